This is an optimization exercise on Yosys and OpenROAD, whose aim is small area, a short achievable clock period and few clock cycles per item, not a production implementation. At most, simulation tests tie the RTL to the original design; equivalence was not proved. The runs stand in the order in which they began. Some may have run side by side, so a run need not build on the results above it, and the first need not be the original design. The series may have gaps, and a smaller design here may also do less where the tests do not look. Function not checked in runs 6, 8, 9 and 13: the RTL went through the layout flow alone. Power is estimated from default activity; no workload was simulated.

===== run.sh =====
#!/bin/bash
# synth_recipe.tcl (not shown) runs the flow's synth.tcl, then flattens the netlist and writes it again
# the make line also repeats each setting of config.mk as NAME=value (left out here)
make -C /OpenROAD-flow-scripts/flow DESIGN_CONFIG=/design/flow/config.mk WORK_HOME=/design/flow/orfs CLKGATE_MAP_FILE= SYNTH_SCRIPT=/design/flow/synth_recipe.tcl finish

===== config.mk =====
export PLATFORM = sky130hd
export DESIGN_NAME = gc_trigger_policy_unit
export DESIGN_NICKNAME = gc_trigger_policy_unit
export VERILOG_FILES = /design/flow/design.v
export SDC_FILE = /design/flow/constraint.sdc
export NUM_CORES = 4
export LEC_CHECK = 0
export CAP_MARGIN = 20
export CORE_MARGIN = 2
export CORE_UTILIZATION = 40
export SLEW_MARGIN = 20

===== constraint.sdc =====
create_clock -name core_clock -period 10.0 [get_ports {clk}]
set_input_delay 2.0000 -clock core_clock [delete_from_list [all_inputs] [get_ports {clk}]]
set_output_delay 2.0000 -clock core_clock [all_outputs]
set_load 0.01 [all_outputs]

===== design.v =====
`timescale 1ns / 1ps
package gtp_pkg;
  localparam int CMD_W       = 3;
  localparam int ACT_W       = 2;
  localparam int TOTAL_IN_W  = 48;
  localparam int SLOT_W      = 32;
  localparam int PAGE_W      = 20;
  localparam int OBJ_W       = 32;
  localparam int CNT_OUT_W   = 32;
  localparam int SPP_W       = 16;
  localparam int PEAK_W      = 18;
  localparam int TOTAL_WIDTH_DEF   = 48;
  localparam int COUNTER_WIDTH_DEF = 32;
  localparam int PEAK_CAP_DEF      = 200000;
  localparam logic [SPP_W-1:0] SPP_RESET = 16'd408;
  localparam int RATIO_SCALE = 100;
  localparam int RATIO_FULL  = 97;
  localparam int MAJ_SCALE   = 50;
  localparam int MAJ_MARGIN  = 49;
  localparam logic [CMD_W-1:0] CMD_GC_START  = 3'd0;
  localparam logic [CMD_W-1:0] CMD_MARK_END  = 3'd1;
  localparam logic [CMD_W-1:0] CMD_SWEEP_END = 3'd2;
  localparam logic [CMD_W-1:0] CMD_RUN       = 3'd3;
  localparam logic [CMD_W-1:0] CMD_MINOR_OUT = 3'd4;
  localparam logic [CMD_W-1:0] CMD_CLEAR     = 3'd5;
  localparam logic [ACT_W-1:0] ACT_NONE  = 2'd0;
  localparam logic [ACT_W-1:0] ACT_SWEEP = 2'd1;
  localparam logic [ACT_W-1:0] ACT_MAJOR = 2'd2;
  localparam logic [ACT_W-1:0] ACT_MINOR = 2'd3;
endpackage
`timescale 1ns / 1ps
module gc_trigger_policy_unit
#(
  parameter int TOTAL_WIDTH   = gtp_pkg::TOTAL_WIDTH_DEF,
  parameter int COUNTER_WIDTH = gtp_pkg::COUNTER_WIDTH_DEF,
  parameter int PEAK_CAP      = gtp_pkg::PEAK_CAP_DEF
) (
  input  logic                  clk,
  input  logic                  rst_n,
  input  logic                  cfg_we,
  input  logic [gtp_pkg::SPP_W-1:0]      cfg_wdata,
  input  logic                  in_valid,
  output logic                  in_ready,
  input  logic [gtp_pkg::CMD_W-1:0]      in_cmd,
  input  logic [gtp_pkg::TOTAL_IN_W-1:0] in_allocated_total,
  input  logic [gtp_pkg::SLOT_W-1:0]     in_swept_slots,
  input  logic [gtp_pkg::PAGE_W-1:0]     in_empty_pages,
  input  logic [gtp_pkg::SLOT_W-1:0]     in_final_slots,
  input  logic [gtp_pkg::OBJ_W-1:0]      in_old_objects,
  input  logic [gtp_pkg::OBJ_W-1:0]      in_old_limit,
  input  logic [gtp_pkg::OBJ_W-1:0]      in_shady_objects,
  input  logic [gtp_pkg::OBJ_W-1:0]      in_shady_limit,
  input  logic                  in_became_major,
  output logic                  out_valid,
  input  logic                  out_ready,
  output logic [gtp_pkg::ACT_W-1:0]      out_action,
  output logic                  out_enabled,
  output logic [gtp_pkg::CNT_OUT_W-1:0]  out_major_tally,
  output logic [gtp_pkg::CNT_OUT_W-1:0]  out_minor_tally,
  output logic [gtp_pkg::CNT_OUT_W-1:0]  out_sweep_tally,
  output logic [gtp_pkg::CNT_OUT_W-1:0]  out_total_count
);
  localparam logic [2:0] OP_NONE  = 3'd0;
  localparam logic [2:0] OP_MAJOR = 3'd1;
  localparam logic [2:0] OP_MINOR = 3'd2;
  localparam logic [2:0] OP_SWEEP = 3'd3;
  localparam logic [2:0] OP_CLEAR = 3'd4;
  localparam int         QD       = 6;      
  logic       in_ready_r;
  logic [2:0] cnt_r;           
  logic       acc, pop;
  logic       out_valid_r;
  logic       q_ne;
  assign acc = in_valid & in_ready_r;
  assign pop = q_ne & (~out_valid_r | out_ready);
  always_ff @(posedge clk) begin
    if (!rst_n) begin
      cnt_r      <= 3'd0;
      in_ready_r <= 1'b1;
    end else begin
      cnt_r      <= cnt_r + {2'b00, acc} - {2'b00, pop};
      in_ready_r <= (cnt_r + {2'b00, acc} - {2'b00, pop}) < 3'(QD);
    end
  end
  assign in_ready = in_ready_r;
  logic        rst_q;           
  logic        i_v;
  logic [2:0]  i_cmd;
  logic [47:0] i_total;
  logic [31:0] i_swept, i_fin;
  logic [19:0] i_pages;
  logic [31:0] i_oobj, i_olim, i_sobj, i_slim;
  logic        i_became;
  logic        w1_we, w2_we;
  logic [15:0] w1_wd, w2_wd;
  always_ff @(posedge clk) begin
    rst_q    <= ~rst_n;
    i_v      <= rst_n & acc;
    i_cmd    <= in_cmd;
    i_total  <= in_allocated_total;
    i_swept  <= in_swept_slots;
    i_fin    <= in_final_slots;
    i_pages  <= in_empty_pages;
    i_oobj   <= in_old_objects;
    i_olim   <= in_old_limit;
    i_sobj   <= in_shady_objects;
    i_slim   <= in_shady_limit;
    i_became <= in_became_major;
    w1_we    <= cfg_we & rst_n;
    w1_wd    <= cfg_wdata;
    w2_we    <= w1_we;
    w2_wd    <= w1_wd;
  end
  logic [15:0] a_spp;
  logic        armed_r, pending_r;
  logic [47:0] prev_r;
  logic a_s, a_m, a_w, a_r, a_o, a_c;
  assign a_s = i_v & (i_cmd == gtp_pkg::CMD_GC_START);
  assign a_m = i_v & (i_cmd == gtp_pkg::CMD_MARK_END);
  assign a_w = i_v & (i_cmd == gtp_pkg::CMD_SWEEP_END);
  assign a_r = i_v & (i_cmd == gtp_pkg::CMD_RUN);
  assign a_o = i_v & (i_cmd == gtp_pkg::CMD_MINOR_OUT);
  assign a_c = i_v & (i_cmd == gtp_pkg::CMD_CLEAR);
  always_ff @(posedge clk) begin
    if (rst_q) begin
      a_spp     <= gtp_pkg::SPP_RESET;
      armed_r   <= 1'b0;
      pending_r <= 1'b0;
      prev_r    <= '0;
    end else begin
      if (w2_we) a_spp <= w2_wd;
      if (a_r) armed_r <= 1'b1;
      if (armed_r && a_m) pending_r <= 1'b1;
      if (armed_r && a_w) pending_r <= 1'b0;
      if (a_r) prev_r <= i_total;
    end
  end
  logic [47:0] a_d;
  assign a_d = i_total - prev_r;
  logic [39:0] a_fo, a_fs;
  assign a_fo = {8'd0, i_oobj, 6'd0} + {8'd0, i_oobj, 5'd0} + {8'd0, i_oobj, 2'd0}
              - {8'd0, i_olim, 6'd0} - {8'd0, i_olim, 5'd0} - {8'd0, i_olim};
  assign a_fs = {8'd0, i_sobj, 6'd0} + {8'd0, i_sobj, 5'd0} + {8'd0, i_sobj, 2'd0}
              - {8'd0, i_slim, 6'd0} - {8'd0, i_slim, 5'd0} - {8'd0, i_slim};
  logic [19:0] a_pg;
  logic [31:0] a_sw, a_fn;
  logic [36:0] a_row0, a_row1, a_row2;
  assign a_pg = i_pages;
  assign a_sw = i_swept;
  assign a_fn = i_fin;
  wire cs1 = (a_pg[11] & a_spp[0]) ^ (a_pg[10] & a_spp[1]);
  wire cs2 = (a_pg[11] & a_spp[0]) & (a_pg[10] & a_spp[1]);
  wire cs3 = (a_pg[12] & a_spp[0]) ^ (a_pg[11] & a_spp[1]) ^ (a_pg[10] & a_spp[2]);
  wire cs4 = ((a_pg[12] & a_spp[0]) & (a_pg[11] & a_spp[1])) | ((a_pg[12] & a_spp[0]) & (a_pg[10] & a_spp[2])) | ((a_pg[11] & a_spp[1]) & (a_pg[10] & a_spp[2]));
  wire cs5 = (a_pg[9] & a_spp[3]) ^ (a_pg[8] & a_spp[4]);
  wire cs6 = (a_pg[9] & a_spp[3]) & (a_pg[8] & a_spp[4]);
  wire cs7 = (a_pg[13] & a_spp[0]) ^ (a_pg[12] & a_spp[1]) ^ (a_pg[11] & a_spp[2]);
  wire cs8 = ((a_pg[13] & a_spp[0]) & (a_pg[12] & a_spp[1])) | ((a_pg[13] & a_spp[0]) & (a_pg[11] & a_spp[2])) | ((a_pg[12] & a_spp[1]) & (a_pg[11] & a_spp[2]));
  wire cs9 = (a_pg[10] & a_spp[3]) ^ (a_pg[9] & a_spp[4]) ^ (a_pg[8] & a_spp[5]);
  wire cs10 = ((a_pg[10] & a_spp[3]) & (a_pg[9] & a_spp[4])) | ((a_pg[10] & a_spp[3]) & (a_pg[8] & a_spp[5])) | ((a_pg[9] & a_spp[4]) & (a_pg[8] & a_spp[5]));
  wire cs11 = (a_pg[7] & a_spp[6]) ^ (a_pg[6] & a_spp[7]);
  wire cs12 = (a_pg[7] & a_spp[6]) & (a_pg[6] & a_spp[7]);
  wire cs13 = (a_pg[14] & a_spp[0]) ^ (a_pg[13] & a_spp[1]) ^ (a_pg[12] & a_spp[2]);
  wire cs14 = ((a_pg[14] & a_spp[0]) & (a_pg[13] & a_spp[1])) | ((a_pg[14] & a_spp[0]) & (a_pg[12] & a_spp[2])) | ((a_pg[13] & a_spp[1]) & (a_pg[12] & a_spp[2]));
  wire cs15 = (a_pg[11] & a_spp[3]) ^ (a_pg[10] & a_spp[4]) ^ (a_pg[9] & a_spp[5]);
  wire cs16 = ((a_pg[11] & a_spp[3]) & (a_pg[10] & a_spp[4])) | ((a_pg[11] & a_spp[3]) & (a_pg[9] & a_spp[5])) | ((a_pg[10] & a_spp[4]) & (a_pg[9] & a_spp[5]));
  wire cs17 = (a_pg[8] & a_spp[6]) ^ (a_pg[7] & a_spp[7]) ^ (a_pg[6] & a_spp[8]);
  wire cs18 = ((a_pg[8] & a_spp[6]) & (a_pg[7] & a_spp[7])) | ((a_pg[8] & a_spp[6]) & (a_pg[6] & a_spp[8])) | ((a_pg[7] & a_spp[7]) & (a_pg[6] & a_spp[8]));
  wire cs19 = (a_pg[5] & a_spp[9]) ^ (a_pg[4] & a_spp[10]);
  wire cs20 = (a_pg[5] & a_spp[9]) & (a_pg[4] & a_spp[10]);
  wire cs21 = (a_pg[15] & a_spp[0]) ^ (a_pg[14] & a_spp[1]) ^ (a_pg[13] & a_spp[2]);
  wire cs22 = ((a_pg[15] & a_spp[0]) & (a_pg[14] & a_spp[1])) | ((a_pg[15] & a_spp[0]) & (a_pg[13] & a_spp[2])) | ((a_pg[14] & a_spp[1]) & (a_pg[13] & a_spp[2]));
  wire cs23 = (a_pg[12] & a_spp[3]) ^ (a_pg[11] & a_spp[4]) ^ (a_pg[10] & a_spp[5]);
  wire cs24 = ((a_pg[12] & a_spp[3]) & (a_pg[11] & a_spp[4])) | ((a_pg[12] & a_spp[3]) & (a_pg[10] & a_spp[5])) | ((a_pg[11] & a_spp[4]) & (a_pg[10] & a_spp[5]));
  wire cs25 = (a_pg[9] & a_spp[6]) ^ (a_pg[8] & a_spp[7]) ^ (a_pg[7] & a_spp[8]);
  wire cs26 = ((a_pg[9] & a_spp[6]) & (a_pg[8] & a_spp[7])) | ((a_pg[9] & a_spp[6]) & (a_pg[7] & a_spp[8])) | ((a_pg[8] & a_spp[7]) & (a_pg[7] & a_spp[8]));
  wire cs27 = (a_pg[6] & a_spp[9]) ^ (a_pg[5] & a_spp[10]) ^ (a_pg[4] & a_spp[11]);
  wire cs28 = ((a_pg[6] & a_spp[9]) & (a_pg[5] & a_spp[10])) | ((a_pg[6] & a_spp[9]) & (a_pg[4] & a_spp[11])) | ((a_pg[5] & a_spp[10]) & (a_pg[4] & a_spp[11]));
  wire cs29 = (a_pg[3] & a_spp[12]) ^ (a_pg[2] & a_spp[13]);
  wire cs30 = (a_pg[3] & a_spp[12]) & (a_pg[2] & a_spp[13]);
  wire cs31 = (a_pg[16] & a_spp[0]) ^ (a_pg[15] & a_spp[1]) ^ (a_pg[14] & a_spp[2]);
  wire cs32 = ((a_pg[16] & a_spp[0]) & (a_pg[15] & a_spp[1])) | ((a_pg[16] & a_spp[0]) & (a_pg[14] & a_spp[2])) | ((a_pg[15] & a_spp[1]) & (a_pg[14] & a_spp[2]));
  wire cs33 = (a_pg[13] & a_spp[3]) ^ (a_pg[12] & a_spp[4]) ^ (a_pg[11] & a_spp[5]);
  wire cs34 = ((a_pg[13] & a_spp[3]) & (a_pg[12] & a_spp[4])) | ((a_pg[13] & a_spp[3]) & (a_pg[11] & a_spp[5])) | ((a_pg[12] & a_spp[4]) & (a_pg[11] & a_spp[5]));
  wire cs35 = (a_pg[10] & a_spp[6]) ^ (a_pg[9] & a_spp[7]) ^ (a_pg[8] & a_spp[8]);
  wire cs36 = ((a_pg[10] & a_spp[6]) & (a_pg[9] & a_spp[7])) | ((a_pg[10] & a_spp[6]) & (a_pg[8] & a_spp[8])) | ((a_pg[9] & a_spp[7]) & (a_pg[8] & a_spp[8]));
  wire cs37 = (a_pg[7] & a_spp[9]) ^ (a_pg[6] & a_spp[10]) ^ (a_pg[5] & a_spp[11]);
  wire cs38 = ((a_pg[7] & a_spp[9]) & (a_pg[6] & a_spp[10])) | ((a_pg[7] & a_spp[9]) & (a_pg[5] & a_spp[11])) | ((a_pg[6] & a_spp[10]) & (a_pg[5] & a_spp[11]));
  wire cs39 = (a_pg[4] & a_spp[12]) ^ (a_pg[3] & a_spp[13]) ^ (a_pg[2] & a_spp[14]);
  wire cs40 = ((a_pg[4] & a_spp[12]) & (a_pg[3] & a_spp[13])) | ((a_pg[4] & a_spp[12]) & (a_pg[2] & a_spp[14])) | ((a_pg[3] & a_spp[13]) & (a_pg[2] & a_spp[14]));
  wire cs41 = (a_pg[17] & a_spp[0]) ^ (a_pg[16] & a_spp[1]) ^ (a_pg[15] & a_spp[2]);
  wire cs42 = ((a_pg[17] & a_spp[0]) & (a_pg[16] & a_spp[1])) | ((a_pg[17] & a_spp[0]) & (a_pg[15] & a_spp[2])) | ((a_pg[16] & a_spp[1]) & (a_pg[15] & a_spp[2]));
  wire cs43 = (a_pg[14] & a_spp[3]) ^ (a_pg[13] & a_spp[4]) ^ (a_pg[12] & a_spp[5]);
  wire cs44 = ((a_pg[14] & a_spp[3]) & (a_pg[13] & a_spp[4])) | ((a_pg[14] & a_spp[3]) & (a_pg[12] & a_spp[5])) | ((a_pg[13] & a_spp[4]) & (a_pg[12] & a_spp[5]));
  wire cs45 = (a_pg[11] & a_spp[6]) ^ (a_pg[10] & a_spp[7]) ^ (a_pg[9] & a_spp[8]);
  wire cs46 = ((a_pg[11] & a_spp[6]) & (a_pg[10] & a_spp[7])) | ((a_pg[11] & a_spp[6]) & (a_pg[9] & a_spp[8])) | ((a_pg[10] & a_spp[7]) & (a_pg[9] & a_spp[8]));
  wire cs47 = (a_pg[8] & a_spp[9]) ^ (a_pg[7] & a_spp[10]) ^ (a_pg[6] & a_spp[11]);
  wire cs48 = ((a_pg[8] & a_spp[9]) & (a_pg[7] & a_spp[10])) | ((a_pg[8] & a_spp[9]) & (a_pg[6] & a_spp[11])) | ((a_pg[7] & a_spp[10]) & (a_pg[6] & a_spp[11]));
  wire cs49 = (a_pg[5] & a_spp[12]) ^ (a_pg[4] & a_spp[13]) ^ (a_pg[3] & a_spp[14]);
  wire cs50 = ((a_pg[5] & a_spp[12]) & (a_pg[4] & a_spp[13])) | ((a_pg[5] & a_spp[12]) & (a_pg[3] & a_spp[14])) | ((a_pg[4] & a_spp[13]) & (a_pg[3] & a_spp[14]));
  wire cs51 = (a_pg[18] & a_spp[0]) ^ (a_pg[17] & a_spp[1]) ^ (a_pg[16] & a_spp[2]);
  wire cs52 = ((a_pg[18] & a_spp[0]) & (a_pg[17] & a_spp[1])) | ((a_pg[18] & a_spp[0]) & (a_pg[16] & a_spp[2])) | ((a_pg[17] & a_spp[1]) & (a_pg[16] & a_spp[2]));
  wire cs53 = (a_pg[15] & a_spp[3]) ^ (a_pg[14] & a_spp[4]) ^ (a_pg[13] & a_spp[5]);
  wire cs54 = ((a_pg[15] & a_spp[3]) & (a_pg[14] & a_spp[4])) | ((a_pg[15] & a_spp[3]) & (a_pg[13] & a_spp[5])) | ((a_pg[14] & a_spp[4]) & (a_pg[13] & a_spp[5]));
  wire cs55 = (a_pg[12] & a_spp[6]) ^ (a_pg[11] & a_spp[7]) ^ (a_pg[10] & a_spp[8]);
  wire cs56 = ((a_pg[12] & a_spp[6]) & (a_pg[11] & a_spp[7])) | ((a_pg[12] & a_spp[6]) & (a_pg[10] & a_spp[8])) | ((a_pg[11] & a_spp[7]) & (a_pg[10] & a_spp[8]));
  wire cs57 = (a_pg[9] & a_spp[9]) ^ (a_pg[8] & a_spp[10]) ^ (a_pg[7] & a_spp[11]);
  wire cs58 = ((a_pg[9] & a_spp[9]) & (a_pg[8] & a_spp[10])) | ((a_pg[9] & a_spp[9]) & (a_pg[7] & a_spp[11])) | ((a_pg[8] & a_spp[10]) & (a_pg[7] & a_spp[11]));
  wire cs59 = (a_pg[6] & a_spp[12]) ^ (a_pg[5] & a_spp[13]) ^ (a_pg[4] & a_spp[14]);
  wire cs60 = ((a_pg[6] & a_spp[12]) & (a_pg[5] & a_spp[13])) | ((a_pg[6] & a_spp[12]) & (a_pg[4] & a_spp[14])) | ((a_pg[5] & a_spp[13]) & (a_pg[4] & a_spp[14]));
  wire cs61 = (a_pg[19] & a_spp[0]) ^ (a_pg[18] & a_spp[1]) ^ (a_pg[17] & a_spp[2]);
  wire cs62 = ((a_pg[19] & a_spp[0]) & (a_pg[18] & a_spp[1])) | ((a_pg[19] & a_spp[0]) & (a_pg[17] & a_spp[2])) | ((a_pg[18] & a_spp[1]) & (a_pg[17] & a_spp[2]));
  wire cs63 = (a_pg[16] & a_spp[3]) ^ (a_pg[15] & a_spp[4]) ^ (a_pg[14] & a_spp[5]);
  wire cs64 = ((a_pg[16] & a_spp[3]) & (a_pg[15] & a_spp[4])) | ((a_pg[16] & a_spp[3]) & (a_pg[14] & a_spp[5])) | ((a_pg[15] & a_spp[4]) & (a_pg[14] & a_spp[5]));
  wire cs65 = (a_pg[13] & a_spp[6]) ^ (a_pg[12] & a_spp[7]) ^ (a_pg[11] & a_spp[8]);
  wire cs66 = ((a_pg[13] & a_spp[6]) & (a_pg[12] & a_spp[7])) | ((a_pg[13] & a_spp[6]) & (a_pg[11] & a_spp[8])) | ((a_pg[12] & a_spp[7]) & (a_pg[11] & a_spp[8]));
  wire cs67 = (a_pg[10] & a_spp[9]) ^ (a_pg[9] & a_spp[10]) ^ (a_pg[8] & a_spp[11]);
  wire cs68 = ((a_pg[10] & a_spp[9]) & (a_pg[9] & a_spp[10])) | ((a_pg[10] & a_spp[9]) & (a_pg[8] & a_spp[11])) | ((a_pg[9] & a_spp[10]) & (a_pg[8] & a_spp[11]));
  wire cs69 = (a_pg[7] & a_spp[12]) ^ (a_pg[6] & a_spp[13]) ^ (a_pg[5] & a_spp[14]);
  wire cs70 = ((a_pg[7] & a_spp[12]) & (a_pg[6] & a_spp[13])) | ((a_pg[7] & a_spp[12]) & (a_pg[5] & a_spp[14])) | ((a_pg[6] & a_spp[13]) & (a_pg[5] & a_spp[14]));
  wire cs71 = (a_pg[19] & a_spp[1]) ^ (a_pg[18] & a_spp[2]) ^ (a_pg[17] & a_spp[3]);
  wire cs72 = ((a_pg[19] & a_spp[1]) & (a_pg[18] & a_spp[2])) | ((a_pg[19] & a_spp[1]) & (a_pg[17] & a_spp[3])) | ((a_pg[18] & a_spp[2]) & (a_pg[17] & a_spp[3]));
  wire cs73 = (a_pg[16] & a_spp[4]) ^ (a_pg[15] & a_spp[5]) ^ (a_pg[14] & a_spp[6]);
  wire cs74 = ((a_pg[16] & a_spp[4]) & (a_pg[15] & a_spp[5])) | ((a_pg[16] & a_spp[4]) & (a_pg[14] & a_spp[6])) | ((a_pg[15] & a_spp[5]) & (a_pg[14] & a_spp[6]));
  wire cs75 = (a_pg[13] & a_spp[7]) ^ (a_pg[12] & a_spp[8]) ^ (a_pg[11] & a_spp[9]);
  wire cs76 = ((a_pg[13] & a_spp[7]) & (a_pg[12] & a_spp[8])) | ((a_pg[13] & a_spp[7]) & (a_pg[11] & a_spp[9])) | ((a_pg[12] & a_spp[8]) & (a_pg[11] & a_spp[9]));
  wire cs77 = (a_pg[10] & a_spp[10]) ^ (a_pg[9] & a_spp[11]) ^ (a_pg[8] & a_spp[12]);
  wire cs78 = ((a_pg[10] & a_spp[10]) & (a_pg[9] & a_spp[11])) | ((a_pg[10] & a_spp[10]) & (a_pg[8] & a_spp[12])) | ((a_pg[9] & a_spp[11]) & (a_pg[8] & a_spp[12]));
  wire cs79 = (a_pg[7] & a_spp[13]) ^ (a_pg[6] & a_spp[14]);
  wire cs80 = (a_pg[7] & a_spp[13]) & (a_pg[6] & a_spp[14]);
  wire cs81 = (a_pg[19] & a_spp[2]) ^ (a_pg[18] & a_spp[3]) ^ (a_pg[17] & a_spp[4]);
  wire cs82 = ((a_pg[19] & a_spp[2]) & (a_pg[18] & a_spp[3])) | ((a_pg[19] & a_spp[2]) & (a_pg[17] & a_spp[4])) | ((a_pg[18] & a_spp[3]) & (a_pg[17] & a_spp[4]));
  wire cs83 = (a_pg[16] & a_spp[5]) ^ (a_pg[15] & a_spp[6]) ^ (a_pg[14] & a_spp[7]);
  wire cs84 = ((a_pg[16] & a_spp[5]) & (a_pg[15] & a_spp[6])) | ((a_pg[16] & a_spp[5]) & (a_pg[14] & a_spp[7])) | ((a_pg[15] & a_spp[6]) & (a_pg[14] & a_spp[7]));
  wire cs85 = (a_pg[13] & a_spp[8]) ^ (a_pg[12] & a_spp[9]) ^ (a_pg[11] & a_spp[10]);
  wire cs86 = ((a_pg[13] & a_spp[8]) & (a_pg[12] & a_spp[9])) | ((a_pg[13] & a_spp[8]) & (a_pg[11] & a_spp[10])) | ((a_pg[12] & a_spp[9]) & (a_pg[11] & a_spp[10]));
  wire cs87 = (a_pg[10] & a_spp[11]) ^ (a_pg[9] & a_spp[12]) ^ (a_pg[8] & a_spp[13]);
  wire cs88 = ((a_pg[10] & a_spp[11]) & (a_pg[9] & a_spp[12])) | ((a_pg[10] & a_spp[11]) & (a_pg[8] & a_spp[13])) | ((a_pg[9] & a_spp[12]) & (a_pg[8] & a_spp[13]));
  wire cs89 = (a_pg[19] & a_spp[3]) ^ (a_pg[18] & a_spp[4]) ^ (a_pg[17] & a_spp[5]);
  wire cs90 = ((a_pg[19] & a_spp[3]) & (a_pg[18] & a_spp[4])) | ((a_pg[19] & a_spp[3]) & (a_pg[17] & a_spp[5])) | ((a_pg[18] & a_spp[4]) & (a_pg[17] & a_spp[5]));
  wire cs91 = (a_pg[16] & a_spp[6]) ^ (a_pg[15] & a_spp[7]) ^ (a_pg[14] & a_spp[8]);
  wire cs92 = ((a_pg[16] & a_spp[6]) & (a_pg[15] & a_spp[7])) | ((a_pg[16] & a_spp[6]) & (a_pg[14] & a_spp[8])) | ((a_pg[15] & a_spp[7]) & (a_pg[14] & a_spp[8]));
  wire cs93 = (a_pg[13] & a_spp[9]) ^ (a_pg[12] & a_spp[10]) ^ (a_pg[11] & a_spp[11]);
  wire cs94 = ((a_pg[13] & a_spp[9]) & (a_pg[12] & a_spp[10])) | ((a_pg[13] & a_spp[9]) & (a_pg[11] & a_spp[11])) | ((a_pg[12] & a_spp[10]) & (a_pg[11] & a_spp[11]));
  wire cs95 = (a_pg[19] & a_spp[4]) ^ (a_pg[18] & a_spp[5]) ^ (a_pg[17] & a_spp[6]);
  wire cs96 = ((a_pg[19] & a_spp[4]) & (a_pg[18] & a_spp[5])) | ((a_pg[19] & a_spp[4]) & (a_pg[17] & a_spp[6])) | ((a_pg[18] & a_spp[5]) & (a_pg[17] & a_spp[6]));
  wire cs97 = (a_pg[16] & a_spp[7]) ^ (a_pg[15] & a_spp[8]) ^ (a_pg[14] & a_spp[9]);
  wire cs98 = ((a_pg[16] & a_spp[7]) & (a_pg[15] & a_spp[8])) | ((a_pg[16] & a_spp[7]) & (a_pg[14] & a_spp[9])) | ((a_pg[15] & a_spp[8]) & (a_pg[14] & a_spp[9]));
  wire cs99 = (a_pg[19] & a_spp[5]) ^ (a_pg[18] & a_spp[6]) ^ (a_pg[17] & a_spp[7]);
  wire cs100 = ((a_pg[19] & a_spp[5]) & (a_pg[18] & a_spp[6])) | ((a_pg[19] & a_spp[5]) & (a_pg[17] & a_spp[7])) | ((a_pg[18] & a_spp[6]) & (a_pg[17] & a_spp[7]));
  wire cs101 = (a_pg[7] & a_spp[0]) ^ (a_pg[6] & a_spp[1]);
  wire cs102 = (a_pg[7] & a_spp[0]) & (a_pg[6] & a_spp[1]);
  wire cs103 = (a_pg[8] & a_spp[0]) ^ (a_pg[7] & a_spp[1]) ^ (a_pg[6] & a_spp[2]);
  wire cs104 = ((a_pg[8] & a_spp[0]) & (a_pg[7] & a_spp[1])) | ((a_pg[8] & a_spp[0]) & (a_pg[6] & a_spp[2])) | ((a_pg[7] & a_spp[1]) & (a_pg[6] & a_spp[2]));
  wire cs105 = (a_pg[5] & a_spp[3]) ^ (a_pg[4] & a_spp[4]);
  wire cs106 = (a_pg[5] & a_spp[3]) & (a_pg[4] & a_spp[4]);
  wire cs107 = (a_pg[9] & a_spp[0]) ^ (a_pg[8] & a_spp[1]) ^ (a_pg[7] & a_spp[2]);
  wire cs108 = ((a_pg[9] & a_spp[0]) & (a_pg[8] & a_spp[1])) | ((a_pg[9] & a_spp[0]) & (a_pg[7] & a_spp[2])) | ((a_pg[8] & a_spp[1]) & (a_pg[7] & a_spp[2]));
  wire cs109 = (a_pg[6] & a_spp[3]) ^ (a_pg[5] & a_spp[4]) ^ (a_pg[4] & a_spp[5]);
  wire cs110 = ((a_pg[6] & a_spp[3]) & (a_pg[5] & a_spp[4])) | ((a_pg[6] & a_spp[3]) & (a_pg[4] & a_spp[5])) | ((a_pg[5] & a_spp[4]) & (a_pg[4] & a_spp[5]));
  wire cs111 = (a_pg[3] & a_spp[6]) ^ (a_pg[2] & a_spp[7]);
  wire cs112 = (a_pg[3] & a_spp[6]) & (a_pg[2] & a_spp[7]);
  wire cs113 = (a_pg[10] & a_spp[0]) ^ (a_pg[9] & a_spp[1]) ^ (a_pg[8] & a_spp[2]);
  wire cs114 = ((a_pg[10] & a_spp[0]) & (a_pg[9] & a_spp[1])) | ((a_pg[10] & a_spp[0]) & (a_pg[8] & a_spp[2])) | ((a_pg[9] & a_spp[1]) & (a_pg[8] & a_spp[2]));
  wire cs115 = (a_pg[7] & a_spp[3]) ^ (a_pg[6] & a_spp[4]) ^ (a_pg[5] & a_spp[5]);
  wire cs116 = ((a_pg[7] & a_spp[3]) & (a_pg[6] & a_spp[4])) | ((a_pg[7] & a_spp[3]) & (a_pg[5] & a_spp[5])) | ((a_pg[6] & a_spp[4]) & (a_pg[5] & a_spp[5]));
  wire cs117 = (a_pg[4] & a_spp[6]) ^ (a_pg[3] & a_spp[7]) ^ (a_pg[2] & a_spp[8]);
  wire cs118 = ((a_pg[4] & a_spp[6]) & (a_pg[3] & a_spp[7])) | ((a_pg[4] & a_spp[6]) & (a_pg[2] & a_spp[8])) | ((a_pg[3] & a_spp[7]) & (a_pg[2] & a_spp[8]));
  wire cs119 = (a_pg[1] & a_spp[9]) ^ (a_pg[0] & a_spp[10]);
  wire cs120 = (a_pg[1] & a_spp[9]) & (a_pg[0] & a_spp[10]);
  wire cs121 = (a_pg[9] & a_spp[2]) ^ (a_pg[8] & a_spp[3]) ^ (a_pg[7] & a_spp[4]);
  wire cs122 = ((a_pg[9] & a_spp[2]) & (a_pg[8] & a_spp[3])) | ((a_pg[9] & a_spp[2]) & (a_pg[7] & a_spp[4])) | ((a_pg[8] & a_spp[3]) & (a_pg[7] & a_spp[4]));
  wire cs123 = (a_pg[6] & a_spp[5]) ^ (a_pg[5] & a_spp[6]) ^ (a_pg[4] & a_spp[7]);
  wire cs124 = ((a_pg[6] & a_spp[5]) & (a_pg[5] & a_spp[6])) | ((a_pg[6] & a_spp[5]) & (a_pg[4] & a_spp[7])) | ((a_pg[5] & a_spp[6]) & (a_pg[4] & a_spp[7]));
  wire cs125 = (a_pg[3] & a_spp[8]) ^ (a_pg[2] & a_spp[9]) ^ (a_pg[1] & a_spp[10]);
  wire cs126 = ((a_pg[3] & a_spp[8]) & (a_pg[2] & a_spp[9])) | ((a_pg[3] & a_spp[8]) & (a_pg[1] & a_spp[10])) | ((a_pg[2] & a_spp[9]) & (a_pg[1] & a_spp[10]));
  wire cs127 = (a_pg[0] & a_spp[11]) ^ a_sw[11] ^ ~a_fn[11];
  wire cs128 = ((a_pg[0] & a_spp[11]) & a_sw[11]) | ((a_pg[0] & a_spp[11]) & ~a_fn[11]) | (a_sw[11] & ~a_fn[11]);
  wire cs129 = (a_pg[7] & a_spp[5]) ^ (a_pg[6] & a_spp[6]) ^ (a_pg[5] & a_spp[7]);
  wire cs130 = ((a_pg[7] & a_spp[5]) & (a_pg[6] & a_spp[6])) | ((a_pg[7] & a_spp[5]) & (a_pg[5] & a_spp[7])) | ((a_pg[6] & a_spp[6]) & (a_pg[5] & a_spp[7]));
  wire cs131 = (a_pg[4] & a_spp[8]) ^ (a_pg[3] & a_spp[9]) ^ (a_pg[2] & a_spp[10]);
  wire cs132 = ((a_pg[4] & a_spp[8]) & (a_pg[3] & a_spp[9])) | ((a_pg[4] & a_spp[8]) & (a_pg[2] & a_spp[10])) | ((a_pg[3] & a_spp[9]) & (a_pg[2] & a_spp[10]));
  wire cs133 = (a_pg[1] & a_spp[11]) ^ (a_pg[0] & a_spp[12]) ^ a_sw[12];
  wire cs134 = ((a_pg[1] & a_spp[11]) & (a_pg[0] & a_spp[12])) | ((a_pg[1] & a_spp[11]) & a_sw[12]) | ((a_pg[0] & a_spp[12]) & a_sw[12]);
  wire cs135 = ~a_fn[12] ^ cs3 ^ cs5;
  wire cs136 = (~a_fn[12] & cs3) | (~a_fn[12] & cs5) | (cs3 & cs5);
  wire cs137 = (a_pg[5] & a_spp[8]) ^ (a_pg[4] & a_spp[9]) ^ (a_pg[3] & a_spp[10]);
  wire cs138 = ((a_pg[5] & a_spp[8]) & (a_pg[4] & a_spp[9])) | ((a_pg[5] & a_spp[8]) & (a_pg[3] & a_spp[10])) | ((a_pg[4] & a_spp[9]) & (a_pg[3] & a_spp[10]));
  wire cs139 = (a_pg[2] & a_spp[11]) ^ (a_pg[1] & a_spp[12]) ^ (a_pg[0] & a_spp[13]);
  wire cs140 = ((a_pg[2] & a_spp[11]) & (a_pg[1] & a_spp[12])) | ((a_pg[2] & a_spp[11]) & (a_pg[0] & a_spp[13])) | ((a_pg[1] & a_spp[12]) & (a_pg[0] & a_spp[13]));
  wire cs141 = a_sw[13] ^ ~a_fn[13] ^ cs7;
  wire cs142 = (a_sw[13] & ~a_fn[13]) | (a_sw[13] & cs7) | (~a_fn[13] & cs7);
  wire cs143 = cs9 ^ cs11 ^ cs4;
  wire cs144 = (cs9 & cs11) | (cs9 & cs4) | (cs11 & cs4);
  wire cs145 = (a_pg[3] & a_spp[11]) ^ (a_pg[2] & a_spp[12]) ^ (a_pg[1] & a_spp[13]);
  wire cs146 = ((a_pg[3] & a_spp[11]) & (a_pg[2] & a_spp[12])) | ((a_pg[3] & a_spp[11]) & (a_pg[1] & a_spp[13])) | ((a_pg[2] & a_spp[12]) & (a_pg[1] & a_spp[13]));
  wire cs147 = (a_pg[0] & a_spp[14]) ^ a_sw[14] ^ ~a_fn[14];
  wire cs148 = ((a_pg[0] & a_spp[14]) & a_sw[14]) | ((a_pg[0] & a_spp[14]) & ~a_fn[14]) | (a_sw[14] & ~a_fn[14]);
  wire cs149 = cs13 ^ cs15 ^ cs17;
  wire cs150 = (cs13 & cs15) | (cs13 & cs17) | (cs15 & cs17);
  wire cs151 = cs19 ^ cs8 ^ cs10;
  wire cs152 = (cs19 & cs8) | (cs19 & cs10) | (cs8 & cs10);
  wire cs153 = (a_pg[1] & a_spp[14]) ^ (a_pg[0] & a_spp[15]) ^ a_sw[15];
  wire cs154 = ((a_pg[1] & a_spp[14]) & (a_pg[0] & a_spp[15])) | ((a_pg[1] & a_spp[14]) & a_sw[15]) | ((a_pg[0] & a_spp[15]) & a_sw[15]);
  wire cs155 = ~a_fn[15] ^ cs21 ^ cs23;
  wire cs156 = (~a_fn[15] & cs21) | (~a_fn[15] & cs23) | (cs21 & cs23);
  wire cs157 = cs25 ^ cs27 ^ cs29;
  wire cs158 = (cs25 & cs27) | (cs25 & cs29) | (cs27 & cs29);
  wire cs159 = cs14 ^ cs16 ^ cs18;
  wire cs160 = (cs14 & cs16) | (cs14 & cs18) | (cs16 & cs18);
  wire cs161 = (a_pg[1] & a_spp[15]) ^ a_sw[16] ^ ~a_fn[16];
  wire cs162 = ((a_pg[1] & a_spp[15]) & a_sw[16]) | ((a_pg[1] & a_spp[15]) & ~a_fn[16]) | (a_sw[16] & ~a_fn[16]);
  wire cs163 = cs31 ^ cs33 ^ cs35;
  wire cs164 = (cs31 & cs33) | (cs31 & cs35) | (cs33 & cs35);
  wire cs165 = cs37 ^ cs39 ^ cs22;
  wire cs166 = (cs37 & cs39) | (cs37 & cs22) | (cs39 & cs22);
  wire cs167 = cs24 ^ cs26 ^ cs28;
  wire cs168 = (cs24 & cs26) | (cs24 & cs28) | (cs26 & cs28);
  wire cs169 = (a_pg[2] & a_spp[15]) ^ a_sw[17] ^ ~a_fn[17];
  wire cs170 = ((a_pg[2] & a_spp[15]) & a_sw[17]) | ((a_pg[2] & a_spp[15]) & ~a_fn[17]) | (a_sw[17] & ~a_fn[17]);
  wire cs171 = cs41 ^ cs43 ^ cs45;
  wire cs172 = (cs41 & cs43) | (cs41 & cs45) | (cs43 & cs45);
  wire cs173 = cs47 ^ cs49 ^ cs32;
  wire cs174 = (cs47 & cs49) | (cs47 & cs32) | (cs49 & cs32);
  wire cs175 = cs34 ^ cs36 ^ cs38;
  wire cs176 = (cs34 & cs36) | (cs34 & cs38) | (cs36 & cs38);
  wire cs177 = (a_pg[3] & a_spp[15]) ^ a_sw[18] ^ ~a_fn[18];
  wire cs178 = ((a_pg[3] & a_spp[15]) & a_sw[18]) | ((a_pg[3] & a_spp[15]) & ~a_fn[18]) | (a_sw[18] & ~a_fn[18]);
  wire cs179 = cs51 ^ cs53 ^ cs55;
  wire cs180 = (cs51 & cs53) | (cs51 & cs55) | (cs53 & cs55);
  wire cs181 = cs57 ^ cs59 ^ cs42;
  wire cs182 = (cs57 & cs59) | (cs57 & cs42) | (cs59 & cs42);
  wire cs183 = cs44 ^ cs46 ^ cs48;
  wire cs184 = (cs44 & cs46) | (cs44 & cs48) | (cs46 & cs48);
  wire cs185 = (a_pg[4] & a_spp[15]) ^ a_sw[19] ^ ~a_fn[19];
  wire cs186 = ((a_pg[4] & a_spp[15]) & a_sw[19]) | ((a_pg[4] & a_spp[15]) & ~a_fn[19]) | (a_sw[19] & ~a_fn[19]);
  wire cs187 = cs61 ^ cs63 ^ cs65;
  wire cs188 = (cs61 & cs63) | (cs61 & cs65) | (cs63 & cs65);
  wire cs189 = cs67 ^ cs69 ^ cs52;
  wire cs190 = (cs67 & cs69) | (cs67 & cs52) | (cs69 & cs52);
  wire cs191 = cs54 ^ cs56 ^ cs58;
  wire cs192 = (cs54 & cs56) | (cs54 & cs58) | (cs56 & cs58);
  wire cs193 = (a_pg[5] & a_spp[15]) ^ a_sw[20] ^ ~a_fn[20];
  wire cs194 = ((a_pg[5] & a_spp[15]) & a_sw[20]) | ((a_pg[5] & a_spp[15]) & ~a_fn[20]) | (a_sw[20] & ~a_fn[20]);
  wire cs195 = cs71 ^ cs73 ^ cs75;
  wire cs196 = (cs71 & cs73) | (cs71 & cs75) | (cs73 & cs75);
  wire cs197 = cs77 ^ cs79 ^ cs62;
  wire cs198 = (cs77 & cs79) | (cs77 & cs62) | (cs79 & cs62);
  wire cs199 = cs64 ^ cs66 ^ cs68;
  wire cs200 = (cs64 & cs66) | (cs64 & cs68) | (cs66 & cs68);
  wire cs201 = (a_pg[7] & a_spp[14]) ^ (a_pg[6] & a_spp[15]) ^ a_sw[21];
  wire cs202 = ((a_pg[7] & a_spp[14]) & (a_pg[6] & a_spp[15])) | ((a_pg[7] & a_spp[14]) & a_sw[21]) | ((a_pg[6] & a_spp[15]) & a_sw[21]);
  wire cs203 = ~a_fn[21] ^ cs81 ^ cs83;
  wire cs204 = (~a_fn[21] & cs81) | (~a_fn[21] & cs83) | (cs81 & cs83);
  wire cs205 = cs85 ^ cs87 ^ cs72;
  wire cs206 = (cs85 & cs87) | (cs85 & cs72) | (cs87 & cs72);
  wire cs207 = cs74 ^ cs76 ^ cs78;
  wire cs208 = (cs74 & cs76) | (cs74 & cs78) | (cs76 & cs78);
  wire cs209 = (a_pg[10] & a_spp[12]) ^ (a_pg[9] & a_spp[13]) ^ (a_pg[8] & a_spp[14]);
  wire cs210 = ((a_pg[10] & a_spp[12]) & (a_pg[9] & a_spp[13])) | ((a_pg[10] & a_spp[12]) & (a_pg[8] & a_spp[14])) | ((a_pg[9] & a_spp[13]) & (a_pg[8] & a_spp[14]));
  wire cs211 = (a_pg[7] & a_spp[15]) ^ a_sw[22] ^ ~a_fn[22];
  wire cs212 = ((a_pg[7] & a_spp[15]) & a_sw[22]) | ((a_pg[7] & a_spp[15]) & ~a_fn[22]) | (a_sw[22] & ~a_fn[22]);
  wire cs213 = cs89 ^ cs91 ^ cs93;
  wire cs214 = (cs89 & cs91) | (cs89 & cs93) | (cs91 & cs93);
  wire cs215 = cs82 ^ cs84 ^ cs86;
  wire cs216 = (cs82 & cs84) | (cs82 & cs86) | (cs84 & cs86);
  wire cs217 = (a_pg[13] & a_spp[10]) ^ (a_pg[12] & a_spp[11]) ^ (a_pg[11] & a_spp[12]);
  wire cs218 = ((a_pg[13] & a_spp[10]) & (a_pg[12] & a_spp[11])) | ((a_pg[13] & a_spp[10]) & (a_pg[11] & a_spp[12])) | ((a_pg[12] & a_spp[11]) & (a_pg[11] & a_spp[12]));
  wire cs219 = (a_pg[10] & a_spp[13]) ^ (a_pg[9] & a_spp[14]) ^ (a_pg[8] & a_spp[15]);
  wire cs220 = ((a_pg[10] & a_spp[13]) & (a_pg[9] & a_spp[14])) | ((a_pg[10] & a_spp[13]) & (a_pg[8] & a_spp[15])) | ((a_pg[9] & a_spp[14]) & (a_pg[8] & a_spp[15]));
  wire cs221 = a_sw[23] ^ ~a_fn[23] ^ cs95;
  wire cs222 = (a_sw[23] & ~a_fn[23]) | (a_sw[23] & cs95) | (~a_fn[23] & cs95);
  wire cs223 = cs97 ^ cs90 ^ cs92;
  wire cs224 = (cs97 & cs90) | (cs97 & cs92) | (cs90 & cs92);
  wire cs225 = (a_pg[16] & a_spp[8]) ^ (a_pg[15] & a_spp[9]) ^ (a_pg[14] & a_spp[10]);
  wire cs226 = ((a_pg[16] & a_spp[8]) & (a_pg[15] & a_spp[9])) | ((a_pg[16] & a_spp[8]) & (a_pg[14] & a_spp[10])) | ((a_pg[15] & a_spp[9]) & (a_pg[14] & a_spp[10]));
  wire cs227 = (a_pg[13] & a_spp[11]) ^ (a_pg[12] & a_spp[12]) ^ (a_pg[11] & a_spp[13]);
  wire cs228 = ((a_pg[13] & a_spp[11]) & (a_pg[12] & a_spp[12])) | ((a_pg[13] & a_spp[11]) & (a_pg[11] & a_spp[13])) | ((a_pg[12] & a_spp[12]) & (a_pg[11] & a_spp[13]));
  wire cs229 = (a_pg[10] & a_spp[14]) ^ (a_pg[9] & a_spp[15]) ^ a_sw[24];
  wire cs230 = ((a_pg[10] & a_spp[14]) & (a_pg[9] & a_spp[15])) | ((a_pg[10] & a_spp[14]) & a_sw[24]) | ((a_pg[9] & a_spp[15]) & a_sw[24]);
  wire cs231 = ~a_fn[24] ^ cs99 ^ cs96;
  wire cs232 = (~a_fn[24] & cs99) | (~a_fn[24] & cs96) | (cs99 & cs96);
  wire cs233 = (a_pg[19] & a_spp[6]) ^ (a_pg[18] & a_spp[7]) ^ (a_pg[17] & a_spp[8]);
  wire cs234 = ((a_pg[19] & a_spp[6]) & (a_pg[18] & a_spp[7])) | ((a_pg[19] & a_spp[6]) & (a_pg[17] & a_spp[8])) | ((a_pg[18] & a_spp[7]) & (a_pg[17] & a_spp[8]));
  wire cs235 = (a_pg[16] & a_spp[9]) ^ (a_pg[15] & a_spp[10]) ^ (a_pg[14] & a_spp[11]);
  wire cs236 = ((a_pg[16] & a_spp[9]) & (a_pg[15] & a_spp[10])) | ((a_pg[16] & a_spp[9]) & (a_pg[14] & a_spp[11])) | ((a_pg[15] & a_spp[10]) & (a_pg[14] & a_spp[11]));
  wire cs237 = (a_pg[13] & a_spp[12]) ^ (a_pg[12] & a_spp[13]) ^ (a_pg[11] & a_spp[14]);
  wire cs238 = ((a_pg[13] & a_spp[12]) & (a_pg[12] & a_spp[13])) | ((a_pg[13] & a_spp[12]) & (a_pg[11] & a_spp[14])) | ((a_pg[12] & a_spp[13]) & (a_pg[11] & a_spp[14]));
  wire cs239 = (a_pg[10] & a_spp[15]) ^ a_sw[25] ^ ~a_fn[25];
  wire cs240 = ((a_pg[10] & a_spp[15]) & a_sw[25]) | ((a_pg[10] & a_spp[15]) & ~a_fn[25]) | (a_sw[25] & ~a_fn[25]);
  wire cs241 = (a_pg[19] & a_spp[7]) ^ (a_pg[18] & a_spp[8]) ^ (a_pg[17] & a_spp[9]);
  wire cs242 = ((a_pg[19] & a_spp[7]) & (a_pg[18] & a_spp[8])) | ((a_pg[19] & a_spp[7]) & (a_pg[17] & a_spp[9])) | ((a_pg[18] & a_spp[8]) & (a_pg[17] & a_spp[9]));
  wire cs243 = (a_pg[16] & a_spp[10]) ^ (a_pg[15] & a_spp[11]) ^ (a_pg[14] & a_spp[12]);
  wire cs244 = ((a_pg[16] & a_spp[10]) & (a_pg[15] & a_spp[11])) | ((a_pg[16] & a_spp[10]) & (a_pg[14] & a_spp[12])) | ((a_pg[15] & a_spp[11]) & (a_pg[14] & a_spp[12]));
  wire cs245 = (a_pg[13] & a_spp[13]) ^ (a_pg[12] & a_spp[14]) ^ (a_pg[11] & a_spp[15]);
  wire cs246 = ((a_pg[13] & a_spp[13]) & (a_pg[12] & a_spp[14])) | ((a_pg[13] & a_spp[13]) & (a_pg[11] & a_spp[15])) | ((a_pg[12] & a_spp[14]) & (a_pg[11] & a_spp[15]));
  wire cs247 = (a_pg[19] & a_spp[8]) ^ (a_pg[18] & a_spp[9]) ^ (a_pg[17] & a_spp[10]);
  wire cs248 = ((a_pg[19] & a_spp[8]) & (a_pg[18] & a_spp[9])) | ((a_pg[19] & a_spp[8]) & (a_pg[17] & a_spp[10])) | ((a_pg[18] & a_spp[9]) & (a_pg[17] & a_spp[10]));
  wire cs249 = (a_pg[16] & a_spp[11]) ^ (a_pg[15] & a_spp[12]) ^ (a_pg[14] & a_spp[13]);
  wire cs250 = ((a_pg[16] & a_spp[11]) & (a_pg[15] & a_spp[12])) | ((a_pg[16] & a_spp[11]) & (a_pg[14] & a_spp[13])) | ((a_pg[15] & a_spp[12]) & (a_pg[14] & a_spp[13]));
  wire cs251 = (a_pg[19] & a_spp[9]) ^ (a_pg[18] & a_spp[10]) ^ (a_pg[17] & a_spp[11]);
  wire cs252 = ((a_pg[19] & a_spp[9]) & (a_pg[18] & a_spp[10])) | ((a_pg[19] & a_spp[9]) & (a_pg[17] & a_spp[11])) | ((a_pg[18] & a_spp[10]) & (a_pg[17] & a_spp[11]));
  wire cs253 = (a_pg[4] & a_spp[0]) ^ (a_pg[3] & a_spp[1]);
  wire cs254 = (a_pg[4] & a_spp[0]) & (a_pg[3] & a_spp[1]);
  wire cs255 = (a_pg[5] & a_spp[0]) ^ (a_pg[4] & a_spp[1]) ^ (a_pg[3] & a_spp[2]);
  wire cs256 = ((a_pg[5] & a_spp[0]) & (a_pg[4] & a_spp[1])) | ((a_pg[5] & a_spp[0]) & (a_pg[3] & a_spp[2])) | ((a_pg[4] & a_spp[1]) & (a_pg[3] & a_spp[2]));
  wire cs257 = (a_pg[2] & a_spp[3]) ^ (a_pg[1] & a_spp[4]);
  wire cs258 = (a_pg[2] & a_spp[3]) & (a_pg[1] & a_spp[4]);
  wire cs259 = (a_pg[6] & a_spp[0]) ^ (a_pg[5] & a_spp[1]) ^ (a_pg[4] & a_spp[2]);
  wire cs260 = ((a_pg[6] & a_spp[0]) & (a_pg[5] & a_spp[1])) | ((a_pg[6] & a_spp[0]) & (a_pg[4] & a_spp[2])) | ((a_pg[5] & a_spp[1]) & (a_pg[4] & a_spp[2]));
  wire cs261 = (a_pg[3] & a_spp[3]) ^ (a_pg[2] & a_spp[4]) ^ (a_pg[1] & a_spp[5]);
  wire cs262 = ((a_pg[3] & a_spp[3]) & (a_pg[2] & a_spp[4])) | ((a_pg[3] & a_spp[3]) & (a_pg[1] & a_spp[5])) | ((a_pg[2] & a_spp[4]) & (a_pg[1] & a_spp[5]));
  wire cs263 = (a_pg[0] & a_spp[6]) ^ a_sw[6];
  wire cs264 = (a_pg[0] & a_spp[6]) & a_sw[6];
  wire cs265 = (a_pg[5] & a_spp[2]) ^ (a_pg[4] & a_spp[3]) ^ (a_pg[3] & a_spp[4]);
  wire cs266 = ((a_pg[5] & a_spp[2]) & (a_pg[4] & a_spp[3])) | ((a_pg[5] & a_spp[2]) & (a_pg[3] & a_spp[4])) | ((a_pg[4] & a_spp[3]) & (a_pg[3] & a_spp[4]));
  wire cs267 = (a_pg[2] & a_spp[5]) ^ (a_pg[1] & a_spp[6]) ^ (a_pg[0] & a_spp[7]);
  wire cs268 = ((a_pg[2] & a_spp[5]) & (a_pg[1] & a_spp[6])) | ((a_pg[2] & a_spp[5]) & (a_pg[0] & a_spp[7])) | ((a_pg[1] & a_spp[6]) & (a_pg[0] & a_spp[7]));
  wire cs269 = a_sw[7] ^ ~a_fn[7] ^ cs101;
  wire cs270 = (a_sw[7] & ~a_fn[7]) | (a_sw[7] & cs101) | (~a_fn[7] & cs101);
  wire cs271 = (a_pg[3] & a_spp[5]) ^ (a_pg[2] & a_spp[6]) ^ (a_pg[1] & a_spp[7]);
  wire cs272 = ((a_pg[3] & a_spp[5]) & (a_pg[2] & a_spp[6])) | ((a_pg[3] & a_spp[5]) & (a_pg[1] & a_spp[7])) | ((a_pg[2] & a_spp[6]) & (a_pg[1] & a_spp[7]));
  wire cs273 = (a_pg[0] & a_spp[8]) ^ a_sw[8] ^ ~a_fn[8];
  wire cs274 = ((a_pg[0] & a_spp[8]) & a_sw[8]) | ((a_pg[0] & a_spp[8]) & ~a_fn[8]) | (a_sw[8] & ~a_fn[8]);
  wire cs275 = cs103 ^ cs105 ^ cs102;
  wire cs276 = (cs103 & cs105) | (cs103 & cs102) | (cs105 & cs102);
  wire cs277 = (a_pg[1] & a_spp[8]) ^ (a_pg[0] & a_spp[9]) ^ a_sw[9];
  wire cs278 = ((a_pg[1] & a_spp[8]) & (a_pg[0] & a_spp[9])) | ((a_pg[1] & a_spp[8]) & a_sw[9]) | ((a_pg[0] & a_spp[9]) & a_sw[9]);
  wire cs279 = ~a_fn[9] ^ cs107 ^ cs109;
  wire cs280 = (~a_fn[9] & cs107) | (~a_fn[9] & cs109) | (cs107 & cs109);
  wire cs281 = cs111 ^ cs104 ^ cs106;
  wire cs282 = (cs111 & cs104) | (cs111 & cs106) | (cs104 & cs106);
  wire cs283 = a_sw[10] ^ ~a_fn[10] ^ cs113;
  wire cs284 = (a_sw[10] & ~a_fn[10]) | (a_sw[10] & cs113) | (~a_fn[10] & cs113);
  wire cs285 = cs115 ^ cs117 ^ cs119;
  wire cs286 = (cs115 & cs117) | (cs115 & cs119) | (cs117 & cs119);
  wire cs287 = cs108 ^ cs110 ^ cs112;
  wire cs288 = (cs108 & cs110) | (cs108 & cs112) | (cs110 & cs112);
  wire cs289 = cs1 ^ cs121 ^ cs123;
  wire cs290 = (cs1 & cs121) | (cs1 & cs123) | (cs121 & cs123);
  wire cs291 = cs125 ^ cs127 ^ cs114;
  wire cs292 = (cs125 & cs127) | (cs125 & cs114) | (cs127 & cs114);
  wire cs293 = cs116 ^ cs118 ^ cs120;
  wire cs294 = (cs116 & cs118) | (cs116 & cs120) | (cs118 & cs120);
  wire cs295 = cs2 ^ cs129 ^ cs131;
  wire cs296 = (cs2 & cs129) | (cs2 & cs131) | (cs129 & cs131);
  wire cs297 = cs133 ^ cs135 ^ cs122;
  wire cs298 = (cs133 & cs135) | (cs133 & cs122) | (cs135 & cs122);
  wire cs299 = cs124 ^ cs126 ^ cs128;
  wire cs300 = (cs124 & cs126) | (cs124 & cs128) | (cs126 & cs128);
  wire cs301 = cs6 ^ cs137 ^ cs139;
  wire cs302 = (cs6 & cs137) | (cs6 & cs139) | (cs137 & cs139);
  wire cs303 = cs141 ^ cs143 ^ cs130;
  wire cs304 = (cs141 & cs143) | (cs141 & cs130) | (cs143 & cs130);
  wire cs305 = cs132 ^ cs134 ^ cs136;
  wire cs306 = (cs132 & cs134) | (cs132 & cs136) | (cs134 & cs136);
  wire cs307 = cs12 ^ cs145 ^ cs147;
  wire cs308 = (cs12 & cs145) | (cs12 & cs147) | (cs145 & cs147);
  wire cs309 = cs149 ^ cs151 ^ cs138;
  wire cs310 = (cs149 & cs151) | (cs149 & cs138) | (cs151 & cs138);
  wire cs311 = cs140 ^ cs142 ^ cs144;
  wire cs312 = (cs140 & cs142) | (cs140 & cs144) | (cs142 & cs144);
  wire cs313 = cs20 ^ cs153 ^ cs155;
  wire cs314 = (cs20 & cs153) | (cs20 & cs155) | (cs153 & cs155);
  wire cs315 = cs157 ^ cs159 ^ cs146;
  wire cs316 = (cs157 & cs159) | (cs157 & cs146) | (cs159 & cs146);
  wire cs317 = cs148 ^ cs150 ^ cs152;
  wire cs318 = (cs148 & cs150) | (cs148 & cs152) | (cs150 & cs152);
  wire cs319 = cs30 ^ cs161 ^ cs163;
  wire cs320 = (cs30 & cs161) | (cs30 & cs163) | (cs161 & cs163);
  wire cs321 = cs165 ^ cs167 ^ cs154;
  wire cs322 = (cs165 & cs167) | (cs165 & cs154) | (cs167 & cs154);
  wire cs323 = cs156 ^ cs158 ^ cs160;
  wire cs324 = (cs156 & cs158) | (cs156 & cs160) | (cs158 & cs160);
  wire cs325 = cs40 ^ cs169 ^ cs171;
  wire cs326 = (cs40 & cs169) | (cs40 & cs171) | (cs169 & cs171);
  wire cs327 = cs173 ^ cs175 ^ cs162;
  wire cs328 = (cs173 & cs175) | (cs173 & cs162) | (cs175 & cs162);
  wire cs329 = cs164 ^ cs166 ^ cs168;
  wire cs330 = (cs164 & cs166) | (cs164 & cs168) | (cs166 & cs168);
  wire cs331 = cs50 ^ cs177 ^ cs179;
  wire cs332 = (cs50 & cs177) | (cs50 & cs179) | (cs177 & cs179);
  wire cs333 = cs181 ^ cs183 ^ cs170;
  wire cs334 = (cs181 & cs183) | (cs181 & cs170) | (cs183 & cs170);
  wire cs335 = cs172 ^ cs174 ^ cs176;
  wire cs336 = (cs172 & cs174) | (cs172 & cs176) | (cs174 & cs176);
  wire cs337 = cs60 ^ cs185 ^ cs187;
  wire cs338 = (cs60 & cs185) | (cs60 & cs187) | (cs185 & cs187);
  wire cs339 = cs189 ^ cs191 ^ cs178;
  wire cs340 = (cs189 & cs191) | (cs189 & cs178) | (cs191 & cs178);
  wire cs341 = cs180 ^ cs182 ^ cs184;
  wire cs342 = (cs180 & cs182) | (cs180 & cs184) | (cs182 & cs184);
  wire cs343 = cs70 ^ cs193 ^ cs195;
  wire cs344 = (cs70 & cs193) | (cs70 & cs195) | (cs193 & cs195);
  wire cs345 = cs197 ^ cs199 ^ cs186;
  wire cs346 = (cs197 & cs199) | (cs197 & cs186) | (cs199 & cs186);
  wire cs347 = cs188 ^ cs190 ^ cs192;
  wire cs348 = (cs188 & cs190) | (cs188 & cs192) | (cs190 & cs192);
  wire cs349 = cs80 ^ cs201 ^ cs203;
  wire cs350 = (cs80 & cs201) | (cs80 & cs203) | (cs201 & cs203);
  wire cs351 = cs205 ^ cs207 ^ cs194;
  wire cs352 = (cs205 & cs207) | (cs205 & cs194) | (cs207 & cs194);
  wire cs353 = cs196 ^ cs198 ^ cs200;
  wire cs354 = (cs196 & cs198) | (cs196 & cs200) | (cs198 & cs200);
  wire cs355 = cs88 ^ cs209 ^ cs211;
  wire cs356 = (cs88 & cs209) | (cs88 & cs211) | (cs209 & cs211);
  wire cs357 = cs213 ^ cs215 ^ cs202;
  wire cs358 = (cs213 & cs215) | (cs213 & cs202) | (cs215 & cs202);
  wire cs359 = cs204 ^ cs206 ^ cs208;
  wire cs360 = (cs204 & cs206) | (cs204 & cs208) | (cs206 & cs208);
  wire cs361 = cs94 ^ cs217 ^ cs219;
  wire cs362 = (cs94 & cs217) | (cs94 & cs219) | (cs217 & cs219);
  wire cs363 = cs221 ^ cs223 ^ cs210;
  wire cs364 = (cs221 & cs223) | (cs221 & cs210) | (cs223 & cs210);
  wire cs365 = cs212 ^ cs214 ^ cs216;
  wire cs366 = (cs212 & cs214) | (cs212 & cs216) | (cs214 & cs216);
  wire cs367 = cs98 ^ cs225 ^ cs227;
  wire cs368 = (cs98 & cs225) | (cs98 & cs227) | (cs225 & cs227);
  wire cs369 = cs229 ^ cs231 ^ cs218;
  wire cs370 = (cs229 & cs231) | (cs229 & cs218) | (cs231 & cs218);
  wire cs371 = cs220 ^ cs222 ^ cs224;
  wire cs372 = (cs220 & cs222) | (cs220 & cs224) | (cs222 & cs224);
  wire cs373 = cs100 ^ cs233 ^ cs235;
  wire cs374 = (cs100 & cs233) | (cs100 & cs235) | (cs233 & cs235);
  wire cs375 = cs237 ^ cs239 ^ cs226;
  wire cs376 = (cs237 & cs239) | (cs237 & cs226) | (cs239 & cs226);
  wire cs377 = cs228 ^ cs230 ^ cs232;
  wire cs378 = (cs228 & cs230) | (cs228 & cs232) | (cs230 & cs232);
  wire cs379 = a_sw[26] ^ ~a_fn[26] ^ cs241;
  wire cs380 = (a_sw[26] & ~a_fn[26]) | (a_sw[26] & cs241) | (~a_fn[26] & cs241);
  wire cs381 = cs243 ^ cs245 ^ cs234;
  wire cs382 = (cs243 & cs245) | (cs243 & cs234) | (cs245 & cs234);
  wire cs383 = cs236 ^ cs238 ^ cs240;
  wire cs384 = (cs236 & cs238) | (cs236 & cs240) | (cs238 & cs240);
  wire cs385 = (a_pg[13] & a_spp[14]) ^ (a_pg[12] & a_spp[15]) ^ a_sw[27];
  wire cs386 = ((a_pg[13] & a_spp[14]) & (a_pg[12] & a_spp[15])) | ((a_pg[13] & a_spp[14]) & a_sw[27]) | ((a_pg[12] & a_spp[15]) & a_sw[27]);
  wire cs387 = ~a_fn[27] ^ cs247 ^ cs249;
  wire cs388 = (~a_fn[27] & cs247) | (~a_fn[27] & cs249) | (cs247 & cs249);
  wire cs389 = cs242 ^ cs244 ^ cs246;
  wire cs390 = (cs242 & cs244) | (cs242 & cs246) | (cs244 & cs246);
  wire cs391 = (a_pg[16] & a_spp[12]) ^ (a_pg[15] & a_spp[13]) ^ (a_pg[14] & a_spp[14]);
  wire cs392 = ((a_pg[16] & a_spp[12]) & (a_pg[15] & a_spp[13])) | ((a_pg[16] & a_spp[12]) & (a_pg[14] & a_spp[14])) | ((a_pg[15] & a_spp[13]) & (a_pg[14] & a_spp[14]));
  wire cs393 = (a_pg[13] & a_spp[15]) ^ a_sw[28] ^ ~a_fn[28];
  wire cs394 = ((a_pg[13] & a_spp[15]) & a_sw[28]) | ((a_pg[13] & a_spp[15]) & ~a_fn[28]) | (a_sw[28] & ~a_fn[28]);
  wire cs395 = cs251 ^ cs248 ^ cs250;
  wire cs396 = (cs251 & cs248) | (cs251 & cs250) | (cs248 & cs250);
  wire cs397 = (a_pg[19] & a_spp[10]) ^ (a_pg[18] & a_spp[11]) ^ (a_pg[17] & a_spp[12]);
  wire cs398 = ((a_pg[19] & a_spp[10]) & (a_pg[18] & a_spp[11])) | ((a_pg[19] & a_spp[10]) & (a_pg[17] & a_spp[12])) | ((a_pg[18] & a_spp[11]) & (a_pg[17] & a_spp[12]));
  wire cs399 = (a_pg[16] & a_spp[13]) ^ (a_pg[15] & a_spp[14]) ^ (a_pg[14] & a_spp[15]);
  wire cs400 = ((a_pg[16] & a_spp[13]) & (a_pg[15] & a_spp[14])) | ((a_pg[16] & a_spp[13]) & (a_pg[14] & a_spp[15])) | ((a_pg[15] & a_spp[14]) & (a_pg[14] & a_spp[15]));
  wire cs401 = a_sw[29] ^ ~a_fn[29] ^ cs252;
  wire cs402 = (a_sw[29] & ~a_fn[29]) | (a_sw[29] & cs252) | (~a_fn[29] & cs252);
  wire cs403 = (a_pg[19] & a_spp[11]) ^ (a_pg[18] & a_spp[12]) ^ (a_pg[17] & a_spp[13]);
  wire cs404 = ((a_pg[19] & a_spp[11]) & (a_pg[18] & a_spp[12])) | ((a_pg[19] & a_spp[11]) & (a_pg[17] & a_spp[13])) | ((a_pg[18] & a_spp[12]) & (a_pg[17] & a_spp[13]));
  wire cs405 = (a_pg[16] & a_spp[14]) ^ (a_pg[15] & a_spp[15]) ^ a_sw[30];
  wire cs406 = ((a_pg[16] & a_spp[14]) & (a_pg[15] & a_spp[15])) | ((a_pg[16] & a_spp[14]) & a_sw[30]) | ((a_pg[15] & a_spp[15]) & a_sw[30]);
  wire cs407 = (a_pg[19] & a_spp[12]) ^ (a_pg[18] & a_spp[13]) ^ (a_pg[17] & a_spp[14]);
  wire cs408 = ((a_pg[19] & a_spp[12]) & (a_pg[18] & a_spp[13])) | ((a_pg[19] & a_spp[12]) & (a_pg[17] & a_spp[14])) | ((a_pg[18] & a_spp[13]) & (a_pg[17] & a_spp[14]));
  wire cs409 = (a_pg[2] & a_spp[0]) ^ (a_pg[1] & a_spp[1]);
  wire cs410 = (a_pg[2] & a_spp[0]) & (a_pg[1] & a_spp[1]);
  wire cs411 = (a_pg[3] & a_spp[0]) ^ (a_pg[2] & a_spp[1]) ^ (a_pg[1] & a_spp[2]);
  wire cs412 = ((a_pg[3] & a_spp[0]) & (a_pg[2] & a_spp[1])) | ((a_pg[3] & a_spp[0]) & (a_pg[1] & a_spp[2])) | ((a_pg[2] & a_spp[1]) & (a_pg[1] & a_spp[2]));
  wire cs413 = (a_pg[0] & a_spp[3]) ^ a_sw[3];
  wire cs414 = (a_pg[0] & a_spp[3]) & a_sw[3];
  wire cs415 = (a_pg[2] & a_spp[2]) ^ (a_pg[1] & a_spp[3]) ^ (a_pg[0] & a_spp[4]);
  wire cs416 = ((a_pg[2] & a_spp[2]) & (a_pg[1] & a_spp[3])) | ((a_pg[2] & a_spp[2]) & (a_pg[0] & a_spp[4])) | ((a_pg[1] & a_spp[3]) & (a_pg[0] & a_spp[4]));
  wire cs417 = a_sw[4] ^ ~a_fn[4] ^ cs253;
  wire cs418 = (a_sw[4] & ~a_fn[4]) | (a_sw[4] & cs253) | (~a_fn[4] & cs253);
  wire cs419 = (a_pg[0] & a_spp[5]) ^ a_sw[5] ^ ~a_fn[5];
  wire cs420 = ((a_pg[0] & a_spp[5]) & a_sw[5]) | ((a_pg[0] & a_spp[5]) & ~a_fn[5]) | (a_sw[5] & ~a_fn[5]);
  wire cs421 = cs255 ^ cs257 ^ cs254;
  wire cs422 = (cs255 & cs257) | (cs255 & cs254) | (cs257 & cs254);
  wire cs423 = ~a_fn[6] ^ cs259 ^ cs261;
  wire cs424 = (~a_fn[6] & cs259) | (~a_fn[6] & cs261) | (cs259 & cs261);
  wire cs425 = cs263 ^ cs256 ^ cs258;
  wire cs426 = (cs263 & cs256) | (cs263 & cs258) | (cs256 & cs258);
  wire cs427 = cs265 ^ cs267 ^ cs269;
  wire cs428 = (cs265 & cs267) | (cs265 & cs269) | (cs267 & cs269);
  wire cs429 = cs260 ^ cs262 ^ cs264;
  wire cs430 = (cs260 & cs262) | (cs260 & cs264) | (cs262 & cs264);
  wire cs431 = cs271 ^ cs273 ^ cs275;
  wire cs432 = (cs271 & cs273) | (cs271 & cs275) | (cs273 & cs275);
  wire cs433 = cs266 ^ cs268 ^ cs270;
  wire cs434 = (cs266 & cs268) | (cs266 & cs270) | (cs268 & cs270);
  wire cs435 = cs277 ^ cs279 ^ cs281;
  wire cs436 = (cs277 & cs279) | (cs277 & cs281) | (cs279 & cs281);
  wire cs437 = cs272 ^ cs274 ^ cs276;
  wire cs438 = (cs272 & cs274) | (cs272 & cs276) | (cs274 & cs276);
  wire cs439 = cs283 ^ cs285 ^ cs287;
  wire cs440 = (cs283 & cs285) | (cs283 & cs287) | (cs285 & cs287);
  wire cs441 = cs278 ^ cs280 ^ cs282;
  wire cs442 = (cs278 & cs280) | (cs278 & cs282) | (cs280 & cs282);
  wire cs443 = cs289 ^ cs291 ^ cs293;
  wire cs444 = (cs289 & cs291) | (cs289 & cs293) | (cs291 & cs293);
  wire cs445 = cs284 ^ cs286 ^ cs288;
  wire cs446 = (cs284 & cs286) | (cs284 & cs288) | (cs286 & cs288);
  wire cs447 = cs295 ^ cs297 ^ cs299;
  wire cs448 = (cs295 & cs297) | (cs295 & cs299) | (cs297 & cs299);
  wire cs449 = cs290 ^ cs292 ^ cs294;
  wire cs450 = (cs290 & cs292) | (cs290 & cs294) | (cs292 & cs294);
  wire cs451 = cs301 ^ cs303 ^ cs305;
  wire cs452 = (cs301 & cs303) | (cs301 & cs305) | (cs303 & cs305);
  wire cs453 = cs296 ^ cs298 ^ cs300;
  wire cs454 = (cs296 & cs298) | (cs296 & cs300) | (cs298 & cs300);
  wire cs455 = cs307 ^ cs309 ^ cs311;
  wire cs456 = (cs307 & cs309) | (cs307 & cs311) | (cs309 & cs311);
  wire cs457 = cs302 ^ cs304 ^ cs306;
  wire cs458 = (cs302 & cs304) | (cs302 & cs306) | (cs304 & cs306);
  wire cs459 = cs313 ^ cs315 ^ cs317;
  wire cs460 = (cs313 & cs315) | (cs313 & cs317) | (cs315 & cs317);
  wire cs461 = cs308 ^ cs310 ^ cs312;
  wire cs462 = (cs308 & cs310) | (cs308 & cs312) | (cs310 & cs312);
  wire cs463 = cs319 ^ cs321 ^ cs323;
  wire cs464 = (cs319 & cs321) | (cs319 & cs323) | (cs321 & cs323);
  wire cs465 = cs314 ^ cs316 ^ cs318;
  wire cs466 = (cs314 & cs316) | (cs314 & cs318) | (cs316 & cs318);
  wire cs467 = cs325 ^ cs327 ^ cs329;
  wire cs468 = (cs325 & cs327) | (cs325 & cs329) | (cs327 & cs329);
  wire cs469 = cs320 ^ cs322 ^ cs324;
  wire cs470 = (cs320 & cs322) | (cs320 & cs324) | (cs322 & cs324);
  wire cs471 = cs331 ^ cs333 ^ cs335;
  wire cs472 = (cs331 & cs333) | (cs331 & cs335) | (cs333 & cs335);
  wire cs473 = cs326 ^ cs328 ^ cs330;
  wire cs474 = (cs326 & cs328) | (cs326 & cs330) | (cs328 & cs330);
  wire cs475 = cs337 ^ cs339 ^ cs341;
  wire cs476 = (cs337 & cs339) | (cs337 & cs341) | (cs339 & cs341);
  wire cs477 = cs332 ^ cs334 ^ cs336;
  wire cs478 = (cs332 & cs334) | (cs332 & cs336) | (cs334 & cs336);
  wire cs479 = cs343 ^ cs345 ^ cs347;
  wire cs480 = (cs343 & cs345) | (cs343 & cs347) | (cs345 & cs347);
  wire cs481 = cs338 ^ cs340 ^ cs342;
  wire cs482 = (cs338 & cs340) | (cs338 & cs342) | (cs340 & cs342);
  wire cs483 = cs349 ^ cs351 ^ cs353;
  wire cs484 = (cs349 & cs351) | (cs349 & cs353) | (cs351 & cs353);
  wire cs485 = cs344 ^ cs346 ^ cs348;
  wire cs486 = (cs344 & cs346) | (cs344 & cs348) | (cs346 & cs348);
  wire cs487 = cs355 ^ cs357 ^ cs359;
  wire cs488 = (cs355 & cs357) | (cs355 & cs359) | (cs357 & cs359);
  wire cs489 = cs350 ^ cs352 ^ cs354;
  wire cs490 = (cs350 & cs352) | (cs350 & cs354) | (cs352 & cs354);
  wire cs491 = cs361 ^ cs363 ^ cs365;
  wire cs492 = (cs361 & cs363) | (cs361 & cs365) | (cs363 & cs365);
  wire cs493 = cs356 ^ cs358 ^ cs360;
  wire cs494 = (cs356 & cs358) | (cs356 & cs360) | (cs358 & cs360);
  wire cs495 = cs367 ^ cs369 ^ cs371;
  wire cs496 = (cs367 & cs369) | (cs367 & cs371) | (cs369 & cs371);
  wire cs497 = cs362 ^ cs364 ^ cs366;
  wire cs498 = (cs362 & cs364) | (cs362 & cs366) | (cs364 & cs366);
  wire cs499 = cs373 ^ cs375 ^ cs377;
  wire cs500 = (cs373 & cs375) | (cs373 & cs377) | (cs375 & cs377);
  wire cs501 = cs368 ^ cs370 ^ cs372;
  wire cs502 = (cs368 & cs370) | (cs368 & cs372) | (cs370 & cs372);
  wire cs503 = cs379 ^ cs381 ^ cs383;
  wire cs504 = (cs379 & cs381) | (cs379 & cs383) | (cs381 & cs383);
  wire cs505 = cs374 ^ cs376 ^ cs378;
  wire cs506 = (cs374 & cs376) | (cs374 & cs378) | (cs376 & cs378);
  wire cs507 = cs385 ^ cs387 ^ cs389;
  wire cs508 = (cs385 & cs387) | (cs385 & cs389) | (cs387 & cs389);
  wire cs509 = cs380 ^ cs382 ^ cs384;
  wire cs510 = (cs380 & cs382) | (cs380 & cs384) | (cs382 & cs384);
  wire cs511 = cs391 ^ cs393 ^ cs395;
  wire cs512 = (cs391 & cs393) | (cs391 & cs395) | (cs393 & cs395);
  wire cs513 = cs386 ^ cs388 ^ cs390;
  wire cs514 = (cs386 & cs388) | (cs386 & cs390) | (cs388 & cs390);
  wire cs515 = cs397 ^ cs399 ^ cs401;
  wire cs516 = (cs397 & cs399) | (cs397 & cs401) | (cs399 & cs401);
  wire cs517 = cs392 ^ cs394 ^ cs396;
  wire cs518 = (cs392 & cs394) | (cs392 & cs396) | (cs394 & cs396);
  wire cs519 = ~a_fn[30] ^ cs403 ^ cs405;
  wire cs520 = (~a_fn[30] & cs403) | (~a_fn[30] & cs405) | (cs403 & cs405);
  wire cs521 = cs398 ^ cs400 ^ cs402;
  wire cs522 = (cs398 & cs400) | (cs398 & cs402) | (cs400 & cs402);
  wire cs523 = (a_pg[16] & a_spp[15]) ^ a_sw[31] ^ ~a_fn[31];
  wire cs524 = ((a_pg[16] & a_spp[15]) & a_sw[31]) | ((a_pg[16] & a_spp[15]) & ~a_fn[31]) | (a_sw[31] & ~a_fn[31]);
  wire cs525 = cs407 ^ cs404 ^ cs406;
  wire cs526 = (cs407 & cs404) | (cs407 & cs406) | (cs404 & cs406);
  wire cs527 = (a_pg[19] & a_spp[13]) ^ (a_pg[18] & a_spp[14]) ^ (a_pg[17] & a_spp[15]);
  wire cs528 = ((a_pg[19] & a_spp[13]) & (a_pg[18] & a_spp[14])) | ((a_pg[19] & a_spp[13]) & (a_pg[17] & a_spp[15])) | ((a_pg[18] & a_spp[14]) & (a_pg[17] & a_spp[15]));
  wire cs529 = (a_pg[1] & a_spp[0]) ^ (a_pg[0] & a_spp[1]);
  wire cs530 = (a_pg[1] & a_spp[0]) & (a_pg[0] & a_spp[1]);
  wire cs531 = (a_pg[0] & a_spp[2]) ^ a_sw[2] ^ ~a_fn[2];
  wire cs532 = ((a_pg[0] & a_spp[2]) & a_sw[2]) | ((a_pg[0] & a_spp[2]) & ~a_fn[2]) | (a_sw[2] & ~a_fn[2]);
  wire cs533 = ~a_fn[3] ^ cs411 ^ cs413;
  wire cs534 = (~a_fn[3] & cs411) | (~a_fn[3] & cs413) | (cs411 & cs413);
  wire cs535 = cs415 ^ cs417 ^ cs412;
  wire cs536 = (cs415 & cs417) | (cs415 & cs412) | (cs417 & cs412);
  wire cs537 = cs419 ^ cs421 ^ cs416;
  wire cs538 = (cs419 & cs421) | (cs419 & cs416) | (cs421 & cs416);
  wire cs539 = cs423 ^ cs425 ^ cs420;
  wire cs540 = (cs423 & cs425) | (cs423 & cs420) | (cs425 & cs420);
  wire cs541 = cs427 ^ cs429 ^ cs424;
  wire cs542 = (cs427 & cs429) | (cs427 & cs424) | (cs429 & cs424);
  wire cs543 = cs431 ^ cs433 ^ cs428;
  wire cs544 = (cs431 & cs433) | (cs431 & cs428) | (cs433 & cs428);
  wire cs545 = cs435 ^ cs437 ^ cs432;
  wire cs546 = (cs435 & cs437) | (cs435 & cs432) | (cs437 & cs432);
  wire cs547 = cs439 ^ cs441 ^ cs436;
  wire cs548 = (cs439 & cs441) | (cs439 & cs436) | (cs441 & cs436);
  wire cs549 = cs443 ^ cs445 ^ cs440;
  wire cs550 = (cs443 & cs445) | (cs443 & cs440) | (cs445 & cs440);
  wire cs551 = cs447 ^ cs449 ^ cs444;
  wire cs552 = (cs447 & cs449) | (cs447 & cs444) | (cs449 & cs444);
  wire cs553 = cs451 ^ cs453 ^ cs448;
  wire cs554 = (cs451 & cs453) | (cs451 & cs448) | (cs453 & cs448);
  wire cs555 = cs455 ^ cs457 ^ cs452;
  wire cs556 = (cs455 & cs457) | (cs455 & cs452) | (cs457 & cs452);
  wire cs557 = cs459 ^ cs461 ^ cs456;
  wire cs558 = (cs459 & cs461) | (cs459 & cs456) | (cs461 & cs456);
  wire cs559 = cs463 ^ cs465 ^ cs460;
  wire cs560 = (cs463 & cs465) | (cs463 & cs460) | (cs465 & cs460);
  wire cs561 = cs467 ^ cs469 ^ cs464;
  wire cs562 = (cs467 & cs469) | (cs467 & cs464) | (cs469 & cs464);
  wire cs563 = cs471 ^ cs473 ^ cs468;
  wire cs564 = (cs471 & cs473) | (cs471 & cs468) | (cs473 & cs468);
  wire cs565 = cs475 ^ cs477 ^ cs472;
  wire cs566 = (cs475 & cs477) | (cs475 & cs472) | (cs477 & cs472);
  wire cs567 = cs479 ^ cs481 ^ cs476;
  wire cs568 = (cs479 & cs481) | (cs479 & cs476) | (cs481 & cs476);
  wire cs569 = cs483 ^ cs485 ^ cs480;
  wire cs570 = (cs483 & cs485) | (cs483 & cs480) | (cs485 & cs480);
  wire cs571 = cs487 ^ cs489 ^ cs484;
  wire cs572 = (cs487 & cs489) | (cs487 & cs484) | (cs489 & cs484);
  wire cs573 = cs491 ^ cs493 ^ cs488;
  wire cs574 = (cs491 & cs493) | (cs491 & cs488) | (cs493 & cs488);
  wire cs575 = cs495 ^ cs497 ^ cs492;
  wire cs576 = (cs495 & cs497) | (cs495 & cs492) | (cs497 & cs492);
  wire cs577 = cs499 ^ cs501 ^ cs496;
  wire cs578 = (cs499 & cs501) | (cs499 & cs496) | (cs501 & cs496);
  wire cs579 = cs503 ^ cs505 ^ cs500;
  wire cs580 = (cs503 & cs505) | (cs503 & cs500) | (cs505 & cs500);
  wire cs581 = cs507 ^ cs509 ^ cs504;
  wire cs582 = (cs507 & cs509) | (cs507 & cs504) | (cs509 & cs504);
  wire cs583 = cs511 ^ cs513 ^ cs508;
  wire cs584 = (cs511 & cs513) | (cs511 & cs508) | (cs513 & cs508);
  wire cs585 = cs515 ^ cs517 ^ cs512;
  wire cs586 = (cs515 & cs517) | (cs515 & cs512) | (cs517 & cs512);
  wire cs587 = cs519 ^ cs521 ^ cs516;
  wire cs588 = (cs519 & cs521) | (cs519 & cs516) | (cs521 & cs516);
  wire cs589 = cs523 ^ cs525 ^ cs520;
  wire cs590 = (cs523 & cs525) | (cs523 & cs520) | (cs525 & cs520);
  wire cs591 = cs408 ^ cs527 ^ cs524;
  wire cs592 = (cs408 & cs527) | (cs408 & cs524) | (cs527 & cs524);
  wire cs593 = (a_pg[19] & a_spp[14]) ^ (a_pg[18] & a_spp[15]);
  wire cs594 = (a_pg[19] & a_spp[14]) & (a_pg[18] & a_spp[15]);
  assign a_row0 = {1'b0, 1'b0, (a_pg[19] & a_spp[15]), cs528, cs526, cs522, cs518, cs514, cs510, cs506, cs502, cs498, cs494, cs490, cs486, cs482, cs478, cs474, cs470, cs466, cs462, cs458, cs454, cs450, cs446, cs442, cs438, cs434, cs430, cs426, cs422, cs418, cs414, cs410, cs409, a_sw[1], (a_pg[0] & a_spp[0])};
  assign a_row1 = {1'b0, 1'b0, cs594, cs593, cs591, cs589, cs587, cs585, cs583, cs581, cs579, cs577, cs575, cs573, cs571, cs569, cs567, cs565, cs563, cs561, cs559, cs557, cs555, cs553, cs551, cs549, cs547, cs545, cs543, cs541, cs539, cs537, cs535, cs533, cs531, ~a_fn[1], a_sw[0]};
  assign a_row2 = {1'b0, 1'b0, 1'b0, cs592, cs590, cs588, cs586, cs584, cs582, cs580, cs578, cs576, cs574, cs572, cs570, cs568, cs566, cs564, cs562, cs560, cs558, cs556, cs554, cs552, cs550, cs548, cs546, cs544, cs542, cs540, cs538, cs536, cs534, cs532, cs530, cs529, ~a_fn[0]};
  logic        b_v, b_s, b_w, b_r, b_o, b_c;
  logic        b_arm, b_en, b_pend, b_upd, b_full, b_became;
  logic [47:0] b_total, b_d;
  logic [36:0] b_row0, b_row1, b_row2;
  always_ff @(posedge clk) begin
    b_v      <= i_v & rst_n;
    b_s      <= a_s;
    b_w      <= a_w;
    b_r      <= a_r;
    b_o      <= a_o;
    b_c      <= a_c;
    b_arm    <= armed_r;
    b_en     <= armed_r | a_r;
    b_pend   <= pending_r;
    b_upd    <= (prev_r != '0);
    b_full   <= ~a_fo[39] | ~a_fs[39];
    b_became <= i_became;
    b_total  <= i_total;
    b_d      <= a_d;
    b_row0   <= a_row0;
    b_row1   <= a_row1;
    b_row2   <= a_row2;
  end
  logic [47:0] start_r, limit_r, mean_r;
  logic [17:0] peak_r;
  logic [47:0] b_limit;
  assign b_limit = start_r + {11'd0, b_row0} + {11'd0, b_row1} + {11'd0, b_row2}
                 + 48'hFFFF_0000_0001;
  logic [47:0] b_blend, b_mean;
  assign b_blend = {2'b00, b_d[47:2]} + {2'b00, mean_r[47:2]} + {1'b0, mean_r[47:2], 1'b0}
                 + {46'd0, mean_r[1] & mean_r[0], mean_r[1] & ~mean_r[0]};
  assign b_mean  = (mean_r == '0) ? b_d : b_blend;
  logic [17:0] b_dcap, b_peak;
  assign b_dcap = (b_d > 48'(PEAK_CAP)) ? 18'(PEAK_CAP) : b_d[17:0];
  assign b_peak = (b_dcap > peak_r) ? b_dcap : peak_r;
  always_ff @(posedge clk) begin
    if (rst_q) begin
      start_r <= '0;
      limit_r <= '0;
      mean_r  <= '0;
      peak_r  <= '0;
    end else if (b_v) begin
      if (b_arm && b_s) begin
        start_r <= b_total;
        limit_r <= '0;
      end
      if (b_arm && b_w) limit_r <= b_limit;
      if (b_r && b_upd) begin
        mean_r <= b_mean;
        peak_r <= b_peak;
      end
    end
  end
  logic [47:0] b_gap;
  assign b_gap = limit_r - b_total;
  logic        c_v, c_r, c_o, c_c, c_en, c_pend, c_lnz, c_full, c_ge, c_uz, c_became;
  logic [47:0] c_gap;
  always_ff @(posedge clk) begin
    c_v      <= b_v & rst_n;
    c_r      <= b_r;
    c_o      <= b_o;
    c_c      <= b_c;
    c_en     <= b_en;
    c_pend   <= b_pend;
    c_lnz    <= (limit_r != '0);
    c_full   <= b_full;
    c_ge     <= (b_total >= limit_r);
    c_uz     <= (b_gap[47:18] == '0);
    c_became <= b_became;
    c_gap    <= b_gap;
  end
  logic [26:0] c_mm;
  assign c_mm = {3'd0, c_gap[17:0], 5'd0} + {4'd0, c_gap[17:0], 4'd0} + {8'd0, c_gap[17:0], 1'b0}
              - {4'd0, peak_r, 5'd0} - {5'd0, peak_r, 4'd0} - {9'd0, peak_r} - 27'd1;
  logic       c_major, c_minor;
  logic [1:0] c_act;
  logic [2:0] c_op;
  assign c_major = c_full & (c_ge | (c_uz & c_mm[26]));
  assign c_minor = c_ge | (c_gap <= mean_r);
  always_comb begin
    c_act = gtp_pkg::ACT_NONE;
    c_op  = OP_NONE;
    if (c_r) begin
      if (c_pend) begin
        c_act = gtp_pkg::ACT_SWEEP;
        c_op  = OP_SWEEP;
      end else if (c_lnz) begin
        if (c_major) begin
          c_act = gtp_pkg::ACT_MAJOR;
          c_op  = OP_MAJOR;
        end else if (c_minor) begin
          c_act = gtp_pkg::ACT_MINOR;
        end
      end
    end else if (c_o) begin
      c_op = c_became ? OP_MAJOR : OP_MINOR;
    end else if (c_c) begin
      c_op = OP_CLEAR;
    end
  end
  logic [5:0] q_mem [QD];
  logic [2:0] q_wp, q_rp, q_n;
  logic [5:0] q_head;
  assign q_ne   = (q_n != 3'd0);
  assign q_head = q_mem[q_rp];
  always_ff @(posedge clk) begin
    if (c_v) q_mem[q_wp] <= {c_act, c_en, c_op};
  end
  always_ff @(posedge clk) begin
    if (!rst_n) begin
      q_wp <= 3'd0;
      q_rp <= 3'd0;
      q_n  <= 3'd0;
    end else begin
      if (c_v) q_wp <= (q_wp == 3'(QD - 1)) ? 3'd0 : q_wp + 3'd1;
      if (pop) q_rp <= (q_rp == 3'(QD - 1)) ? 3'd0 : q_rp + 3'd1;
      q_n <= q_n + {2'b00, c_v} - {2'b00, pop};
    end
  end
  logic [31:0] major_r, minor_r, sweep_r, total_r;
  logic [1:0]  act_r;
  logic        en_r;
  logic [2:0]  h_op;
  assign h_op = q_head[2:0];
  always_ff @(posedge clk) begin
    if (!rst_n) out_valid_r <= 1'b0;
    else if (pop) out_valid_r <= 1'b1;
    else if (out_ready) out_valid_r <= 1'b0;
  end
  always_ff @(posedge clk) begin
    if (rst_q) begin
      major_r <= '0;
      minor_r <= '0;
      sweep_r <= '0;
      total_r <= '0;
    end else if (pop) begin
      act_r <= q_head[5:4];
      en_r  <= q_head[3];
      case (h_op)
        OP_MAJOR: begin major_r <= major_r + 32'd1; total_r <= total_r + 32'd1; end
        OP_MINOR: begin minor_r <= minor_r + 32'd1; total_r <= total_r + 32'd1; end
        OP_SWEEP: begin sweep_r <= sweep_r + 32'd1; total_r <= total_r + 32'd1; end
        OP_CLEAR: begin major_r <= '0; minor_r <= '0; sweep_r <= '0; total_r <= '0; end
        default: ;
      endcase
    end
  end
  assign out_valid       = out_valid_r;
  assign out_action      = act_r;
  assign out_enabled     = en_r;
  assign out_major_tally = major_r;
  assign out_minor_tally = minor_r;
  assign out_sweep_tally = sweep_r;
  assign out_total_count = total_r;
endmodule

==> results of run 1 <==
[metrics by stage]
| stage | power, uW | worst slack (ns) | cells | area [um2] |
|---|---|---|---|---|
| after global placement | 9544 | 3.961 | 8688 | 68750 |
| after global routing | 15200 | 3.318 | 8901 | 73000 |
| final | 14130 | 3.817 | 8903 | 73000 |
| after detailed placement | 9618 | 3.856 | 8688 | 68760 |
| after CTS | 14320 | 3.825 | 8900 | 72990 |
| after floorplan | 8236 | 4.585 | 6376 | 62460 |
[cell usage after synthesis (all sizes together) (9+ instances only)]
library cell,number,area [um2]
o21a,35,262.8
edfxtp,39,1171
fa,680,13610
and4,9,78.83
and3,59,369.1
nand3,107,540.5
nor2,357,1340
o21bai,27,202.7
o21ai,199,996.0
a31o,11,96.34
a211oi,73,553.0
o31a,9,78.83
nand4,78,488.0
clkbuf,174,653.1
ha,511,6394
nand2,569,2136
o211ai,22,165.2
nor4,56,362.8
a22oi,26,195.2
inv,863,3239
and2,231,1445
nor3b,9,67.56
nand2b,46,287.8
nor2b,38,245.2
nor3,48,245.2
dfxtp,944,18900
a21oi,402,2023
xor2,130,1139
a41oi,10,95.10
a31oi,33,227.7
or3,45,281.5
o31ai,14,115.1
or2,9,56.31
a21o,171,1284
xnor2,154,1349
buf,17,73.82
mux2i,47,483.0
[cell families (layout without fill, tap and decap cells)]
kind of cell,after synthesis,after routing
and+or+nand+nor,1684,1684
adders and majority gates,1191,1191
AOI/OAI and AO/OA,1119,1119
buffers and inverters,1055,1521
DFF,983,983
xor gates and xnor gates,284,284
muxes,60,60
other,0,3
[state kept, by name, summed over array words and instances (netlist names), 34 cells and up, named ones only]
register / count
b_d: 48
b_total: 48
c_gap: 48
i_total: 48
limit_r: 48
mean_r: 48
prev_r: 48
start_r: 48
q_mem: 36
b_row0: 35
b_row1: 35
b_row2: 34
[power groups by stage]
stage | logic, uW | registers [uW] | clock network (uW)
floorplan | 3750 | 4490 | 0
global placement | 4920 | 4630 | 0
detailed placement | 4990 | 4630 | 0
CTS | 5050 | 4550 | 4720
global route | 5750 | 4580 | 4870
finish | 4990 | 4540 | 4600
[cell usage in the layout, fill, tap and decap left out, types with 10 or more instances in the layout]
master and count:
edfxtp_1 39, and2_1 231, inv_1 863, fa_1 680, buf_4 28, clkbuf_16 113
a211oi_1 72, nand2b_1 46, xnor2_1 154, nor2_1 357, nand2_1 569, bufinv_16 20
nor3_1 44, o21bai_1 27, nand4_1 78, clkinv_2 16, a22oi_1 26, a21o_1 170
a21oi_1 399, o21ai_0 194, o211ai_1 22, clkbuf_8 14, ha_1 511, o31ai_1 12
a31oi_1 31, clkinv_4 11, clkdlybuf4s50_1 417, nand3_1 103, mux2i_1 46, nor2b_1 37
dfxtp_1 941, xor2_1 130, a31o_2 11, o21a_1 35, and3_1 57, or3_1 45
clkinvlp_4 10, nor4_1 53
[path summary, 6_finish.rpt]
check	from	to	slack [ns]	cells past startpoint
worst max-delay path	peak_r[4]	q_mem[2][5]	3.82	27
worst min-delay path	w1_we	w2_we	0.32	0
worst max register to register	peak_r[4]	q_mem[2][5]	3.82	27
worst min register to register	w1_we	w2_we	0.32	0
[routing by layer]
metal / GRT usage / vias up / wire length, um
met5: 0 / - / 13
li1: - / 21760 / -
met3: 0.03225 / 190 / 8570
met2: 0.3457 / 944 / 77970
met1: 0.2813 / 22150 / 75130
met4: 0.04834 / 2 / 3252
[final cells by class]
cell class              instances  area, um2  share of cell area
inverters                     864       3243             0.04442
clock buffers                 136       3054             0.04184
repair buffers                445       4384             0.06005
well taps                    2058       2575             0.03527
multi-input cells            4338      38490              0.5273
diodes                          3      7.507           0.0001028
flip-flops and latches        983      20080              0.2750
clock inverters                76       1172             0.01606
==> qor.yml, run 1 <==
crit_family: "compound AO/OA/AOI/OAI gates"
die_area_um2: 159300
status: "finished clean"
cts_tree: "done"
numCtsBuffers: 111
cp_data_required_time_ns: 10.56
min_period_ns: 6.183
worst_pin_slew_ns: 1.178
grt_usage: 0.2070
critical_path_buf_inv_count: 4
drv_cap: 0
timing.hold.ws_ns: 0.3154
wirelength_um: 164900
path_class: "register to register"
synth_edf_count: 39
hold_viol: 0
yosys_warnings: 1
cts_setup_buffers: 0
hpwl_um: 130300
synthSimpleGateAreaFrac: 0.1303
synth_xor_area_frac: 0.03982
syn_nets: 7852
p_clk_frac: 0.325
min_period_over_period: 0.6183
worstPathArrival_ns: 6.74
maxSlewViolCount: 0
setup_viol: 0
finClkSkew_ns: 0.09264
cts_resized: 0
crit_top_cell: "inv_1"
synthMuxAreaShare: 0.01116
cts-root-buf: "clkbuf_16"
die_h_um: 399.2
numClockSinks: 983
start_kind: "register"
async_flop_share: 0
fin_setup_tns_ns: 0
routed_via_density: 5.059
core_area_um2: 155700
gp_congestion: 0.9037
max_stage_delay_ns: 0.55
synth_fa_ha_area_frac: 0.3203
cts_hold_buf: 0
drt-initial-drc-count: 2668
min_path_type: "register to register"
rsz0062_at_grt: "no"
ys_ff_latch: 983
pwr-share-comb: 0.353
clk_path_buf_depth: 3
seqPwrFrac: 0.321
slew_headroom: 0.2133
nets: 8219
vias: 45040
first_global_vias: 46100
swShare: 0.3465
synth_ff_type: "dfxtp_1"
io_pins: 418
wire_per_inst_um: 18.53
grt_max_degree: 91
rows: 145
synth_compound_area_frac: 0.1136
grt_pass1_wl_um: 259200
cpMaxStageDelayCell: "fa_1"
power_density_nw_per_um2: 193.5
syn_inst: 6376
dr.pass1.iters: 5
drive_gt1_frac: 0.04443
ys_seq_area_frac: 0.3213
fmaxAchievable_mhz: 161.7
syn_to_final_growth_pct: 16.88
grt-ovfl-total: 0
fill_cells: 14690
die_w_um: 399.2
p_int_uw: 9232
io_buffers: 417
initial_core_util: 0.4013
h-tree-depth: 3
postRouteAntennaNets: 0
vdd_drop_max_mv: 0.1684
crit_path_end_kind: "register"
synth_comb_area_leader: "adder cells"
antenna_found_initial: 7
synth_area_um2: 62460
path_clk_slew_ns: 0.06
power_switching_uw: 4896
drc_errors: 0
ys_types: 91
p_leak_uw: 0.03163
clock_latency_ns: 0.79
fin_util: 0.4690
postSynthAreaPerCell_um2: 9.796
cp_max_fo: 6
Testbench counts, summed over its fixed seeds: cycles 9,640, items 9,600.
==> run 2, diff against run 1 <==
--- a/config.mk
+++ b/config.mk
@@ -9,3 +9,4 @@
 export CORE_MARGIN = 2
 export CORE_UTILIZATION = 40
+export SETUP_SLACK_MARGIN = 5
 export SLEW_MARGIN = 20
==> qor.yml, run 2 <==
synth_fa_ha_area_frac: 0.3203  # unchanged
slew_headroom: 0.2310  # was 0.2133
crit_family: "adder cells"  # was compound AO/OA/AOI/OAI gates
postSynthAreaPerCell_um2: 9.796  # unchanged
grt_max_degree: 91  # unchanged
fmaxAchievable_mhz: 187.8  # was 161.7 MHz
drv_cap: 0  # unchanged
routed_via_density: 5.089  # was 5.059
start_kind: "register"  # unchanged
status: "finished clean"  # unchanged
layout_setup_ws_ns: 4.675  # was 3.817 ns
hold_viol: 0  # unchanged
syn_to_final_growth_pct: 17.95  # was 16.88%
ys_types: 91  # unchanged
synth_comb_area_leader: "adder cells"  # unchanged
io_buffers: 417  # unchanged
min_path_type: "register to register"  # unchanged
rsz0062_at_grt: "yes"  # was no
mostFrequentLayoutCells: "dfxtp_1, inv_1, fa_1"  # unchanged
h-tree-depth: 3  # unchanged
synth_edf_count: 39  # unchanged
syn_inst: 6376  # unchanged
synth.area.top_cells: "dfxtp_1, fa_1, ha_1"  # unchanged
yosys_warnings: 1  # unchanged
postRouteAntennaNets: 0  # unchanged
drc_errors: 0  # unchanged
syn_nets: 7852  # unchanged
path_clk_slew_ns: 0.06  # about the same
dp_cells: 8684  # was 8688
synthMuxAreaShare: 0.01116  # unchanged
hpwl_um: 130300  # about the same
core_area_um2: 155700  # unchanged
setup_viol: 0  # unchanged
p_leak_uw: 0.03177  # was 0.03163 uW
crit_path_end_kind: "register"  # unchanged
synth.most_common_cell: "dfxtp_1"  # unchanged
synth_area_um2: 62460  # unchanged
min_period_over_period: 0.5325  # was 0.6183
max_stage_delay_ns: 0.53  # was 0.55 ns
die_h_um: 399.2  # unchanged
wirelength_um: 165500  # was 164900 um
drive_gt1_frac: 0.06066  # was 0.04443
clk_path_buf_depth: 3  # unchanged
dr.pass1.iters: 6  # was 5
cp_max_fo: 6  # unchanged
cp_data_required_time_ns: 10.52  # was 10.56 ns
numClockSinks: 983  # unchanged
drt-initial-drc-count: 2849  # was 2668
initial_core_util: 0.4013  # unchanged
fill_cells: 14680  # was 14690
yosys-top-cells-count: "dfxtp_1, inv_1, fa_1"  # unchanged
dp_slack_ns: 4.325  # was 3.856 ns
grt_usage: 0.2073  # was 0.2070
die_area_um2: 159300  # unchanged
synth_xor_area_frac: 0.03982  # unchanged
synth_ff_type: "dfxtp_1"  # unchanged
cts-root-buf: "clkbuf_16"  # unchanged
cts_hold_buf: 0  # unchanged
antenna_found_initial: 14  # was 7
nets: 8240  # was 8219
ys_seq_area_frac: 0.3213  # unchanged
ys_ff_latch: 983  # unchanged
rows: 145  # unchanged
gp_congestion: 0.8978  # was 0.9037
worst_pin_slew_ns: 1.152  # was 1.178 ns
grt-ovfl-total: 0  # unchanged
clock_latency_ns: 0.78  # was 0.79 ns
synth_top_cell_by_area: "dfxtp_1"  # unchanged
worstPathArrival_ns: 5.85  # was 6.74 ns
numCtsBuffers: 110  # was 111
synthSimpleGateAreaFrac: 0.1303  # unchanged
synth_compound_area_frac: 0.1136  # unchanged
critical_path_buf_inv_count: 3  # was 4
cts_tree: "done"  # unchanged
die_w_um: 399.2  # unchanged
maxSlewViolCount: 0  # unchanged
grt_pass1_wl_um: 259900  # was 259200 um
vdd_drop_max_mv: 0.1569  # was 0.1684 mV
layout_commonest_cell: "dfxtp_1"  # unchanged
path_class: "register to register"  # unchanged
finClkSkew_ns: 0.07337  # was 0.09264 ns
min_period_ns: 5.325  # was 6.183 ns
vias: 45390  # was 45040
first_global_vias: 46280  # was 46100
io_pins: 418  # unchanged
cpMaxStageDelayCell: "fa_1"  # unchanged
power_density_nw_per_um2: 194.7  # was 193.5 nW/um2
fin_setup_tns_ns: 0  # unchanged
synth_top_cell_area_share: 0.3026  # unchanged
async_flop_share: 0  # unchanged
wire_per_inst_um: 18.55  # was 18.53 um
stdcell_count: 8919  # was 8903
[run 2: through the flow]
| step | hold slack (ns) | area [um2] | total power [uW] | utilization |
|---|---|---|---|---|
| final | 0.3199 | 73680 | 14340 | 0.4733 |
| after global routing | 0.3286 | 73670 | 15390 | 0.4733 |
| after CTS | 0.3262 | 73300 | 14390 | 0.4709 |
| after detailed placement | 0.3121 | 68900 | 9658 | 0.4426 |
| after global placement | 0.3127 | 68870 | 9586 | 0.4424 |
| after floorplan | 0.3096 | 62620 | 8275 | - |
[run 2: cells by family after synthesis]
| family | count (synthesis) |
|---|---|
| AO/OA/AOI/OAI | 1119 |
| adder cells (fa/ha/maj) | 1191 |
| multiplexers | 60 |
| AND/OR/NAND/NOR | 1684 |
| buffers and inverters | 1055 |
| flip-flops | 983 |
| XOR/XNOR | 284 |
[run 2: final cells by class]
class,count,area [um2],area share
Multi-Input combinational cell,4338,39010,0.5295
Antenna cell,3,7.507,0.0001019
Tap cell,2058,2575,0.03495
Clock buffer,137,2997,0.04067
Inverter,864,3251,0.04412
Timing Repair Buffer,467,4573,0.06207
Clock inverter,69,1160,0.01574
Sequential cell,983,20100,0.2728
[run 2: repair_timing]
action | CTS | global route
setup buffers | 16 | 10
pin swaps | 36 | 52
cloned | 0 | 0
setup endpoints to repair | 28 | 37
gates resized for setup | 34 | 63
[run 2: power breakdown]
part / switching [uW] / total, uW / internal, uW / leakage [uW]
logic: 2850 / 5250 / 2400 / 0.0216
clock network: 1810 / 4540 / 2730 / 0.00199
registers: 303 / 4550 / 4240 / 0.00819
[run 2: path summary, 6_finish.rpt]
path,start,end,slack [ns],cells after the start
setup / recovery,peak_r[4],q_mem[2][0],4.68,25
hold / removal,b_c,c_c,0.32,0
setup reg to reg,peak_r[4],q_mem[2][0],4.68,25
hold reg to reg,b_c,c_c,0.32,0
[run 2: per-layer routing]
layer / vias to the layer above / share of wire / GRT usage
met5: - / 0.00014 / 0
met4: 4 / 0.022 / 0.05142
met3: 234 / 0.057 / 0.03584
met2: 1072 / 0.47 / 0.3427
met1: 22270 / 0.45 / 0.2813
li1: 21810 / - / -
--- run 3: outline of the changes from run 2 ---
design.v: 902 -> 1641 lines; modules unchanged: 0
  gc_trigger_policy_unit: edited, 871 -> 1610 lines, shown in part
==> module gc_trigger_policy_unit, changes in run 3, first 53 of 2201 lines <==
@@ -30,17 +30,15 @@
   output logic [gtp_pkg::CNT_OUT_W-1:0]  out_total_count
 );
-  localparam logic [2:0] OP_NONE  = 3'd0;
-  localparam logic [2:0] OP_MAJOR = 3'd1;
-  localparam logic [2:0] OP_MINOR = 3'd2;
-  localparam logic [2:0] OP_SWEEP = 3'd3;
-  localparam logic [2:0] OP_CLEAR = 3'd4;
-  localparam int         QD       = 6;      
+  localparam int QD = 7;      
   logic       in_ready_r;
   logic [2:0] cnt_r;           
-  logic       acc, pop;
+  logic       acc, load, pop;
   logic       out_valid_r;
   logic       q_ne;
-  assign acc = in_valid & in_ready_r;
-  assign pop = q_ne & (~out_valid_r | out_ready);
+  assign acc  = in_valid & in_ready_r;
+  assign load = out_ready | ~out_valid_r;    
+  assign pop  = load & q_ne;
+  logic [2:0] cnt_nxt;
+  assign cnt_nxt = cnt_r + {2'b00, acc} - {2'b00, pop};
   always_ff @(posedge clk) begin
     if (!rst_n) begin
@@ -48,6 +46,6 @@
       in_ready_r <= 1'b1;
     end else begin
-      cnt_r      <= cnt_r + {2'b00, acc} - {2'b00, pop};
-      in_ready_r <= (cnt_r + {2'b00, acc} - {2'b00, pop}) < 3'(QD);
+      cnt_r      <= cnt_nxt;
+      in_ready_r <= cnt_nxt < 3'(QD);
     end
   end
@@ -81,7 +79,19 @@
     w2_wd    <= w1_wd;
   end
-  logic [15:0] a_spp;
+  logic [7:0]  a_bo, a_bt, a_bn;
+  logic        a_b8;
+  logic [7:0]  w_bo, w_bt, w_bn;
+  logic [17:0] w_y;
+  assign w_y = {1'b0, w2_wd, 1'b0};      
+  always_comb begin
+    for (int k = 0; k < 8; k++) begin
+      w_bn[k] = w_y[2*k+2] & ~(w_y[2*k+1] & w_y[2*k]);
+      w_bo[k] = w_y[2*k+1] ^ w_y[2*k];
+      w_bt[k] = (w_y[2*k+2] & ~w_y[2*k+1] & ~w_y[2*k]) | (~w_y[2*k+2] & w_y[2*k+1] & w_y[2*k]);
+    end
+  end
+  localparam logic [24:0] BOOTH_RST = 25'h00a1e00;
   logic        armed_r, pending_r;
-  logic [47:0] prev_r;
==> qor.yml, run 3 <==
numCtsBuffers: 119  # was 110
drt-initial-drc-count: 3035  # was 2849
power_density_nw_per_um2: 214.0  # was 194.7 nW/um2
rsz0062_at_grt: "no"  # was yes
setup_viol: 0  # unchanged
largest_reg_flops: 49
cp_data_required_time_ns: 10.58  # was 10.52 ns
vdd_drop_max_mv: 0.1557  # was 0.1569 mV
ys_ff_latch: 1082  # was 983
grt-ovfl-total: 0  # unchanged
diodes: 0  # was 3
first_global_vias: 46370  # was 46280
stdcell_count: 8991  # was 8919
gp_congestion: 0.8842  # was 0.8978
drv_cap: 0  # unchanged
syn_nets: 7746  # was 7852
die_h_um: 403.9  # was 399.2 um
rrSetupSlack_ns: 5.47  # was 4.68 ns
synth.most_common_cell: "inv_1"  # was dfxtp_1
h-tree-depth: 3  # unchanged
layout_commonest_cell: "inv_1"  # was dfxtp_1
start_kind: "register"  # unchanged
worst_pin_slew_ns: 1.175  # was 1.152 ns
synth.area.top_cells: "dfxtp_1, fa_1, edfxtp_1"  # was dfxtp_1, fa_1, ha_1
grt_pass1_wl_um: 265200  # was 259900 um
min_to: "w2_wd[12]"  # was c_c
finClkSkew_ns: 0.02381  # was 0.07337 ns
min_period_over_period: 0.4526  # was 0.5325
hpwl_um: 133300  # was 130300 um
final-seq-area_um2: 23470  # was 20100 um2
postRouteAntennaNets: 0  # unchanged
hold_start: "w1_wd[12]"  # was b_c
die_w_um: 403.9  # was 399.2 um
cts_tree: "done"  # unchanged
yosys-top-cells-count: "inv_1, dfxtp_1, fa_1"  # was dfxtp_1, inv_1, fa_1
ys_seq_area_frac: 0.3668  # was 0.3213
postSynthAreaPerCell_um2: 9.850  # was 9.796 um2
rows: 146  # was 145
die_area_um2: 163100  # was 159300 um2
dp_cells: 8766  # was 8684
synth_top_cell_by_area: "dfxtp_1"  # unchanged
finalPower_uw: 15890  # was 14340 uW
hold_viol: 0  # unchanged
wire_per_inst_um: 18.82  # was 18.55 um
fill_cells: 14960  # was 14680
clock_latency_ns: 0.76  # was 0.78 ns
slew_headroom: 0.2156  # was 0.2310
io_buffers: 417  # unchanged
wirelength_um: 169200  # was 165500 um
min_path_cells: 0  # unchanged
cts_setup_buffers: 0  # was 16
initial_core_util: 0.4034  # was 0.4013
vias: 45960  # was 45390
status: "finished clean"  # unchanged
drc_errors: 0  # unchanged
grt_usage: 0.2057  # was 0.2073
cts_hold_buf: 0  # unchanged
multi_input_area_um2: 35880  # was 39010 um2
clk_path_buf_depth: 3  # unchanged
syn_inst: 6493  # was 6376
maxSlewViolCount: 0  # unchanged
synth_top_cell_area_share: 0.2823  # was 0.3026
grt_max_degree: 68  # was 91
core_area_um2: 158600  # was 155700 um2
min_path_type: "register to register"  # unchanged
antenna_found_initial: 2  # was 14
fin_util: 0.4680  # was 0.4733
synth_area_um2: 63960  # was 62460 um2
synth_edf_count: 180  # was 39
yosys_warnings: 1  # unchanged
path_clk_slew_ns: 0.06  # about the same
dr.pass1.iters: 6  # unchanged
fmaxAchievable_mhz: 221.0  # was 187.8 MHz
drive_gt1_frac: 0.04408  # was 0.06066
routed_via_density: 5.111  # was 5.089
cp_max_fo: 4  # was 6
io_pins: 418  # unchanged
reg2reg_from: "mean_r[5]"  # was peak_r[4]
r2r_end: "mean_r[46]"  # was q_mem[2][0]
ys_types: 86  # was 91
mostFrequentLayoutCells: "inv_1, dfxtp_1, fa_1"  # was dfxtp_1, inv_1, fa_1
fin_setup_tns_ns: 0  # unchanged
min_period_ns: 4.526  # was 5.325 ns
path_class: "register to register"  # unchanged
p_leak_uw: 0.03136  # was 0.03177 uW
startpoint: "mean_r[5]"  # was peak_r[4]
async_flop_share: 0  # unchanged
syn_to_final_growth_pct: 16.03  # was 17.95%
regMostFlops: "q_mem"
r2r.worst_path.cells: 13  # was 25
crit_path_end_kind: "register"  # unchanged
nets: 8068  # was 8240
worstPathArrival_ns: 5.11  # was 5.85 ns
numClockSinks: 1082  # was 983
synth_ff_type: "dfxtp_1"  # unchanged
cts-root-buf: "clkbuf_16"  # unchanged
run 3: cell count changes after synthesis, moves of 102 or more:
| cell | change |
|---|---|
| inv_1 | +144 |
| and2_1 | -187 |
| a22oi_1 | +147 |
| ha_1 | -126 |
| nand2_1 | -102 |
| edfxtp_1 | +141 |
run 3: what timing repair did:
| action | 4_1_cts | 5_1_grt |
|---|---|---|
| gates cloned | 0 | 0 |
| endpoints found under the setup margin | 6 | 9 |
| resized for setup | 1 | 5 |
| endpoints found under the hold margin | 0 | 0 |
run 3: cell type report:
| type | count | area share |
|---|---|---|
| inverter | 1011 | 0.05113 |
| clock buffer | 151 | 0.04451 |
| tap | 2072 | 0.03493 |
| clock inverter | 74 | 0.01087 |
| multi-input combinational | 4158 | 0.4835 |
| sequential | 1082 | 0.3162 |
| timing repair buffer | 443 | 0.05884 |
run 3: worst max path at each step:
stage                        endpoint  slack [ns]  depth (start not counted)
final                      mean_r[46]        5.47                         13
after global routing      major_r[31]        5.04                         15
after CTS                 total_r[28]        5.18                         17
after detailed placement  total_r[28]        4.88                         17
after global placement    total_r[28]        4.92                         17
after floorplan           total_r[28]        5.92                         20
run 3: critical path, stage by stage, from the launching register on:
cell and delay [ns]:
dfxtp_1 0.43, fa_1 0.46, ha_1 0.37, nand3_1 0.13
o221ai_1 0.38, nor4b_2 0.32, a211oi_2 0.13, or4_1 0.57
a311oi_2 0.37, nor2_1 0.16, a311oi_1 0.33, o211ai_1 0.14
a2111oi_0 0.43, a2111oi_0 0.14
run 3: logic make-up (layout without fill, tap and decap cells):
| group | count (synthesis) | count (layout) | share of synthesized area |
|---|---|---|---|
| mux | 45 | 45 | 0.008588 |
| fa+ha+maj | 981 | 981 | 0.2598 |
| simple gates | 1494 | 1494 | 0.1109 |
| xor+xnor | 427 | 427 | 0.05847 |
| flops | 1082 | 1082 | 0.3668 |
| compound gates | 1211 | 1211 | 0.1216 |
| buf+inv | 1253 | 1679 | 0.07369 |
run 3: report_power, final:
| part | internal (uW) | switching, uW | leakage (uW) |
|---|---|---|---|
| clock network | 2620 | 1930 | 0.00199 |
| registers | 5080 | 585 | 0.00938 |
| logic | 2540 | 3120 | 0.0200 |
| total | 10200 | 5640 | 0.0314 |
run 3: metal layers:
layer	global-route usage	vias up	share of wire
li1	-	22190	-
met1	0.2691	22290	0.44
met2	0.3511	1190	0.48
met3	0.03260	285	0.051
met4	0.05905	2	0.029
met5	0	-	0.000089
run 3: stage by stage:
stage	setup WS (ns)	area (um2)	hold WS, ns
floorplan	5.922	63960	0.3096
global placement	4.917	70050	0.3101
detailed placement	4.876	70070	0.3121
CTS	5.182	74180	0.3224
global route	5.036	74210	0.3277
finish	5.474	74210	0.3211
Testbench counts for the RTL of run 3, summed over its fixed seeds: cycles 9,648, items 9,600.
==> run 4, diff against run 3 <==
==> flow/run.sh (new file) <==
#!/bin/bash
# The standard layout, with timing repair aimed 7 ns below the clock period
# (a 3 ns target) instead of at the period itself. Clock, constraints and
# synthesis are the standard flow's own.
set -euo pipefail
bash standard.sh SETUP_SLACK_MARGIN=7 finish > standard.log 2>&1
==> standard.sh (new file) <==
#!/bin/bash
# synth_recipe.tcl (not shown) runs the flow's synth.tcl, then flattens the netlist and writes it again
# the make line also repeats each setting of config.mk as NAME=value (left out here)
make -C /OpenROAD-flow-scripts/flow DESIGN_CONFIG=/design/flow/config.mk WORK_HOME=/design/flow/orfs CLKGATE_MAP_FILE= SYNTH_SCRIPT=/design/flow/synth_recipe.tcl "${@:-finish}"
--- a/config.mk
+++ b/config.mk
@@ -9,4 +9,3 @@
 export CORE_MARGIN = 2
 export CORE_UTILIZATION = 40
-export SETUP_SLACK_MARGIN = 5
 export SLEW_MARGIN = 20
removed: run.sh
==> qor.yml, run 4 <==
status: "finished clean"  # unchanged
clk_path_buf_depth: 3  # unchanged
hold_start: "w1_wd[10]"  # was w1_wd[12]
drc_errors: 0  # unchanged
ys_types: 86  # unchanged
worst_pin_slew_ns: 1.152  # was 1.175 ns
cp_max_fo: 4  # unchanged
grt-ovfl-total: 0  # unchanged
layout_setup_ws_ns: 6.206  # was 5.474 ns
synth.area.top_cells: "dfxtp_1, fa_1, edfxtp_1"  # unchanged
first_global_vias: 49360  # was 46370
fin_setup_tns_ns: 0  # unchanged
layout_commonest_cell: "inv_1"  # unchanged
drv_cap: 0  # unchanged
path_class: "register to register"  # unchanged
grt_pass1_wl_um: 284300  # was 265200 um
min_period_over_period: 0.3794  # was 0.4526
numClockSinks: 1082  # unchanged
synth_ff_type: "dfxtp_1"  # unchanged
die_h_um: 403.9  # unchanged
reg2reg_from: "mean_r[3]"  # was mean_r[5]
min_period_ns: 3.794  # was 4.526 ns
rsz0062_at_grt: "yes"  # was no
nets: 8562  # was 8068
finClkSkew_ns: 0.03050  # was 0.02381 ns
syn_inst: 6493  # unchanged
slew_headroom: 0.2252  # was 0.2156
diodes: 0  # unchanged
yosys_warnings: 1  # unchanged
rows: 146  # unchanged
cts-root-buf: "clkbuf_16"  # unchanged
cp_data_required_time_ns: 10.67  # was 10.58 ns
vdd_drop_max_mv: 0.1746  # was 0.1557 mV
start_kind: "register"  # unchanged
hold_viol: 0  # unchanged
synth_area_um2: 63960  # unchanged
syn_nets: 7746  # unchanged
min_path_cells: 0  # unchanged
routed_via_density: 5.159  # was 5.111
core_area_um2: 158600  # unchanged
die_w_um: 403.9  # unchanged
cts_hold_buf: 0  # unchanged
grt_max_degree: 133  # was 68
die_area_um2: 163100  # unchanged
ys_seq_area_frac: 0.3668  # unchanged
path_clk_slew_ns: 0.07  # was 0.06 ns
numCtsBuffers: 118  # was 119
dp_slack_ns: 5.673  # was 4.876 ns
grt_usage: 0.2234  # was 0.2057
wirelength_um: 189600  # was 169200 um
syn_to_final_growth_pct: 29.15  # was 16.03%
power_density_nw_per_um2: 215.3  # was 214.0 nW/um2
min_to: "w2_wd[10]"  # was w2_wd[12]
p_leak_uw: 0.03504  # was 0.03136 uW
drt-initial-drc-count: 3357  # was 3035
io_pins: 418  # unchanged
clock_latency_ns: 0.77  # was 0.76 ns
worstPathArrival_ns: 4.47  # was 5.11 ns
yosys-top-cells-count: "inv_1, dfxtp_1, fa_1"  # unchanged
dr.pass1.iters: 5  # was 6
initial_core_util: 0.4034  # unchanged
synth.most_common_cell: "inv_1"  # unchanged
gp_congestion: 0.9199  # was 0.8842
cts_tree: "done"  # unchanged
vias: 48920  # was 45960
async_flop_share: 0  # unchanged
postSynthAreaPerCell_um2: 9.850  # unchanged
postRouteAntennaNets: 0  # unchanged
drive_gt1_frac: 0.2355  # was 0.04408
antenna_found_initial: 4  # was 2
setup_viol: 0  # unchanged
fill_cells: 14070  # was 14960
ys_ff_latch: 1082  # unchanged
regMostFlops: "q_mem"  # unchanged
synth_top_cell_area_share: 0.2823  # unchanged
io_buffers: 417  # unchanged
maxSlewViolCount: 0  # unchanged
largest_reg_flops: 49  # unchanged
mostFrequentLayoutCells: "inv_1, dfxtp_1, fa_1"  # unchanged
hpwl_um: 136300  # was 133300 um
r2r.worst_path.cells: 15  # was 13
min_path_type: "register to register"  # unchanged
rrSetupSlack_ns: 6.21  # was 5.47 ns
r2r_end: "mean_r[44]"  # was mean_r[46]
synth_top_cell_by_area: "dfxtp_1"  # unchanged
crit_path_end_kind: "register"  # unchanged
h-tree-depth: 3  # unchanged
synth_edf_count: 180  # unchanged
wire_per_inst_um: 20.00  # was 18.82 um
fmaxAchievable_mhz: 263.6  # was 221.0 MHz
==> run 4: cell count changes in the layout (fill, tap and decap cells not counted), moves of 86 or more <==
cell / change
ha_1: -87
dfxtp_2: +103
buf_6: +124
dfxtp_1: -189
dfxtp_4: +86
buf_2: +88
buf_4: +380
clkdlybuf4s50_1: -135
==> run 4: kinds of logic (layout without fill, tap and decap cells) <==
kind of cell    after synthesis  after routing  share of synthesized area
mux                          45             45                   0.008588
fa+ha+maj                   981            981                     0.2598
flops                      1082           1082                     0.3668
compound gates             1211           1211                     0.1216
simple gates               1494           1494                     0.1109
buf+inv                    1253           2170                    0.07369
xor+xnor                    427            427                    0.05847
==> run 4: worst max-delay path: stages, from the launching register on <==
cell and delay, ns:
dfxtp_4 0.37, fa_2 0.61, fa_2 0.26, a21oi_4 0.08, o221ai_4 0.24, nor4b_4 0.32, a211oi_4 0.09, or4_4 0.46
a311oi_4 0.31, nor2_4 0.07, buf_4 0.14, buf_6 0.12, o31ai_4 0.20, xor2_2 0.17, mux2i_1 0.09, a211oi_1 0.20
==> run 4: routing by layer <==
metal / up-vias / wire (um) / track usage
li1: 23200 / - / -
met1: 23880 / 80380 / 0.2899
met2: 1448 / 90160 / 0.3698
met3: 391 / 11150 / 0.04071
met4: 4 / 7899 / 0.08569
met5: - / 23 / 0
==> run 4: worst max path at each step <==
stage / start / end
2_1_floorplan: out_ready / cnt_r[2]
3_3_place_gp: out_ready / q_n[2]
3_5_place_dp: out_ready / q_n[2]
4_1_cts: mean_r[5] / mean_r[46]
5_1_grt: mean_r[5] / mean_r[46]
6_report: mean_r[3] / mean_r[44]
==> run 4: area by class of cell <==
class	instances	area (um2)	area share
Tap cell	2072	2592	0.03139
Timing Repair Buffer	938	8467	0.1025
Clock inverter	72	954.7	0.01156
Clock buffer	149	3262	0.03949
Sequential cell	1082	23920	0.2896
Multi-Input combinational cell	4158	39580	0.4792
Inverter	1011	3825	0.04631
==> run 4: where the power goes <==
part           switching (uW)  internal, uW  total [uW]
logic                    4020          3510        7520
registers                 447          5080        5530
clock network            1940          2790        4740
==> run 4: repair_timing <==
action,4_1_cts,5_1_grt
pin swaps,239,310
endpoints found under the setup margin,556,397
setup buffers,325,163
resized for setup,1069,562
cloned,2,3
==> run 4: metrics by stage <==
stage          cell area (um2)  hold WS [ns]  utilization  power (uW)  instances
2_1_floorplan            65440        0.3096            -        9753       6493
3_3_place_gp             71050        0.3124       0.4481       11560       8766
3_5_place_dp             71070        0.3121       0.4482       11650       8767
4_1_cts                  79170        0.3274       0.4993       17140       9315
5_1_grt                  82600        0.3305       0.5209       18920       9482
6_report                 82600        0.3240       0.5209       17790       9482
==> run 5, diff against run 4 <==
==> flow/run.sh (replaced) <==
#!/bin/bash
# The standard layout (the standard flow's synthesis, clock and constraints), with two
# changes to how it is built: the port buffers are the small, fast buf_1
# (every port still gets one), and timing repair aims 6.5 ns below the clock
# period instead of at it.
set -euo pipefail
bash standard.sh SETUP_SLACK_MARGIN=6.5 "BUFFER_PORTS_ARGS=-buffer_cell sky130_fd_sc_hd__buf_1" finish > standard.log 2>&1
--- a/config.mk
+++ b/config.mk
@@ -8,4 +8,5 @@
 export CAP_MARGIN = 20
 export CORE_MARGIN = 2
-export CORE_UTILIZATION = 40
+export CORE_UTILIZATION = 60
+export PLACE_DENSITY = 0.72
 export SLEW_MARGIN = 20
==> qor.yml, run 5 <==
grt-ovfl-total: 0  # unchanged
synth_top_cell_by_area: "dfxtp_1"  # unchanged
multi_input_area_um2: 37370  # was 39580 um2
async_flop_share: 0  # unchanged
syn_inst: 6493  # unchanged
mostFrequentLayoutCells: "inv_1, dfxtp_1, fa_1"  # unchanged
power_switching_uw: 5881  # was 6408 uW
die_h_um: 330.5  # was 403.9 um
finalPower_uw: 16120  # was 17790 uW
fill_cells: 7985  # was 14070
cpMaxStageDelayCell: "fa_1"  # was fa_2
rsz0062_at_grt: "yes"  # unchanged
path_clk_slew_ns: 0.06  # was 0.07 ns
final-seq-area_um2: 23620  # was 23920 um2
maxSlewViolCount: 0  # unchanged
synthSimpleGateAreaFrac: 0.1109  # unchanged
ys_seq_area_frac: 0.3668  # unchanged
io_buffers: 417  # unchanged
synth_area_um2: 63960  # unchanged
status: "finished clean"  # unchanged
p_clk_frac: 0.266  # about the same
routed_via_density: 5.718  # was 5.159
synth_top_cell_area_share: 0.2823  # unchanged
synth_ff_type: "dfxtp_1"  # unchanged
cts_tree: "done"  # unchanged
grt_usage: 0.2992  # was 0.2234
crit_path_end_kind: "register"  # unchanged
initial_core_util: 0.6059  # was 0.4034
syn_nets: 7746  # unchanged
seqPwrFrac: 0.352  # was 0.311
ys_types: 86  # unchanged
numCtsBuffers: 109  # was 118
vias: 47980  # was 48920
gp_congestion: 0.9298  # was 0.9199
p_leak_uw: 0.03098  # was 0.03504 uW
postSynthAreaPerCell_um2: 9.850  # unchanged
synth.most_common_cell: "inv_1"  # unchanged
first_global_vias: 47400  # was 49360
swShare: 0.3649  # was 0.3603
fin_util: 0.6915  # was 0.5209
grt_max_degree: 133  # unchanged
pwr-share-comb: 0.382  # was 0.423
dr.pass1.iters: 8  # was 5
hold_viol: 0  # unchanged
slew_headroom: 0.3213  # was 0.2252
p_int_uw: 10240  # was 11380 uW
synth_edf_count: 180  # unchanged
dp_cells: 8083  # was 8767
clk_path_buf_depth: 3  # unchanged
synthMuxAreaShare: 0.008588  # unchanged
min_period_ns: 3.870  # was 3.794 ns
crit_top_cell: "a2111oi_2"  # was fa_2
worst_pin_slew_ns: 1.009  # was 1.152 ns
fin_setup_tns_ns: 0  # unchanged
io_pins: 418  # unchanged
max_stage_delay_ns: 0.51  # was 0.61 ns
regMostFlops: "q_mem"  # unchanged
largest_reg_flops: 49  # unchanged
layout_setup_ws_ns: 6.130  # was 6.206 ns
finClkSkew_ns: 0.02927  # was 0.03050 ns
clock_latency_ns: 0.72  # was 0.77 ns
worstPathArrival_ns: 4.42  # was 4.47 ns
min_path_type: "register to register"  # unchanged
yosys-top-cells-count: "inv_1, dfxtp_1, fa_1"  # unchanged
core_area_um2: 105600  # was 158600 um2
path_class: "register to register"  # unchanged
stdcell_count: 8392  # was 9482
path_cells: "fa_1 -> ha_4 -> nand3_4 -> o221ai_4 -> nor4b_4 -> a211oi_4 -> or4_4 -> a311oi_4 -> nor2_4 -> a311oi_2 -> o211ai_1 -> a2111oi_2 -> a2111oi_2"  # was fa_2 -> fa_2 -> a21oi_4 -> o221ai_4 -> nor4b_4 -> a211oi_4 -> or4_4 -> a311oi_4 -> nor2_4 -> buf_4 -> buf_6 -> o31ai_4 -> xor2_2 -> mux2i_1 -> a211oi_1
syn_to_final_growth_pct: 14.13  # was 29.15%
synth_xor_area_frac: 0.05847  # unchanged
cp_data_required_time_ns: 10.55  # was 10.67 ns
start_kind: "register"  # unchanged
synth_comb_area_leader: "adder cells"  # unchanged
yosys_warnings: 1  # unchanged
postRouteAntennaNets: 0  # unchanged
antenna_found_initial: 3  # was 4
min_period_over_period: 0.3870  # was 0.3794
cp_max_fo: 4  # unchanged
critical_path_buf_inv_count: 0  # was 2
synth_fa_ha_area_frac: 0.2598  # unchanged
drive_gt1_frac: 0.09517  # was 0.2355
ys_ff_latch: 1082  # unchanged
die_area_um2: 109200  # was 163100 um2
layout_commonest_cell: "inv_1"  # unchanged
numClockSinks: 1082  # unchanged
drt-initial-drc-count: 3551  # was 3357
grt_pass1_wl_um: 257900  # was 284300 um
synth.area.top_cells: "dfxtp_1, fa_1, edfxtp_1"  # unchanged
hpwl_um: 122900  # was 136300 um
wire_per_inst_um: 19.80  # was 20.00 um
die_w_um: 330.5  # was 403.9 um
synth_compound_area_frac: 0.1216  # unchanged
fmaxAchievable_mhz: 258.4  # was 263.6 MHz
cts_hold_buf: 0  # unchanged
drc_errors: 0  # unchanged
setup_viol: 0  # unchanged
vdd_drop_max_mv: 0.2164  # was 0.1746 mV
power_density_nw_per_um2: 220.8  # was 215.3 nW/um2
crit_family: "compound AO/OA/AOI/OAI gates"  # unchanged
h-tree-depth: 3  # unchanged
dp_slack_ns: 5.142  # was 5.673 ns
rows: 119  # was 146
wirelength_um: 166200  # was 189600 um
drv_cap: 0  # unchanged
cts-root-buf: "clkbuf_16"  # unchanged
nets: 8158  # was 8562
run 5: cells by family after synthesis:
kind of cell / Yosys count
AOI/OAI and AO/OA: 1211
DFF: 1082
buffers and inverters: 1253
muxes: 45
and+or+nand+nor: 1494
adders and majority gates: 981
xor gates and xnor gates: 427
run 5: power by group through the flow:
| stage | sequential [uW] | clock [uW] | combinational, uW |
|---|---|---|---|
| after detailed placement | 5740 | 0 | 5420 |
| after global routing | 5730 | 4520 | 6900 |
| after CTS | 5650 | 4350 | 5790 |
| after global placement | 5720 | 0 | 5280 |
| after floorplan | 5570 | 0 | 4040 |
| final | 5670 | 4290 | 6160 |
run 5: final timing paths:
kind / end / slack (ns) / cells past startpoint / start
max reg2reg: mean_r[46] / 6.13 / 13 / b_d[6]
min: d_c / 0.32 / 0 / c_c
max: mean_r[46] / 6.13 / 13 / b_d[6]
min reg2reg: d_c / 0.32 / 0 / c_c
run 5: final cells by class:
class,instances,area share
clock buffers,141,0.04189
flip-flops and latches,1082,0.3236
multi-input cells,4159,0.5120
diodes,3,0.0001028
well taps,1391,0.02384
inverters,1011,0.05223
repair buffers,542,0.03622
clock inverters,63,0.01016
run 5: per-stage QoR:
| stage | instance area [um2] | hold slack [ns] |
|---|---|---|
| 2_1_floorplan | 64210 | 0.3096 |
| 3_3_place_gp | 66780 | 0.3097 |
| 3_5_place_dp | 66790 | 0.3121 |
| 4_1_cts | 71690 | 0.3020 |
| 5_1_grt | 72990 | 0.3200 |
| 6_report | 73000 | 0.3150 |
run 5: timing repair:
action / in CTS / in global routing
setup buffers: 39 / 59
pin swaps: 78 / 119
gates resized for setup: 205 / 201
gates cloned: 2 / 2
endpoints found under the setup margin: 207 / 129
run 5: layer usage:
layer | wire length [um] | part of all wire | track usage | up-vias
met2 | 78130 | 0.47 | 0.4856 | 1782
met3 | 11030 | 0.066 | 0.04090 | 368
li1 | - | - | - | 22390
met4 | 6633 | 0.040 | 0.1123 | 0
met5 | 0 | 0 | 0 | -
met1 | 70370 | 0.42 | 0.4105 | 23450
==> run 6, diff against run 5 <==
--- a/design.v
+++ b/design.v
@@ -61,5 +61,5 @@
   output logic [gtp_pkg::CNT_OUT_W-1:0]  out_total_count
 );
-  localparam int QD = 7;      
+  localparam int QD = 5;      
   logic       in_ready_r;
   logic [2:0] cnt_r;           
@@ -90,29 +90,21 @@
   logic [31:0] i_oobj, i_olim, i_sobj, i_slim;
   logic        i_became;
-  logic        w1_we, w2_we;
-  logic [15:0] w1_wd, w2_wd;
-  always_ff @(posedge clk) begin
-    rst_q    <= ~rst_n;
-    i_v      <= rst_n & acc;
-    i_cmd    <= in_cmd;
-    i_total  <= in_allocated_total;
-    i_swept  <= in_swept_slots;
-    i_fin    <= in_final_slots;
-    i_pages  <= in_empty_pages;
-    i_oobj   <= in_old_objects;
-    i_olim   <= in_old_limit;
-    i_sobj   <= in_shady_objects;
-    i_slim   <= in_shady_limit;
-    i_became <= in_became_major;
-    w1_we    <= cfg_we & rst_n;
-    w1_wd    <= cfg_wdata;
-    w2_we    <= w1_we;
-    w2_wd    <= w1_wd;
-  end
+  always_ff @(posedge clk) rst_q <= ~rst_n;
+  assign i_v      = acc & rst_n;
+  assign i_cmd    = in_cmd;
+  assign i_total  = in_allocated_total;
+  assign i_swept  = in_swept_slots;
+  assign i_fin    = in_final_slots;
+  assign i_pages  = in_empty_pages;
+  assign i_oobj   = in_old_objects;
+  assign i_olim   = in_old_limit;
+  assign i_sobj   = in_shady_objects;
+  assign i_slim   = in_shady_limit;
+  assign i_became = in_became_major;
   logic [7:0]  a_bo, a_bt, a_bn;
   logic        a_b8;
   logic [7:0]  w_bo, w_bt, w_bn;
   logic [17:0] w_y;
-  assign w_y = {1'b0, w2_wd, 1'b0};      
+  assign w_y = {1'b0, cfg_wdata, 1'b0};   
   always_comb begin
     for (int k = 0; k < 8; k++) begin
@@ -133,5 +125,5 @@
   assign a_c = i_v & (i_cmd == gtp_pkg::CMD_CLEAR);
   always_ff @(posedge clk) begin
-    if (rst_q) begin
+    if (!rst_n) begin
       {a_b8, a_bn, a_bt, a_bo} <= BOOTH_RST;
       armed_r   <= 1'b0;
@@ -140,5 +132,5 @@
       start_r   <= '0;
     end else begin
-      if (w2_we) {a_b8, a_bn, a_bt, a_bo} <= {w2_wd[15], w_bn, w_bt, w_bo};
+      if (cfg_we) {a_b8, a_bn, a_bt, a_bo} <= {cfg_wdata[15], w_bn, w_bt, w_bo};
       if (a_r) armed_r <= 1'b1;
       if (armed_r && a_m) pending_r <= 1'b1;
@@ -1335,4 +1327,11 @@
   logic [47:0] b_gap;
   assign b_gap = limit_r - b_total;
+  logic        b_blo, b_uz;
+  logic [29:0] b_lh, b_th;
+  assign b_blo = (limit_r[17:0] < b_total[17:0]);
+  assign b_lh  = limit_r[47:18];
+  assign b_th  = ~b_total[47:18];
+  assign b_uz  = b_blo ? ((b_lh ^ b_th) == {b_lh[28:0] | b_th[28:0], 1'b0})
+                       : (limit_r[47:18] == b_total[47:18]);
   logic        c_v, c_r, c_o, c_c, c_en, c_pend, c_lnz, c_full, c_ge, c_uz, c_became;
   logic [47:0] c_gap;
@@ -1347,5 +1346,5 @@
     c_full   <= b_full;
     c_ge     <= (b_total >= limit_r);
-    c_uz     <= (b_gap[47:18] == '0);
+    c_uz     <= b_uz;
     c_became <= b_became;
     c_gap    <= b_gap;
==> qor.yml, run 6 <==
drive_gt1_frac: 0.2057  # was 0.09517
hold_viol: 0  # unchanged
core_area_um2: 96280  # was 105600 um2
cts-root-buf: "clkbuf_16"  # unchanged
antenna_found_initial: 13  # was 3
pwr-share-comb: 0.485  # was 0.382
min_path_type: "register to register"  # unchanged
h-tree-depth: 3  # unchanged
io_pins: 418  # unchanged
numCtsBuffers: 87  # was 109
drt-initial-drc-count: 3700  # was 3551
power_switching_uw: 5978  # was 5881 uW
postSynthAreaPerCell_um2: 9.372  # was 9.850 um2
die_area_um2: 99200  # was 109200 um2
start_kind: "primary input"  # was register
die_w_um: 315.0  # was 330.5 um
io_buffers: 417  # unchanged
swShare: 0.3940  # was 0.3649
wirelength_um: 164800  # was 166200 um
grt_usage: 0.3243  # was 0.2992
dr.pass1.iters: 6  # was 8
layout_commonest_cell: "inv_1"  # unchanged
drc_errors: 0  # unchanged
vias: 46490  # was 47980
worstPathArrival_ns: 4.82  # was 4.42 ns
p_clk_frac: 0.238  # was 0.266
p_int_uw: 9195  # was 10240 uW
ys_ff_latch: 769  # was 1082
synth_area_um2: 58020  # was 63960 um2
r2r.worst_path.cells: 8  # was 13
finClkSkew_ns: 0.02816  # was 0.02927 ns
initial_core_util: 0.6026  # was 0.6059
status: "finished clean"  # unchanged
synth.area.top_cells: "dfxtp_1, fa_1, ha_1"  # was dfxtp_1, fa_1, edfxtp_1
ys_seq_area_frac: 0.2940  # was 0.3668
grt-ovfl-total: 0  # unchanged
async_flop_share: 0  # unchanged
die_h_um: 315.0  # was 330.5 um
fmaxAchievable_mhz: 233.9  # was 258.4 MHz
yosys-top-cells-count: "inv_1, dfxtp_1, fa_1"  # unchanged
rows: 114  # was 119
vdd_drop_max_mv: 0.2093  # was 0.2164 mV
setup_viol: 0  # unchanged
numClockSinks: 769  # was 1082
routed_via_density: 5.770  # was 5.718
power_density_nw_per_um2: 214.2  # was 220.8 nW/um2
synth_top_cell_by_area: "dfxtp_1"  # unchanged
mostFrequentLayoutCells: "inv_1, dfxtp_1, fa_1"  # unchanged
min_period_over_period: 0.4275  # was 0.3870
clock_latency_ns: 0.68  # was 0.72 ns
p_leak_uw: 0.03007  # was 0.03098 uW
synth_edf_count: 166  # was 180
grt_pass1_wl_um: 253900  # was 257900 um
hpwl_um: 119400  # was 122900 um
syn_inst: 6190  # was 6493
worst_pin_slew_ns: 1.301  # was 1.009 ns
min_period_ns: 4.275  # was 3.870 ns
slew_headroom: 0.1314  # was 0.3213
path_class: "primary input to register"  # was register to register
first_global_vias: 46700  # was 47400
cts_hold_buf: 0  # unchanged
seqPwrFrac: 0.277  # was 0.352
clk_path_buf_depth: 3  # unchanged
synth.most_common_cell: "inv_1"  # unchanged
crit_path_end_kind: "register"  # unchanged
syn_to_final_growth_pct: 22.08  # was 14.13%
min_path_cells: 0  # unchanged
fin_util: 0.7356  # was 0.6915
gp_congestion: 0.9239  # was 0.9298
cts_tree: "done"  # unchanged
wire_per_inst_um: 20.46  # was 19.80 um
syn_nets: 7476  # was 7746
fin_setup_tns_ns: 0  # unchanged
ys_types: 97  # was 86
path_clk_slew_ns: 0.06  # about the same
yosys_warnings: 1  # unchanged
cp_max_fo: 5  # was 4
maxSlewViolCount: 0  # unchanged
synth_ff_type: "dfxtp_1"  # unchanged
synth_top_cell_area_share: 0.2081  # was 0.2823
drv_cap: 0  # unchanged
rsz0062_at_grt: "yes"  # unchanged
cp_data_required_time_ns: 10.54  # was 10.55 ns
grt_max_degree: 80  # was 133
nets: 7986  # was 8158
postRouteAntennaNets: 0  # unchanged
==> run 6: cell count changes after synthesis, moves of 15 or more <==
cell      change
dfxtp_1     -299
ha_1         +33
nor2_1       -27
xnor2_1      +25
a22o_1       +24
inv_1        +24
nor3_1       -24
clkbuf_1     +23
nand4_1      -23
a21oi_1      -19
xor2_1       +17
nand2_1      -16
nor2b_1      +15
==> run 6: metrics by stage <==
step | worst slack (ns) | power, uW | cell area [um2] | hold WS (ns) | instances
after floorplan | 5.292 | 8697 | 60130 | 0.3096 | 6190
after global placement | 4.444 | 10080 | 62000 | 0.3104 | 7677
after detailed placement | 4.513 | 10290 | 62020 | 0.3121 | 7678
after CTS | 5.837 | 14640 | 68590 | 0.3118 | 7965
after global routing | 5.698 | 16180 | 70820 | 0.3197 | 8054
final | 5.725 | 15170 | 70830 | 0.3155 | 8057
==> run 6: path summary, 6_finish.rpt <==
check,start,to,slack [ns]
setup / recovery,in_empty_pages[8],b_row1[12],5.72
hold / removal,b_en,c_en,0.32
setup reg to reg,a_bt[3],b_row1[23],6.02
hold reg to reg,b_en,c_en,0.32
==> run 6: final cells by class <==
cell class / count / area [um2]
Multi-Input combinational cell: 4133 / 40030
Sequential cell: 769 / 17140
Clock inverter: 56 / 872.1
Clock buffer: 101 / 2372
Inverter: 1035 / 3934
Fill cell: 6784 / 25450
Tap cell: 1276 / 1597
Timing Repair Buffer: 674 / 4843
Antenna cell: 13 / 32.53
==> run 6: layer usage <==
metal / global-route usage / wire length (um)
met2: 0.5336 / 78270
met4: 0.1502 / 8653
met1: 0.4231 / 67060
met3: 0.04815 / 10860
met5: 0 / 0
==> run 6: power groups by stage <==
stage	clock network (uW)	logic, uW	registers [uW]
detailed placement	0	6030	4260
CTS	3640	6800	4190
floorplan	0	4510	4190
global route	3760	8160	4270
global placement	0	5840	4240
finish	3610	7360	4200
==> run 6: cells by family after synthesis <==
group                    after synthesis  share of synthesized area
AND/OR/NAND/NOR                     1403                     0.1147
buffers and inverters               1288                    0.08355
AO/OA/AOI/OAI                       1212                     0.1356
adder cells (fa/ha/maj)             1014                     0.2936
flip-flops                           769                     0.2940
XOR/XNOR                             469                    0.07080
multiplexers                          35                   0.007742
==> run 6: critical path: stages <==
cell	delay [ns]
buf_12	0.11
buf_12	0.14
buf_8	0.13
a22oi_2	0.14
xor2_1	0.27
fa_2	0.50
inv_2	0.07
fa_1	0.45
fa_2	0.57
fa_2	0.43
==> run 6: repair_timing <==
item                                    CTS  global route
resized for setup                       659           418
pin swaps                               325           317
hold endpoints to repair                  0             0
cloned                                    6             3
endpoints found under the setup margin  255           285
setup buffers                           124            76
==> run 7, diff against run 6 <==
==> design.v: back to that of run 3 <==
--- a/config.mk
+++ b/config.mk
@@ -8,5 +8,4 @@
 export CAP_MARGIN = 20
 export CORE_MARGIN = 2
-export CORE_UTILIZATION = 60
-export PLACE_DENSITY = 0.72
+export CORE_UTILIZATION = 40
 export SLEW_MARGIN = 20
==> qor.yml, run 7 <==
fin_util: 0.4686  # was 0.7356
ys_types: 86  # was 97
regMostFlops: "q_mem"
hpwl_um: 133300  # was 119400 um
start_kind: "register"  # was primary input
layout_commonest_cell: "inv_1"  # unchanged
rows: 146  # was 114
layout_setup_ws_ns: 6.213  # was 5.725 ns
p_leak_uw: 0.03133  # was 0.03007 uW
hold_viol: 0  # unchanged
dp_cells: 8765  # was 7678
core_area_um2: 158600  # was 96280 um2
gp_congestion: 0.8916  # was 0.9239
crit_path_end_kind: "register"  # unchanged
syn_inst: 6493  # was 6190
synth_top_cell_by_area: "dfxtp_1"  # unchanged
cp-endpoint: "mean_r[32]"  # was b_row1[12]
yosys-top-cells-count: "inv_1, dfxtp_1, fa_1"  # unchanged
wirelength_um: 173000  # was 164800 um
synth.most_common_cell: "inv_1"  # unchanged
numClockSinks: 1082  # was 769
h-tree-depth: 3  # unchanged
worst_pin_slew_ns: 1.203  # was 1.301 ns
nets: 8187  # was 7986
first_global_vias: 47610  # was 46700
fmaxAchievable_mhz: 264.1  # was 233.9 MHz
rsz0062_at_grt: "yes"  # unchanged
drc_errors: 0  # unchanged
syn_to_final_growth_pct: 16.18  # was 22.08%
antenna_found_initial: 3  # was 13
initial_core_util: 0.4034  # was 0.6026
async_flop_share: 0  # unchanged
slew_headroom: 0.1894  # was 0.1314
mostFrequentLayoutCells: "inv_1, dfxtp_1, fa_1"  # unchanged
drive_gt1_frac: 0.1049  # was 0.2057
postSynthAreaPerCell_um2: 9.850  # was 9.372 um2
yosys_warnings: 1  # unchanged
wire_per_inst_um: 18.99  # was 20.46 um
path_cells: "fa_1 -> ha_4 -> a21oi_2 -> o21ai_2 -> a21bo_2 -> a211oi_4 -> buf_4 -> buf_4 -> o21ai_1 -> a21oi_2 -> o221ai_2 -> or4_1 -> nand4_1 -> a21oi_1"  # was buf_12 -> buf_12 -> buf_8 -> a22oi_2 -> xor2_1 -> fa_2 -> inv_2 -> fa_1 -> fa_2 -> fa_2
cpMaxStageDelayCell: "fa_1"  # was fa_2
synth_edf_count: 180  # was 166
status: "finished clean"  # unchanged
power_density_nw_per_um2: 218.5  # was 214.2 nW/um2
grt_pass1_wl_um: 269300  # was 253900 um
clk_path_buf_depth: 3  # unchanged
die_area_um2: 163100  # was 99200 um2
drv_cap: 0  # unchanged
synth_area_um2: 63960  # was 58020 um2
vias: 46820  # was 46490
routed_via_density: 5.139  # was 5.770
vdd_drop_max_mv: 0.1502  # was 0.2093 mV
fill_cells: 14890  # was 6784
cts_tree: "done"  # unchanged
die_w_um: 403.9  # was 315.0 um
dr.pass1.iters: 8  # was 6
startpoint: "b_d[9]"  # was in_empty_pages[8]
synth_top_cell_area_share: 0.2823  # was 0.2081
cts-root-buf: "clkbuf_16"  # unchanged
maxSlewViolCount: 0  # unchanged
min_period_over_period: 0.3787  # was 0.4275
r2r.worst_path.cells: 14  # was 8
drt-initial-drc-count: 3296  # was 3700
setup_viol: 0  # unchanged
path_class: "register to register"  # was primary input to register
min_path_type: "register to register"  # unchanged
syn_nets: 7746  # was 7476
stdcell_count: 9109  # was 8057
grt-ovfl-total: 0  # unchanged
postRouteAntennaNets: 0  # unchanged
max_stage_delay_ns: 0.59  # was 0.57 ns
grt_usage: 0.2090  # was 0.3243
fin_setup_tns_ns: 0  # unchanged
finClkSkew_ns: 0.05010  # was 0.02816 ns
io_buffers: 417  # unchanged
rrSetupSlack_ns: 6.21  # was 6.02 ns
min_period_ns: 3.787  # was 4.275 ns
synth_ff_type: "dfxtp_1"  # unchanged
cp_max_fo: 7  # was 5
largest_reg_flops: 49
reg2reg_from: "b_d[9]"  # was a_bt[3]
cp_data_required_time_ns: 10.56  # was 10.54 ns
clock_latency_ns: 0.77  # was 0.68 ns
path_clk_slew_ns: 0.06  # about the same
ys_seq_area_frac: 0.3668  # was 0.2940
io_pins: 418  # unchanged
numCtsBuffers: 118  # was 87
grt_max_degree: 160  # was 80
die_h_um: 403.9  # was 315.0 um
r2r_end: "mean_r[32]"  # was b_row1[23]
dp_slack_ns: 5.193  # was 4.513 ns
ys_ff_latch: 1082  # was 769
worstPathArrival_ns: 4.35  # was 4.82 ns
synth.area.top_cells: "dfxtp_1, fa_1, edfxtp_1"  # was dfxtp_1, fa_1, ha_1
run 7: cell types whose count changed in the layout (fill, tap and decap cells not counted), moves of 91 or more:
cell	delta
fa_1	+95
dfxtp_1	+263
fa_2	-95
buf_1	+106
inv_1	+93
a22oi_1	+91
inv_2	-111
a22oi_2	-100
run 7: power breakdown:
part | total, uW | internal (uW) | switching (uW)
clock network | 4520 | 2590 | 1920
logic | 6080 | 2630 | 3450
registers | 5640 | 5090 | 549
run 7: logic make-up (layout without fill, tap and decap cells):
logic type / count (synthesis) / count (layout) / share of synthesized area
other: 0 / 1 / 0
and+or+nand+nor: 1494 / 1494 / 0.1109
muxes: 45 / 45 / 0.008588
buffers and inverters: 1253 / 1796 / 0.07369
adders and majority gates: 981 / 981 / 0.2598
xor gates and xnor gates: 427 / 427 / 0.05847
DFF: 1082 / 1082 / 0.3668
AOI/OAI and AO/OA: 1211 / 1211 / 0.1216
run 7: critical path, delay by kind of cell, from the launching register on:
family / cells / cell delay [ns]
compound gates: 8 / 1.49
simple gates: 2 / 0.62
fa+ha+maj: 2 / 0.84
flops: 1 / 0.36
buf+inv: 2 / 0.26
run 7: what timing repair did:
action	CTS	global route
gates resized for setup	244	186
pin swaps	78	125
hold buffers	0	0
setup endpoints to repair	248	140
cloned	2	0
setup buffers	48	71
run 7: per-layer routing:
metal  share of wire  global-route usage  vias up  wire, um
met4           0.030             0.06134        0      5147
met3           0.049             0.03248      288      8521
met5               0                   0        -         0
met2            0.48              0.3536     1260     82850
li1                -                   -    22440         -
met1            0.44              0.2756    22830     76490
run 7: cell type report:
type | count | area [um2] | area share
Antenna cell | 1 | 2.502 | 0.00003368
Clock buffer | 157 | 3279 | 0.04413
Clock inverter | 65 | 789.5 | 0.01063
Inverter | 1011 | 3812 | 0.05131
Multi-Input combinational cell | 4158 | 37410 | 0.5035
Sequential cell | 1082 | 23600 | 0.3176
Tap cell | 2072 | 2592 | 0.03489
Timing Repair Buffer | 563 | 2815 | 0.03789
run 7: per-stage QoR:
stage | total power, uW | hold slack, ns | area, um2
detailed placement | 11240 | 0.3121 | 67660
finish | 16230 | 0.3064 | 74310
CTS | 16190 | 0.2902 | 73020
floorplan | 9617 | 0.3096 | 64210
global route | 17380 | 0.3090 | 74310
global placement | 11110 | 0.3110 | 67660
run 7: worst min-delay path by stage:
stage / endpoint / depth (start not counted) / slack (ns) / startpoint
floorplan: b_became / 0 / 0.31 / i_became
global placement: w2_wd[1] / 0 / 0.31 / w1_wd[1]
detailed placement: w2_wd[0] / 0 / 0.31 / w1_wd[0]
CTS: d_full / 0 / 0.29 / c_full
global route: d_full / 0 / 0.31 / c_full
finish: d_full / 0 / 0.31 / c_full
Testbench counts for the RTL of run 7, summed over its fixed seeds: cycles 9,648, items 9,600.
==> run 8: too many edits to list; what changed since run 7 <==
design.v: 1641 -> 1835 lines; modules unchanged: 0
  gc_trigger_policy_unit: edited, 1610 -> 1804 lines, shown in part
==> module gc_trigger_policy_unit, changes in run 8, first 56 of 1250 lines <==
@@ -30,5 +30,5 @@
   output logic [gtp_pkg::CNT_OUT_W-1:0]  out_total_count
 );
-  localparam int QD = 7;      
+  localparam int QD = 5;      
   logic       in_ready_r;
   logic [2:0] cnt_r;           
@@ -59,29 +59,21 @@
   logic [31:0] i_oobj, i_olim, i_sobj, i_slim;
   logic        i_became;
-  logic        w1_we, w2_we;
-  logic [15:0] w1_wd, w2_wd;
-  always_ff @(posedge clk) begin
-    rst_q    <= ~rst_n;
-    i_v      <= rst_n & acc;
-    i_cmd    <= in_cmd;
-    i_total  <= in_allocated_total;
-    i_swept  <= in_swept_slots;
-    i_fin    <= in_final_slots;
-    i_pages  <= in_empty_pages;
-    i_oobj   <= in_old_objects;
-    i_olim   <= in_old_limit;
-    i_sobj   <= in_shady_objects;
-    i_slim   <= in_shady_limit;
-    i_became <= in_became_major;
-    w1_we    <= cfg_we & rst_n;
-    w1_wd    <= cfg_wdata;
-    w2_we    <= w1_we;
-    w2_wd    <= w1_wd;
-  end
+  always_ff @(posedge clk) rst_q <= ~rst_n;
+  assign i_v      = acc & rst_n;
+  assign i_cmd    = in_cmd;
+  assign i_total  = in_allocated_total;
+  assign i_swept  = in_swept_slots;
+  assign i_fin    = in_final_slots;
+  assign i_pages  = in_empty_pages;
+  assign i_oobj   = in_old_objects;
+  assign i_olim   = in_old_limit;
+  assign i_sobj   = in_shady_objects;
+  assign i_slim   = in_shady_limit;
+  assign i_became = in_became_major;
   logic [7:0]  a_bo, a_bt, a_bn;
   logic        a_b8;
   logic [7:0]  w_bo, w_bt, w_bn;
   logic [17:0] w_y;
-  assign w_y = {1'b0, w2_wd, 1'b0};      
+  assign w_y = {1'b0, cfg_wdata, 1'b0};   
   always_comb begin
     for (int k = 0; k < 8; k++) begin
@@ -102,5 +94,5 @@
   assign a_c = i_v & (i_cmd == gtp_pkg::CMD_CLEAR);
   always_ff @(posedge clk) begin
-    if (rst_q) begin
+    if (!rst_n) begin
       {a_b8, a_bn, a_bt, a_bo} <= BOOTH_RST;
--- a/config.mk
+++ b/config.mk
@@ -8,4 +8,5 @@
 export CAP_MARGIN = 20
 export CORE_MARGIN = 2
-export CORE_UTILIZATION = 40
+export CORE_UTILIZATION = 60
+export PLACE_DENSITY = 0.72
 export SLEW_MARGIN = 20
==> qor.yml, run 8 <==
io_pins: 418  # unchanged
initial_core_util: 0.6054  # was 0.4034
slew_headroom: 0.2165  # was 0.1894
routed_via_density: 5.669  # was 5.139
synth_area_um2: 61600  # was 63960 um2
drt-initial-drc-count: 3682  # was 3296
h-tree-depth: 3  # unchanged
max_stage_delay_ns: 0.49  # was 0.59 ns
die_w_um: 324.4  # was 403.9 um
antenna_found_initial: 13  # was 3
die_h_um: 324.4  # was 403.9 um
synth_ff_type: "dfxtp_1"  # unchanged
ys_types: 84  # was 86
seqPwrFrac: 0.341  # was 0.347
fmaxAchievable_mhz: 249.0  # was 264.1 MHz
power_switching_uw: 4843  # was 5925 uW
critical_path_buf_inv_count: 3  # was 2
crit_top_cell: "fa_1"
p_leak_uw: 0.03129  # was 0.03133 uW
fill_cells: 7331  # was 14890
status: "finished clean"  # unchanged
syn_to_final_growth_pct: 20.94  # was 16.18%
async_flop_share: 0  # unchanged
yosys-top-cells-count: "inv_1, dfxtp_1, fa_1"  # unchanged
postRouteAntennaNets: 0  # unchanged
rsz0062_at_grt: "yes"  # unchanged
dr.pass1.iters: 6  # was 8
synth_top_cell_area_share: 0.2184  # was 0.2823
fin_util: 0.7323  # was 0.4686
numClockSinks: 838  # was 1082
ys_seq_area_frac: 0.2993  # was 0.3668
fin_setup_tns_ns: 0  # unchanged
layout_setup_ws_ns: 5.983  # was 6.213 ns
ys_ff_latch: 838  # was 1082
crit_family: "adder cells"  # was compound AO/OA/AOI/OAI gates
cp_max_fo: 3  # was 7
worst_pin_slew_ns: 1.174  # was 1.203 ns
finClkSkew_ns: 0.02834  # was 0.05010 ns
grt_pass1_wl_um: 266000  # was 269300 um
grt_max_degree: 96  # was 160
rows: 117  # was 146
path_cells: "buf_4 -> ha_4 -> fa_1 -> inv_1 -> fa_1 -> inv_1 -> fa_1 -> nor2_2 -> nor3_2 -> a221oi_2 -> nor2_1 -> a21oi_1 -> nor2_1"  # was fa_1 -> ha_4 -> a21oi_2 -> o21ai_2 -> a21bo_2 -> a211oi_4 -> buf_4 -> buf_4 -> o21ai_1 -> a21oi_2 -> o221ai_2 -> or4_1 -> nand4_1 -> a21oi_1
min_period_over_period: 0.4017  # was 0.3787
path_class: "primary input to register"  # was register to register
syn_nets: 7963  # was 7746
stdcell_count: 8543  # was 9109
drv_cap: 0  # unchanged
layout_commonest_cell: "inv_1"  # unchanged
postSynthAreaPerCell_um2: 9.374  # was 9.850 um2
synth_edf_count: 166  # was 180
synth.most_common_cell: "inv_1"  # unchanged
cp_data_required_time_ns: 10.54  # was 10.56 ns
swShare: 0.3641  # was 0.3650
drive_gt1_frac: 0.2021  # was 0.1049
synth_top_cell_by_area: "dfxtp_1"  # unchanged
gp_congestion: 0.9428  # was 0.8916
synth.area.top_cells: "dfxtp_1, fa_1, ha_1"  # was dfxtp_1, fa_1, edfxtp_1
dp_slack_ns: 4.987  # was 5.193 ns
setup_viol: 0  # unchanged
crit_path_end_kind: "register"  # unchanged
hold_viol: 0  # unchanged
clk_path_buf_depth: 3  # unchanged
core_area_um2: 101700  # was 158600 um2
min_path_type: "register to register"  # unchanged
path_clk_slew_ns: 0.06  # about the same
syn_inst: 6571  # was 6493
clock_latency_ns: 0.69  # was 0.77 ns
maxSlewViolCount: 0  # unchanged
power_density_nw_per_um2: 178.5  # was 218.5 nW/um2
min_period_ns: 4.017  # was 3.787 ns
drc_errors: 0  # unchanged
pwr-share-comb: 0.389  # was 0.375
post_dp_cell_area_um2: 65830  # was 67660 um2
start_kind: "primary input"  # was register
vdd_drop_max_mv: 0.1923  # was 0.1502 mV
grt-ovfl-total: 0  # unchanged
yosys_warnings: 1  # unchanged
first_global_vias: 49130  # was 47610
nets: 8483  # was 8187
cpMaxStageDelayCell: "fa_1"  # unchanged
vias: 48430  # was 46820
numCtsBuffers: 93  # was 118
p_clk_frac: 0.270  # was 0.278
io_buffers: 417  # unchanged
dp_cells: 8145  # was 8765
wirelength_um: 169500  # was 173000 um
cts-root-buf: "clkbuf_16"  # unchanged
grt_usage: 0.3162  # was 0.2090
p_int_uw: 8456  # was 10310 uW
hpwl_um: 124200  # was 133300 um
final_area_um2: 74500  # was 74310 um2
wire_per_inst_um: 19.84  # was 18.99 um
cts_tree: "done"  # unchanged
mostFrequentLayoutCells: "inv_1, dfxtp_1, fa_1"  # unchanged
worstPathArrival_ns: 4.56  # was 4.35 ns
die_area_um2: 105200  # was 163100 um2
==> run 8: layout make-up <==
class	count	area [um2]	area share
clock buffer	129	2669	0.03582
tap	1368	1712	0.02297
sequential	838	18550	0.2490
clock inverter	43	540.5	0.007255
inverter	1170	4452	0.05976
antenna	7	17.52	0.0002351
multi-input combinational	4306	41790	0.5610
timing repair buffer	682	4771	0.06404
==> run 8: timing repair <==
item / in CTS / in global routing
endpoints found under the setup margin: 381 / 266
gates resized for setup: 681 / 387
hold buffers: 0 / 0
setup buffers: 144 / 67
pin swaps: 295 / 243
gates cloned: 8 / 0
==> run 8: power by group through the flow <==
stage	sequential, uW	combinational [uW]	clock (uW)
floorplan	4510	3120	0
global placement	4570	4210	0
detailed placement	4590	4370	0
CTS	4530	4830	3640
global route	4610	5810	3770
finish	4540	5170	3590
==> run 8: cell families (layout without fill, tap and decap cells) <==
kind of cell             Yosys count  after routing  share of synthesized area
XOR/XNOR                         442            442                    0.06285
adder cells (fa/ha/maj)         1119           1119                     0.3041
AO/OA/AOI/OAI                   1213           1213                     0.1257
multiplexers                      31             31                   0.006784
other                              0              7                          0
AND/OR/NAND/NOR                 1501           1501                     0.1141
flip-flops                       838            838                     0.2993
buffers and inverters           1427           2024                    0.08714
==> run 8: path summary, 6_finish.rpt <==
check | from | end | slack, ns | cells after the start
hold / removal | c_r | d_r | 0.32 | 0
setup / recovery | in_old_objects[16] | b_fogp[11] | 5.98 | 13
setup reg to reg | mean_r[21] | mean_r[47] | 6.26 | 12
hold reg to reg | c_r | d_r | 0.32 | 0
==> run 8: through the flow <==
stage	power (uW)	hold slack, ns
2_1_floorplan	7627	0.3096
3_3_place_gp	8789	0.3138
3_5_place_dp	8959	0.3139
4_1_cts	13000	0.3151
5_1_grt	14190	0.3250
6_report	13300	0.3160
==> run 8: metal layers <==
metal | wire length (um) | part of all wire | track usage | up-vias
li1 | - | - | - | 22630
met1 | 70330 | 0.41 | 0.4137 | 23670
met2 | 80740 | 0.48 | 0.5234 | 1691
met3 | 10640 | 0.063 | 0.04861 | 439
met4 | 7774 | 0.046 | 0.1351 | 4
met5 | 27 | 0.00016 | 0 | -
--- run 9: outline of the changes from run 8 ---
design.v: 1835 -> 1955 lines; modules unchanged: 0
  gc_trigger_policy_unit: edited, 1804 -> 1924 lines, shown in part
==> module gc_trigger_policy_unit, changes in run 9, first 56 of 1599 lines <==
@@ -30,5 +30,5 @@
   output logic [gtp_pkg::CNT_OUT_W-1:0]  out_total_count
 );
-  localparam int QD = 5;      
+  localparam int QD = 7;      
   logic       in_ready_r;
   logic [2:0] cnt_r;           
@@ -59,21 +59,29 @@
   logic [31:0] i_oobj, i_olim, i_sobj, i_slim;
   logic        i_became;
-  always_ff @(posedge clk) rst_q <= ~rst_n;
-  assign i_v      = acc & rst_n;
-  assign i_cmd    = in_cmd;
-  assign i_total  = in_allocated_total;
-  assign i_swept  = in_swept_slots;
-  assign i_fin    = in_final_slots;
-  assign i_pages  = in_empty_pages;
-  assign i_oobj   = in_old_objects;
-  assign i_olim   = in_old_limit;
-  assign i_sobj   = in_shady_objects;
-  assign i_slim   = in_shady_limit;
-  assign i_became = in_became_major;
+  logic        w1_we, w2_we;
+  logic [15:0] w1_wd, w2_wd;
+  always_ff @(posedge clk) begin
+    rst_q    <= ~rst_n;
+    i_v      <= rst_n & acc;
+    i_cmd    <= in_cmd;
+    i_total  <= in_allocated_total;
+    i_swept  <= in_swept_slots;
+    i_fin    <= in_final_slots;
+    i_pages  <= in_empty_pages;
+    i_oobj   <= in_old_objects;
+    i_olim   <= in_old_limit;
+    i_sobj   <= in_shady_objects;
+    i_slim   <= in_shady_limit;
+    i_became <= in_became_major;
+    w1_we    <= cfg_we & rst_n;
+    w1_wd    <= cfg_wdata;
+    w2_we    <= w1_we;
+    w2_wd    <= w1_wd;
+  end
   logic [7:0]  a_bo, a_bt, a_bn;
   logic        a_b8;
   logic [7:0]  w_bo, w_bt, w_bn;
   logic [17:0] w_y;
-  assign w_y = {1'b0, cfg_wdata, 1'b0};   
+  assign w_y = {1'b0, w2_wd, 1'b0};      
   always_comb begin
     for (int k = 0; k < 8; k++) begin
@@ -94,5 +102,5 @@
   assign a_c = i_v & (i_cmd == gtp_pkg::CMD_CLEAR);
   always_ff @(posedge clk) begin
-    if (!rst_n) begin
+    if (rst_q) begin
       {a_b8, a_bn, a_bt, a_bo} <= BOOTH_RST;
--- a/config.mk
+++ b/config.mk
@@ -8,5 +8,4 @@
 export CAP_MARGIN = 20
 export CORE_MARGIN = 2
-export CORE_UTILIZATION = 60
-export PLACE_DENSITY = 0.72
+export CORE_UTILIZATION = 40
 export SLEW_MARGIN = 20
==> qor.yml, run 9 <==
mostFrequentLayoutCells: "inv_1, dfxtp_1, fa_1"  # unchanged
path_class: "register to register"  # was primary input to register
grt_usage: 0.2019  # was 0.3162
cp-endpoint: "total_r[28]"  # was b_fogp[11]
die_area_um2: 176400  # was 105200 um2
wirelength_um: 176000  # was 169500 um
synth.most_common_cell: "inv_1"  # unchanged
syn_to_final_growth_pct: 14.43  # was 20.94%
postRouteAntennaNets: 0  # unchanged
final_area_um2: 79200  # was 74500 um2
layout_commonest_cell: "inv_1"  # unchanged
drive_gt1_frac: 0.07497  # was 0.2021
rrSetupSlack_ns: 6.51  # was 6.26 ns
die_w_um: 420.0  # was 324.4 um
synth_edf_count: 159  # was 166
h-tree-depth: 4  # was 3
cts_tree: "done"  # unchanged
slew_headroom: 0.2826  # was 0.2165
r2r.worst_path.cells: 14  # was 12
fmaxAchievable_mhz: 286.2  # was 249.0 MHz
first_global_vias: 50070  # was 49130
grt_max_degree: 189  # was 96
rsz0062_at_grt: "yes"  # unchanged
wire_per_inst_um: 17.99  # was 19.84 um
yosys_warnings: 1  # unchanged
hold_start: "w1_wd[12]"  # was c_r
finClkSkew_ns: 0.02418  # was 0.02834 ns
min_period_over_period: 0.3494  # was 0.4017
core_area_um2: 171700  # was 101700 um2
dr.pass1.iters: 8  # was 6
status: "finished clean"  # unchanged
worstPathArrival_ns: 4.12  # was 4.56 ns
critical_path_buf_inv_count: 1  # was 3
routed_via_density: 4.919  # was 5.669
worst-path-stages: 14  # was 13
clk_path_buf_depth: 3  # unchanged
clock_latency_ns: 0.79  # was 0.69 ns
vdd_drop_max_mv: 0.1606  # was 0.1923 mV
async_flop_share: 0  # unchanged
p_leak_uw: 0.03425  # was 0.03129 uW
cp_max_fo: 6  # was 3
cts_hold_buf: 0  # unchanged
start_kind: "register"  # was primary input
antenna_found_initial: 3  # was 13
cts-root-buf: "clkbuf_16"  # unchanged
drv_cap: 0  # unchanged
path_cells: "buf_6 -> mux2i_1 -> mux4_2 -> or3b_4 -> o21ai_2 -> ha_4 -> ha_4 -> nand3_2 -> nor2_4 -> nand2_2 -> nor3_4 -> nand4_1 -> or3_1 -> a21oi_1"  # was buf_4 -> ha_4 -> fa_1 -> inv_1 -> fa_1 -> inv_1 -> fa_1 -> nor2_2 -> nor3_2 -> a221oi_2 -> nor2_1 -> a21oi_1 -> nor2_1
initial_core_util: 0.4030  # was 0.6054
cpMaxStageDelayCell: "mux4_2"  # was fa_1
crit_family: "simple AND/OR/NAND/NOR gates"  # was adder cells
grt_pass1_wl_um: 279000  # was 266000 um
worst_pin_slew_ns: 1.076  # was 1.174 ns
numCtsBuffers: 140  # was 93
setup_viol: 0  # unchanged
crit_path_end_kind: "register"  # unchanged
post_dp_cell_area_um2: 73190  # was 65830 um2
maxSlewViolCount: 0  # unchanged
min_path_type: "register to register"  # unchanged
synth_top_cell_area_share: 0.2890  # was 0.2184
rows: 152  # was 117
postSynthAreaPerCell_um2: 9.962  # was 9.374 um2
path_clk_slew_ns: 0.06  # about the same
synth_top_cell_by_area: "dfxtp_1"  # unchanged
grt-ovfl-total: 0  # unchanged
synth.area.top_cells: "dfxtp_1, fa_1, ha_1"  # unchanged
nets: 8811  # was 8483
die_h_um: 420.0  # was 324.4 um
gp_congestion: 0.8954  # was 0.9428
io_buffers: 417  # unchanged
syn_nets: 8401  # was 7963
crit_top_cell: "ha_4"  # was fa_1
hold_viol: 0  # unchanged
hpwl_um: 135100  # was 124200 um
min_period_ns: 3.494  # was 4.017 ns
drc_errors: 0  # unchanged
min_path_cells: 0  # unchanged
dp_slack_ns: 5.576  # was 4.987 ns
syn_inst: 6947  # was 6571
ys_types: 75  # was 84
ys_seq_area_frac: 0.3580  # was 0.2993
r2r_end: "total_r[28]"  # was mean_r[47]
yosys-top-cells-count: "inv_1, dfxtp_1, fa_1"  # unchanged
fin_setup_tns_ns: 0  # unchanged
cp_data_required_time_ns: 10.62  # was 10.54 ns
synth_ff_type: "dfxtp_1"  # unchanged
io_pins: 418  # unchanged
ys_ff_latch: 1158  # was 838
layout_setup_ws_ns: 6.506  # was 5.983 ns
synth_area_um2: 69210  # was 61600 um2
max_stage_delay_ns: 0.54  # was 0.49 ns
vias: 48130  # was 48430
power_density_nw_per_um2: 190.0  # was 178.5 nW/um2
drt-initial-drc-count: 2837  # was 3682
numClockSinks: 1158  # was 838
run 9: cell count changes after synthesis, sizes merged, moves of 27 or more:
cell / change
o21ai: -70
xor2: +53
inv: +163
fa: +135
nand2: +66
ha: -73
a21oi: -27
nor3: -67
nand3: +108
mux2i: +44
nor2: -61
dfxtp: +327
xnor2: -90
run 9: per-stage QoR:
| stage | total power [uW] | std cells | hold slack [ns] | util |
|---|---|---|---|---|
| final | 15040 | 9784 | 0.3217 | 0.4612 |
| after CTS | 15210 | 9745 | 0.3226 | 0.4576 |
| after floorplan | 8527 | 6947 | 0.3096 | - |
| after global routing | 16100 | 9782 | 0.3223 | 0.4611 |
| after global placement | 9573 | 9442 | 0.3110 | 0.4262 |
| after detailed placement | 9745 | 9442 | 0.3121 | 0.4262 |
run 9: cells by family after synthesis:
family          count (synthesis)  share of synthesized area
compound gates               1048                    0.09652
fa+ha+maj                    1181                     0.2965
mux                            72                    0.01130
flops                        1158                     0.3580
buf+inv                      1594                    0.08667
simple gates                 1489                    0.09981
xor+xnor                      405                    0.05125
run 9: worst min path at each step:
stage	endpoint	slack (ns)
after floorplan	b_became	0.31
after CTS	w2_wd[12]	0.32
final	w2_wd[12]	0.32
after detailed placement	w2_wd[12]	0.31
after global placement	w2_wd[12]	0.31
after global routing	w2_wd[12]	0.32
run 9: what timing repair did:
action                                  4_1_cts  5_1_grt
endpoints found under the setup margin      175      145
setup buffers                                46       34
pin swaps                                    19       27
resized for setup                            95       77
gates cloned                                  2        0
run 9: metal layers:
metal / track usage / wire, um / vias to the layer above
met1: 0.2695 / 78210 / 23470
li1: - / - / 23110
met5: 0 / 0 / -
met4: 0.08267 / 7090 / 0
met3: 0.03335 / 10000 / 296
met2: 0.3252 / 80670 / 1250
run 9: area by class of cell:
class,instances,area (um2)
antenna,4,10.01
clock buffer,176,3832
clock inverter,79,967.2
fill,16140,92540
inverter,1334,5015
multi-input combinational,4197,39180
sequential,1158,24850
tap,2310,2890
timing repair buffer,526,2464
run 9: power breakdown:
group,internal [uW],total (uW),switching [uW]
clock,3100,5260,2160
sequential,5380,5920,536
combinational,1660,3870,2210
total,10100,15000,4910
==> run 10, diff against run 9 <==
--- a/design.v
+++ b/design.v
@@ -1306,305 +1306,12 @@
   assign b_fs_neg = b_fsgp[20] ^ (b_fsgp[19] | b_fsgp[18] & (b_fsgp[17] | b_fsgp[16] & (b_fsgp[15] | b_fsgp[14] & (b_fsgp[13] | b_fsgp[12] & (b_fsgp[11] | b_fsgp[10] & (b_fsgp[9] | b_fsgp[8] & (b_fsgp[7] | b_fsgp[6] & (b_fsgp[5] | b_fsgp[4] & (b_fsgp[3] | b_fsgp[2] & (b_fsgp[1]))))))))));
   assign b_full = ~b_fo_neg | ~b_fs_neg;
-  logic [47:0] ls_r, lc_r, ms_r, mc_r;
-  logic        me_r;
+  logic [47:0] limit_r, mean_r;
   logic [17:0] peak_r;
-  logic [47:0] b_ls, b_lc;
-  assign b_ls = b_row0 ^ b_row1 ^ b_row2;
-  assign b_lc = {(b_row0[46:0] & b_row1[46:0]) | (b_row0[46:0] & b_row2[46:0])
-                 | (b_row1[46:0] & b_row2[46:0]), 1'b0};
-  logic [49:0] b_mp, b_mq;
-  wire mn1 = ms_r[0] ^ mc_r[0];
-  wire mn2 = ms_r[0] & mc_r[0];
-  wire mn3 = b_d[2] ^ ms_r[1] ^ mc_r[1];
-  wire mn4 = (b_d[2] & ms_r[1]) | (b_d[2] & mc_r[1]) | (ms_r[1] & mc_r[1]);
-  wire mn5 = b_d[3] ^ ms_r[2] ^ mc_r[2];
-  wire mn6 = (b_d[3] & ms_r[2]) | (b_d[3] & mc_r[2]) | (ms_r[2] & mc_r[2]);
-  wire mn7 = b_d[4] ^ ms_r[3] ^ mc_r[3];
-  wire mn8 = (b_d[4] & ms_r[3]) | (b_d[4] & mc_r[3]) | (ms_r[3] & mc_r[3]);
-  wire mn9 = b_d[5] ^ ms_r[4] ^ mc_r[4];
-  wire mn10 = (b_d[5] & ms_r[4]) | (b_d[5] & mc_r[4]) | (ms_r[4] & mc_r[4]);
-  wire mn11 = b_d[6] ^ ms_r[5] ^ mc_r[5];
-  wire mn12 = (b_d[6] & ms_r[5]) | (b_d[6] & mc_r[5]) | (ms_r[5] & mc_r[5]);
-  wire mn13 = b_d[7] ^ ms_r[6] ^ mc_r[6];
-  wire mn14 = (b_d[7] & ms_r[6]) | (b_d[7] & mc_r[6]) | (ms_r[6] & mc_r[6]);
-  wire mn15 = b_d[8] ^ ms_r[7] ^ mc_r[7];
-  wire mn16 = (b_d[8] & ms_r[7]) | (b_d[8] & mc_r[7]) | (ms_r[7] & mc_r[7]);
-  wire mn17 = b_d[9] ^ ms_r[8] ^ mc_r[8];
-  wire mn18 = (b_d[9] & ms_r[8]) | (b_d[9] & mc_r[8]) | (ms_r[8] & mc_r[8]);
-  wire mn19 = b_d[10] ^ ms_r[9] ^ mc_r[9];
-  wire mn20 = (b_d[10] & ms_r[9]) | (b_d[10] & mc_r[9]) | (ms_r[9] & mc_r[9]);
-  wire mn21 = b_d[11] ^ ms_r[10] ^ mc_r[10];
-  wire mn22 = (b_d[11] & ms_r[10]) | (b_d[11] & mc_r[10]) | (ms_r[10] & mc_r[10]);
-  wire mn23 = b_d[12] ^ ms_r[11] ^ mc_r[11];
-  wire mn24 = (b_d[12] & ms_r[11]) | (b_d[12] & mc_r[11]) | (ms_r[11] & mc_r[11]);
-  wire mn25 = b_d[13] ^ ms_r[12] ^ mc_r[12];
-  wire mn26 = (b_d[13] & ms_r[12]) | (b_d[13] & mc_r[12]) | (ms_r[12] & mc_r[12]);
-  wire mn27 = b_d[14] ^ ms_r[13] ^ mc_r[13];
-  wire mn28 = (b_d[14] & ms_r[13]) | (b_d[14] & mc_r[13]) | (ms_r[13] & mc_r[13]);
-  wire mn29 = b_d[15] ^ ms_r[14] ^ mc_r[14];
-  wire mn30 = (b_d[15] & ms_r[14]) | (b_d[15] & mc_r[14]) | (ms_r[14] & mc_r[14]);
-  wire mn31 = b_d[16] ^ ms_r[15] ^ mc_r[15];
-  wire mn32 = (b_d[16] & ms_r[15]) | (b_d[16] & mc_r[15]) | (ms_r[15] & mc_r[15]);
-  wire mn33 = b_d[17] ^ ms_r[16] ^ mc_r[16];
-  wire mn34 = (b_d[17] & ms_r[16]) | (b_d[17] & mc_r[16]) | (ms_r[16] & mc_r[16]);
-  wire mn35 = b_d[18] ^ ms_r[17] ^ mc_r[17];
-  wire mn36 = (b_d[18] & ms_r[17]) | (b_d[18] & mc_r[17]) | (ms_r[17] & mc_r[17]);
-  wire mn37 = b_d[19] ^ ms_r[18] ^ mc_r[18];
-  wire mn38 = (b_d[19] & ms_r[18]) | (b_d[19] & mc_r[18]) | (ms_r[18] & mc_r[18]);
-  wire mn39 = b_d[20] ^ ms_r[19] ^ mc_r[19];
-  wire mn40 = (b_d[20] & ms_r[19]) | (b_d[20] & mc_r[19]) | (ms_r[19] & mc_r[19]);
-  wire mn41 = b_d[21] ^ ms_r[20] ^ mc_r[20];
-  wire mn42 = (b_d[21] & ms_r[20]) | (b_d[21] & mc_r[20]) | (ms_r[20] & mc_r[20]);
-  wire mn43 = b_d[22] ^ ms_r[21] ^ mc_r[21];
-  wire mn44 = (b_d[22] & ms_r[21]) | (b_d[22] & mc_r[21]) | (ms_r[21] & mc_r[21]);
-  wire mn45 = b_d[23] ^ ms_r[22] ^ mc_r[22];
-  wire mn46 = (b_d[23] & ms_r[22]) | (b_d[23] & mc_r[22]) | (ms_r[22] & mc_r[22]);
-  wire mn47 = b_d[24] ^ ms_r[23] ^ mc_r[23];
-  wire mn48 = (b_d[24] & ms_r[23]) | (b_d[24] & mc_r[23]) | (ms_r[23] & mc_r[23]);
-  wire mn49 = b_d[25] ^ ms_r[24] ^ mc_r[24];
-  wire mn50 = (b_d[25] & ms_r[24]) | (b_d[25] & mc_r[24]) | (ms_r[24] & mc_r[24]);
-  wire mn51 = b_d[26] ^ ms_r[25] ^ mc_r[25];
-  wire mn52 = (b_d[26] & ms_r[25]) | (b_d[26] & mc_r[25]) | (ms_r[25] & mc_r[25]);
-  wire mn53 = b_d[27] ^ ms_r[26] ^ mc_r[26];
-  wire mn54 = (b_d[27] & ms_r[26]) | (b_d[27] & mc_r[26]) | (ms_r[26] & mc_r[26]);
-  wire mn55 = b_d[28] ^ ms_r[27] ^ mc_r[27];
-  wire mn56 = (b_d[28] & ms_r[27]) | (b_d[28] & mc_r[27]) | (ms_r[27] & mc_r[27]);
-  wire mn57 = b_d[29] ^ ms_r[28] ^ mc_r[28];
-  wire mn58 = (b_d[29] & ms_r[28]) | (b_d[29] & mc_r[28]) | (ms_r[28] & mc_r[28]);
-  wire mn59 = b_d[30] ^ ms_r[29] ^ mc_r[29];
-  wire mn60 = (b_d[30] & ms_r[29]) | (b_d[30] & mc_r[29]) | (ms_r[29] & mc_r[29]);
-  wire mn61 = b_d[31] ^ ms_r[30] ^ mc_r[30];
-  wire mn62 = (b_d[31] & ms_r[30]) | (b_d[31] & mc_r[30]) | (ms_r[30] & mc_r[30]);
-  wire mn63 = b_d[32] ^ ms_r[31] ^ mc_r[31];
-  wire mn64 = (b_d[32] & ms_r[31]) | (b_d[32] & mc_r[31]) | (ms_r[31] & mc_r[31]);
-  wire mn65 = b_d[33] ^ ms_r[32] ^ mc_r[32];
-  wire mn66 = (b_d[33] & ms_r[32]) | (b_d[33] & mc_r[32]) | (ms_r[32] & mc_r[32]);
-  wire mn67 = b_d[34] ^ ms_r[33] ^ mc_r[33];
-  wire mn68 = (b_d[34] & ms_r[33]) | (b_d[34] & mc_r[33]) | (ms_r[33] & mc_r[33]);
-  wire mn69 = b_d[35] ^ ms_r[34] ^ mc_r[34];
-  wire mn70 = (b_d[35] & ms_r[34]) | (b_d[35] & mc_r[34]) | (ms_r[34] & mc_r[34]);
-  wire mn71 = b_d[36] ^ ms_r[35] ^ mc_r[35];
-  wire mn72 = (b_d[36] & ms_r[35]) | (b_d[36] & mc_r[35]) | (ms_r[35] & mc_r[35]);
-  wire mn73 = b_d[37] ^ ms_r[36] ^ mc_r[36];
-  wire mn74 = (b_d[37] & ms_r[36]) | (b_d[37] & mc_r[36]) | (ms_r[36] & mc_r[36]);
-  wire mn75 = b_d[38] ^ ms_r[37] ^ mc_r[37];
-  wire mn76 = (b_d[38] & ms_r[37]) | (b_d[38] & mc_r[37]) | (ms_r[37] & mc_r[37]);
-  wire mn77 = b_d[39] ^ ms_r[38] ^ mc_r[38];
-  wire mn78 = (b_d[39] & ms_r[38]) | (b_d[39] & mc_r[38]) | (ms_r[38] & mc_r[38]);
-  wire mn79 = b_d[40] ^ ms_r[39] ^ mc_r[39];
-  wire mn80 = (b_d[40] & ms_r[39]) | (b_d[40] & mc_r[39]) | (ms_r[39] & mc_r[39]);
-  wire mn81 = b_d[41] ^ ms_r[40] ^ mc_r[40];
-  wire mn82 = (b_d[41] & ms_r[40]) | (b_d[41] & mc_r[40]) | (ms_r[40] & mc_r[40]);
-  wire mn83 = b_d[42] ^ ms_r[41] ^ mc_r[41];
-  wire mn84 = (b_d[42] & ms_r[41]) | (b_d[42] & mc_r[41]) | (ms_r[41] & mc_r[41]);
-  wire mn85 = b_d[43] ^ ms_r[42] ^ mc_r[42];
-  wire mn86 = (b_d[43] & ms_r[42]) | (b_d[43] & mc_r[42]) | (ms_r[42] & mc_r[42]);
-  wire mn87 = b_d[44] ^ ms_r[43] ^ mc_r[43];
-  wire mn88 = (b_d[44] & ms_r[43]) | (b_d[44] & mc_r[43]) | (ms_r[43] & mc_r[43]);
-  wire mn89 = b_d[45] ^ ms_r[44] ^ mc_r[44];
-  wire mn90 = (b_d[45] & ms_r[44]) | (b_d[45] & mc_r[44]) | (ms_r[44] & mc_r[44]);
-  wire mn91 = b_d[46] ^ ms_r[45] ^ mc_r[45];
-  wire mn92 = (b_d[46] & ms_r[45]) | (b_d[46] & mc_r[45]) | (ms_r[45] & mc_r[45]);
-  wire mn93 = b_d[47] ^ ms_r[46] ^ mc_r[46];
-  wire mn94 = (b_d[47] & ms_r[46]) | (b_d[47] & mc_r[46]) | (ms_r[46] & mc_r[46]);
-  wire mn95 = ms_r[1] ^ mc_r[1];
-  wire mn96 = ms_r[1] & mc_r[1];
-  wire mn97 = ms_r[2] ^ mc_r[2] ^ mn3;
-  wire mn98 = (ms_r[2] & mc_r[2]) | (ms_r[2] & mn3) | (mc_r[2] & mn3);
-  wire mn99 = ms_r[3] ^ mc_r[3] ^ mn5;
-  wire mn100 = (ms_r[3] & mc_r[3]) | (ms_r[3] & mn5) | (mc_r[3] & mn5);
-  wire mn101 = ms_r[4] ^ mc_r[4] ^ mn7;
-  wire mn102 = (ms_r[4] & mc_r[4]) | (ms_r[4] & mn7) | (mc_r[4] & mn7);
-  wire mn103 = ms_r[5] ^ mc_r[5] ^ mn9;
-  wire mn104 = (ms_r[5] & mc_r[5]) | (ms_r[5] & mn9) | (mc_r[5] & mn9);
-  wire mn105 = ms_r[6] ^ mc_r[6] ^ mn11;
-  wire mn106 = (ms_r[6] & mc_r[6]) | (ms_r[6] & mn11) | (mc_r[6] & mn11);
-  wire mn107 = ms_r[7] ^ mc_r[7] ^ mn13;
-  wire mn108 = (ms_r[7] & mc_r[7]) | (ms_r[7] & mn13) | (mc_r[7] & mn13);
-  wire mn109 = ms_r[8] ^ mc_r[8] ^ mn15;
-  wire mn110 = (ms_r[8] & mc_r[8]) | (ms_r[8] & mn15) | (mc_r[8] & mn15);
-  wire mn111 = ms_r[9] ^ mc_r[9] ^ mn17;
-  wire mn112 = (ms_r[9] & mc_r[9]) | (ms_r[9] & mn17) | (mc_r[9] & mn17);
-  wire mn113 = ms_r[10] ^ mc_r[10] ^ mn19;
-  wire mn114 = (ms_r[10] & mc_r[10]) | (ms_r[10] & mn19) | (mc_r[10] & mn19);
-  wire mn115 = ms_r[11] ^ mc_r[11] ^ mn21;
-  wire mn116 = (ms_r[11] & mc_r[11]) | (ms_r[11] & mn21) | (mc_r[11] & mn21);
-  wire mn117 = ms_r[12] ^ mc_r[12] ^ mn23;
-  wire mn118 = (ms_r[12] & mc_r[12]) | (ms_r[12] & mn23) | (mc_r[12] & mn23);
-  wire mn119 = ms_r[13] ^ mc_r[13] ^ mn25;
-  wire mn120 = (ms_r[13] & mc_r[13]) | (ms_r[13] & mn25) | (mc_r[13] & mn25);
-  wire mn121 = ms_r[14] ^ mc_r[14] ^ mn27;
-  wire mn122 = (ms_r[14] & mc_r[14]) | (ms_r[14] & mn27) | (mc_r[14] & mn27);
-  wire mn123 = ms_r[15] ^ mc_r[15] ^ mn29;
-  wire mn124 = (ms_r[15] & mc_r[15]) | (ms_r[15] & mn29) | (mc_r[15] & mn29);
-  wire mn125 = ms_r[16] ^ mc_r[16] ^ mn31;
-  wire mn126 = (ms_r[16] & mc_r[16]) | (ms_r[16] & mn31) | (mc_r[16] & mn31);
-  wire mn127 = ms_r[17] ^ mc_r[17] ^ mn33;
-  wire mn128 = (ms_r[17] & mc_r[17]) | (ms_r[17] & mn33) | (mc_r[17] & mn33);
-  wire mn129 = ms_r[18] ^ mc_r[18] ^ mn35;
-  wire mn130 = (ms_r[18] & mc_r[18]) | (ms_r[18] & mn35) | (mc_r[18] & mn35);
-  wire mn131 = ms_r[19] ^ mc_r[19] ^ mn37;
-  wire mn132 = (ms_r[19] & mc_r[19]) | (ms_r[19] & mn37) | (mc_r[19] & mn37);
-  wire mn133 = ms_r[20] ^ mc_r[20] ^ mn39;
-  wire mn134 = (ms_r[20] & mc_r[20]) | (ms_r[20] & mn39) | (mc_r[20] & mn39);
-  wire mn135 = ms_r[21] ^ mc_r[21] ^ mn41;
-  wire mn136 = (ms_r[21] & mc_r[21]) | (ms_r[21] & mn41) | (mc_r[21] & mn41);
-  wire mn137 = ms_r[22] ^ mc_r[22] ^ mn43;
-  wire mn138 = (ms_r[22] & mc_r[22]) | (ms_r[22] & mn43) | (mc_r[22] & mn43);
-  wire mn139 = ms_r[23] ^ mc_r[23] ^ mn45;
-  wire mn140 = (ms_r[23] & mc_r[23]) | (ms_r[23] & mn45) | (mc_r[23] & mn45);
-  wire mn141 = ms_r[24] ^ mc_r[24] ^ mn47;
-  wire mn142 = (ms_r[24] & mc_r[24]) | (ms_r[24] & mn47) | (mc_r[24] & mn47);
-  wire mn143 = ms_r[25] ^ mc_r[25] ^ mn49;
-  wire mn144 = (ms_r[25] & mc_r[25]) | (ms_r[25] & mn49) | (mc_r[25] & mn49);
-  wire mn145 = ms_r[26] ^ mc_r[26] ^ mn51;
-  wire mn146 = (ms_r[26] & mc_r[26]) | (ms_r[26] & mn51) | (mc_r[26] & mn51);
-  wire mn147 = ms_r[27] ^ mc_r[27] ^ mn53;
-  wire mn148 = (ms_r[27] & mc_r[27]) | (ms_r[27] & mn53) | (mc_r[27] & mn53);
-  wire mn149 = ms_r[28] ^ mc_r[28] ^ mn55;
-  wire mn150 = (ms_r[28] & mc_r[28]) | (ms_r[28] & mn55) | (mc_r[28] & mn55);
-  wire mn151 = ms_r[29] ^ mc_r[29] ^ mn57;
-  wire mn152 = (ms_r[29] & mc_r[29]) | (ms_r[29] & mn57) | (mc_r[29] & mn57);
-  wire mn153 = ms_r[30] ^ mc_r[30] ^ mn59;
-  wire mn154 = (ms_r[30] & mc_r[30]) | (ms_r[30] & mn59) | (mc_r[30] & mn59);
-  wire mn155 = ms_r[31] ^ mc_r[31] ^ mn61;
-  wire mn156 = (ms_r[31] & mc_r[31]) | (ms_r[31] & mn61) | (mc_r[31] & mn61);
-  wire mn157 = ms_r[32] ^ mc_r[32] ^ mn63;
-  wire mn158 = (ms_r[32] & mc_r[32]) | (ms_r[32] & mn63) | (mc_r[32] & mn63);
-  wire mn159 = ms_r[33] ^ mc_r[33] ^ mn65;
-  wire mn160 = (ms_r[33] & mc_r[33]) | (ms_r[33] & mn65) | (mc_r[33] & mn65);
-  wire mn161 = ms_r[34] ^ mc_r[34] ^ mn67;
-  wire mn162 = (ms_r[34] & mc_r[34]) | (ms_r[34] & mn67) | (mc_r[34] & mn67);
-  wire mn163 = ms_r[35] ^ mc_r[35] ^ mn69;
-  wire mn164 = (ms_r[35] & mc_r[35]) | (ms_r[35] & mn69) | (mc_r[35] & mn69);
-  wire mn165 = ms_r[36] ^ mc_r[36] ^ mn71;
-  wire mn166 = (ms_r[36] & mc_r[36]) | (ms_r[36] & mn71) | (mc_r[36] & mn71);
-  wire mn167 = ms_r[37] ^ mc_r[37] ^ mn73;
-  wire mn168 = (ms_r[37] & mc_r[37]) | (ms_r[37] & mn73) | (mc_r[37] & mn73);
-  wire mn169 = ms_r[38] ^ mc_r[38] ^ mn75;
-  wire mn170 = (ms_r[38] & mc_r[38]) | (ms_r[38] & mn75) | (mc_r[38] & mn75);
-  wire mn171 = ms_r[39] ^ mc_r[39] ^ mn77;
-  wire mn172 = (ms_r[39] & mc_r[39]) | (ms_r[39] & mn77) | (mc_r[39] & mn77);
-  wire mn173 = ms_r[40] ^ mc_r[40] ^ mn79;
-  wire mn174 = (ms_r[40] & mc_r[40]) | (ms_r[40] & mn79) | (mc_r[40] & mn79);
-  wire mn175 = ms_r[41] ^ mc_r[41] ^ mn81;
-  wire mn176 = (ms_r[41] & mc_r[41]) | (ms_r[41] & mn81) | (mc_r[41] & mn81);
-  wire mn177 = ms_r[42] ^ mc_r[42] ^ mn83;
-  wire mn178 = (ms_r[42] & mc_r[42]) | (ms_r[42] & mn83) | (mc_r[42] & mn83);
-  wire mn179 = ms_r[43] ^ mc_r[43] ^ mn85;
-  wire mn180 = (ms_r[43] & mc_r[43]) | (ms_r[43] & mn85) | (mc_r[43] & mn85);
-  wire mn181 = ms_r[44] ^ mc_r[44] ^ mn87;
-  wire mn182 = (ms_r[44] & mc_r[44]) | (ms_r[44] & mn87) | (mc_r[44] & mn87);
-  wire mn183 = ms_r[45] ^ mc_r[45] ^ mn89;
-  wire mn184 = (ms_r[45] & mc_r[45]) | (ms_r[45] & mn89) | (mc_r[45] & mn89);
-  wire mn185 = ms_r[46] ^ mc_r[46] ^ mn91;
-  wire mn186 = (ms_r[46] & mc_r[46]) | (ms_r[46] & mn91) | (mc_r[46] & mn91);
-  wire mn187 = ms_r[47] ^ mc_r[47] ^ mn93;
-  wire mn188 = (ms_r[47] & mc_r[47]) | (ms_r[47] & mn93) | (mc_r[47] & mn93);
-  wire mn189 = ms_r[47] ^ mc_r[47];
-  wire mn190 = ms_r[47] & mc_r[47];
-  wire mn191 = ms_r[0] ^ mc_r[0];
-  wire mn192 = ms_r[0] & mc_r[0];
-  wire mn193 = me_r ^ mn1 ^ mn95;
-  wire mn194 = (me_r & mn1) | (me_r & mn95) | (mn1 & mn95);
-  wire mn195 = mn2 ^ mn97 ^ mn96;
-  wire mn196 = (mn2 & mn97) | (mn2 & mn96) | (mn97 & mn96);
-  wire mn197 = mn4 ^ mn99 ^ mn98;
-  wire mn198 = (mn4 & mn99) | (mn4 & mn98) | (mn99 & mn98);
-  wire mn199 = mn6 ^ mn101 ^ mn100;
-  wire mn200 = (mn6 & mn101) | (mn6 & mn100) | (mn101 & mn100);
-  wire mn201 = mn8 ^ mn103 ^ mn102;
-  wire mn202 = (mn8 & mn103) | (mn8 & mn102) | (mn103 & mn102);
-  wire mn203 = mn10 ^ mn105 ^ mn104;
-  wire mn204 = (mn10 & mn105) | (mn10 & mn104) | (mn105 & mn104);
-  wire mn205 = mn12 ^ mn107 ^ mn106;
-  wire mn206 = (mn12 & mn107) | (mn12 & mn106) | (mn107 & mn106);
-  wire mn207 = mn14 ^ mn109 ^ mn108;
-  wire mn208 = (mn14 & mn109) | (mn14 & mn108) | (mn109 & mn108);
-  wire mn209 = mn16 ^ mn111 ^ mn110;
-  wire mn210 = (mn16 & mn111) | (mn16 & mn110) | (mn111 & mn110);
-  wire mn211 = mn18 ^ mn113 ^ mn112;
-  wire mn212 = (mn18 & mn113) | (mn18 & mn112) | (mn113 & mn112);
-  wire mn213 = mn20 ^ mn115 ^ mn114;
-  wire mn214 = (mn20 & mn115) | (mn20 & mn114) | (mn115 & mn114);
-  wire mn215 = mn22 ^ mn117 ^ mn116;
-  wire mn216 = (mn22 & mn117) | (mn22 & mn116) | (mn117 & mn116);
-  wire mn217 = mn24 ^ mn119 ^ mn118;
-  wire mn218 = (mn24 & mn119) | (mn24 & mn118) | (mn119 & mn118);
-  wire mn219 = mn26 ^ mn121 ^ mn120;
-  wire mn220 = (mn26 & mn121) | (mn26 & mn120) | (mn121 & mn120);
-  wire mn221 = mn28 ^ mn123 ^ mn122;
-  wire mn222 = (mn28 & mn123) | (mn28 & mn122) | (mn123 & mn122);
-  wire mn223 = mn30 ^ mn125 ^ mn124;
-  wire mn224 = (mn30 & mn125) | (mn30 & mn124) | (mn125 & mn124);
-  wire mn225 = mn32 ^ mn127 ^ mn126;
-  wire mn226 = (mn32 & mn127) | (mn32 & mn126) | (mn127 & mn126);
-  wire mn227 = mn34 ^ mn129 ^ mn128;
-  wire mn228 = (mn34 & mn129) | (mn34 & mn128) | (mn129 & mn128);
-  wire mn229 = mn36 ^ mn131 ^ mn130;
-  wire mn230 = (mn36 & mn131) | (mn36 & mn130) | (mn131 & mn130);
-  wire mn231 = mn38 ^ mn133 ^ mn132;
-  wire mn232 = (mn38 & mn133) | (mn38 & mn132) | (mn133 & mn132);
-  wire mn233 = mn40 ^ mn135 ^ mn134;
-  wire mn234 = (mn40 & mn135) | (mn40 & mn134) | (mn135 & mn134);
-  wire mn235 = mn42 ^ mn137 ^ mn136;
-  wire mn236 = (mn42 & mn137) | (mn42 & mn136) | (mn137 & mn136);
-  wire mn237 = mn44 ^ mn139 ^ mn138;
-  wire mn238 = (mn44 & mn139) | (mn44 & mn138) | (mn139 & mn138);
-  wire mn239 = mn46 ^ mn141 ^ mn140;
-  wire mn240 = (mn46 & mn141) | (mn46 & mn140) | (mn141 & mn140);
-  wire mn241 = mn48 ^ mn143 ^ mn142;
-  wire mn242 = (mn48 & mn143) | (mn48 & mn142) | (mn143 & mn142);
-  wire mn243 = mn50 ^ mn145 ^ mn144;
-  wire mn244 = (mn50 & mn145) | (mn50 & mn144) | (mn145 & mn144);
-  wire mn245 = mn52 ^ mn147 ^ mn146;
-  wire mn246 = (mn52 & mn147) | (mn52 & mn146) | (mn147 & mn146);
-  wire mn247 = mn54 ^ mn149 ^ mn148;
-  wire mn248 = (mn54 & mn149) | (mn54 & mn148) | (mn149 & mn148);
-  wire mn249 = mn56 ^ mn151 ^ mn150;
-  wire mn250 = (mn56 & mn151) | (mn56 & mn150) | (mn151 & mn150);
-  wire mn251 = mn58 ^ mn153 ^ mn152;
-  wire mn252 = (mn58 & mn153) | (mn58 & mn152) | (mn153 & mn152);
-  wire mn253 = mn60 ^ mn155 ^ mn154;
-  wire mn254 = (mn60 & mn155) | (mn60 & mn154) | (mn155 & mn154);
-  wire mn255 = mn62 ^ mn157 ^ mn156;
-  wire mn256 = (mn62 & mn157) | (mn62 & mn156) | (mn157 & mn156);
-  wire mn257 = mn64 ^ mn159 ^ mn158;
-  wire mn258 = (mn64 & mn159) | (mn64 & mn158) | (mn159 & mn158);
-  wire mn259 = mn66 ^ mn161 ^ mn160;
-  wire mn260 = (mn66 & mn161) | (mn66 & mn160) | (mn161 & mn160);
-  wire mn261 = mn68 ^ mn163 ^ mn162;
-  wire mn262 = (mn68 & mn163) | (mn68 & mn162) | (mn163 & mn162);
-  wire mn263 = mn70 ^ mn165 ^ mn164;
-  wire mn264 = (mn70 & mn165) | (mn70 & mn164) | (mn165 & mn164);
-  wire mn265 = mn72 ^ mn167 ^ mn166;
-  wire mn266 = (mn72 & mn167) | (mn72 & mn166) | (mn167 & mn166);
-  wire mn267 = mn74 ^ mn169 ^ mn168;
-  wire mn268 = (mn74 & mn169) | (mn74 & mn168) | (mn169 & mn168);
-  wire mn269 = mn76 ^ mn171 ^ mn170;
-  wire mn270 = (mn76 & mn171) | (mn76 & mn170) | (mn171 & mn170);
-  wire mn271 = mn78 ^ mn173 ^ mn172;
-  wire mn272 = (mn78 & mn173) | (mn78 & mn172) | (mn173 & mn172);
-  wire mn273 = mn80 ^ mn175 ^ mn174;
-  wire mn274 = (mn80 & mn175) | (mn80 & mn174) | (mn175 & mn174);
-  wire mn275 = mn82 ^ mn177 ^ mn176;
-  wire mn276 = (mn82 & mn177) | (mn82 & mn176) | (mn177 & mn176);
-  wire mn277 = mn84 ^ mn179 ^ mn178;
-  wire mn278 = (mn84 & mn179) | (mn84 & mn178) | (mn179 & mn178);
-  wire mn279 = mn86 ^ mn181 ^ mn180;
-  wire mn280 = (mn86 & mn181) | (mn86 & mn180) | (mn181 & mn180);
-  wire mn281 = mn88 ^ mn183 ^ mn182;
-  wire mn282 = (mn88 & mn183) | (mn88 & mn182) | (mn183 & mn182);
-  wire mn283 = mn90 ^ mn185 ^ mn184;
-  wire mn284 = (mn90 & mn185) | (mn90 & mn184) | (mn185 & mn184);
-  wire mn285 = mn92 ^ mn187 ^ mn186;
-  wire mn286 = (mn92 & mn187) | (mn92 & mn186) | (mn187 & mn186);
-  wire mn287 = mn94 ^ mn189 ^ mn188;
-  wire mn288 = (mn94 & mn189) | (mn94 & mn188) | (mn189 & mn188);
-  assign b_mp = {mn190, mn287, mn285, mn283, mn281, mn279, mn277, mn275, mn273, mn271, mn269, mn267, mn265, mn263, mn261, mn259, mn257, mn255, mn253, mn251, mn249, mn247, mn245, mn243, mn241, mn239, mn237, mn235, mn233, mn231, mn229, mn227, mn225, mn223, mn221, mn219, mn217, mn215, mn213, mn211, mn209, mn207, mn205, mn203, mn201, mn199, mn197, mn195, mn193, me_r};
-  assign b_mq = {mn288, mn286, mn284, mn282, mn280, mn278, mn276, mn274, mn272, mn270, mn268, mn266, mn264, mn262, mn260, mn258, mn256, mn254, mn252, mn250, mn248, mn246, mn244, mn242, mn240, mn238, mn236, mn234, mn232, mn230, mn228, mn226, mn224, mn222, mn220, mn218, mn216, mn214, mn212, mn210, mn208, mn206, mn204, mn202, mn200, mn198, mn196, mn194, mn192, mn191};
-  logic        b_mz, b_me;
-  assign b_mz = (ms_r == '0) & (mc_r == '0) & ~me_r;
-  assign b_me = (b_mp[1] & b_mq[1]) | ((b_mp[1] ^ b_mq[1]) & b_mp[0] & b_mq[0]);
+  logic [47:0] b_limit;
+  assign b_limit = b_row0 + b_row1 + b_row2;
+  logic [47:0] b_blend, b_mean;
+  assign b_blend = {2'b00, b_d[47:2]} + {2'b00, mean_r[47:2]} + {1'b0, mean_r[47:2], 1'b0}
+                 + {46'd0, mean_r[1] & mean_r[0], mean_r[1] & ~mean_r[0]};
+  assign b_mean  = (mean_r == '0) ? b_d : b_blend;
   logic        b_dgtcap, b_dgtpk;
   logic [17:0] b_peak;
@@ -1614,35 +1321,26 @@
   always_ff @(posedge clk) begin
     if (rst_q) begin
-      ls_r   <= '0;
-      lc_r   <= '0;
-      ms_r   <= '0;
-      mc_r   <= '0;
-      me_r   <= 1'b0;
-      peak_r <= '0;
+      limit_r <= '0;
+      mean_r  <= '0;
+      peak_r  <= '0;
     end else if (b_v) begin
-      if (b_arm && b_s) begin
-        ls_r <= '0;
-        lc_r <= '0;
-      end
-      if (b_arm && b_w) begin
-        ls_r <= b_ls;
-        lc_r <= b_lc;
-      end
+      if (b_arm && b_s) limit_r <= '0;
+      if (b_arm && b_w) limit_r <= b_limit;
       if (b_r && b_upd) begin
-        ms_r   <= b_mz ? b_d : b_mp[49:2];
-        mc_r   <= b_mz ? 48'd0 : b_mq[49:2];
-        me_r   <= ~b_mz & b_me;
+        mean_r <= b_mean;
         peak_r <= b_peak;
       end
     end
   end
-  logic [49:0] b_g;
-  logic [48:0] b_ks;
-  logic        b_lnz;
-  assign b_g  = {2'b00, ls_r} + {2'b00, lc_r} + {2'b11, ~b_total} + 50'd1;
-  assign b_ks = {1'b0, ls_r} + {1'b0, lc_r};
-  assign b_lnz = ((ls_r ^ lc_r) != {ls_r[46:0] | lc_r[46:0], 1'b0});
-  logic        c_v, c_r, c_o, c_c, c_en, c_pend, c_lnz, c_full, c_became;
-  logic        c_k, c_g49, c_g48;
+  logic [47:0] b_gap;
+  assign b_gap = limit_r - b_total;
+  logic        b_blo, b_uz;
+  logic [29:0] b_lh, b_th;
+  assign b_blo = (limit_r[17:0] < b_total[17:0]);
+  assign b_lh  = limit_r[47:18];
+  assign b_th  = ~b_total[47:18];
+  assign b_uz  = b_blo ? ((b_lh ^ b_th) == {b_lh[28:0] | b_th[28:0], 1'b0})
+                       : (limit_r[47:18] == b_total[47:18]);
+  logic        c_v, c_r, c_o, c_c, c_en, c_pend, c_lnz, c_full, c_ge, c_uz, c_became;
   logic [47:0] c_gap;
   always_ff @(posedge clk) begin
@@ -1653,18 +1351,11 @@
     c_en     <= b_en;
     c_pend   <= b_pend;
-    c_lnz    <= b_lnz;
+    c_lnz    <= (limit_r != '0);
     c_full   <= b_full;
-    c_k      <= b_ks[48];
-    c_g49    <= b_g[49];
-    c_g48    <= b_g[48];
+    c_ge     <= (b_total >= limit_r);
+    c_uz     <= b_uz;
     c_became <= b_became;
-    c_gap    <= b_g[47:0];
+    c_gap    <= b_gap;
   end
-  logic c_gz, c_ge, c_uz;
-  assign c_gz = (c_gap == '0);
-  assign c_ge = c_k ? (~c_g48 | c_gz) : (c_g49 | c_gz);
-  assign c_uz = (c_gap[47:18] == '0);
-  logic [49:0] c_x;
-  assign c_x = {2'b00, ms_r} + {2'b00, mc_r} + {49'd0, me_r} + {2'b11, ~c_gap} + 50'd1;
   logic [14:0] c_mmgp;
   wire mj1 = c_gap[0] ^ c_gap[1];
@@ -1871,5 +1562,5 @@
     d_uz     <= c_uz;
     d_became <= c_became;
-    d_le     <= ~c_x[49];
+    d_le     <= (c_gap <= mean_r);
     d_mmgp   <= c_mmgp;
   end
==> flow/run.sh (replaced) <==
#!/bin/bash
# The standard layout (the standard flow's synthesis, clock and constraints), with two
# changes to how it is built: the port buffers are the small, fast buf_1
# (every port still gets one), and timing repair aims 6.25 ns below the clock
# period instead of at it.
set -euo pipefail
bash standard.sh SETUP_SLACK_MARGIN=6.25 "BUFFER_PORTS_ARGS=-buffer_cell sky130_fd_sc_hd__buf_1" finish > standard.log 2>&1
--- a/config.mk
+++ b/config.mk
@@ -9,3 +9,6 @@
 export CORE_MARGIN = 2
 export CORE_UTILIZATION = 40
+export CTS_BUF_LIST = sky130_fd_sc_hd__clkbuf_16
+export CTS_CLUSTER_DIAMETER = 80
+export CTS_CLUSTER_SIZE = 30
 export SLEW_MARGIN = 20
==> qor.yml, run 10 <==
drt-initial-drc-count: 3268  # was 2837
maxSlewViolCount: 0  # unchanged
clock_latency_ns: 0.74  # was 0.79 ns
post_dp_cell_area_um2: 67760  # was 73190 um2
syn_inst: 6559  # was 6947
clk_path_buf_depth: 3  # unchanged
worstPathArrival_ns: 4.24  # was 4.12 ns
gp_congestion: 0.9374  # was 0.8954
mostFrequentLayoutCells: "inv_1, dfxtp_1, fa_1"  # unchanged
crit_path_end_kind: "register"  # unchanged
stdcell_count: 9003  # was 9784
path_clk_slew_ns: 0.10  # was 0.06 ns
grt_max_degree: 89  # was 189
postRouteAntennaNets: 0  # unchanged
ys_types: 99  # was 75
synth_top_cell_by_area: "dfxtp_1"  # unchanged
fmaxAchievable_mhz: 274.5  # was 286.2 MHz
min_period_ns: 3.643  # was 3.494 ns
nets: 8132  # was 8811
wirelength_um: 166100  # was 176000 um
power_density_nw_per_um2: 209.1  # was 190.0 nW/um2
die_h_um: 404.8  # was 420.0 um
numClockSinks: 1061  # was 1158
fin_setup_tns_ns: 0  # unchanged
io_pins: 418  # unchanged
multi_input_area_um2: 37070  # was 39180 um2
yosys-top-cells-count: "inv_1, dfxtp_1, fa_1"  # unchanged
hold_viol: 0  # unchanged
status: "finished clean"  # unchanged
yosys_warnings: 1  # unchanged
rsz0062_at_grt: "yes"  # unchanged
grt-ovfl-total: 0  # unchanged
h-tree-depth: 3  # was 4
cp_data_required_time_ns: 10.60  # was 10.62 ns
path_class: "register to register"  # unchanged
syn_to_final_growth_pct: 10.89  # was 14.43%
fill_cells: 15350  # was 16140
grt_pass1_wl_um: 260700  # was 279000 um
start_kind: "register"  # unchanged
first_global_vias: 46540  # was 50070
grt_usage: 0.2017  # was 0.2019
final_area_um2: 71240  # was 79200 um2
syn_nets: 7841  # was 8401
worst_pin_slew_ns: 1.206  # was 1.076 ns
antenna_found_initial: 8  # was 3
vdd_drop_max_mv: 0.1688  # was 0.1606 mV
async_flop_share: 0  # unchanged
finClkSkew_ns: 0.05409  # was 0.02418 ns
layout_commonest_cell: "inv_1"  # unchanged
die_area_um2: 163800  # was 176400 um2
ys_ff_latch: 1061  # was 1158
synth_edf_count: 159  # unchanged
drive_gt1_frac: 0.05643  # was 0.07497
routed_via_density: 5.116  # was 4.919
synth.most_common_cell: "inv_1"  # unchanged
final-seq-area_um2: 22920  # was 24850 um2
cts-root-buf: "clkbuf_16"  # unchanged
p_leak_uw: 0.03022  # was 0.03425 uW
drv_cap: 0  # unchanged
min_path_type: "register to register"  # unchanged
synth.area.top_cells: "dfxtp_1, fa_1, ha_1"  # unchanged
vias: 46060  # was 48130
timing.hold.ws_ns: 0.2955  # was 0.3217 ns
synth_top_cell_area_share: 0.2811  # was 0.2890
setup_viol: 0  # unchanged
cp_max_fo: 17  # was 6
min_period_over_period: 0.3643  # was 0.3494
postSynthAreaPerCell_um2: 9.795  # was 9.962 um2
rows: 147  # was 152
dr.pass1.iters: 8  # unchanged
die_w_um: 404.8  # was 420.0 um
dp_cells: 8835  # was 9442
cts_hold_buf: 0  # unchanged
slew_headroom: 0.1884  # was 0.2826
drc_errors: 0  # unchanged
ys_seq_area_frac: 0.3554  # was 0.3580
hpwl_um: 129700  # was 135100 um
wire_per_inst_um: 18.45  # was 17.99 um
io_buffers: 417  # unchanged
initial_core_util: 0.4015  # was 0.4030
cts_tree: "done"  # unchanged
core_area_um2: 160000  # was 171700 um2
synth_ff_type: "dfxtp_1"  # unchanged
numCtsBuffers: 74  # was 140
synth_area_um2: 64240  # was 69210 um2
## run 10: cell count changes after synthesis, moves of 62 or more
cell	previous run	this run
o21ai_0	96	165
fa_1	769	583
dfxtp_1	999	902
nand2_1	516	454
nand3_1	207	108
inv_1	1330	1032
## run 10: layer usage
layer  share of wire  global-route usage  vias up
li1                -                   -    22230
met1            0.44              0.2662    22160
met2            0.46              0.3338     1382
met3           0.059             0.03367      282
met4           0.037             0.07037        0
met5               0                   0        -
## run 10: path summary, 6_finish.rpt
path	start	endpoint	slack, ns	cells after the start
setup / recovery	i_pages[7]	b_row1[19]	6.36	8
setup reg to reg	i_pages[7]	b_row1[19]	6.36	8
hold reg to reg	b_en	c_en	0.30	0
hold / removal	b_en	c_en	0.30	0
## run 10: area by class of cell
type,instances,area share
clock buffer,76,0.02670
timing repair buffer,468,0.02731
inverter,1036,0.05469
multi-input combinational,4209,0.5204
sequential,1061,0.3218
tap,2086,0.03664
antenna,6,0.0002108
clock inverter,61,0.01231
## run 10: cells by family (layout without fill, tap and decap cells)
group,Yosys count,count (layout),share of synthesized area
flip-flops,1061,1061,0.3554
other,0,6,0
multiplexers,37,37,0.006680
AO/OA/AOI/OAI,1251,1252,0.1300
XOR/XNOR,472,472,0.06435
adder cells (fa/ha/maj),1010,1010,0.2643
AND/OR/NAND/NOR,1437,1438,0.1034
buffers and inverters,1291,1641,0.07586
## run 10: stage by stage
stage | utilization | power [uW] | setup slack, ns
after detailed placement | 0.4234 | 11370 | 5.470
final | 0.4452 | 14890 | 6.357
after floorplan | - | 9804 | 5.539
after CTS | 0.4420 | 14970 | 6.253
after global placement | 0.4234 | 11270 | 5.527
after global routing | 0.4451 | 16090 | 6.138
## run 10: timing repair
| action | 4_1_cts | 5_1_grt |
|---|---|---|
| endpoints found under the setup margin | 124 | 93 |
| resized for setup | 39 | 105 |
| pin swaps | 5 | 23 |
| cloned | 1 | 1 |
| setup buffers | 6 | 17 |
## run 10: power breakdown
| group | switching (uW) | leakage (uW) | internal, uW | total (uW) |
|---|---|---|---|---|
| sequential | 569 | 0.00926 | 4990 | 5560 |
| clock | 1860 | 0.00135 | 1600 | 3460 |
| combinational | 3420 | 0.0196 | 2460 | 5870 |
## run 10: worst max-delay path: stages, from the launching register on
cell and delay [ns]:
dfxtp_1 0.97, a22oi_1 0.23, xnor2_1 0.21, fa_1 0.55, inv_1 0.05, fa_1 0.49
inv_1 0.06, fa_1 0.48, fa_1 0.48
Testbench counts for the RTL of run 10, summed over its fixed seeds: cycles 9,648, items 9,600.
==> run 11, diff against run 10 <==
--- a/config.mk
+++ b/config.mk
@@ -9,6 +9,6 @@
 export CORE_MARGIN = 2
 export CORE_UTILIZATION = 40
-export CTS_BUF_LIST = sky130_fd_sc_hd__clkbuf_16
-export CTS_CLUSTER_DIAMETER = 80
-export CTS_CLUSTER_SIZE = 30
+export CTS_BUF_LIST = sky130_fd_sc_hd__clkbuf_8
+export CTS_CLUSTER_DIAMETER = 50
+export CTS_CLUSTER_SIZE = 16
 export SLEW_MARGIN = 20
==> qor.yml, run 11 <==
async_flop_share: 0  # unchanged
hpwl_um: 129700  # unchanged
min_period_over_period: 0.3643  # about the same
drv_cap: 0  # unchanged
worstPathArrival_ns: 4.49  # was 4.24 ns
wirelength_um: 166300  # was 166100 um
synth_top_cell_by_area: "dfxtp_1"  # unchanged
clock_latency_ns: 0.92  # was 0.74 ns
r2r.worst_path.cells: 9  # was 8
synth_compound_area_frac: 0.1300  # unchanged
fin_setup_tns_ns: 0  # unchanged
min_to: "c_en"  # unchanged
setup_viol: 0  # unchanged
routed_via_density: 5.080  # was 5.116
grt_usage: 0.2030  # was 0.2017
slew_headroom: 0.2453  # was 0.1884
ys_seq_area_frac: 0.3554  # unchanged
cts-root-buf: "clkbuf_8"  # was clkbuf_16
nets: 8188  # was 8132
min_path_type: "register to register"  # unchanged
final_area_um2: 71400  # was 71240 um2
syn_to_final_growth_pct: 11.14  # was 10.89%
start_kind: "register"  # unchanged
vdd_drop_max_mv: 0.1452  # was 0.1688 mV
vias: 46270  # was 46060
yosys-top-cells-count: "inv_1, dfxtp_1, fa_1"  # unchanged
numCtsBuffers: 134  # was 74
power_density_nw_per_um2: 209.6  # was 209.1 nW/um2
clk_path_buf_depth: 3  # unchanged
rsz0062_at_grt: "yes"  # unchanged
synth_top_cell_area_share: 0.2811  # unchanged
synth_area_um2: 64240  # unchanged
gp_congestion: 0.9374  # unchanged
core_area_um2: 160000  # unchanged
h-tree-depth: 4  # was 3
crit_top_cell: "fa_1"  # unchanged
hold_viol: 0  # unchanged
synthMuxAreaShare: 0.006680  # unchanged
antenna_found_initial: 9  # was 8
worst_pin_slew_ns: 1.122  # was 1.206 ns
first_global_vias: 46900  # was 46540
dr.pass1.iters: 6  # was 8
synthSimpleGateAreaFrac: 0.1034  # unchanged
syn_nets: 7841  # unchanged
synth_xor_area_frac: 0.06435  # unchanged
maxSlewViolCount: 0  # unchanged
syn_inst: 6559  # unchanged
path_cells: "a22oi_1 -> xor2_1 -> fa_1 -> inv_1 -> fa_1 -> inv_1 -> fa_1 -> inv_1 -> fa_1"  # was a22oi_1 -> xnor2_1 -> fa_1 -> inv_1 -> fa_1 -> inv_1 -> fa_1 -> fa_1
timing.hold.ws_ns: 0.3185  # was 0.2955 ns
synth_fa_ha_area_frac: 0.2643  # unchanged
die_h_um: 404.8  # unchanged
synth.area.top_cells: "dfxtp_1, fa_1, ha_1"  # unchanged
crit_path_end_kind: "register"  # unchanged
cp_data_required_time_ns: 10.85  # was 10.60 ns
ys_ff_latch: 1061  # unchanged
die_area_um2: 163800  # unchanged
fmaxAchievable_mhz: 274.5  # about the same
numClockSinks: 1061  # unchanged
postSynthAreaPerCell_um2: 9.795  # unchanged
max_stage_delay_ns: 0.95  # was 0.97 ns
postRouteAntennaNets: 0  # unchanged
synth.most_common_cell: "inv_1"  # unchanged
status: "finished clean"  # unchanged
min_path_cells: 0  # unchanged
layout_commonest_cell: "inv_1"  # unchanged
synth_comb_area_leader: "adder cells"  # unchanged
die_w_um: 404.8  # unchanged
cpMaxStageDelayCell: "dfxtp_1"  # unchanged
drc_errors: 0  # unchanged
io_pins: 418  # unchanged
wire_per_inst_um: 18.25  # was 18.45 um
grt_pass1_wl_um: 261500  # was 260700 um
reg2reg_from: "i_pages[12]"  # was i_pages[7]
initial_core_util: 0.4015  # unchanged
min_period_ns: 3.643  # about the same
finClkSkew_ns: 0.08035  # was 0.05409 ns
synth_ff_type: "dfxtp_1"  # unchanged
drive_gt1_frac: 0.06760  # was 0.05643
cp_max_fo: 17  # unchanged
cts_tree: "done"  # unchanged
cts_hold_buf: 0  # unchanged
p_leak_uw: 0.03038  # was 0.03022 uW
path_class: "register to register"  # unchanged
mostFrequentLayoutCells: "inv_1, dfxtp_1, fa_1"  # unchanged
grt-ovfl-total: 0  # unchanged
worst-path-stages: 9  # was 8
synth_edf_count: 159  # unchanged
rrSetupSlack_ns: 6.36  # about the same
crit_family: "adder cells"  # unchanged
ys_types: 99  # unchanged
rows: 147  # unchanged
post_dp_cell_area_um2: 67760  # unchanged
r2r_end: "b_row1[24]"  # was b_row1[19]
yosys_warnings: 1  # unchanged
critical_path_buf_inv_count: 3  # was 2
grt_max_degree: 89  # unchanged
hold_start: "b_en"  # unchanged
drt-initial-drc-count: 3349  # was 3268
path_clk_slew_ns: 0.09  # was 0.10 ns
io_buffers: 417  # unchanged
-- run 11: cell families after synthesis --
kind of cell,after synthesis
buffers and inverters,1291
AND/OR/NAND/NOR,1437
AO/OA/AOI/OAI,1251
XOR/XNOR,472
flip-flops,1061
adder cells (fa/ha/maj),1010
multiplexers,37
-- run 11: worst reg2reg max path, delay by kind of cell (launching register included) --
kind | cells | cell delay [ns]
AO/OA/AOI/OAI | 1 | 0.24
buffers and inverters | 3 | 0.17
XOR/XNOR | 1 | 0.20
adder cells (fa/ha/maj) | 4 | 2.05
flip-flops | 1 | 0.95
-- run 11: timing repair --
item | CTS | global route
endpoints found under the hold margin | 0 | 0
endpoints found under the setup margin | 127 | 103
setup buffers | 6 | 14
gates resized for setup | 38 | 92
cloned | 1 | 0
pin swaps | 5 | 20
-- run 11: layout make-up --
type / count / area, um2
Antenna cell: 10 / 25.02
Tap cell: 2086 / 2610
Sequential cell: 1061 / 22910
Multi-Input combinational cell: 4208 / 37000
Inverter: 1036 / 3894
Clock buffer: 143 / 1968
Fill cell: 15420 / 88620
Clock inverter: 99 / 1066
Timing Repair Buffer: 465 / 1929
-- run 11: how the worst max path moves through the flow --
stage	start	to	slack (ns)
2_1_floorplan	out_ready	cnt_r[2]	5.54
3_3_place_gp	register	major_r[30]	5.53
3_5_place_dp	register	major_r[28]	5.47
4_1_cts	register	major_r[28]	6.23
5_1_grt	mean_r[2]	mean_r[35]	6.22
6_report	i_pages[12]	b_row1[24]	6.36
-- run 11: metrics by stage --
stage,util,total power [uW],setup slack [ns],cells
after detailed placement,0.4234,11370,5.470,8835
after CTS,0.4436,15050,6.232,9084
final,0.4462,14960,6.357,9108
after global routing,0.4461,16200,6.217,9103
after global placement,0.4234,11270,5.527,8834
after floorplan,-,9804,5.539,6559
-- run 11: report_power, final --
part	switching (uW)	total (uW)	internal [uW]
Combinational	3410	5870	2460
Sequential	569	5560	4990
Clock	1920	3540	1620
Total	5900	15000	9060
-- run 11: routing by layer --
layer  part of all wire  GRT usage
met1               0.44     0.2663
met2               0.46     0.3321
met3              0.061    0.03730
met4              0.035    0.07764
met5                  0          0
==> run 12, diff against run 11 <==
==> flow/run.sh (replaced) <==
#!/bin/bash
# The standard layout (the standard flow's synthesis, clock and constraints), with two
# changes to how it is built: the port buffers are the small, fast buf_1
# (every port still gets one), and timing repair aims 6.75 ns below the clock
# period instead of at it.
set -euo pipefail
bash standard.sh SETUP_SLACK_MARGIN=6.75 "BUFFER_PORTS_ARGS=-buffer_cell sky130_fd_sc_hd__buf_1" finish > standard.log 2>&1
--- a/config.mk
+++ b/config.mk
@@ -9,6 +9,6 @@
 export CORE_MARGIN = 2
 export CORE_UTILIZATION = 40
-export CTS_BUF_LIST = sky130_fd_sc_hd__clkbuf_8
-export CTS_CLUSTER_DIAMETER = 50
-export CTS_CLUSTER_SIZE = 16
+export CTS_BUF_LIST = sky130_fd_sc_hd__clkbuf_16
+export CTS_CLUSTER_DIAMETER = 80
+export CTS_CLUSTER_SIZE = 30
 export SLEW_MARGIN = 20
==> qor.yml, run 12 <==
status: "finished clean"  # unchanged
maxSlewViolCount: 0  # unchanged
yosys_warnings: 1  # unchanged
cpMaxStageDelayCell: "fa_1"  # was dfxtp_1
fill_cells: 14890  # was 15420
drive_gt1_frac: 0.1502  # was 0.06760
wire_per_inst_um: 18.83  # was 18.25 um
drt-initial-drc-count: 3224  # was 3349
stdcell_count: 9317  # was 9108
nets: 8440  # was 8188
synth_edf_count: 159  # unchanged
final-seq-area_um2: 23140  # was 22910 um2
vdd_drop_max_mv: 0.2280  # was 0.1452 mV
rsz0062_at_grt: "yes"  # unchanged
first_global_vias: 47620  # was 46900
io_pins: 418  # unchanged
hpwl_um: 130600  # was 129700 um
fmaxAchievable_mhz: 291.4  # was 274.5 MHz
path_class: "register to register"  # unchanged
postSynthAreaPerCell_um2: 9.795  # unchanged
p_leak_uw: 0.03275  # was 0.03038 uW
grt_pass1_wl_um: 268900  # was 261500 um
core_area_um2: 160000  # unchanged
fin_setup_tns_ns: 0  # unchanged
crit_path_end_kind: "register"  # unchanged
use_met2: 0.3503  # was 0.3321
multi_input_area_um2: 38520  # was 37000 um2
min_period_ns: 3.432  # was 3.643 ns
worst_pin_slew_ns: 1.043  # was 1.122 ns
top_usage_layer: "met2"  # unchanged
min_path_cells: 0  # unchanged
setup_viol: 0  # unchanged
yosys-top-cells-count: "inv_1, dfxtp_1, fa_1"  # unchanged
rrSetupSlack_ns: 6.57  # was 6.36 ns
postRouteAntennaNets: 0  # unchanged
path_clk_slew_ns: 0.10  # was 0.09 ns
die_h_um: 404.8  # unchanged
cts_hold_buf: 0  # unchanged
cts-root-buf: "clkbuf_16"  # was clkbuf_8
syn_to_final_growth_pct: 18.47  # was 11.14%
timing.hold.ws_ns: 0.3055  # was 0.3185 ns
synth_top_cell_by_area: "dfxtp_1"  # unchanged
syn_inst: 6559  # unchanged
clk_path_buf_depth: 3  # unchanged
h-tree-depth: 3  # was 4
cp_max_fo: 4  # was 17
synth.most_common_cell: "inv_1"  # unchanged
min_to: "d_ge"  # was c_en
ys_ff_latch: 1061  # unchanged
async_flop_share: 0  # unchanged
clock_latency_ns: 0.75  # was 0.92 ns
synth_area_um2: 64240  # unchanged
finClkSkew_ns: 0.04043  # was 0.08035 ns
grt_max_degree: 89  # unchanged
mostFrequentLayoutCells: "inv_1, dfxtp_1, fa_1"  # unchanged
hold_viol: 0  # unchanged
grt_util_met3: 0.03620  # was 0.03730
dr.pass1.iters: 5  # was 6
drv_cap: 0  # unchanged
layout_commonest_cell: "inv_1"  # unchanged
start_kind: "register"  # unchanged
worstPathArrival_ns: 4.09  # was 4.49 ns
dp_cells: 8832  # was 8835
drc_errors: 0  # unchanged
ys_types: 99  # unchanged
path_cells: "fa_1 -> ha_4 -> nand4_1 -> a211oi_2 -> o2111ai_2 -> a2111oi_4 -> buf_6 -> o21ai_4 -> a311oi_4 -> nor2_1 -> xor2_1 -> a211oi_1"  # was a22oi_1 -> xor2_1 -> fa_1 -> inv_1 -> fa_1 -> inv_1 -> fa_1 -> inv_1 -> fa_1
initial_core_util: 0.4015  # unchanged
syn_nets: 7841  # unchanged
io_buffers: 417  # unchanged
r2r_end: "mean_r[43]"  # was b_row1[24]
antenna_found_initial: 8  # was 9
max_stage_delay_ns: 0.53  # was 0.95 ns
vias: 47440  # was 46270
startpoint: "b_d[4]"  # was i_pages[12]
slew_headroom: 0.2984  # was 0.2453
die_w_um: 404.8  # unchanged
numClockSinks: 1061  # unchanged
synth_top_cell_area_share: 0.2811  # unchanged
synth.area.top_cells: "dfxtp_1, fa_1, ha_1"  # unchanged
min_path_type: "register to register"  # unchanged
synth_ff_type: "dfxtp_1"  # unchanged
rows: 147  # unchanged
cp_data_required_time_ns: 10.66  # was 10.85 ns
grt_usage: 0.2085  # was 0.2030
ys_seq_area_frac: 0.3554  # unchanged
wirelength_um: 175500  # was 166300 um
routed_via_density: 5.091  # was 5.080
hold_start: "c_ge"  # was b_en
numCtsBuffers: 85  # was 134
met1_usage: 0.2720  # was 0.2663
cts_tree: "done"  # unchanged
reg2reg_from: "b_d[4]"  # was i_pages[12]
die_area_um2: 163800  # unchanged
gp_congestion: 0.9066  # was 0.9374
grt-ovfl-total: 0  # unchanged
min_period_over_period: 0.3432  # was 0.3643
r2r.worst_path.cells: 12  # was 9
power_density_nw_per_um2: 215.0  # was 209.6 nW/um2
-- run 12: worst max-delay path by stage --
stage | endpoint | cells past startpoint
CTS | out_minor_tally[6] | 1
floorplan | cnt_r[2] | 10
global route | mean_r[43] | 12
detailed placement | major_r[28] | 17
global placement | major_r[28] | 17
finish | mean_r[43] | 12
-- run 12: cells by family (layout without fill, tap and decap cells) --
group           Yosys count  after routing  synth area share
xor+xnor                472            472           0.06435
simple gates           1437           1440            0.1034
buf+inv                1291           1953           0.07586
other cells               0              5                 0
flops                  1061           1061            0.3554
mux                      37             37          0.006680
compound gates         1251           1253            0.1300
fa+ha+maj              1010           1010            0.2643
-- run 12: critical path: cells and delay by family (launching register included) --
kind,cells,cell delay (ns)
xor+xnor,1,0.15
simple gates,2,0.26
buf+inv,1,0.18
compound gates,6,1.57
flops,1,0.36
fa+ha+maj,2,0.85
-- run 12: area by class of cell --
class,instances,area share
Antenna cell,5,0.0001644
Clock buffer,85,0.02795
Clock inverter,70,0.01284
Inverter,1036,0.05126
Multi-Input combinational cell,4212,0.5061
Sequential cell,1061,0.3040
Tap cell,2086,0.03429
Timing Repair Buffer,762,0.06342
-- run 12: metrics by stage --
step | utilization | power (uW) | area, um2 | setup slack [ns]
4_1_cts | 0.4616 | 16040 | 73860 | 6.558
6_report | 0.4757 | 16360 | 76110 | 6.568
5_1_grt | 0.4756 | 17530 | 76110 | 6.501
2_1_floorplan | - | 9841 | 64670 | 5.539
3_5_place_dp | 0.4250 | 11440 | 68010 | 5.681
3_3_place_gp | 0.4250 | 11340 | 68010 | 5.764
-- run 12: timing repair --
item,4_1_cts,5_1_grt
gates cloned,4,2
setup buffers,198,120
setup endpoints to repair,373,293
gates resized for setup,365,368
pin swaps,99,166
-- run 12: report_power, final --
part | switching [uW] | internal [uW]
clock | 1990 | 1760
sequential | 467 | 4980
combinational | 3960 | 3210
-- run 12: metal layers --
layer | part of all wire | up-vias
met5 | 0.00023 | -
met4 | 0.038 | 6
met3 | 0.059 | 299
met2 | 0.47 | 1306
met1 | 0.43 | 22920
li1 | - | 22900
==> run 13, diff against run 12 <==
--- a/design.v
+++ b/design.v
@@ -61,5 +61,5 @@
   output logic [gtp_pkg::CNT_OUT_W-1:0]  out_total_count
 );
-  localparam int QD = 7;      
+  localparam int QD = 6;      
   logic       in_ready_r;
   logic [2:0] cnt_r;           
==> flow/run.sh (replaced) <==
#!/bin/bash
# The standard layout (the standard flow's synthesis, clock and constraints), with two
# changes to how it is built: the port buffers are the small, fast buf_1
# (every port still gets one), and timing repair aims 6.5 ns below the clock
# period instead of at it.
set -euo pipefail
bash standard.sh SETUP_SLACK_MARGIN=6.5 "BUFFER_PORTS_ARGS=-buffer_cell sky130_fd_sc_hd__buf_1" finish > standard.log 2>&1
==> qor.yml, run 13 <==
status: "finished clean"  # unchanged
p_leak_uw: 0.03102  # was 0.03275 uW
h-tree-depth: 3  # unchanged
numCtsBuffers: 78  # was 85
antenna_found_initial: 4  # was 8
grt_pass1_wl_um: 264200  # was 268900 um
io_pins: 418  # unchanged
syn_to_final_growth_pct: 13.92  # was 18.47%
core_area_um2: 158600  # was 160000 um2
setup_viol: 0  # unchanged
grt_max_degree: 150  # was 89
min_path_type: "register to register"  # unchanged
gp_congestion: 0.9079  # was 0.9066
clk_path_buf_depth: 3  # unchanged
numClockSinks: 1057  # was 1061
cp_data_required_time_ns: 10.59  # was 10.66 ns
finClkSkew_ns: 0.03561  # was 0.04043 ns
start_kind: "register"  # unchanged
worstPathArrival_ns: 4.15  # was 4.09 ns
async_flop_share: 0  # unchanged
r2r.worst_path.cells: 12  # unchanged
synth_ff_type: "dfxtp_1"  # unchanged
wire_per_inst_um: 18.68  # was 18.83 um
fmaxAchievable_mhz: 280.8  # was 291.4 MHz
wirelength_um: 169300  # was 175500 um
postRouteAntennaNets: 0  # unchanged
slew_headroom: 0.2803  # was 0.2984
postSynthAreaPerCell_um2: 9.743  # was 9.795 um2
vdd_drop_max_mv: 0.1694  # was 0.2280 mV
vias: 46290  # was 47440
final_area_um2: 72850  # was 76110 um2
cts-root-buf: "clkbuf_16"  # unchanged
rsz0062_at_grt: "yes"  # unchanged
mostFrequentLayoutCells: "inv_1, dfxtp_1, fa_1"  # unchanged
min_period_over_period: 0.3561  # was 0.3432
synth.area.top_cells: "dfxtp_1, fa_1, ha_1"  # unchanged
path_class: "register to register"  # unchanged
cts_hold_buf: 0  # unchanged
layout_commonest_cell: "inv_1"  # unchanged
synth_edf_count: 155  # was 159
min_path_cells: 0  # unchanged
power_density_nw_per_um2: 214.7  # was 215.0 nW/um2
min_period_ns: 3.561  # was 3.432 ns
ys_seq_area_frac: 0.3551  # was 0.3554
die_h_um: 403.8  # was 404.8 um
worst_pin_slew_ns: 1.070  # was 1.043 ns
synth_top_cell_area_share: 0.2824  # was 0.2811
yosys_warnings: 1  # unchanged
die_w_um: 403.8  # was 404.8 um
first_global_vias: 47160  # was 47620
routed_via_density: 5.108  # was 5.091
dr.pass1.iters: 5  # unchanged
clock_latency_ns: 0.72  # was 0.75 ns
rows: 146  # was 147
grt-ovfl-total: 0  # unchanged
ys_types: 80  # was 99
drive_gt1_frac: 0.08684  # was 0.1502
drv_cap: 0  # unchanged
synth_area_um2: 63950  # was 64240 um2
hold_viol: 0  # unchanged
nets: 8211  # was 8440
ys_ff_latch: 1057  # was 1061
post_dp_cell_area_um2: 67520  # was 68010 um2
hpwl_um: 130100  # was 130600 um
io_buffers: 417  # unchanged
synth_top_cell_by_area: "dfxtp_1"  # unchanged
drt-initial-drc-count: 3094  # was 3224
yosys-top-cells-count: "inv_1, dfxtp_1, fa_1"  # unchanged
grt_usage: 0.2051  # was 0.2085
syn_inst: 6564  # was 6559
crit_path_end_kind: "register"  # unchanged
maxSlewViolCount: 0  # unchanged
cp_max_fo: 5  # was 4
syn_nets: 7846  # was 7841
die_area_um2: 163100  # was 163800 um2
cts_tree: "done"  # unchanged
initial_core_util: 0.4033  # was 0.4015
drc_errors: 0  # unchanged
path_clk_slew_ns: 0.09  # was 0.10 ns
fin_setup_tns_ns: 0  # unchanged
synth.most_common_cell: "inv_1"  # unchanged
## run 13: cell type report
class | count | area (um2)
Antenna cell | 1 | 2.502
Clock buffer | 80 | 2002
Clock inverter | 61 | 1049
Fill cell | 14990 | 85710
Inverter | 1031 | 3877
Multi-Input combinational cell | 4216 | 37890
Sequential cell | 1057 | 22860
Tap cell | 2072 | 2592
Timing Repair Buffer | 545 | 2581
## run 13: logic make-up (layout without fill, tap and decap cells)
kind of cell / after synthesis / count (layout) / share of synthesized area
fa+ha+maj: 1010 / 1010 / 0.2655
buf+inv: 1292 / 1717 / 0.07603
simple gates: 1436 / 1437 / 0.1050
compound gates: 1259 / 1259 / 0.1271
mux: 25 / 25 / 0.004774
xor+xnor: 485 / 485 / 0.06642
flops: 1057 / 1057 / 0.3551
other cells: 0 / 1 / 0
## run 13: through the flow
step	power [uW]	hold slack [ns]	setup slack (ns)	util	std cells
5_1_grt	16810	0.3364	6.335	0.4594	9062
4_1_cts	15480	0.3327	6.404	0.4525	9018
3_5_place_dp	11310	0.3121	5.579	0.4258	8826
2_1_floorplan	9672	0.3096	5.414	-	6564
6_report	15640	0.3299	6.439	0.4595	9063
3_3_place_gp	11190	0.3106	5.697	0.4258	8826
## run 13: worst paths after layout
kind	startpoint	endpoint	slack, ns
hold / removal	c_full	d_full	0.33
setup reg to reg	mean_r[18]	mean_r[47]	6.44
hold reg to reg	c_full	d_full	0.33
setup / recovery	mean_r[18]	mean_r[47]	6.44
## run 13: report_power, final
part | total (uW) | switching, uW | internal [uW]
Sequential | 5500 | 541 | 4960
Combinational | 6430 | 3670 | 2760
Clock | 3710 | 1900 | 1810
## run 13: routing by layer
layer | global-route usage | vias up | wire, um
met5 | 0 | - | 27
met4 | 0.06893 | 4 | 5691
met3 | 0.03221 | 286 | 9255
met2 | 0.3326 | 1285 | 77530
met1 | 0.2789 | 22310 | 76750
li1 | - | 22410 | -
## run 13: worst max-delay path, stage by stage (launching register included)
cell	delay (ns)
dfxtp_4	0.37
fa_1	0.52
ha_4	0.31
nand4_4	0.12
or2_4	0.26
or4_4	0.51
o2111ai_4	0.24
a221oi_4	0.11
o211ai_2	0.21
a31oi_2	0.15
o31ai_2	0.29
a2111oi_2	0.11
a2111oi_1	0.25
## run 13: what timing repair did
action                     in CTS  in global routing
setup buffers                  50                 43
gates cloned                    1                  1
setup endpoints to repair     188                124
resized for setup             220                185
pin swaps                      65                 94
==> run 14, diff against run 13 <==
--- a/design.v
+++ b/design.v
@@ -61,5 +61,5 @@
   output logic [gtp_pkg::CNT_OUT_W-1:0]  out_total_count
 );
-  localparam int QD = 6;      
+  localparam int QD = 7;      
   logic       in_ready_r;
   logic [2:0] cnt_r;           
==> qor.yml, run 14 <==
status: "finished clean"  # unchanged
synth_xor_area_frac: 0.06435  # was 0.06642
grt_max_degree: 188  # was 150
slew_headroom: 0.2258  # was 0.2803
nets: 8179  # was 8211
worst_pin_slew_ns: 1.151  # was 1.070 ns
numCtsBuffers: 79  # was 78
setup_viol: 0  # unchanged
clk_path_buf_depth: 3  # unchanged
fill_cells: 15200  # was 14990
grt_pass1_wl_um: 261400  # was 264200 um
synth_top_cell_by_area: "dfxtp_1"  # unchanged
async_flop_share: 0  # unchanged
drc_errors: 0  # unchanged
synthMuxAreaShare: 0.006680  # was 0.004774
max_stage_delay_ns: 0.48  # was 0.52 ns
start_kind: "register"  # unchanged
first_global_vias: 46450  # was 47160
synthSimpleGateAreaFrac: 0.1034  # was 0.1050
ys_ff_latch: 1061  # was 1057
clock_latency_ns: 0.74  # was 0.72 ns
io_buffers: 417  # unchanged
synth_comb_area_leader: "adder cells"  # unchanged
fmaxAchievable_mhz: 282.0  # was 280.8 MHz
drv_cap: 0  # unchanged
cp_data_required_time_ns: 10.65  # was 10.59 ns
met1_usage: 0.2680  # was 0.2789
stdcell_count: 9052  # was 9063
hold_viol: 0  # unchanged
layout_commonest_cell: "inv_1"  # unchanged
min_period_ns: 3.546  # was 3.561 ns
crit_path_end_kind: "register"  # unchanged
ys_types: 99  # was 80
use_met2: 0.3361  # was 0.3326
wire_per_inst_um: 18.49  # was 18.68 um
wirelength_um: 167400  # was 169300 um
fin_setup_tns_ns: 0  # unchanged
rsz0062_at_grt: "yes"  # unchanged
vias: 46100  # was 46290
vdd_drop_max_mv: 0.1654  # was 0.1694 mV
gp_congestion: 0.8963  # was 0.9079
syn_inst: 6559  # was 6564
mostFrequentLayoutCells: "inv_1, dfxtp_1, fa_1"  # unchanged
synth_top_cell_area_share: 0.2811  # was 0.2824
finClkSkew_ns: 0.05880  # was 0.03561 ns
synth_ff_type: "dfxtp_1"  # unchanged
cts_tree: "done"  # unchanged
maxSlewViolCount: 0  # unchanged
numClockSinks: 1061  # was 1057
yosys-top-cells-count: "inv_1, dfxtp_1, fa_1"  # unchanged
grt-ovfl-total: 0  # unchanged
grt_usage: 0.2028  # was 0.2051
p_leak_uw: 0.03068  # was 0.03102 uW
io_pins: 418  # unchanged
timing.hold.ws_ns: 0.3104  # was 0.3299 ns
grt_util_met3: 0.03268  # was 0.03221
yosys_warnings: 1  # unchanged
synth_edf_count: 159  # was 155
h-tree-depth: 3  # unchanged
synth_fa_ha_area_frac: 0.2643  # was 0.2655
core_area_um2: 160000  # was 158600 um2
cp_max_fo: 4  # was 5
cts-root-buf: "clkbuf_16"  # unchanged
ys_seq_area_frac: 0.3554  # was 0.3551
path_cells: "fa_2 -> ha_1 -> nand4_1 -> a211oi_2 -> o2111ai_2 -> a2111oi_4 -> buf_4 -> o21ai_4 -> a311oi_2 -> nor2_1 -> xor2_1 -> a211oi_1"  # was fa_1 -> ha_4 -> nand4_4 -> or2_4 -> or4_4 -> o2111ai_4 -> a221oi_4 -> o211ai_2 -> a31oi_2 -> o31ai_2 -> a2111oi_2 -> a2111oi_1
synth.most_common_cell: "inv_1"  # unchanged
rows: 147  # was 146
min_path_type: "register to register"  # unchanged
routed_via_density: 5.092  # was 5.108
power_density_nw_per_um2: 213.1  # was 214.7 nW/um2
syn_nets: 7841  # was 7846
hpwl_um: 129400  # was 130100 um
worstPathArrival_ns: 4.19  # was 4.15 ns
dr.pass1.iters: 6  # was 5
cpMaxStageDelayCell: "fa_2"  # was fa_1
drt-initial-drc-count: 3225  # was 3094
synth_area_um2: 64240  # was 63950 um2
die_area_um2: 163800  # was 163100 um2
synth.area.top_cells: "dfxtp_1, fa_1, ha_1"  # unchanged
top_usage_layer: "met2"  # unchanged
drive_gt1_frac: 0.07874  # was 0.08684
postSynthAreaPerCell_um2: 9.795  # was 9.743 um2
path_class: "register to register"  # unchanged
path_clk_slew_ns: 0.09  # about the same
synth_compound_area_frac: 0.1300  # was 0.1271
die_h_um: 404.8  # was 403.8 um
fin_util: 0.4527  # was 0.4595
die_w_um: 404.8  # was 403.8 um
min_period_over_period: 0.3546  # was 0.3561
dp_cells: 8830  # was 8826
antenna_found_initial: 5  # was 4
initial_core_util: 0.4015  # was 0.4033
postRouteAntennaNets: 0  # unchanged
syn_to_final_growth_pct: 12.75  # was 13.92%
==> run 14: worst max-delay path, delay by kind of cell, from the launching register on <==
family,cells,cell delay [ns]
XOR/XNOR,1,0.15
flip-flops,1,0.38
buffers and inverters,1,0.19
adder cells (fa/ha/maj),2,0.78
AND/OR/NAND/NOR,2,0.26
AO/OA/AOI/OAI,6,1.72
==> run 14: routing by layer <==
metal / share of wire / vias to the layer above
li1: - / 22330
met1: 0.45 / 22220
met2: 0.46 / 1257
met3: 0.054 / 297
met5: 0 / -
met4: 0.035 / 0
==> run 14: per-stage QoR <==
step / setup WS [ns] / power (uW) / instance area [um2]
after floorplan: 5.539 / 9817 / 64390
after detailed placement: 5.508 / 11410 / 67790
final: 6.454 / 15440 / 72430
after CTS: 6.433 / 15330 / 71550
after global routing: 6.283 / 16630 / 72420
after global placement: 5.626 / 11280 / 67780
==> run 14: path summary, 6_finish.rpt <==
check	start	end	slack, ns	cells after the start
worst max-delay path	mean_r[3]	mean_r[43]	6.45	12
worst min-delay path	b_pend	c_pend	0.31	0
worst max register to register	mean_r[3]	mean_r[43]	6.45	12
worst min register to register	b_pend	c_pend	0.31	0
==> run 14: power breakdown <==
group	total (uW)	internal [uW]	switching, uW
clock network	3650	1700	1940
logic	6240	2670	3570
registers	5550	4990	565
==> run 14: layout make-up <==
| cell class | instances | area, um2 | share of cell area |
|---|---|---|---|
| repair buffers | 509 | 2340 | 0.03230 |
| multi-input cells | 4210 | 37580 | 0.5188 |
| diodes | 6 | 15.01 | 0.0002073 |
| clock buffers | 82 | 2052 | 0.02833 |
| well taps | 2086 | 2610 | 0.03603 |
| clock inverters | 62 | 975.9 | 0.01347 |
| flip-flops and latches | 1061 | 22970 | 0.3171 |
| inverters | 1036 | 3896 | 0.05379 |
==> run 14: cell families (layout without fill, tap and decap cells) <==
group | count (synthesis) | after routing
simple gates | 1437 | 1438
buf+inv | 1291 | 1689
compound gates | 1251 | 1253
flops | 1061 | 1061
fa+ha+maj | 1010 | 1010
xor+xnor | 472 | 472
mux | 37 | 37
other cells | 0 | 6
==> run 14: repair_timing <==
item | in CTS | in global routing
resized for setup | 168 | 130
setup buffers | 25 | 44
cloned | 2 | 1
hold buffers | 0 | 0
endpoints found under the hold margin | 0 | 0
endpoints found under the setup margin | 211 | 168
pin swaps | 24 | 60
Testbench counts for the RTL of run 14, summed over its fixed seeds: cycles 9,648, items 9,600.
==> run 15, diff against run 14 <==
--- a/design.v
+++ b/design.v
@@ -90,6 +90,6 @@
   logic [31:0] i_oobj, i_olim, i_sobj, i_slim;
   logic        i_became;
-  logic        w1_we, w2_we;
-  logic [15:0] w1_wd, w2_wd;
+  logic        w1_we;
+  logic [15:0] w1_wd;
   always_ff @(posedge clk) begin
     rst_q    <= ~rst_n;
@@ -107,6 +107,4 @@
     w1_we    <= cfg_we & rst_n;
     w1_wd    <= cfg_wdata;
-    w2_we    <= w1_we;
-    w2_wd    <= w1_wd;
   end
   logic [7:0]  a_bo, a_bt, a_bn;
@@ -114,5 +112,5 @@
   logic [7:0]  w_bo, w_bt, w_bn;
   logic [17:0] w_y;
-  assign w_y = {1'b0, w2_wd, 1'b0};      
+  assign w_y = {1'b0, w1_wd, 1'b0};      
   always_comb begin
     for (int k = 0; k < 8; k++) begin
@@ -140,5 +138,5 @@
       start_r   <= '0;
     end else begin
-      if (w2_we) {a_b8, a_bn, a_bt, a_bo} <= {w2_wd[15], w_bn, w_bt, w_bo};
+      if (w1_we) {a_b8, a_bn, a_bt, a_bo} <= {w1_wd[15], w_bn, w_bt, w_bo};
       if (a_r) armed_r <= 1'b1;
       if (armed_r && a_m) pending_r <= 1'b1;
==> qor.yml, run 15 <==
status: "finished clean"  # unchanged
setup_viol: 0  # unchanged
die_area_um2: 163000  # was 163800 um2
min_path_type: "register to register"  # unchanged
synth_fa_ha_area_frac: 0.2656  # was 0.2643
vdd_drop_max_mv: 0.1762  # was 0.1654 mV
synth_compound_area_frac: 0.1295  # was 0.1300
syn_nets: 7852  # was 7841
synth_top_cell_by_area: "dfxtp_1"  # unchanged
grt_pass1_wl_um: 264900  # was 261400 um
rsz0062_at_grt: "yes"  # unchanged
ys_seq_area_frac: 0.3518  # was 0.3554
core_area_um2: 158600  # was 160000 um2
async_flop_share: 0  # unchanged
die_w_um: 403.8  # was 404.8 um
drt-initial-drc-count: 3281  # was 3225
finClkSkew_ns: 0.04590  # was 0.05880 ns
die_h_um: 403.8  # was 404.8 um
cp_max_fo: 17  # was 4
synth_xor_area_frac: 0.06288  # was 0.06435
rows: 146  # was 147
ys_ff_latch: 1044  # was 1061
cts-root-buf: "clkbuf_16"  # unchanged
fin_setup_tns_ns: 0  # unchanged
final_area_um2: 71780  # was 72430 um2
first_global_vias: 46980  # was 46450
synth_edf_count: 159  # unchanged
synth_ff_type: "dfxtp_1"  # unchanged
synthSimpleGateAreaFrac: 0.1078  # was 0.1034
numClockSinks: 1044  # was 1061
synth_comb_area_leader: "adder cells"  # unchanged
maxSlewViolCount: 0  # unchanged
mostFrequentLayoutCells: "inv_1, dfxtp_1, fa_1"  # unchanged
h-tree-depth: 3  # unchanged
worstPathArrival_ns: 4.09  # was 4.19 ns
hold_viol: 0  # unchanged
gp_congestion: 0.9415  # was 0.8963
routed_via_density: 5.156  # was 5.092
syn_inst: 6570  # was 6559
ys_types: 89  # was 99
drv_cap: 0  # unchanged
postRouteAntennaNets: 0  # unchanged
synthMuxAreaShare: 0.005950  # was 0.006680
path_clk_slew_ns: 0.10  # was 0.09 ns
fmaxAchievable_mhz: 286.5  # was 282.0 MHz
syn_to_final_growth_pct: 12.28  # was 12.75%
postSynthAreaPerCell_um2: 9.731  # was 9.795 um2
slew_headroom: 0.2861  # was 0.2258
yosys_warnings: 1  # unchanged
drive_gt1_frac: 0.07439  # was 0.07874
io_pins: 418  # unchanged
min_period_ns: 3.491  # was 3.546 ns
clk_path_buf_depth: 3  # unchanged
yosys-top-cells-count: "inv_1, dfxtp_1, fa_1"  # unchanged
clock_latency_ns: 0.73  # was 0.74 ns
grt_usage: 0.2060  # was 0.2028
synth_area_um2: 63930  # was 64240 um2
antenna_found_initial: 4  # was 5
synth.area.top_cells: "dfxtp_1, fa_1, ha_1"  # unchanged
grt-ovfl-total: 0  # unchanged
synth_top_cell_area_share: 0.2771  # was 0.2811
post_dp_cell_area_um2: 67480  # was 67790 um2
drc_errors: 0  # unchanged
nets: 8174  # was 8179
fin_util: 0.4527  # about the same
wire_per_inst_um: 18.88  # was 18.49 um
crit_path_end_kind: "register"  # unchanged
numCtsBuffers: 73  # was 79
wirelength_um: 170400  # was 167400 um
layout_commonest_cell: "inv_1"  # unchanged
grt_max_degree: 90  # was 188
worst_pin_slew_ns: 1.044  # was 1.151 ns
power_density_nw_per_um2: 206.3  # was 213.1 nW/um2
cp_data_required_time_ns: 10.60  # was 10.65 ns
p_leak_uw: 0.03071  # was 0.03068 uW
cts_tree: "done"  # unchanged
hpwl_um: 132600  # was 129400 um
start_kind: "register"  # unchanged
dr.pass1.iters: 5  # was 6
io_buffers: 417  # unchanged
min_period_over_period: 0.3491  # was 0.3546
synth.most_common_cell: "inv_1"  # unchanged
initial_core_util: 0.4032  # was 0.4015
vias: 46530  # was 46100
path_class: "register to register"  # unchanged
[run 15: final timing paths]
| check | start | end | slack, ns | cells past startpoint |
|---|---|---|---|---|
| setup / recovery | i_pages[15] | b_row1[24] | 6.51 | 8 |
| hold / removal | b_o | c_o | 0.32 | 0 |
| setup reg to reg | i_pages[15] | b_row1[24] | 6.51 | 8 |
| hold reg to reg | b_o | c_o | 0.32 | 0 |
[run 15: cell type report]
type	count	area [um2]
Antenna cell	3	7.507
Clock buffer	77	1927
Clock inverter	56	773.2
Fill cell	15060	86780
Inverter	1036	3911
Multi-Input combinational cell	4232	37640
Sequential cell	1044	22620
Tap cell	2072	2592
Timing Repair Buffer	505	2298
[run 15: power breakdown]
part,leakage [uW],internal [uW],switching [uW]
Clock,0.00131,1610,1790
Combinational,0.0203,2520,3440
Sequential,0.00913,4910,545
Total,0.0307,9040,5770
[run 15: worst max-delay path, stage by stage, from the launching register on]
cell and delay, ns:
dfxtp_2 0.67, a22oi_1 0.19, xnor2_1 0.34, fa_1 0.52
fa_1 0.55, inv_1 0.05, fa_1 0.50, inv_1 0.06
fa_1 0.47
[run 15: layer usage]
layer | track usage | routed length (um)
met4 | 0.06212 | 5399
met3 | 0.03770 | 10890
met5 | 0 | 0
met1 | 0.2740 | 75150
met2 | 0.3406 | 78960
[run 15: per-stage QoR]
step / instances / hold slack [ns] / worst slack, ns / total power (uW)
final: 9025 / 0.3178 / 6.509 / 14810
after global routing: 9023 / 0.3319 / 6.397 / 15950
after CTS: 8983 / 0.3305 / 6.427 / 14720
after detailed placement: 8830 / 0.3121 / 5.716 / 11140
after global placement: 8830 / 0.3124 / 5.786 / 11000
after floorplan: 6570 / 0.3096 / 6.409 / 9550
[run 15: timing repair]
action | in CTS | in global routing
endpoints found under the setup margin | 186 | 109
cloned | 1 | 1
setup buffers | 19 | 38
pin swaps | 28 | 70
resized for setup | 144 | 163
hold buffers | 0 | 0
[run 15: logic make-up (layout without fill, tap and decap cells)]
family / count (synthesis) / after routing
compound gates: 1260 / 1260
other cells: 0 / 3
xor+xnor: 459 / 459
simple gates: 1470 / 1471
fa+ha+maj: 1010 / 1010
mux: 32 / 32
flops: 1044 / 1044
buf+inv: 1295 / 1674
Testbench counts for the RTL of run 15, summed over its fixed seeds: cycles 9,648, items 9,600.

## re-timing with driven ports
How much do the figures lean on ideal ports? The routed layouts below were timed once more, with nothing changed but the port constraints.
Step 1 sets driving cells, clkbuf_16 on the clock port and buf_2 on the other inputs (assumed; they add their load-dependent delay and slew).
Step 2 also shifts input and output timing later by t, the mid clock arrival at the registers, as if the neighbouring blocks saw the same clock.
Three values: no drivers, after step 1, after step 2; two values: the first two.
run	t (ns)	setup slack, ns	worst register clock-pin slew, ns
run 1	0.816	3.817 / 3.817 / 3.817	0.07 / 0.07
run 2	0.821	4.675 / 4.675 / 4.675	0.07 / 0.07
run 3	0.829	5.474 / 5.474 / 5.474	0.07 / 0.07
run 4	0.840	6.206 / 6.206 / 6.206	0.07 / 0.07
run 5	0.782	6.130 / 6.130 / 5.949	0.07 / 0.07
run 6	0.742	5.725 / 5.749 / 5.007	0.07 / 0.07
run 7	0.827	6.213 / 6.213 / 6.043	0.07 / 0.07
run 8	0.748	5.983 / 6.024 / 5.276	0.07 / 0.07
run 9	0.869	6.506 / 6.478 / 5.972	0.06 / 0.06
run 10	0.782	6.357 / 6.357 / 5.811	0.11 / 0.11
run 11	0.962	6.357 / 6.281 / 5.812	0.10 / 0.10
run 12	0.801	6.568 / 6.544 / 6.158	0.10 / 0.10
run 13	0.784	6.439 / 6.428 / 5.912	0.11 / 0.11
run 14	0.793	6.454 / 6.454 / 5.960	0.11 / 0.11
run 15	0.786	6.509 / 6.449 / 6.031	0.11 / 0.11
After both steps every run listed still meets setup and hold. The setup slack of run 6, which loses most, moves by +0.024 ns with the drivers and by -0.718 ns with both steps.
